What follows belongs to an exercise in optimizing a design on an open flow for a short achievable clock period and few clock cycles; a production flow would make more cautious choices. RTL that was checked went through simulation tests only; none was proved equivalent to the original. Order is by start time. A run may have started before the one above it ended, and the first run may already hold edits. Not every run is shown, and edits may drop behaviour that the tests do not exercise. No functional check of the RTL was part of runs 1, 4 to 8 and 15. Power is estimated from default activity; no workload was simulated.

## flow/run.sh

```bash
#!/bin/bash
# synth_recipe.tcl (not shown) runs the flow's synth.tcl, then flattens the netlist and writes it again
# the make line also repeats each setting of config.mk as NAME=value (left out here)
make -C /OpenROAD-flow-scripts/flow DESIGN_CONFIG=/design/flow/config.mk WORK_HOME=/design/flow/orfs CLKGATE_MAP_FILE= SYNTH_SCRIPT=/design/flow/synth_recipe.tcl finish
```

## flow/config.mk

```make
export PLATFORM = sky130hd
export DESIGN_NAME = fill_rect_top
export DESIGN_NICKNAME = fill_rect_top
export VERILOG_FILES = /design/flow/design.v
export SDC_FILE = /design/flow/constraint.sdc
export NUM_CORES = 4
export LEC_CHECK = 0
export ABC_CLOCK_PERIOD_IN_PS = 3000
export CAP_MARGIN = 20
export CORE_MARGIN = 2
export CORE_UTILIZATION = 40
export SETUP_SLACK_MARGIN = 3.2
export SLEW_MARGIN = 20
```

## flow/constraint.sdc

```tcl
create_clock -name core_clock -period 6.5 [get_ports {clk}]
set_input_delay 1.3000 -clock core_clock [delete_from_list [all_inputs] [get_ports {clk}]]
set_output_delay 1.3000 -clock core_clock [all_outputs]
set_load 0.01 [all_outputs]
```

## flow/design.v

```verilog
`timescale 1ns/10ps
package fill_rect_pkg;
    typedef logic [15:0] coord_t;
    typedef logic [11:0] rgb_t;
    localparam int CMD_BYTES = 11;
    localparam logic [1:0] REG_FB_BASE = 2'd0;
    localparam logic [1:0] REG_STRIDE  = 2'd1;
    localparam logic [1:0] REG_CLIP    = 2'd2;
    localparam logic [1:0] REG_COUNT   = 2'd3;
endpackage
`timescale 1ns/10ps
module cmd_fifo #(
    parameter int DEPTH = 4,
    parameter int W     = 72
) (
    input  logic         clk,
    input  logic         rst_,
    input  logic         push,
    input  logic [W-1:0] push_data,
    input  logic         pop,
    output logic         head_valid,
    output logic [W-1:0] head_data,
    input  logic         accept_last,
    output logic         cmd_ready,
    output logic         not_empty_next
);
    localparam int CNT_W = $clog2(DEPTH + 1);
    logic [W-1:0]     mem [DEPTH];
    logic [CNT_W-1:0] cnt;
    logic [CNT_W-1:0] cnt_d;
    logic [CNT_W-1:0] occ_d;
    logic             full_q;
    assign head_valid = (cnt != '0);
    assign head_data  = mem[0];
    assign cmd_ready  = !full_q;
    always_comb
    begin
        cnt_d = cnt;
        if (push && !pop)
            cnt_d = cnt + 1'b1;
        else if (!push && pop)
            cnt_d = cnt - 1'b1;
    end
    assign occ_d          = cnt_d + CNT_W'(accept_last);
    assign not_empty_next = (occ_d != '0);
    always_ff @(posedge clk or negedge rst_)
    begin
        if (!rst_)
        begin
            cnt    <= '0;
            full_q <= 1'b0;
        end
        else
        begin
            cnt    <= cnt_d;
            full_q <= (occ_d >= CNT_W'(DEPTH));
        end
    end
    always_ff @(posedge clk)
    begin
        for (int i = 0; i < DEPTH; i++)
        begin
            if (pop)
            begin
                if (push && CNT_W'(i + 1) == cnt)
                    mem[i] <= push_data;
                else if (i + 1 < DEPTH)
                    mem[i] <= mem[(i + 1 < DEPTH) ? i + 1 : i];
            end
            else if (push && CNT_W'(i) == cnt)
                mem[i] <= push_data;
        end
    end
endmodule
`timescale 1ns/10ps
module fill_rect_decode_engine #(
    parameter int ADDR_W = 24
) (
    input  logic                  clk,
    input  logic                  rst_,
    input  logic                  cmd_valid,
    input  logic [7:0]            cmd_data,
    input  logic                  cmd_ready,
    input  logic [ADDR_W-1:0]     fb_base,
    input  fill_rect_pkg::coord_t stride,
    input  logic [17:0]           stride3,
    input  fill_rect_pkg::coord_t clip_w,
    input  fill_rect_pkg::coord_t clip_h,
    output logic                  partial_next,
    output logic                  accept_last,
    output logic                  cmd_push,
    output logic [ADDR_W-1:0]     push_addr,
    output fill_rect_pkg::coord_t push_w,
    output fill_rect_pkg::coord_t push_h,
    output logic                  push_w1,
    output logic                  push_h1,
    output logic                  push_empty,
    output fill_rect_pkg::rgb_t   push_rgb
);
    logic [3:0]  bidx;
    logic        accept;
    logic [7:0]  xh, xl, yh, yl, wh, wl, hh, hl;
    logic [3:0]  rv, gv, bv;
    logic [15:0] x, y, w, h;
    logic [ADDR_W-1:0] bx_q;
    logic [ADDR_W-1:0] acc_q;
    logic [16:0]       dx_q, dy_q;
    logic [15:0]       visw_q, vish_q;
    logic        m_run;
    logic [2:0]  m_step;
    logic        m_stall;
    logic [1:0]  m_dig;
    logic [17:0] m_pp;
    assign accept  = cmd_valid && cmd_ready;
    assign accept_last  = accept && (bidx == 4'd10);
    assign partial_next = accept ? (bidx != 4'd10) : (bidx != 4'd0);
    assign x = {xh, xl};
    assign y = {yh, yl};
    assign w = {wh, wl};
    assign h = {hh, hl};
    always_ff @(posedge clk or negedge rst_)
    begin
        if (!rst_)
        begin
            bidx     <= '0;
            cmd_push <= 1'b0;
            m_run    <= 1'b0;
            m_step   <= '0;
        end
        else
        begin
            cmd_push <= accept_last;
            if (accept)
                bidx <= (bidx == 4'd10) ? 4'd0 : bidx + 4'd1;
            if (accept && bidx == 4'd2)
            begin
                m_run  <= 1'b1;
                m_step <= '0;
            end
            else if (m_run && !m_stall)
            begin
                m_step <= m_step + 3'd1;
                if (m_step == 3'd7)
                    m_run <= 1'b0;
            end
        end
    end
    always_ff @(posedge clk)
    begin
        if (accept)
        begin
            case (bidx)
                4'd0:  xh <= cmd_data;
                4'd1:  xl <= cmd_data;
                4'd2:  yh <= cmd_data;
                4'd3:  yl <= cmd_data;
                4'd4:  wh <= cmd_data;
                4'd5:  wl <= cmd_data;
                4'd6:  hh <= cmd_data;
                4'd7:  hl <= cmd_data;
                4'd8:  rv <= cmd_data[3:0];
                4'd9:  gv <= cmd_data[3:0];
                default: bv <= cmd_data[3:0];
            endcase
        end
    end
    assign m_stall = m_step[2] && (bidx == 4'd3);
    always_comb
    begin
        case (m_step)
            3'd0: m_dig = yh[7:6];
            3'd1: m_dig = yh[5:4];
            3'd2: m_dig = yh[3:2];
            3'd3: m_dig = yh[1:0];
            3'd4: m_dig = yl[7:6];
            3'd5: m_dig = yl[5:4];
            3'd6: m_dig = yl[3:2];
            default: m_dig = yl[1:0];
        endcase
        case (m_dig)
            2'd0: m_pp = '0;
            2'd1: m_pp = {2'b0, stride};
            2'd2: m_pp = {1'b0, stride, 1'b0};
            default: m_pp = stride3;
        endcase
    end
    always_ff @(posedge clk)
    begin
        if (accept && bidx == 4'd2)
            acc_q <= '0;
        else if (m_run && !m_stall)
            acc_q <= {acc_q[ADDR_W-3:0], 2'b00} + ADDR_W'(m_pp);
    end
    always_ff @(posedge clk)
    begin
        bx_q   <= fb_base + ADDR_W'(x);
        dx_q   <= {1'b0, clip_w} - {1'b0, x};
        dy_q   <= {1'b0, clip_h} - {1'b0, y};
        if (dx_q[16] || dx_q[15:0] == 16'd0)
            visw_q <= '0;
        else
            visw_q <= (w < dx_q[15:0]) ? w : dx_q[15:0];
        if (dy_q[16] || dy_q[15:0] == 16'd0)
            vish_q <= '0;
        else
            vish_q <= (h < dy_q[15:0]) ? h : dy_q[15:0];
    end
    assign push_addr  = acc_q + bx_q;
    assign push_w     = visw_q;
    assign push_h     = vish_q;
    assign push_w1    = (visw_q == 16'd1);
    assign push_h1    = (vish_q == 16'd1);
    assign push_empty = (visw_q == 16'd0) || (vish_q == 16'd0);
    assign push_rgb   = {rv, gv, bv};
endmodule
`timescale 1ns/10ps
module fill_rect_pixel_gen #(
    parameter int ADDR_W = 24
) (
    input  logic                  clk,
    input  logic                  rst_,
    input  logic                  head_valid,
    input  logic [ADDR_W-1:0]     head_addr,
    input  fill_rect_pkg::coord_t head_w,
    input  fill_rect_pkg::coord_t head_h,
    input  logic                  head_w1,
    input  logic                  head_h1,
    input  logic                  head_empty,
    input  fill_rect_pkg::rgb_t   head_rgb,
    input  fill_rect_pkg::coord_t stride,
    output logic                  pop,
    output logic                  rect_done,
    output logic                  pv_next,
    output logic                  pix_valid,
    input  logic                  pix_ready,
    output logic [ADDR_W-1:0]     pix_addr,
    output fill_rect_pkg::rgb_t   pix_rgb
);
    logic              xfer;
    logic              last_pix;
    logic              load;
    logic              load_empty;
    fill_rect_pkg::coord_t ccnt, rcnt, wid;
    logic              clast, rlast, wid1;
    logic [ADDR_W-1:0] rowst;
    logic [ADDR_W-1:0] next_row;
    assign xfer       = pix_valid && pix_ready;
    assign last_pix   = clast && rlast;
    assign load       = head_valid && !head_empty && (!pix_valid || (xfer && last_pix));
    assign load_empty = head_valid && head_empty && !pix_valid;
    assign pop        = load || load_empty;
    assign rect_done  = (xfer && last_pix) || load_empty;
    assign next_row   = rowst + ADDR_W'(stride);
    always_comb
    begin
        pv_next = pix_valid;
        if (load)
            pv_next = 1'b1;
        else if (xfer && last_pix)
            pv_next = 1'b0;
    end
    always_ff @(posedge clk or negedge rst_)
    begin
        if (!rst_)
            pix_valid <= 1'b0;
        else
            pix_valid <= pv_next;
    end
    always_ff @(posedge clk)
    begin
        if (load)
        begin
            pix_addr <= head_addr;
            rowst    <= head_addr;
            pix_rgb  <= head_rgb;
            ccnt     <= head_w;
            clast    <= head_w1;
            wid      <= head_w;
            wid1     <= head_w1;
            rcnt     <= head_h;
            rlast    <= head_h1;
        end
        else if (xfer)
        begin
            if (clast)
            begin
                pix_addr <= next_row;
                rowst    <= next_row;
                ccnt     <= wid;
                clast    <= wid1;
                rcnt     <= rcnt - 16'd1;
                rlast    <= (rcnt == 16'd2);
            end
            else
            begin
                pix_addr <= pix_addr + ADDR_W'(1);
                ccnt     <= ccnt - 16'd1;
                clast    <= (ccnt == 16'd2);
            end
        end
    end
endmodule
`timescale 1ns/10ps
module fb_config_regs #(
    parameter int ADDR_W = 24
) (
    input  logic                  clk,
    input  logic                  rst_,
    input  logic                  cfg_wr,
    input  logic [1:0]            cfg_addr,
    input  logic [31:0]           cfg_wdata,
    output logic [31:0]           cfg_rdata,
    output logic [ADDR_W-1:0]     fb_base,
    output fill_rect_pkg::coord_t stride,
    output logic [17:0]           stride3,
    output fill_rect_pkg::coord_t clip_w,
    output fill_rect_pkg::coord_t clip_h,
    input  logic                  rect_done,
    input  logic                  busy_next,
    output logic                  busy
);
    logic [31:0] done_count;
    always_ff @(posedge clk or negedge rst_)
    begin
        if (!rst_)
        begin
            fb_base    <= '0;
            stride     <= '0;
            clip_w     <= '0;
            clip_h     <= '0;
            done_count <= '0;
            busy       <= 1'b0;
        end
        else
        begin
            if (cfg_wr)
            begin
                case (cfg_addr)
                    fill_rect_pkg::REG_FB_BASE: fb_base <= cfg_wdata[ADDR_W-1:0];
                    fill_rect_pkg::REG_STRIDE:  stride  <= cfg_wdata[15:0];
                    fill_rect_pkg::REG_CLIP:
                    begin
                        clip_w <= cfg_wdata[31:16];
                        clip_h <= cfg_wdata[15:0];
                    end
                    default:     ;
                endcase
            end
            if (rect_done)
                done_count <= done_count + 32'd1;
            busy <= busy_next;
        end
    end
    always_ff @(posedge clk)
        stride3 <= {2'b00, stride} + {1'b0, stride, 1'b0};
    always_comb
    begin
        case (cfg_addr)
            fill_rect_pkg::REG_FB_BASE: cfg_rdata = 32'(fb_base);
            fill_rect_pkg::REG_STRIDE:  cfg_rdata = {16'd0, stride};
            fill_rect_pkg::REG_CLIP:    cfg_rdata = {clip_w, clip_h};
            default:     cfg_rdata = done_count;
        endcase
    end
endmodule
`timescale 1ns/10ps
module fill_rect_top #(
    parameter int ADDR_W     = 24,
    parameter int FIFO_DEPTH = 16
) (
    input  logic                clk,
    input  logic                rst_,
    input  logic                cmd_valid,
    input  logic [7:0]          cmd_data,
    output logic                cmd_ready,
    input  logic                cfg_wr,
    input  logic [1:0]          cfg_addr,
    input  logic [31:0]         cfg_wdata,
    output logic [31:0]         cfg_rdata,
    output logic                busy,
    output logic                pix_valid,
    input  logic                pix_ready,
    output logic [ADDR_W-1:0]   pix_addr,
    output fill_rect_pkg::rgb_t pix_rgb
);
    localparam int QW = ADDR_W + 16 + 16 + 3 + 12;
    logic [ADDR_W-1:0]     fb_base;
    fill_rect_pkg::coord_t stride;
    logic [17:0]           stride3;
    fill_rect_pkg::coord_t clip_w;
    fill_rect_pkg::coord_t clip_h;
    logic                  partial_next;
    logic                  accept_last;
    logic                  cmd_push;
    logic [ADDR_W-1:0]     push_addr;
    fill_rect_pkg::coord_t push_w, push_h;
    logic                  push_w1, push_h1, push_empty;
    fill_rect_pkg::rgb_t   push_rgb;
    logic                  q_pop;
    logic                  head_valid;
    logic [QW-1:0]         head_data;
    logic                  q_not_empty_next;
    logic                  rect_done;
    logic                  pv_next;
    logic                  busy_next;
    fill_rect_decode_engine #(
        .ADDR_W (ADDR_W)
    ) u_decode (
        .clk          (clk),
        .rst_         (rst_),
        .cmd_valid    (cmd_valid),
        .cmd_data     (cmd_data),
        .cmd_ready    (cmd_ready),
        .fb_base      (fb_base),
        .stride       (stride),
        .stride3      (stride3),
        .clip_w       (clip_w),
        .clip_h       (clip_h),
        .partial_next (partial_next),
        .accept_last  (accept_last),
        .cmd_push     (cmd_push),
        .push_addr    (push_addr),
        .push_w       (push_w),
        .push_h       (push_h),
        .push_w1      (push_w1),
        .push_h1      (push_h1),
        .push_empty   (push_empty),
        .push_rgb     (push_rgb)
    );
    cmd_fifo #(
        .DEPTH (4),
        .W     (QW)
    ) u_cmd_fifo (
        .clk            (clk),
        .rst_           (rst_),
        .push           (cmd_push),
        .push_data      ({push_addr, push_w, push_h, push_w1, push_h1, push_empty, push_rgb}),
        .pop            (q_pop),
        .head_valid     (head_valid),
        .head_data      (head_data),
        .accept_last    (accept_last),
        .cmd_ready      (cmd_ready),
        .not_empty_next (q_not_empty_next)
    );
    fill_rect_pixel_gen #(
        .ADDR_W (ADDR_W)
    ) u_pixel_gen (
        .clk        (clk),
        .rst_       (rst_),
        .head_valid (head_valid),
        .head_addr  (head_data[QW-1 -: ADDR_W]),
        .head_w     (head_data[46:31]),
        .head_h     (head_data[30:15]),
        .head_w1    (head_data[14]),
        .head_h1    (head_data[13]),
        .head_empty (head_data[12]),
        .head_rgb   (head_data[11:0]),
        .stride     (stride),
        .pop        (q_pop),
        .rect_done  (rect_done),
        .pv_next    (pv_next),
        .pix_valid  (pix_valid),
        .pix_ready  (pix_ready),
        .pix_addr   (pix_addr),
        .pix_rgb    (pix_rgb)
    );
    assign busy_next = partial_next || q_not_empty_next || pv_next;
    fb_config_regs #(
        .ADDR_W (ADDR_W)
    ) u_config_regs (
        .clk        (clk),
        .rst_       (rst_),
        .cfg_wr     (cfg_wr),
        .cfg_addr   (cfg_addr),
        .cfg_wdata  (cfg_wdata),
        .cfg_rdata  (cfg_rdata),
        .fb_base    (fb_base),
        .stride     (stride),
        .stride3    (stride3),
        .clip_w     (clip_w),
        .clip_h     (clip_h),
        .rect_done  (rect_done),
        .busy_next  (busy_next),
        .busy       (busy)
    );
endmodule
```

==> summary.md, run 1 <==
The worst hold path belongs to the class flip-flop to flip-flop. The final max-slew violation count was 0; the final number of setup-violating endpoints was 0. Number of maximum-capacitance constraint violations: 0. After the last flow step, the layout net total stands at 3939. For this block, the initial DRC count from the detailed router was 1941. In the synthesized netlist, the cells that appear most often are 584 x sky130_fd_sc_hd__nand2_1, 444 x sky130_fd_sc_hd__nor2_1, 329 x sky130_fd_sc_hd__edfxtp_1.

The run gives 722 as the number of clock sinks. For the worst setup path, the data required time is 6970 ps. The run finished with no timing, DRC or antenna violations. Data on the critical path arrives at its endpoint at 4670 ps. The die outline width is 301 um.

For this design the static power due to leakage is 17.2 nW. After detailed routing, the number of vias per cell comes to 5.37. Beginning of the worst hold path: u_cmd_fifo.mem[0][3]$_DFFE_PP_. Dividing total power by cell area gives a power density of 546 nW/um^2.

The logs give 0.405 for the effective utilization at floorplan and 0.000269 V for the peak supply drop. In this run, distinct cell masters in the synthesized netlist total 82. The area enclosed by the die boundary was 90500 sq um; the number of vias after detailed routing was 26500.

Clock-pin slew was measured on the worst setup and hold paths at 60 ps. The largest total area in the synthesized netlist belongs to sky130_fd_sc_hd__edfxtp_1. The highest routing layer actually used is met5. The count of mapped cells out of synthesis was 3548. Before antenna repair, the detailed router went through 5 iterations.

The floorplan has 108 rows. The run gives 96200 um as the post-detailed-routing wire length. Once detail routing completed, the nets flagged for antenna violations numbered 0. The average instance in the mapped netlist occupies 9.94 sq um.

Setup repair after global routing could not meet its margin everywhere. The remaining max-slew budget at the tightest pin is 0.172, and the number of design rule violations left after detail routing is 0. Category of the worst setup path capture point: a flip-flop.

CTS built an H-tree with a depth of 3. HPWL after detailed placement: 63600 um. Among all cell types in the netlist, the one instantiated most often is sky130_fd_sc_hd__nand2_1. Among all flip-flop cells after synthesis, the most frequent one is sky130_fd_sc_hd__edfxtp_1.

Clock latency on the worst-skew pair, taken at its later pin, is 640 ps. The proportion of netlist area held by the largest area contributor came out at 0.280. The tools report the type of origin of the critical path as a flip-flop. The critical path is of the flip-flop to flip-flop type. The total routing resource utilization after global routing was 0.210; the pin slew with the least headroom to its limit was 1240 ps. The final RePlAce weighted congestion was 0.859; the maximum fanout along the worst path was 5. TritonCTS built the clock tree. In this run, CTS created clock tree buffers numbering 80. The height of the chip came out at 301 um. The per-cell routed wire length is 19.5 um, and the final critical-path share of the clock period is 0.645.

After synthesis, the cell types taking the most area are sky130_fd_sc_hd__edfxtp_1 28%, sky130_fd_sc_hd__dfxtp_1 16%, sky130_fd_sc_hd__dfrtp_1 8.4%. Counting along the longest clock path gives a buffer depth of 3. Buffers placed on the I/O ports in this run total 117. The smallest clock period supported by the final layout is computed as 4190 ps. Entering global routing, the biggest net connects 88 pins. The cell area that synthesis handed to floorplanning was 35300 sq um. Summed over all failing endpoints, the final setup total negative slack is 0 ps. The placeable core region came out at 87000 sq um. The number of antenna violations at the first check in global routing came out at 1. Routed wire length on met3: 5450 um.

The area of placed instances came out at 37800 sq um. The number of flops mapped to enable cells by yosys came out at 329. The area added between synthesis and finish came out at 18.6%. For the number of top-level design ports, the log shows 118. The worst reg2reg path startpoint is u_decode.m_step[1]$_DFFE_PN0P_. The fraction of final layout cells sized beyond drive strength 1 was 0.133.

Tracing the worst setup path back leads to its startpoint at u_decode.m_step[1]$_DFFE_PN0P_. The first global-routing pass estimated 149000 um of wire. The run gives 41800 sq um as the final standard cell area without fillers. The register area share after synthesis came out at 0.520.

Timing would allow up to 0.238 GHz. The met1 layer wirelength in the final routing came out at 44400 um. For this design, the CTS-stage hold fixing added 0 buffers. Counting the fill cells in the layout gives 8102. In this run the clock root is driven by a sky130_fd_sc_hd__clkbuf_16. The number of global-route vias before repair came out at 25300.

Clock skew on the completed layout was measured at 27.5 ps. The count of final hold-check violations came out at 0. After synthesis the netlist holds a flip-flop and latch count of 722. Detailed routing placed a total of 44200 um of wire on met2. The async set or reset register ratio after synthesis was 0.165.

Global routing finished with a remaining overflow of 0. For this run, the number of Yosys warnings is 5.
-- path summary, 6_finish.rpt --
check	depth (start not counted)	slack, ps	endpoint
max	20	2310	u_decode.acc_q[19]$_SDFFE_PP0P_
min	0	420	u_pixel_gen.pix_rgb[3]$_DFFE_PP_
max reg2reg	20	2310	u_decode.acc_q[19]$_SDFFE_PP0P_
min reg2reg	0	420	u_pixel_gen.pix_rgb[3]$_DFFE_PP_
max in group asynchronous	2	4700	u_config_regs.stride[8]$_DFFE_PN0P_
min in group asynchronous	1	550	u_config_regs.done_count[27]$_DFFE_PN0P_
-- timing repair --
action	4_1_cts	5_1_grt
pin swaps	61	66
gates resized for setup	215	68
endpoints found under the setup margin	542	201
setup buffers	50	21
cloned	12	1
-- per-stage QoR --
step / util / cells / hold WS, ps / worst slack (ps) / power (W)
CTS: 0.476 / 4914 / 417 / 2440 / 0.0224
floorplan: - / 3548 / 400 / 2670 / 0.0143
global placement: 0.434 / 4704 / 403 / 1790 / 0.0168
global route: 0.480 / 4936 / 425 / 2170 / 0.0244
finish: 0.480 / 4937 / 416 / 2310 / 0.0228
detailed placement: 0.434 / 4704 / 405 / 1690 / 0.0169
-- final cells by class --
type | count | area [sq um] | area share
clock buffer | 117 | 2360 | 0.0566
sequential | 722 | 18400 | 0.439
multi-input combinational | 2567 | 16600 | 0.397
timing repair buffer | 223 | 2260 | 0.0540
antenna | 1 | 2.50 | 0.0000598
inverter | 121 | 459 | 0.0110
tap | 1155 | 1450 | 0.0346
clock inverter | 31 | 335 | 0.00802
-- per-layer routing --
metal / vias up / GRT usage
met5: - / 0
met1: 12800 / 0.297
li1: 12900 / -
met3: 124 / 0.0272
met4: 2 / 0.0573
met2: 715 / 0.337
-- power by group --
group	leakage [nW]	internal (W)	switching, W
logic	8.96	0.00423	0.00573
clock network	1.32	0.00274	0.00189
registers	6.92	0.00692	0.00133
total	17.2	0.0139	0.00895
-- sequential cells by signal, summed over array words and instances (netlist names), 12 cells and up --
name / flops
u_pixel_gen.rowst: 24
u_cmd_fifo.mem: 284
u_config_regs.stride: 16
u_decode.vish_q: 16
u_config_regs.clip_w: 16
u_pixel_gen.pix_rgb: 12
u_config_regs.clip_h: 16
u_config_regs.stride3: 18
u_decode.dy_q: 17
u_decode.acc_q: 24
u_pixel_gen.pix_addr: 24
u_decode.dx_q: 17
u_decode.visw_q: 16
u_decode.bx_q: 24
u_pixel_gen.ccnt: 16
u_config_regs.done_count: 32
u_pixel_gen.wid: 16
u_config_regs.fb_base: 24
u_pixel_gen.rcnt: 16
-- kinds of logic after synthesis --
family | count (synthesis) | synth area share
flops | 722 | 0.520
fa+ha+maj | 177 | 0.0643
mux | 162 | 0.0548
simple gates | 1306 | 0.157
xor+xnor | 198 | 0.0492
buf+inv | 266 | 0.0289
compound gates | 717 | 0.126
-- placed cells by master (no fill, tap or decap), drive strengths merged, types with 81 or more instances in the layout --
cell           count
dfrtp            119
dfxtp            274
ha               170
clkdlybuf4s50     81
nand2            586
clkbuf           118
buf              133
o22ai             96
o21ai            210
inv              125
xnor2            124
nor2             449
mux2              87
edfxtp           329
a21oi            189
-- critical path, cell delays in order, from the launching register on --
cell and delay [ps]:
sky130_fd_sc_hd__dfrtp_2 440, sky130_fd_sc_hd__ha_4 180, sky130_fd_sc_hd__ha_4 150, sky130_fd_sc_hd__or4_4 590, sky130_fd_sc_hd__nor2_4 130, sky130_fd_sc_hd__a21oi_4 60
sky130_fd_sc_hd__buf_6 150, sky130_fd_sc_hd__buf_16 130, sky130_fd_sc_hd__buf_4 140, sky130_fd_sc_hd__mux2i_4 180, sky130_fd_sc_hd__o21ai_2 220, sky130_fd_sc_hd__ha_4 230
sky130_fd_sc_hd__a211oi_2 180, sky130_fd_sc_hd__nand2_1 90, sky130_fd_sc_hd__a31o_4 240, sky130_fd_sc_hd__a31oi_4 210, sky130_fd_sc_hd__a21oi_4 90, sky130_fd_sc_hd__a41oi_2 270
sky130_fd_sc_hd__buf_4 150, sky130_fd_sc_hd__xor2_1 130, sky130_fd_sc_hd__a211oi_1 80
==> inputs of run 2 (changes only) <==
--- a/flow/design.v
+++ b/flow/design.v
@@ -108,8 +108,8 @@
     logic [15:0]       visw_q, vish_q;
     logic        m_run;
-    logic [2:0]  m_step;
+    logic [7:0]  m_oh;
     logic        m_stall;
     logic [1:0]  m_dig;
-    logic [17:0] m_pp;
+    logic [17:0] pp_q;
     assign accept  = cmd_valid && cmd_ready;
     assign accept_last  = accept && (bidx == 4'd10);
@@ -126,5 +126,5 @@
             cmd_push <= 1'b0;
             m_run    <= 1'b0;
-            m_step   <= '0;
+            m_oh     <= '0;
         end
         else
@@ -135,11 +135,11 @@
             if (accept && bidx == 4'd2)
             begin
-                m_run  <= 1'b1;
-                m_step <= '0;
+                m_run <= 1'b1;
+                m_oh  <= 8'd1;
             end
             else if (m_run && !m_stall)
             begin
-                m_step <= m_step + 3'd1;
-                if (m_step == 3'd7)
+                m_oh <= {m_oh[6:0], 1'b0};
+                if (m_oh[7])
                     m_run <= 1'b0;
             end
@@ -165,30 +165,31 @@
         end
     end
-    assign m_stall = m_step[2] && (bidx == 4'd3);
-    always_comb
-    begin
-        case (m_step)
-            3'd0: m_dig = yh[7:6];
-            3'd1: m_dig = yh[5:4];
-            3'd2: m_dig = yh[3:2];
-            3'd3: m_dig = yh[1:0];
-            3'd4: m_dig = yl[7:6];
-            3'd5: m_dig = yl[5:4];
-            3'd6: m_dig = yl[3:2];
-            default: m_dig = yl[1:0];
-        endcase
-        case (m_dig)
-            2'd0: m_pp = '0;
-            2'd1: m_pp = {2'b0, stride};
-            2'd2: m_pp = {1'b0, stride, 1'b0};
-            default: m_pp = stride3;
+    function automatic logic [17:0] stride_mul(input logic [1:0] d,
+                                               input fill_rect_pkg::coord_t s,
+                                               input logic [17:0] s3);
+        case (d)
+            2'd0: stride_mul = '0;
+            2'd1: stride_mul = {2'b0, s};
+            2'd2: stride_mul = {1'b0, s, 1'b0};
+            default: stride_mul = s3;
         endcase
-    end
+    endfunction
+    assign m_stall = m_oh[3] && (bidx == 4'd3);
+    assign m_dig   = ({2{m_oh[0]}} & yh[5:4]) | ({2{m_oh[1]}} & yh[3:2]) |
+                     ({2{m_oh[2]}} & yh[1:0]) | ({2{m_oh[3]}} & yl[7:6]) |
+                     ({2{m_oh[4]}} & yl[5:4]) | ({2{m_oh[5]}} & yl[3:2]) |
+                     ({2{m_oh[6]}} & yl[1:0]);
     always_ff @(posedge clk)
     begin
         if (accept && bidx == 4'd2)
+        begin
             acc_q <= '0;
+            pp_q  <= stride_mul(cmd_data[7:6], stride, stride3);
+        end
         else if (m_run && !m_stall)
-            acc_q <= {acc_q[ADDR_W-3:0], 2'b00} + ADDR_W'(m_pp);
+        begin
+            acc_q <= {acc_q[ADDR_W-3:0], 2'b00} + ADDR_W'(pp_q);
+            pp_q  <= stride_mul(m_dig, stride, stride3);
+        end
     end
     always_ff @(posedge clk)
==> summary.md, run 2 <==
The tools report the number of distinct standard cells referenced by the synthesized netlist as 97 (was 82). The number of global-route vias before repair came out at 26300 (was 25300). The height of the chip is 307 um (was 301 um), and the placeable core region is 91400 sq um (was 87000 sq um). The type of origin of the critical path is an input port (was a flip-flop). The number of maximum-capacitance constraint violations was 0 (unchanged). The net switching component of the power came out at 0.00720 W (was 0.00895 W). The pin slew with the least headroom to its limit came out at 1060 ps (was 1240 ps). Biggest regs: u_cmd_fifo.mem (284), u_config_regs.done_count (32) (unchanged). The area enclosed by the die boundary came out at 94500 sq um (was 90500 sq um). For the number of antenna violations at the first check in global routing, the log shows 1 (unchanged).

Worst min-delay path class: flip-flop to flip-flop (unchanged). The most frequent standard cell in the layout excluding fill and tap cells was sky130_fd_sc_hd__nand2_1 (unchanged). The tools report the power after layout as 0.0195 W (was 0.0228 W). The kind of cell with the highest combined delay on the critical path was multiplexers (was compound AO/OA/AOI/OAI gates). The run gives 0 (unchanged) as the total congestion overflow. The number of flops mapped to enable cells by yosys was 347 (was 329); the peak supply drop was 0.000226 V (was 0.000269 V). For the number of search-and-repair iterations in the first detailed-routing pass, the log shows 6 (was 5).

The die outline width was 307 um (was 301 um). The endpoint required time on the critical path is 5200 ps (was 6970 ps), and the first-pass GRT wire length is 154000 um (was 149000 um). The number of design rule violations left after detail routing was 0 (unchanged); the number of top-level design ports was 118 (unchanged).

Leading cell types by count after synthesis: 586 x sky130_fd_sc_hd__nand2_1, 409 x sky130_fd_sc_hd__nor2_1, 347 x sky130_fd_sc_hd__edfxtp_1 (was 584 x sky130_fd_sc_hd__nand2_1, 444 x sky130_fd_sc_hd__nor2_1, 329 x sky130_fd_sc_hd__edfxtp_1). The proportion of netlist area held by the largest area contributor came out at 0.283 (was 0.280). The run finished with no timing, DRC or antenna violations. The final max-slew violation count is 0 (unchanged), and the number of DRC markers after the initial detailed-route iteration is 2109 (was 1941). TritonCTS built the clock tree. The final critical-path share of the clock period was 0.530 (was 0.645). The share of power burned in combinational logic is 0.361 (was 0.436). The per-cell routed wire length came out at 19.5 um (about the same).

The cell-internal power was 0.0123 W (was 0.0139 W). The peak per-stage delay on the critical path was 490 ps (was 590 ps). The area added between synthesis and finish was 15.2% (was 18.6%); the count of final hold-check violations was 0 (unchanged). Buffer cell driving the clock tree root: sky130_fd_sc_hd__clkbuf_16 (unchanged).

The worst setup timing slack at the placement stage is 1600 ps (was 1690 ps), and the antenna cell count is 0 (was 1). The total routing resource utilization after global routing was 0.207 (was 0.210). The number of vias after detailed routing was 27400 (was 26500); the cell area after synthesis was 36800 sq um (was 35300 sq um). The logs give 0.286 (was 0.297) for the global routing met1 resource utilization and 8558 (was 8102) for the number of fill cells. The logs give 745 (was 722) for the number of clock sinks and 0 (unchanged) for the final number of setup-violating endpoints. The power density over cell area is 459 nW/um^2 (was 546 nW/um^2), and the number of nets still failing antenna checks after routing is 0 (unchanged).

The type of the setup path with the least slack was input port to output pin (was flip-flop to flip-flop). The number of hold buffers added after cts is 0 (unchanged). The final cell utilization of the core is 0.464 (was 0.480), and the per-cell via count in the routed design is 5.44 (was 5.37).

The logs give 98400 um (was 96200 um) for the post-detailed-routing wire length and 4848 (was 4704) for the total instance count after detailed placement. The logs give 0.893 (was 0.859) for the final RePlAce weighted congestion and 3 (unchanged) for the H-tree depth reported by CTS. For the pin count of the biggest net entering global routing, the log shows 80 (was 88). The HPWL after detailed placement was 67400 um (was 63600 um); the setup TNS after final layout was 0 ps (unchanged). The fraction of met2 tracks used by global routing is 0.336 (was 0.337).

Ordered cell list for the critical path: buf_16 -> buf_12 -> mux4_2 -> buf_2 (was ha_4 -> ha_4 -> or4_4 -> nor2_4 -> a21oi_4 -> buf_6 -> buf_16 -> buf_4 -> mux2i_4 -> o21ai_2 -> ha_4 -> a211oi_2 -> nand2_1 -> a31o_4 -> a31oi_4 -> a21oi_4 -> a41oi_2 -> buf_4 -> xor2_1 -> a211oi_1). The share of total power in sequential cells is 0.412 (was 0.361). The top flip-flop cell by instance count after synthesis was sky130_fd_sc_hd__edfxtp_1 (unchanged). The most used standard cell by instance count after synthesis was sky130_fd_sc_hd__nand2_1 (unchanged). The logs give 111 (was 108) for the floorplan row count and 3 (unchanged) for the number of buffers on the longest clock path. The logs give 24.5 ps (was 27.5 ps) for the setup skew after layout and 3060 ps (was 2310 ps) for the minimum setup slack in the final design. Count of port buffers added during placement: 117 (unchanged). The fraction of final layout cells sized beyond drive strength 1 was 0.109 (was 0.133); the total buffers and inverters traversed by the critical path was 3 (was 4).

The run gives 2140 ps (was 4670 ps) as the arrival time of data at the critical path endpoint. The logs give 5 (unchanged) for the number of warning messages in the yosys log and 3668 (was 3548) for the count of mapped cells out of synthesis. The switching share of power was 0.370 (was 0.392); the number of buffers created by CTS was 80 (unchanged). The global routing usage on met3 was 0.0298 (was 0.0272); the count of nets after finishing was 4000 (was 3939).

Average cell area after synthesis: 10.0 sq um (was 9.94 sq um). The leading area contributor after synthesis is sky130_fd_sc_hd__edfxtp_1 (unchanged). The cell with the biggest individual delay on the critical path was sky130_fd_sc_hd__mux4_2 (was sky130_fd_sc_hd__or4_4).

The register area share after synthesis was 0.516 (was 0.520); the maximum fanout along the worst path was 4 (was 5). The effective utilization at floorplan is 0.403 (was 0.405). The slack of the worst reg-to-reg path was 3380 ps (was 2310 ps); the minimum period implied by the final worst setup slack was 3440 ps (was 4190 ps).

Commonest cells after routing, fill and taps aside: 581 x sky130_fd_sc_hd__nand2_1, 407 x sky130_fd_sc_hd__nor2_1, 347 x sky130_fd_sc_hd__edfxtp_1, 273 x sky130_fd_sc_hd__dfxtp_1, 227 x sky130_fd_sc_hd__a21oi_1 (was 573 x sky130_fd_sc_hd__nand2_1, 432 x sky130_fd_sc_hd__nor2_1, 329 x sky130_fd_sc_hd__edfxtp_1, 273 x sky130_fd_sc_hd__dfxtp_1, 182 x sky130_fd_sc_hd__o21ai_0). The flip-flop count of the largest register after layout is 284 (unchanged). Synth top area cells: sky130_fd_sc_hd__edfxtp_1 28%, sky130_fd_sc_hd__dfxtp_1 15%, sky130_fd_sc_hd__dfrtp_1 8.4% (was sky130_fd_sc_hd__edfxtp_1 28%, sky130_fd_sc_hd__dfxtp_1 16%, sky130_fd_sc_hd__dfrtp_1 8.4%). The remaining max-slew budget at the tightest pin is 0.286 (was 0.172). The most heavily used metal layer in global routing is met2 (unchanged). Setup repair after global routing could not meet its margin everywhere. Category of the worst setup path capture point: an output pin (was a flip-flop). For the insertion delay to the later sink of the worst-skew pair, the log shows 640 ps (about the same). The tools report the top achievable clock speed as 0.290 GHz (was 0.238 GHz).

The tools report the clock network power share as 0.227 (was 0.202). The async set or reset register ratio after synthesis is 0.166 (was 0.165). The non-filler instance count after layout is 5036 (was 4937).

The register bank with the most flops is u_cmd_fifo.mem (unchanged). The clock transition at the registers of the reported paths works out to 60 ps (about the same). Leakage power: 17.3 nW (was 17.2 nW). Flop and latch count out of synthesis: 745 (was 722).
-- run 2: cell types whose count changed in the layout (fill, tap and decap cells not counted), sizes merged, moves of 8 or more --
cell	delta
mux2	+26
nand3	+22
o21a	+12
edfxtp	+18
buf	-37
clkinv	+11
o21bai	+14
mux2i	-8
a221oi	+28
nor2	-34
xor2	-24
a21oi	+40
xnor2	+14
o21ai	-22
-- run 2: final cells by class --
| cell class | instances | area (sq um) | area share |
|---|---|---|---|
| clock buffers | 113 | 2240 | 0.0528 |
| clock inverters | 37 | 304 | 0.00717 |
| inverters | 120 | 464 | 0.0109 |
| multi-input cells | 2647 | 17000 | 0.401 |
| flip-flops and latches | 745 | 19000 | 0.448 |
| well taps | 1186 | 1480 | 0.0350 |
| repair buffers | 188 | 1920 | 0.0453 |
-- run 2: path summary, 6_finish.rpt --
kind                       cells after the start                             endpoint                                 from
setup / recovery                               4                         cfg_rdata[2]                          cfg_addr[1]
max in group asynchronous                      2  u_config_regs.stride[1]$_DFFE_PN0P_                                 rst_
hold / removal                                 0     u_pixel_gen.pix_rgb[1]$_DFFE_PP_       u_cmd_fifo.mem[0][1]$_DFFE_PP_
min in group asynchronous                      1  u_config_regs.clip_w[9]$_DFFE_PN0P_                                 rst_
hold reg to reg                                0     u_pixel_gen.pix_rgb[1]$_DFFE_PP_       u_cmd_fifo.mem[0][1]$_DFFE_PP_
setup reg to reg                               8   u_pixel_gen.pix_addr[23]$_DFFE_PP_  u_config_regs.stride[6]$_DFFE_PN0P_
-- run 2: what timing repair did --
item,in CTS,in global routing
resized for setup,157,38
endpoints found under the setup margin,484,194
setup buffers,16,9
cloned,10,2
pin swaps,13,9
-- run 2: metrics by stage --
step / instance area (sq um) / hold slack, ps
6_report: 42400 / 420
5_1_grt: 42400 / 430
4_1_cts: 42200 / 423
3_5_place_dp: 39200 / 409
3_3_place_gp: 39200 / 406
2_1_floorplan: 37000 / 400
-- run 2: cells by family after synthesis --
| logic type | count (synthesis) | synth area share |
|---|---|---|
| compound gates | 805 | 0.139 |
| xor+xnor | 188 | 0.0451 |
| fa+ha+maj | 171 | 0.0595 |
| buf+inv | 282 | 0.0306 |
| flops | 745 | 0.516 |
| mux | 180 | 0.0583 |
| simple gates | 1297 | 0.151 |
-- run 2: power by group through the flow --
stage               sequential (W)  combinational (W)  clock, W
floorplan                  0.00756            0.00525         0
global placement           0.00806            0.00671         0
detailed placement         0.00807            0.00681         0
CTS                        0.00800            0.00691   0.00452
global route               0.00820            0.00790   0.00470
finish                     0.00803            0.00703   0.00442
-- run 2: layer usage --
layer  vias to the layer above  share of wire
met3                       124          0.052
li1                      13400              -
met1                     13200           0.47
met2                       728           0.46
met5                         -        0.00012
met4                         2          0.023
Testbench counts for the RTL of run 2, summed over its fixed seeds: cycles 154,316.
==> inputs of run 3 (changes only) <==
--- a/flow/config.mk
+++ b/flow/config.mk
@@ -9,5 +9,5 @@
 export CAP_MARGIN = 20
 export CORE_MARGIN = 2
-export CORE_UTILIZATION = 40
-export SETUP_SLACK_MARGIN = 3.2
+export CORE_UTILIZATION = 60
+export SETUP_SLACK_MARGIN = 3.5
 export SLEW_MARGIN = 20
==> summary.md, run 3 <==
The run finished with no timing, DRC or antenna violations. Biggest regs: u_cmd_fifo.mem (284), u_config_regs.done_count (32) (unchanged). The tools report the buffer cell driving the clock tree root as sky130_fd_sc_hd__clkbuf_16 (unchanged). The tools report the number of antenna violations at the first check in global routing as 7 (was 1).

Total buffers and inverters traversed by the critical path: 4 (was 3). The leading area contributor after synthesis was sky130_fd_sc_hd__edfxtp_1 (unchanged). The logs give 8 (was 6) for the number of search-and-repair iterations in the first detailed-routing pass and 38700 sq um (was 39200 sq um) for the area of placed instances.

The worst reg2reg path startpoint was u_decode.acc_q[10]$_SDFFE_PP0P_ (was u_config_regs.stride[6]$_DFFE_PN0P_). The count of final hold-check violations came out at 0 (unchanged). The top flip-flop cell by instance count after synthesis is sky130_fd_sc_hd__edfxtp_1 (unchanged). The final number of setup-violating endpoints came out at 0 (unchanged). Register bank with the most flops: u_cmd_fifo.mem (unchanged). The final critical-path share of the clock period came out at 0.550 (was 0.530). For the final cell utilization of the core, the log shows 0.705 (was 0.464).

The floorplan row count was 90 (was 111); the minimum period implied by the final worst setup slack was 3570 ps (was 3440 ps). The fraction of final layout cells sized beyond drive strength 1 was 0.135 (was 0.109). TritonCTS built the clock tree. The number of clock sinks was 745 (unchanged); the number of flops mapped to enable cells by yosys was 347 (unchanged). The type of the setup path with the least slack was input port to output pin (unchanged). Kind of cell with the highest combined delay on the critical path: multiplexers (unchanged). The placeable core region was 60500 sq um (was 91400 sq um).

The total routing resource utilization after global routing is 0.316 (was 0.207). For the number of buffers on the longest clock path, the log shows 3 (unchanged). The tools report the insertion delay to the later sink of the worst-skew pair as 630 ps (was 640 ps). Cell with the biggest individual delay on the critical path: sky130_fd_sc_hd__mux4_2 (unchanged). The final RePlAce weighted congestion came out at 0.947 (was 0.893). The most repeated library cell on the critical path was sky130_fd_sc_hd__buf_12.

The effective utilization at floorplan is 0.609 (was 0.403), and the number of buffers created by CTS is 78 (was 80). The most frequent standard cell in the layout excluding fill and tap cells was sky130_fd_sc_hd__nand2_1 (unchanged). The run gives 36800 sq um (unchanged) as the cell area after synthesis. The slack of the worst reg-to-reg path was 3540 ps (was 3380 ps); the per-cell via count in the routed design was 6.17 (was 5.44).

The power density over cell area is 470 nW/um^2 (was 459 nW/um^2). The tools report the number of DRC markers after the initial detailed-route iteration as 2581 (was 2109). Area enclosed by the die boundary: 63400 sq um (was 94500 sq um).

Number of global-route vias before repair: 27500 (was 26300). Number of warning messages in the yosys log: 5 (unchanged). The final standard cell area without fillers is 42600 sq um (was 42400 sq um), and the H-tree depth reported by CTS is 3 (unchanged). The number of instances on the worst hold path came out at 0 (unchanged). The peak per-stage delay on the critical path works out to 520 ps (was 490 ps). The leakage power is 17.5 nW (was 17.3 nW), and the register area share after synthesis is 0.516 (unchanged). The async set or reset register ratio after synthesis was 0.166 (unchanged); the number of distinct standard cells referenced by the synthesized netlist was 97 (unchanged). The die outline width works out to 252 um (was 307 um).

The peak supply drop was 0.000276 V (was 0.000226 V). Ordered cell list for the critical path: buf_8 -> buf_12 -> buf_12 -> mux4_2 -> buf_6 (was buf_16 -> buf_12 -> mux4_2 -> buf_2). For the number of nets still failing antenna checks after routing, the log shows 0 (unchanged).

The flop and latch count out of synthesis is 745 (unchanged), and the flip-flop count of the largest register after layout is 284 (unchanged). The endpoint required time on the critical path was 5200 ps (about the same). The number of maximum-capacitance constraint violations is 0 (unchanged). Leading cell types by count after synthesis: 586 x sky130_fd_sc_hd__nand2_1, 409 x sky130_fd_sc_hd__nor2_1, 347 x sky130_fd_sc_hd__edfxtp_1 (unchanged). The pin count of the biggest net entering global routing was 87 (was 80).

Worst min-delay path class: flip-flop to flip-flop (unchanged). The logs give 21.2 ps (was 24.5 ps) for the setup skew after layout and 0 (unchanged) for the number of hold buffers added after cts. The clock transition at the registers of the reported paths is 60 ps (about the same), and the proportion of netlist area held by the largest area contributor is 0.283 (unchanged).

The beginning of the worst hold path is u_cmd_fifo.mem[0][10]$_DFFE_PP_ (was u_cmd_fifo.mem[0][1]$_DFFE_PP_). The total congestion overflow is 0 (unchanged). The post-detailed-routing wire length was 101000 um (was 98400 um). Commonest cells after routing, fill and taps aside: 579 x sky130_fd_sc_hd__nand2_1, 404 x sky130_fd_sc_hd__nor2_1, 347 x sky130_fd_sc_hd__edfxtp_1, 272 x sky130_fd_sc_hd__dfxtp_1, 221 x sky130_fd_sc_hd__a21oi_1 (was 581 x sky130_fd_sc_hd__nand2_1, 407 x sky130_fd_sc_hd__nor2_1, 347 x sky130_fd_sc_hd__edfxtp_1, 273 x sky130_fd_sc_hd__dfxtp_1, 227 x sky130_fd_sc_hd__a21oi_1). The area added between synthesis and finish is 15.8% (was 15.2%). The category of the worst setup path capture point is an output pin (unchanged). Most used standard cell by instance count after synthesis: sky130_fd_sc_hd__nand2_1 (unchanged). The height of the chip was 252 um (was 307 um); the top achievable clock speed was 0.280 GHz (was 0.290 GHz). The logs give 0 (unchanged) for the number of design rule violations left after detail routing and 2270 ps (was 2140 ps) for the arrival time of data at the critical path endpoint.

The average cell area after synthesis was 10.0 sq um (unchanged). Setup repair after global routing could not meet its margin everywhere. The run gives 4021 (was 4000) as the count of nets after finishing. The tools report the launch point of the worst path as cfg_addr[1] (unchanged).

The worst reg2reg path endpoint is u_cmd_fifo.mem[0][70]$_DFFE_PP_ (was u_pixel_gen.pix_addr[23]$_DFFE_PP_). For the count of mapped cells out of synthesis, the log shows 3668 (unchanged). The count of port buffers added during placement came out at 117 (unchanged). Type of origin of the critical path: an input port (unchanged).

The pin slew with the least headroom to its limit came out at 997 ps (was 1060 ps). The power after layout is 0.0200 W (was 0.0195 W), and the remaining max-slew budget at the tightest pin is 0.333 (was 0.286). The HPWL after detailed placement is 67800 um (was 67400 um). Synth top area cells: sky130_fd_sc_hd__edfxtp_1 28%, sky130_fd_sc_hd__dfxtp_1 15%, sky130_fd_sc_hd__dfrtp_1 8.4% (unchanged). Setup TNS after final layout: 0 ps (unchanged).

The number of fill cells is 4387 (was 8558). The run gives 156000 um (was 154000 um) as the first-pass GRT wire length. End point of the most critical hold path: u_pixel_gen.pix_rgb[10]$_DFFE_PP_ (was u_pixel_gen.pix_rgb[1]$_DFFE_PP_). Per-cell routed wire length: 21.8 um (was 19.5 um). The final max-slew violation count was 0 (unchanged); the number of vias after detailed routing was 28700 (was 27400). The number of cells on the worst reg-to-reg path was 8 (unchanged); the maximum fanout along the worst path was 6 (was 4).

The number of top-level design ports is 118 (unchanged).
run 3: area by class of cell:
class / instances / area [sq um] / area share
diodes: 1 / 2.50 / 0.0000587
clock buffers: 114 / 2270 / 0.0533
clock inverters: 32 / 350 / 0.00822
inverters: 120 / 464 / 0.0109
multi-input cells: 2648 / 17300 / 0.407
flip-flops and latches: 745 / 19000 / 0.447
well taps: 782 / 978 / 0.0230
repair buffers: 210 / 2170 / 0.0510
run 3: power breakdown:
part	internal, W	switching (W)	total [W]	leakage, nW
registers	0.00678	0.00125	0.00804	7.14
logic	0.00312	0.00436	0.00748	9.11
clock network	0.00264	0.00189	0.00453	1.28
total	0.0125	0.00750	0.0200	17.5
run 3: metal layers:
layer	vias up	share of wire	GRT usage
met2	1200	0.46	0.509
met1	13900	0.42	0.428
met3	227	0.080	0.0557
met4	6	0.034	0.123
li1	13400	-	-
met5	-	0.00034	0
run 3: worst max-delay path by stage:
stage                          endpoint  slack, ps  depth (start not counted)
after detailed placement  cfg_rdata[22]       2000                          4
after global placement    cfg_rdata[14]       2060                          4
final                      cfg_rdata[1]       2930                          5
after floorplan           cfg_rdata[19]       3080                          4
after CTS                  cfg_rdata[1]       2940                          5
after global routing       cfg_rdata[1]       2910                          5
run 3: cell families (layout without fill, tap and decap cells):
logic type | Yosys count | after routing | synth area share
other cells | 0 | 1 | 0
flops | 745 | 745 | 0.516
xor+xnor | 188 | 188 | 0.0451
fa+ha+maj | 171 | 171 | 0.0595
compound gates | 805 | 806 | 0.139
simple gates | 1297 | 1303 | 0.151
mux | 180 | 180 | 0.0583
buf+inv | 282 | 476 | 0.0306
run 3: stage by stage:
stage / std cells / setup WS, ps / hold WS (ps)
after global routing: 4651 / 2910 / 429
after detailed placement: 4437 / 2000 / 405
after floorplan: 3668 / 3080 / 400
after CTS: 4632 / 2940 / 418
final: 4652 / 2930 / 419
after global placement: 4437 / 2060 / 401
run 3: what timing repair did:
item / 4_1_cts / 5_1_grt
pin swaps: 18 / 24
resized for setup: 220 / 82
setup buffers: 38 / 18
endpoints found under the setup margin: 628 / 224
cloned: 11 / 1
==> inputs of run 4 (changes only) <==
--- a/flow/design.v
+++ b/flow/design.v
@@ -355,13 +355,32 @@
     always_ff @(posedge clk)
         stride3 <= {2'b00, stride} + {1'b0, stride, 1'b0};
-    always_comb
-    begin
-        case (cfg_addr)
-            fill_rect_pkg::REG_FB_BASE: cfg_rdata = 32'(fb_base);
-            fill_rect_pkg::REG_STRIDE:  cfg_rdata = {16'd0, stride};
-            fill_rect_pkg::REG_CLIP:    cfg_rdata = {clip_w, clip_h};
-            default:     cfg_rdata = done_count;
-        endcase
-    end
+    logic [31:0] rd_base_clip_n;
+    logic [31:0] rd_stride_count_n;
+    fb_rd_mux2i u_rd_lo (
+        .sel (cfg_addr[1]),
+        .a0  (32'(fb_base)),
+        .a1  ({clip_w, clip_h}),
+        .y_n (rd_base_clip_n)
+    );
+    fb_rd_mux2i u_rd_hi (
+        .sel (cfg_addr[1]),
+        .a0  ({16'd0, stride}),
+        .a1  (done_count),
+        .y_n (rd_stride_count_n)
+    );
+    fb_rd_mux2i u_rd_out (
+        .sel (cfg_addr[0]),
+        .a0  (rd_base_clip_n),
+        .a1  (rd_stride_count_n),
+        .y_n (cfg_rdata)
+    );
+endmodule
+module fb_rd_mux2i (
+    input  logic        sel,
+    input  logic [31:0] a0,
+    input  logic [31:0] a1,
+    output logic [31:0] y_n
+);
+    assign y_n = ~(sel ? a1 : a0);
 endmodule
 `timescale 1ns/10ps
--- a/flow/config.mk
+++ b/flow/config.mk
@@ -9,5 +9,7 @@
 export CAP_MARGIN = 20
 export CORE_MARGIN = 2
-export CORE_UTILIZATION = 60
-export SETUP_SLACK_MARGIN = 3.5
+export CORE_UTILIZATION = 40
+export SETUP_SLACK_MARGIN = 3.2
 export SLEW_MARGIN = 20
+export SYNTH_HIERARCHICAL = 1
+export SYNTH_MINIMUM_KEEP_SIZE = 0
==> summary.md, run 4 <==
The run gives 0.398 (was 0.401) as the share of total power in sequential cells. The number of distinct standard cells referenced by the synthesized netlist is 98 (was 97), and the number of flops mapped to enable cells by yosys is 347 (unchanged). The insertion delay to the later sink of the worst-skew pair is 650 ps (was 630 ps). The tools report the number of buffers on the longest clock path as 3 (unchanged). The run gives 41200 sq um (was 38700 sq um) as the area of placed instances.

For the number of nets still failing antenna checks after routing, the log shows 0 (unchanged). The remaining max-slew budget at the tightest pin was 0.230 (was 0.333); the setup skew after layout was 26.6 ps (was 21.2 ps). The number of DRC markers after the initial detailed-route iteration is 1678 (was 2581). The count of mapped cells out of synthesis was 3325 (was 3668). The endpoint required time on the critical path came out at 5200 ps (about the same). The flop and latch count out of synthesis works out to 745 (unchanged). The effective utilization at floorplan is 0.403 (was 0.609), and the final number of setup-violating endpoints is 0 (unchanged).

The most repeated library cell on the critical path is sky130_fd_sc_hd__mux2i_1 (was sky130_fd_sc_hd__buf_12). Switching share of power: 0.353 (was 0.374). The tools report the final max-slew violation count as 0 (unchanged). Leading cell types by count after synthesis: 507 x sky130_fd_sc_hd__mux2i_1, 347 x sky130_fd_sc_hd__edfxtp_1, 274 x sky130_fd_sc_hd__dfxtp_1 (was 586 x sky130_fd_sc_hd__nand2_1, 409 x sky130_fd_sc_hd__nor2_1, 347 x sky130_fd_sc_hd__edfxtp_1). The number of antenna violations at the first check in global routing was 3 (was 7). The number of search-and-repair iterations in the first detailed-routing pass was 5 (was 8).

The category of the worst setup path capture point is an output pin (unchanged). The number of clock sinks is 745 (unchanged), and the setup TNS after final layout is 0 ps (unchanged). The arrival time of data at the critical path endpoint came out at 2080 ps (was 2270 ps).

The run gives 0.366 (was 0.373) as the share of power burned in combinational logic. The leading area contributor after synthesis was sky130_fd_sc_hd__edfxtp_1 (unchanged). The non-filler instance count after layout was 4822 (was 4652); the peak supply drop was 0.000212 V (was 0.000276 V). The most frequent standard cell in the layout excluding fill and tap cells was sky130_fd_sc_hd__mux2i_1 (was sky130_fd_sc_hd__nand2_1). The run gives 68000 um (was 67800 um) as the HPWL after detailed placement. The total instance count after detailed placement was 4629 (was 4437); the number of hold buffers added after cts was 0 (unchanged). The pin slew with the least headroom to its limit is 1150 ps (was 997 ps). The tools report the floorplan row count as 114 (was 90). Net switching component of the power: 0.00721 W (was 0.00750 W). The top flip-flop cell by instance count after synthesis was sky130_fd_sc_hd__edfxtp_1 (unchanged). The async set or reset register ratio after synthesis works out to 0.166 (unchanged). The number of warning messages in the yosys log was 11 (was 5). The number of design rule violations left after detail routing was 0 (unchanged). Biggest regs: u_cmd_fifo.mem (284), u_config_regs.done_count (32) (unchanged). The clock network power share is 0.236 (was 0.226), and the number of vias after detailed routing is 26000 (was 28700).

The worst min-delay path class was flip-flop to flip-flop (unchanged). The fraction of final layout cells sized beyond drive strength 1 was 0.150 (was 0.135); the clock transition at the registers of the reported paths was 60 ps (about the same). The count of final hold-check violations came out at 0 (unchanged). The average cell area after synthesis works out to 11.7 sq um (was 10.0 sq um). For the final standard cell area without fillers, the log shows 44700 sq um (was 42600 sq um). Ordered cell list for the critical path: buf_16 -> mux2i_1 -> mux2i_1 -> dlygate4sd2_1 (was buf_8 -> buf_12 -> buf_12 -> mux4_2 -> buf_6).

Setup repair after global routing could not meet its margin everywhere. Most used standard cell by instance count after synthesis: sky130_fd_sc_hd__mux2i_1 (was sky130_fd_sc_hd__nand2_1). The flow ran to the end and the layout has no timing, DRC or antenna violations. For the number of maximum-capacitance constraint violations, the log shows 0 (unchanged). The count of nets after finishing is 3694 (was 4021). For the antenna cell count, the log shows 0 (was 1). The minimum period implied by the final worst setup slack was 3380 ps (was 3570 ps); the flip-flop count of the largest register after layout was 284 (unchanged).

The die outline width came out at 316 um (was 252 um). The count of port buffers added during placement was 117 (unchanged); the area enclosed by the die boundary was 99700 sq um (was 63400 sq um). Commonest cells after routing, fill and taps aside: 498 x sky130_fd_sc_hd__mux2i_1, 347 x sky130_fd_sc_hd__edfxtp_1, 274 x sky130_fd_sc_hd__dfxtp_1, 193 x sky130_fd_sc_hd__nand2_1, 189 x sky130_fd_sc_hd__nor2_1 (was 579 x sky130_fd_sc_hd__nand2_1, 404 x sky130_fd_sc_hd__nor2_1, 347 x sky130_fd_sc_hd__edfxtp_1, 272 x sky130_fd_sc_hd__dfxtp_1, 221 x sky130_fd_sc_hd__a21oi_1).

The type of the setup path with the least slack was input port to output pin (unchanged). The peak per-stage delay on the critical path was 290 ps (was 520 ps); the top achievable clock speed was 0.296 GHz (was 0.280 GHz). The leakage power came out at 19.4 nW (was 17.5 nW). Cell area after synthesis: 38900 sq um (was 36800 sq um). Synth top area cells: sky130_fd_sc_hd__edfxtp_1 27%, sky130_fd_sc_hd__dfxtp_1 14%, sky130_fd_sc_hd__mux2i_1 13% (was sky130_fd_sc_hd__edfxtp_1 28%, sky130_fd_sc_hd__dfxtp_1 15%, sky130_fd_sc_hd__dfrtp_1 8.4%). The tools report the H-tree depth reported by CTS as 3 (unchanged). Type of origin of the critical path: an input port (unchanged). The area added between synthesis and finish came out at 15.0% (was 15.8%).

Buffer cell driving the clock tree root: sky130_fd_sc_hd__clkbuf_16 (unchanged). For the number of buffers created by CTS, the log shows 83 (was 78). The power density over cell area came out at 457 nW/um^2 (was 470 nW/um^2). The number of top-level design ports came out at 118 (unchanged). Register area share after synthesis: 0.489 (was 0.516). The run gives 0.0132 W (was 0.0125 W) as the cell-internal power. The first-pass GRT wire length was 153000 um (was 156000 um).

The height of the chip came out at 316 um (was 252 um). TritonCTS built the clock tree. The post-detailed-routing wire length came out at 100000 um (was 101000 um). The register bank with the most flops is u_cmd_fifo.mem (unchanged). The cell with the biggest individual delay on the critical path is sky130_fd_sc_hd__dlygate4sd2_1 (was sky130_fd_sc_hd__mux4_2).

The number of global-route vias before repair was 25600 (was 27500); the per-cell routed wire length was 20.8 um (was 21.8 um). The run gives 121 (was 87) as the pin count of the biggest net entering global routing. The total congestion overflow came out at 0 (unchanged). The proportion of netlist area held by the largest area contributor came out at 0.268 (was 0.283). The final RePlAce weighted congestion is 0.863 (was 0.947). For the placeable core region, the log shows 96600 sq um (was 60500 sq um). The total routing resource utilization after global routing is 0.197 (was 0.316), and the number of instances on the worst hold path is 0 (unchanged).

Final critical-path share of the clock period: 0.520 (was 0.550). Per-cell via count in the routed design: 5.40 (was 6.17). The number of cells on the worst reg-to-reg path is 9 (was 8), and the maximum fanout along the worst path is 9 (was 6).
==> run 4: changes by cell type in the layout (fill, tap and decap cells not counted), sizes merged, moves of 67 or more <==
cell,delta
mux2,+120
mux2i,+456
nand2,-384
nor2,-222
o21ai,-67
o22ai,-93
==> run 4: logic make-up (layout without fill, tap and decap cells) <==
family / count (synthesis) / in the layout / share of synthesized area
compound gates: 537 / 538 / 0.0882
buf+inv: 257 / 450 / 0.0331
simple gates: 692 / 696 / 0.0876
flops: 745 / 745 / 0.489
other cells: 1 / 24 / 0.0000965
mux: 740 / 740 / 0.205
xor+xnor: 182 / 182 / 0.0410
fa+ha+maj: 171 / 171 / 0.0564
==> run 4: worst paths after layout <==
path / startpoint / end / slack, ps
worst min-delay path: u_cmd_fifo.mem[0][4]$_DFFE_PP_ / u_pixel_gen.pix_rgb[4]$_DFFE_PP_ / 420
worst max register to register: u_config_regs.stride[0]$_DFFE_PN0P_ / u_pixel_gen.pix_addr[22]$_DFFE_PP_ / 3310
max in group asynchronous: rst_ / u_config_regs.stride[7]$_DFFE_PN0P_ / 4310
worst min register to register: u_cmd_fifo.mem[0][4]$_DFFE_PP_ / u_pixel_gen.pix_rgb[4]$_DFFE_PP_ / 420
min in group asynchronous: rst_ / u_config_regs.clip_w[14]$_DFFE_PN0P_ / 790
worst max-delay path: cfg_addr[1] / cfg_rdata[23] / 3120
==> run 4: modules after synthesis (local to each module, per instance), excerpt <==
module	cells	area (sq um)	flops+latches	copies in the design
fill_rect_top	1	6.26	0	1
fb_rd_mux2i	36	377	0	3
==> run 4: cell type report <==
class / count / area [sq um]
tap: 1276 / 1600
inverter: 120 / 457
timing repair buffer: 175 / 1760
fill: 8785 / 51900
sequential: 745 / 19000
multi-input combinational: 2351 / 19000
clock inverter: 34 / 390
clock buffer: 121 / 2460
==> run 4: power by group through the flow <==
| stage | Sequential [W] | Combinational [W] | Clock (W) |
|---|---|---|---|
| CTS | 0.00811 | 0.00739 | 0.00494 |
| global route | 0.00831 | 0.00830 | 0.00513 |
| floorplan | 0.00768 | 0.00566 | 0 |
| detailed placement | 0.00819 | 0.00729 | 0 |
| global placement | 0.00817 | 0.00716 | 0 |
| finish | 0.00813 | 0.00747 | 0.00483 |
==> run 4: through the flow <==
| step | hold slack, ps | util | setup slack, ps | total power, W |
|---|---|---|---|---|
| final | 417 | 0.463 | 3120 | 0.0204 |
| after detailed placement | 405 | 0.427 | 2080 | 0.0155 |
| after global routing | 433 | 0.463 | 3100 | 0.0217 |
| after floorplan | 400 | - | 2980 | 0.0133 |
| after CTS | 419 | 0.460 | 3060 | 0.0204 |
| after global placement | 403 | 0.427 | 2110 | 0.0153 |
==> run 4: worst max-delay path: cells and delay by family <==
kind,cells,cell delay (ps)
buf+inv,2,430
mux,2,340
==> run 4: what timing repair did <==
| action | in CTS | in global routing |
|---|---|---|
| gates resized for setup | 99 | 69 |
| endpoints found under the setup margin | 242 | 129 |
| setup buffers | 10 | 14 |
| pin swaps | 2 | 2 |
| endpoints found under the hold margin | 0 | 0 |
| gates cloned | 9 | 5 |
==> run 4: per-layer routing <==
layer / track usage / routed length, um / up-vias
li1: - / - / 12600
met4: 0.0493 / 1980 / 0
met2: 0.314 / 45400 / 618
met3: 0.0278 / 4740 / 104
met5: 0 / 0 / -
met1: 0.283 / 48100 / 12800
==> inputs of run 5 (changes only) <==
--- a/flow/design.v
+++ b/flow/design.v
@@ -30,8 +30,8 @@
     logic [CNT_W-1:0] cnt_d;
     logic [CNT_W-1:0] occ_d;
-    logic             full_q;
+    logic             ready_q;
     assign head_valid = (cnt != '0);
     assign head_data  = mem[0];
-    assign cmd_ready  = !full_q;
+    assign cmd_ready  = ready_q;
     always_comb
     begin
@@ -43,16 +43,16 @@
     end
     assign occ_d          = cnt_d + CNT_W'(accept_last);
-    assign not_empty_next = (occ_d != '0);
+    assign not_empty_next = (cnt_d != '0);
     always_ff @(posedge clk or negedge rst_)
     begin
         if (!rst_)
         begin
-            cnt    <= '0;
-            full_q <= 1'b0;
+            cnt     <= '0;
+            ready_q <= 1'b1;
         end
         else
         begin
-            cnt    <= cnt_d;
-            full_q <= (occ_d >= CNT_W'(DEPTH));
+            cnt     <= cnt_d;
+            ready_q <= (occ_d < CNT_W'(DEPTH));
         end
     end
@@ -87,8 +87,9 @@
     input  fill_rect_pkg::coord_t clip_w,
     input  fill_rect_pkg::coord_t clip_h,
-    output logic                  partial_next,
+    output logic                  partial,
     output logic                  accept_last,
     output logic                  cmd_push,
     output logic [ADDR_W-1:0]     push_addr,
+    output logic [ADDR_W-1:0]     push_addr2,
     output fill_rect_pkg::coord_t push_w,
     output fill_rect_pkg::coord_t push_h,
@@ -103,16 +104,18 @@
     logic [3:0]  rv, gv, bv;
     logic [15:0] x, y, w, h;
-    logic [ADDR_W-1:0] bx_q;
     logic [ADDR_W-1:0] acc_q;
+    logic [ADDR_W-1:0] acc2_q;
     logic [16:0]       dx_q, dy_q;
     logic [15:0]       visw_q, vish_q;
-    logic        m_run;
-    logic [7:0]  m_oh;
-    logic        m_stall;
-    logic [1:0]  m_dig;
-    logic [17:0] pp_q;
-    assign accept  = cmd_valid && cmd_ready;
-    assign accept_last  = accept && (bidx == 4'd10);
-    assign partial_next = accept ? (bidx != 4'd10) : (bidx != 4'd0);
+    logic              m_run;
+    logic [7:0]        m_oh;
+    logic              m_stall;
+    logic [1:0]        m_dig;
+    logic [ADDR_W-1:0] m_s1;
+    logic [ADDR_W-1:0] m_s3;
+    logic [ADDR_W-1:0] m_pp;
+    assign accept      = cmd_valid && cmd_ready;
+    assign accept_last = accept && (bidx == 4'd10);
+    assign partial     = (bidx != 4'd0);
     assign x = {xh, xl};
     assign y = {yh, yl};
@@ -165,37 +168,47 @@
         end
     end
-    function automatic logic [17:0] stride_mul(input logic [1:0] d,
-                                               input fill_rect_pkg::coord_t s,
-                                               input logic [17:0] s3);
-        case (d)
-            2'd0: stride_mul = '0;
-            2'd1: stride_mul = {2'b0, s};
-            2'd2: stride_mul = {1'b0, s, 1'b0};
-            default: stride_mul = s3;
+    assign m_stall = m_oh[4] && (bidx == 4'd3);
+    assign m_dig   = ({2{m_oh[0]}} & yh[1:0]) | ({2{m_oh[1]}} & yh[3:2]) |
+                     ({2{m_oh[2]}} & yh[5:4]) | ({2{m_oh[3]}} & yh[7:6]) |
+                     ({2{m_oh[4]}} & yl[1:0]) | ({2{m_oh[5]}} & yl[3:2]) |
+                     ({2{m_oh[6]}} & yl[5:4]) | ({2{m_oh[7]}} & yl[7:6]);
+    always_comb
+    begin
+        case (m_dig)
+            2'd0: m_pp = '0;
+            2'd1: m_pp = m_s1;
+            2'd2: m_pp = {m_s1[ADDR_W-2:0], 1'b0};
+            default: m_pp = m_s3;
         endcase
-    endfunction
-    assign m_stall = m_oh[3] && (bidx == 4'd3);
-    assign m_dig   = ({2{m_oh[0]}} & yh[5:4]) | ({2{m_oh[1]}} & yh[3:2]) |
-                     ({2{m_oh[2]}} & yh[1:0]) | ({2{m_oh[3]}} & yl[7:6]) |
-                     ({2{m_oh[4]}} & yl[5:4]) | ({2{m_oh[5]}} & yl[3:2]) |
-                     ({2{m_oh[6]}} & yl[1:0]);
+    end
     always_ff @(posedge clk)
     begin
         if (accept && bidx == 4'd2)
         begin
-            acc_q <= '0;
-            pp_q  <= stride_mul(cmd_data[7:6], stride, stride3);
+            acc_q  <= fb_base + ADDR_W'(x);
+            acc2_q <= fb_base + ADDR_W'(x) + ADDR_W'(stride);
+            m_s1   <= ADDR_W'({stride, 8'd0});
+            m_s3   <= ADDR_W'({stride3, 8'd0});
         end
         else if (m_run && !m_stall)
         begin
-            acc_q <= {acc_q[ADDR_W-3:0], 2'b00} + ADDR_W'(pp_q);
-            pp_q  <= stride_mul(m_dig, stride, stride3);
+            acc_q  <= acc_q + m_pp;
+            acc2_q <= acc2_q + m_pp;
+            if (m_oh[3])
+            begin
+                m_s1 <= ADDR_W'(stride);
+                m_s3 <= ADDR_W'(stride3);
+            end
+            else
+            begin
+                m_s1 <= {m_s1[ADDR_W-3:0], 2'b00};
+                m_s3 <= {m_s3[ADDR_W-3:0], 2'b00};
+            end
         end
     end
     always_ff @(posedge clk)
     begin
-        bx_q   <= fb_base + ADDR_W'(x);
-        dx_q   <= {1'b0, clip_w} - {1'b0, x};
-        dy_q   <= {1'b0, clip_h} - {1'b0, y};
+        dx_q <= {1'b0, clip_w} - {1'b0, x};
+        dy_q <= {1'b0, clip_h} - {1'b0, y};
         if (dx_q[16] || dx_q[15:0] == 16'd0)
             visw_q <= '0;
@@ -207,5 +220,6 @@
             vish_q <= (h < dy_q[15:0]) ? h : dy_q[15:0];
     end
-    assign push_addr  = acc_q + bx_q;
+    assign push_addr  = acc_q;
+    assign push_addr2 = acc2_q;
     assign push_w     = visw_q;
     assign push_h     = vish_q;
@@ -223,4 +237,5 @@
     input  logic                  head_valid,
     input  logic [ADDR_W-1:0]     head_addr,
+    input  logic [ADDR_W-1:0]     head_addr2,
     input  fill_rect_pkg::coord_t head_w,
     input  fill_rect_pkg::coord_t head_h,
@@ -244,5 +259,4 @@
     fill_rect_pkg::coord_t ccnt, rcnt, wid;
     logic              clast, rlast, wid1;
-    logic [ADDR_W-1:0] rowst;
     logic [ADDR_W-1:0] next_row;
     assign xfer       = pix_valid && pix_ready;
@@ -252,5 +266,4 @@
     assign pop        = load || load_empty;
     assign rect_done  = (xfer && last_pix) || load_empty;
-    assign next_row   = rowst + ADDR_W'(stride);
     always_comb
     begin
@@ -273,5 +286,5 @@
         begin
             pix_addr <= head_addr;
-            rowst    <= head_addr;
+            next_row <= head_addr2;
             pix_rgb  <= head_rgb;
             ccnt     <= head_w;
@@ -287,5 +300,5 @@
             begin
                 pix_addr <= next_row;
-                rowst    <= next_row;
+                next_row <= next_row + ADDR_W'(stride);
                 ccnt     <= wid;
                 clast    <= wid1;
@@ -404,5 +417,5 @@
     output fill_rect_pkg::rgb_t pix_rgb
 );
-    localparam int QW = ADDR_W + 16 + 16 + 3 + 12;
+    localparam int QW = ADDR_W + ADDR_W + 16 + 16 + 3 + 12;
     logic [ADDR_W-1:0]     fb_base;
     fill_rect_pkg::coord_t stride;
@@ -410,8 +423,9 @@
     fill_rect_pkg::coord_t clip_w;
     fill_rect_pkg::coord_t clip_h;
-    logic                  partial_next;
+    logic                  partial;
     logic                  accept_last;
     logic                  cmd_push;
     logic [ADDR_W-1:0]     push_addr;
+    logic [ADDR_W-1:0]     push_addr2;
     fill_rect_pkg::coord_t push_w, push_h;
     logic                  push_w1, push_h1, push_empty;
@@ -437,8 +451,9 @@
         .clip_w       (clip_w),
         .clip_h       (clip_h),
-        .partial_next (partial_next),
+        .partial      (partial),
         .accept_last  (accept_last),
         .cmd_push     (cmd_push),
         .push_addr    (push_addr),
+        .push_addr2   (push_addr2),
         .push_w       (push_w),
         .push_h       (push_h),
@@ -455,5 +470,5 @@
         .rst_           (rst_),
         .push           (cmd_push),
-        .push_data      ({push_addr, push_w, push_h, push_w1, push_h1, push_empty, push_rgb}),
+        .push_data      ({push_addr, push_addr2, push_w, push_h, push_w1, push_h1, push_empty, push_rgb}),
         .pop            (q_pop),
         .head_valid     (head_valid),
@@ -470,4 +485,5 @@
         .head_valid (head_valid),
         .head_addr  (head_data[QW-1 -: ADDR_W]),
+        .head_addr2 (head_data[QW-ADDR_W-1 -: ADDR_W]),
         .head_w     (head_data[46:31]),
         .head_h     (head_data[30:15]),
@@ -485,5 +501,5 @@
         .pix_rgb    (pix_rgb)
     );
-    assign busy_next = partial_next || q_not_empty_next || pv_next;
+    assign busy_next = partial || q_not_empty_next || pv_next;
     fb_config_regs #(
         .ADDR_W (ADDR_W)
==> summary.md, run 5 <==
For the minimum setup slack in the final design, the log shows 2520 ps (was 3120 ps). The number of cells on the worst reg-to-reg path is 16 (was 9), and the proportion of netlist area held by the largest area contributor is 0.300 (was 0.268). The clock transition at the registers of the reported paths works out to 60 ps (about the same).

The tools report the count of nets after finishing as 4394 (was 3694). The HPWL after detailed placement is 81800 um (was 68000 um), and the power density over cell area is 583 nW/um^2 (was 457 nW/um^2). The beginning of the worst hold path is u_cmd_fifo.mem[0][9]$_DFFE_PP_ (was u_cmd_fifo.mem[0][4]$_DFFE_PP_). The async set or reset register ratio after synthesis was 0.142 (was 0.166). The type of the setup path with the least slack was flip-flop to flip-flop (was input port to output pin).

The flow ran to the end and the layout has no timing, DRC or antenna violations. The worst reg2reg path endpoint is u_decode.acc2_q[22]$_DFFE_PP_ (was u_pixel_gen.pix_addr[22]$_DFFE_PP_). The tools report the worst setup timing slack at the placement stage as 1910 ps (was 2080 ps). The number of buffers on the longest clock path came out at 3 (unchanged).

End point of the most critical hold path: u_pixel_gen.pix_rgb[9]$_DFFE_PP_ (was u_pixel_gen.pix_rgb[4]$_DFFE_PP_). The fraction of met2 tracks used by global routing was 0.302 (was 0.314); the final critical-path share of the clock period was 0.613 (was 0.520). The run gives 0.277 (was 0.230) as the remaining max-slew budget at the tightest pin. The number of instances on the worst hold path is 0 (unchanged). Number of maximum-capacitance constraint violations: 0 (unchanged). The xor and xnor fraction of the mapped netlist area came out at 0.0395 (was 0.0410). The register bank with the most flops is u_cmd_fifo.mem (unchanged).

The top flip-flop cell by instance count after synthesis was sky130_fd_sc_hd__edfxtp_1 (unchanged). The minimum period implied by the final worst setup slack came out at 3980 ps (was 3380 ps). The per-cell via count in the routed design is 5.38 (was 5.40), and the insertion delay to the later sink of the worst-skew pair is 680 ps (was 650 ps). The run gives 0 (unchanged) as the total congestion overflow. The number of flops mapped to enable cells by yosys is 457 (was 347). The final number of setup-violating endpoints was 0 (unchanged); the setup skew after layout was 58.4 ps (was 26.6 ps). The post-detailed-routing wire length came out at 120000 um (was 100000 um). Number of DRC markers after the initial detailed-route iteration: 2274 (was 1678). The flop and latch count out of synthesis is 871 (was 745), and the number of search-and-repair iterations in the first detailed-routing pass is 7 (was 5). The slack of the worst reg-to-reg path was 2520 ps (was 3310 ps). The total routing resource utilization after global routing was 0.202 (was 0.197); the per-cell routed wire length was 21.0 um (was 20.8 um). The logs give 0.0318 W (was 0.0204 W) for the power after layout and 117000 sq um (was 99700 sq um) for the area enclosed by the die boundary.

The most heavily used metal layer in global routing was met2 (unchanged). The number of clock sinks was 871 (was 745); the final cell utilization of the core was 0.483 (was 0.463). The count of port buffers added during placement came out at 117 (unchanged).

The pin slew with the least headroom to its limit was 1080 ps (was 1150 ps). The endpoint required time on the critical path is 6910 ps (was 5200 ps), and the maximum fanout along the worst path is 11 (was 9). The placeable core region was 113000 sq um (was 96600 sq um); the net switching component of the power was 0.0122 W (was 0.00721 W). The tools report the number of vias after detailed routing as 30900 (was 26000). The final RePlAce weighted congestion was 0.879 (was 0.863); the top achievable clock speed was 0.251 GHz (was 0.296 GHz).

The tools report the global routing met1 resource utilization as 0.297 (was 0.283). The multiplexer share of the synthesized area was 0.208 (was 0.205). The number of design rule violations left after detail routing is 0 (unchanged), and the count of final hold-check violations is 0 (unchanged). Setup repair after global routing could not meet its margin everywhere. The logs give 0 (unchanged) for the number of nets still failing antenna checks after routing and 0 (unchanged) for the antenna cell count. The compound-gate portion of the synthesized area is 0.0858 (was 0.0882), and the global routing usage on met3 is 0.0383 (was 0.0278).

The arrival time of data at the critical path endpoint was 4390 ps (was 2080 ps). The number of top-level design ports was 118 (unchanged); the share of total power in sequential cells was 0.347 (was 0.398). The adder-cell area share of the yosys netlist works out to 0.0547 (was 0.0564). The tools report the setup TNS after final layout as 0 ps (unchanged). The main combinational cell family by area after synthesis is multiplexers (unchanged). The flip-flop count of the largest register after layout is 380 (was 284).

The number of global-route vias before repair was 30300 (was 25600); the average cell area after synthesis was 11.7 sq um (about the same). The final max-slew violation count was 0 (unchanged); the height of the chip was 342 um (was 316 um). Commonest cells after routing, fill and taps aside: 623 x sky130_fd_sc_hd__mux2i_1, 457 x sky130_fd_sc_hd__edfxtp_1, 290 x sky130_fd_sc_hd__dfxtp_1, 283 x sky130_fd_sc_hd__nand2_1, 172 x sky130_fd_sc_hd__nor2_1 (was 498 x sky130_fd_sc_hd__mux2i_1, 347 x sky130_fd_sc_hd__edfxtp_1, 274 x sky130_fd_sc_hd__dfxtp_1, 193 x sky130_fd_sc_hd__nand2_1, 189 x sky130_fd_sc_hd__nor2_1).

Leakage power: 22.9 nW (was 19.4 nW). The floorplan row count is 123 (was 114). The tools report the worst reg2reg path startpoint as u_decode.m_oh[3]$_DFFE_PN0P_ (was u_config_regs.stride[0]$_DFFE_PN0P_). The leading area contributor after synthesis is sky130_fd_sc_hd__edfxtp_1 (unchanged). The post-synthesis simple-gate area fraction is 0.0837 (was 0.0876), and the number of warning messages in the yosys log is 11 (unchanged). The peak supply drop is 0.000294 V (was 0.000212 V).

The number of distinct standard cells referenced by the synthesized netlist is 97 (was 98). The most used standard cell by instance count after synthesis is sky130_fd_sc_hd__mux2i_1 (unchanged). The type of origin of the critical path was a flip-flop (was an input port). Leading cell types by count after synthesis: 652 x sky130_fd_sc_hd__mux2i_1, 457 x sky130_fd_sc_hd__edfxtp_1, 294 x sky130_fd_sc_hd__nand2_1 (was 507 x sky130_fd_sc_hd__mux2i_1, 347 x sky130_fd_sc_hd__edfxtp_1, 274 x sky130_fd_sc_hd__dfxtp_1).

The logs give 5 (was 3) for the number of antenna violations at the first check in global routing and 0.474 (was 0.366) for the share of power burned in combinational logic. The run gives 96 (was 83) as the number of buffers created by CTS. The buffer cell driving the clock tree root was sky130_fd_sc_hd__clkbuf_16 (unchanged). Synth top area cells: sky130_fd_sc_hd__edfxtp_1 30%, sky130_fd_sc_hd__mux2i_1 14%, sky130_fd_sc_hd__dfxtp_1 13% (was sky130_fd_sc_hd__edfxtp_1 27%, sky130_fd_sc_hd__dfxtp_1 14%, sky130_fd_sc_hd__mux2i_1 13%).

The category of the worst setup path capture point is a flip-flop (was an output pin). The cell-internal power was 0.0196 W (was 0.0132 W). The effective utilization at floorplan came out at 0.405 (was 0.403). The area added between synthesis and finish is 19.3% (was 15.0%). The clock network power share came out at 0.178 (was 0.236).

For the H-tree depth reported by CTS, the log shows 3 (unchanged). TritonCTS built the clock tree. Biggest regs: u_cmd_fifo.mem (380), u_config_regs.done_count (32) (was u_cmd_fifo.mem (284), u_config_regs.done_count (32)). The fraction of final layout cells sized beyond drive strength 1 was 0.187 (was 0.150); the register area share after synthesis was 0.496 (was 0.489).

The die outline width works out to 342 um (was 316 um). The cell area after synthesis came out at 45700 sq um (was 38900 sq um). Pin count of the biggest net entering global routing: 96 (was 121). For the count of mapped cells out of synthesis, the log shows 3904 (was 3325). The most frequent standard cell in the layout excluding fill and tap cells is sky130_fd_sc_hd__mux2i_1 (unchanged). The worst min-delay path class was flip-flop to flip-flop (unchanged). The first-pass GRT wire length was 183000 um (was 153000 um); the switching share of power was 0.385 (was 0.353).

The final hold slack is 417 ps (about the same).
==> run 5: cell count changes after synthesis, sizes merged, moves of 28 or more <==
cell / delta
mux2i: +145
edfxtp: +110
nand2: +97
o21ai: +64
mux2: +31
a21oi: +28
==> run 5: cell families (layout without fill, tap and decap cells) <==
logic type                 count (synthesis)  in the layout
AOI/OAI and AO/OA                        632            632
xor gates and xnor gates                 205            205
adders and majority gates                195            195
buffers and inverters                    290            596
DFF                                      871            871
muxes                                    916            916
other                                      1             24
and+or+nand+nor                          794            797
==> run 5: per-module statistics from Yosys, one instance, submodules excluded, excerpt <==
module | cells | copies in the design | flops+latches | cell area (sq um)
fill_rect_top | 1 | 1 | 0 | 6.26
fb_rd_mux2i | 36 | 3 | 0 | 377
==> run 5: repair_timing <==
| action | 4_1_cts | 5_1_grt |
|---|---|---|
| hold buffers | 0 | 0 |
| setup buffers | 91 | 30 |
| endpoints found under the setup margin | 447 | 451 |
| resized for setup | 320 | 89 |
| pin swaps | 98 | 65 |
| gates cloned | 13 | 3 |
==> run 5: how the worst max path moves through the flow <==
stage,startpoint,end,slack [ps],cells past startpoint
CTS,u_config_regs.fb_base[0]$_DFFE_PN0P_,u_decode.acc2_q[20]$_DFFE_PP_,2500,19
global route,u_decode.xl[0]$_DFFE_PP_,u_decode.acc2_q[19]$_DFFE_PP_,2350,20
global placement,u_decode.m_oh[4]$_DFFE_PN0P_,u_decode.acc_q[20]$_DFFE_PP_,1980,18
detailed placement,u_decode.yl[1]$_DFFE_PP_,u_decode.acc_q[20]$_DFFE_PP_,1910,18
floorplan,u_decode.m_oh[5]$_DFFE_PN0P_,u_decode.acc_q[20]$_DFFE_PP_,2800,18
finish,u_decode.m_oh[3]$_DFFE_PN0P_,u_decode.acc2_q[22]$_DFFE_PP_,2520,16
==> run 5: through the flow <==
step / area (sq um) / std cells
3_3_place_gp: 48500 / 5417
5_1_grt: 54500 / 5736
3_5_place_dp: 48500 / 5417
6_report: 54500 / 5736
2_1_floorplan: 46100 / 3927
4_1_cts: 53800 / 5703
==> run 5: final cells by class <==
class / instances / area (sq um)
clock buffers: 141 / 2950
inverters: 121 / 464
multi-input cells: 2769 / 23200
repair buffers: 293 / 2930
clock inverters: 41 / 407
fillers: 9970 / 58300
well taps: 1500 / 1880
flip-flops and latches: 871 / 22700
==> run 5: power by group through the flow <==
stage               Clock [W]  Sequential, W  Combinational, W
floorplan                   0         0.0102           0.00988
detailed placement          0         0.0110            0.0125
CTS                   0.00578         0.0110            0.0145
global placement            0         0.0110            0.0123
global route          0.00601         0.0113            0.0166
finish                0.00567         0.0110            0.0151
==> run 5: critical path, cell delays in order, from the launching register on <==
cell and delay, ps:
sky130_fd_sc_hd__dfrtp_2 420, sky130_fd_sc_hd__a22oi_2 200, sky130_fd_sc_hd__and4_4 290, sky130_fd_sc_hd__buf_12 110, sky130_fd_sc_hd__buf_4 270, sky130_fd_sc_hd__o21ai_2 180, sky130_fd_sc_hd__fa_2 410, sky130_fd_sc_hd__a211oi_4 290
sky130_fd_sc_hd__o211ai_1 150, sky130_fd_sc_hd__a41oi_2 220, sky130_fd_sc_hd__o2111ai_2 150, sky130_fd_sc_hd__a21oi_2 190, sky130_fd_sc_hd__o21ai_2 90, sky130_fd_sc_hd__a311oi_2 340, sky130_fd_sc_hd__o21ai_1 120, sky130_fd_sc_hd__xnor2_1 160
sky130_fd_sc_hd__mux2i_1 100
==> run 5: per-layer routing <==
| layer | vias to the layer above | routed length, um | share of wire |
|---|---|---|---|
| met5 | - | 27 | 0.00022 |
| met4 | 4 | 3110 | 0.026 |
| met3 | 169 | 7400 | 0.061 |
| met2 | 768 | 51100 | 0.42 |
| met1 | 15100 | 58700 | 0.49 |
| li1 | 14900 | - | - |
==> inputs of run 6 (changes only) <==
==> flow/flow/run.sh (new file) <==
#!/bin/bash
# The standard layout, with the port buffers that buffer_ports inserts
# made plain buf_4 cells instead of its default delay-buffer choice.
set -euo pipefail
export BUFFER_PORTS_ARGS="-buffer_cell sky130_fd_sc_hd__buf_4"
bash standard.sh > standard.log 2>&1
==> flow/standard.sh (new file) <==
#!/bin/bash
# synth_recipe.tcl (not shown) runs the flow's synth.tcl, then flattens the netlist and writes it again
# the make line also repeats each setting of config.mk as NAME=value (left out here)
make -C /OpenROAD-flow-scripts/flow DESIGN_CONFIG=/design/flow/config.mk WORK_HOME=/design/flow/orfs CLKGATE_MAP_FILE= SYNTH_SCRIPT=/design/flow/synth_recipe.tcl "${@:-finish}"
removed: flow/run.sh
==> summary.md, run 6 <==
For the count of final hold-check violations, the log shows 0 (unchanged). TritonCTS built the clock tree. The H-tree depth reported by CTS is 3 (unchanged), and the remaining max-slew budget at the tightest pin is 0.262 (was 0.277).

The count of port buffers added during placement is 117 (unchanged). Number of search-and-repair iterations in the first detailed-routing pass: 5 (was 7). The total congestion overflow came out at 0 (unchanged). The tools report the number of clock sinks as 871 (unchanged). The run gives 95 (was 96) as the number of buffers created by CTS. For the first-pass GRT wire length, the log shows 182000 um (was 183000 um).

The number of top-level design ports is 118 (unchanged). The top achievable clock speed came out at 0.250 GHz (was 0.251 GHz). The floorplan row count is 123 (unchanged), and the register area share after synthesis is 0.496 (unchanged). The insertion delay to the later sink of the worst-skew pair came out at 680 ps (about the same). The run finished with no timing, DRC or antenna violations. The number of design rule violations left after detail routing is 0 (unchanged). Biggest regs: u_cmd_fifo.mem (380), u_config_regs.done_count (32) (unchanged). The non-filler instance count after layout came out at 5695 (was 5736). The tools report the HPWL after detailed placement as 80200 um (was 81800 um).

The flop and latch count out of synthesis works out to 871 (unchanged). The leading area contributor after synthesis was sky130_fd_sc_hd__edfxtp_1 (unchanged). Number of hold buffers added after cts: 0 (unchanged). The peak per-stage delay on the critical path came out at 400 ps (was 420 ps).

For the placeable core region, the log shows 113000 sq um (unchanged). Number of antenna violations at the first check in global routing: 2 (was 5). The total buffers and inverters traversed by the critical path came out at 3 (was 2).

The proportion of netlist area held by the largest area contributor came out at 0.300 (unchanged). The pin slew with the least headroom to its limit was 1110 ps (was 1080 ps); the endpoint required time on the critical path was 6900 ps (was 6910 ps). For the total routing resource utilization after global routing, the log shows 0.201 (was 0.202). The number of buffers on the longest clock path is 3 (unchanged), and the flip-flop count of the largest register after layout is 380 (unchanged). The tools report the area enclosed by the die boundary as 117000 sq um (unchanged). The most repeated library cell on the critical path was sky130_fd_sc_hd__o21ai_4 (was sky130_fd_sc_hd__o21ai_2). The leakage power is 22.6 nW (was 22.9 nW). The logs give 0.834 (was 0.879) for the final RePlAce weighted congestion and 36.0 ps (was 58.4 ps) for the setup skew after layout. The top flip-flop cell by instance count after synthesis was sky130_fd_sc_hd__edfxtp_1 (unchanged). For the number of fill cells, the log shows 10200 (was 9970).

Final number of setup-violating endpoints: 0 (unchanged). Synth top area cells: sky130_fd_sc_hd__edfxtp_1 30%, sky130_fd_sc_hd__mux2i_1 14%, sky130_fd_sc_hd__dfxtp_1 13% (unchanged). The tools report the category of the worst setup path capture point as a flip-flop (unchanged).

The pin count of the biggest net entering global routing is 125 (was 96), and the per-cell routed wire length is 21.2 um (was 21.0 um). The minimum period implied by the final worst setup slack came out at 4000 ps (was 3980 ps). The cell with the biggest individual delay on the critical path was sky130_fd_sc_hd__dfrtp_1 (was sky130_fd_sc_hd__dfrtp_2).

The number of flops mapped to enable cells by yosys was 457 (unchanged); the number of warning messages in the yosys log was 11 (unchanged). The tools report the count of nets after finishing as 4352 (was 4394). The number of nets still failing antenna checks after routing is 0 (unchanged), and the per-cell via count in the routed design is 5.40 (was 5.38). The arrival time of data at the critical path endpoint was 4410 ps (was 4390 ps); the cell count along the critical path was 18 (was 16). The register bank with the most flops is u_cmd_fifo.mem (unchanged). The most used standard cell by instance count after synthesis was sky130_fd_sc_hd__mux2i_1 (unchanged). The power density over cell area was 582 nW/um^2 (was 583 nW/um^2); the number of instances on the worst hold path was 0 (unchanged). For the number of maximum-capacitance constraint violations, the log shows 0 (unchanged). Ordered cell list for the critical path: a22oi_2 -> nand4_1 -> buf_4 -> buf_6 -> buf_16 -> mux2i_4 -> o21ai_4 -> ha_4 -> or3_4 -> o21ai_4 -> a21oi_4 -> a221oi_4 -> a21oi_2 -> o2111ai_2 -> nand3_1 -> a31oi_2 -> xnor2_1 -> o21ai_1 (was a22oi_2 -> and4_4 -> buf_12 -> buf_4 -> o21ai_2 -> fa_2 -> a211oi_4 -> o211ai_1 -> a41oi_2 -> o2111ai_2 -> a21oi_2 -> o21ai_2 -> a311oi_2 -> o21ai_1 -> xnor2_1 -> mux2i_1). Average cell area after synthesis: 11.7 sq um (unchanged).

The tools report the type of origin of the critical path as a flip-flop (unchanged). The number of cells on the worst reg-to-reg path was 18 (was 16). Commonest cells after routing, fill and taps aside: 638 x sky130_fd_sc_hd__mux2i_1, 457 x sky130_fd_sc_hd__edfxtp_1, 290 x sky130_fd_sc_hd__dfxtp_1, 288 x sky130_fd_sc_hd__nand2_1, 220 x sky130_fd_sc_hd__buf_4 (was 623 x sky130_fd_sc_hd__mux2i_1, 457 x sky130_fd_sc_hd__edfxtp_1, 290 x sky130_fd_sc_hd__dfxtp_1, 283 x sky130_fd_sc_hd__nand2_1, 172 x sky130_fd_sc_hd__nor2_1). The area added between synthesis and finish was 16.8% (was 19.3%); the count of mapped cells out of synthesis was 3904 (unchanged). The height of the chip is 342 um (unchanged), and the number of DRC markers after the initial detailed-route iteration is 2602 (was 2274). Setup repair after global routing could not meet its margin everywhere. The total instance count after detailed placement is 5413 (was 5417). The fraction of final layout cells sized beyond drive strength 1 is 0.188 (was 0.187), and the peak supply drop is 0.000410 V (was 0.000294 V).

The worst min-delay path class is flip-flop to flip-flop (unchanged). The maximum fanout along the worst path is 6 (was 11). Leading cell types by count after synthesis: 652 x sky130_fd_sc_hd__mux2i_1, 457 x sky130_fd_sc_hd__edfxtp_1, 294 x sky130_fd_sc_hd__nand2_1 (unchanged).

Type of the setup path with the least slack: flip-flop to flip-flop (unchanged). The number of distinct standard cells referenced by the synthesized netlist was 97 (unchanged); the final critical-path share of the clock period was 0.616 (was 0.613). For the post-detailed-routing wire length, the log shows 121000 um (was 120000 um). Cell area after synthesis: 45700 sq um (unchanged). The kind of cell with the highest combined delay on the critical path is compound AO/OA/AOI/OAI gates (unchanged). Most frequent standard cell in the layout excluding fill and tap cells: sky130_fd_sc_hd__mux2i_1 (unchanged). The tools report the setup TNS after final layout as 0 ps (unchanged). The final max-slew violation count is 0 (unchanged), and the async set or reset register ratio after synthesis is 0.142 (unchanged). The effective utilization at floorplan is 0.405 (unchanged), and the die outline width is 342 um (unchanged). The clock transition at the registers of the reported paths is 60 ps (about the same), and the number of global-route vias before repair is 29700 (was 30300). The number of vias after detailed routing came out at 30800 (was 30900). The tools report the buffer cell driving the clock tree root as sky130_fd_sc_hd__clkbuf_16 (unchanged).
-- run 6: cell counts after synthesis --
No cell type changed its count.
-- run 6: what timing repair did --
action	4_1_cts	5_1_grt
gates resized for setup	150	76
endpoints found under the hold margin	0	0
setup buffers	62	22
endpoints found under the setup margin	167	199
pin swaps	66	50
gates cloned	12	4
-- run 6: layout make-up --
| cell class | instances | area [sq um] | share of cell area |
|---|---|---|---|
| Multi-Input combinational cell | 2770 | 22900 | 0.429 |
| Sequential cell | 871 | 22700 | 0.425 |
| Clock buffer | 140 | 2730 | 0.0512 |
| Timing Repair Buffer | 251 | 2290 | 0.0430 |
| Tap cell | 1500 | 1880 | 0.0352 |
| Inverter | 121 | 464 | 0.00870 |
| Clock inverter | 40 | 410 | 0.00770 |
| Antenna cell | 2 | 5.00 | 0.0000938 |
-- run 6: final timing paths --
check | startpoint | to | slack (ps)
min reg2reg | u_cmd_fifo.mem[0][4]$_DFFE_PP_ | u_pixel_gen.pix_rgb[4]$_DFFE_PP_ | 420
max in group asynchronous | rst_ | u_config_regs.stride[13]$_DFFE_PN0P_ | 4530
max | u_decode.m_oh[0]$_DFFE_PN0P_ | u_decode.acc_q[23]$_DFFE_PP_ | 2500
max reg2reg | u_decode.m_oh[0]$_DFFE_PN0P_ | u_decode.acc_q[23]$_DFFE_PP_ | 2500
min in group asynchronous | rst_ | u_config_regs.done_count[29]$_DFFE_PN0P_ | 630
min | u_cmd_fifo.mem[0][4]$_DFFE_PP_ | u_pixel_gen.pix_rgb[4]$_DFFE_PP_ | 420
-- run 6: per-module statistics from Yosys, one instance, submodules excluded, excerpt --
module	flops+latches	cells
fb_rd_mux2i	0	36
fill_rect_top	0	1
-- run 6: layer usage --
layer,vias to the layer above,wire length [um],track usage
met2,716,52100,0.300
met1,15100,60300,0.306
met4,0,2540,0.0521
li1,14800,-,-
met3,134,5730,0.0254
met5,-,0,0
-- run 6: cells by family after synthesis --
| kind of cell | share of synthesized area |
|---|---|
| AO/OA/AOI/OAI | 0.0858 |
| AND/OR/NAND/NOR | 0.0837 |
| flip-flops | 0.496 |
| adder cells (fa/ha/maj) | 0.0547 |
| XOR/XNOR | 0.0395 |
| multiplexers | 0.208 |
| buffers and inverters | 0.0327 |
| other | 0.0000821 |
-- run 6: worst register-to-register path: cells and delay by family (launching register included) --
family,cells,cell delay (ps)
xor+xnor,1,140
simple gates,3,690
mux,1,190
compound gates,9,1560
fa+ha+maj,1,260
buf+inv,3,480
flops,1,400
-- run 6: per-stage QoR --
stage	setup slack (ps)	area [sq um]	total power, W	util	hold WS (ps)
2_1_floorplan	2800	46100	0.0201	-	400
3_3_place_gp	2010	48100	0.0232	0.427	405
3_5_place_dp	2000	48100	0.0235	0.427	408
4_1_cts	2530	52700	0.0304	0.467	422
5_1_grt	2330	53300	0.0331	0.473	426
6_report	2500	53300	0.0311	0.473	422
-- run 6: where the power goes --
| group | switching, W | internal (W) |
|---|---|---|
| logic | 0.00780 | 0.00683 |
| clock network | 0.00227 | 0.00316 |
| registers | 0.00195 | 0.00905 |
==> inputs of run 7 (changes only) <==
--- a/flow/design.v
+++ b/flow/design.v
@@ -22,9 +22,13 @@
     output logic [W-1:0] head_data,
     input  logic         accept_last,
+    input  logic         push_pend,
     output logic         cmd_ready,
     output logic         not_empty_next
 );
+    localparam int PTR_W = $clog2(DEPTH);
     localparam int CNT_W = $clog2(DEPTH + 1);
     logic [W-1:0]     mem [DEPTH];
+    logic [PTR_W-1:0] wr_ptr;
+    logic [PTR_W-1:0] rd_ptr;
     logic [CNT_W-1:0] cnt;
     logic [CNT_W-1:0] cnt_d;
@@ -32,5 +36,5 @@
     logic             ready_q;
     assign head_valid = (cnt != '0);
-    assign head_data  = mem[0];
+    assign head_data  = mem[rd_ptr];
     assign cmd_ready  = ready_q;
     always_comb
@@ -42,5 +46,5 @@
             cnt_d = cnt - 1'b1;
     end
-    assign occ_d          = cnt_d + CNT_W'(accept_last);
+    assign occ_d          = cnt_d + CNT_W'(push_pend) + CNT_W'(accept_last);
     assign not_empty_next = (cnt_d != '0);
     always_ff @(posedge clk or negedge rst_)
@@ -49,4 +53,6 @@
         begin
             cnt     <= '0;
+            wr_ptr  <= '0;
+            rd_ptr  <= '0;
             ready_q <= 1'b1;
         end
@@ -55,20 +61,14 @@
             cnt     <= cnt_d;
             ready_q <= (occ_d < CNT_W'(DEPTH));
+            if (push)
+                wr_ptr <= wr_ptr + 1'b1;
+            if (pop)
+                rd_ptr <= rd_ptr + 1'b1;
         end
     end
     always_ff @(posedge clk)
     begin
-        for (int i = 0; i < DEPTH; i++)
-        begin
-            if (pop)
-            begin
-                if (push && CNT_W'(i + 1) == cnt)
-                    mem[i] <= push_data;
-                else if (i + 1 < DEPTH)
-                    mem[i] <= mem[(i + 1 < DEPTH) ? i + 1 : i];
-            end
-            else if (push && CNT_W'(i) == cnt)
-                mem[i] <= push_data;
-        end
+        if (push)
+            mem[wr_ptr] <= push_data;
     end
 endmodule
@@ -89,4 +89,5 @@
     output logic                  partial,
     output logic                  accept_last,
+    output logic                  push_pend,
     output logic                  cmd_push,
     output logic [ADDR_W-1:0]     push_addr,
@@ -104,4 +105,6 @@
     logic [3:0]  rv, gv, bv;
     logic [15:0] x, y, w, h;
+    logic [ADDR_W-1:0] bx_q;
+    logic [ADDR_W-1:0] bxs_q;
     logic [ADDR_W-1:0] acc_q;
     logic [ADDR_W-1:0] acc2_q;
@@ -109,5 +112,5 @@
     logic [15:0]       visw_q, vish_q;
     logic              m_run;
-    logic [7:0]        m_oh;
+    logic [8:0]        m_oh;
     logic              m_stall;
     logic [1:0]        m_dig;
@@ -115,4 +118,5 @@
     logic [ADDR_W-1:0] m_s3;
     logic [ADDR_W-1:0] m_pp;
+    logic [ADDR_W-1:0] pp_q;
     assign accept      = cmd_valid && cmd_ready;
     assign accept_last = accept && (bidx == 4'd10);
@@ -126,6 +130,7 @@
         if (!rst_)
         begin
-            bidx     <= '0;
-            cmd_push <= 1'b0;
+            bidx      <= '0;
+            push_pend <= 1'b0;
+            cmd_push  <= 1'b0;
             m_run    <= 1'b0;
             m_oh     <= '0;
@@ -133,5 +138,6 @@
         else
         begin
-            cmd_push <= accept_last;
+            push_pend <= accept_last;
+            cmd_push  <= push_pend;
             if (accept)
                 bidx <= (bidx == 4'd10) ? 4'd0 : bidx + 4'd1;
@@ -139,10 +145,10 @@
             begin
                 m_run <= 1'b1;
-                m_oh  <= 8'd1;
+                m_oh  <= 9'd1;
             end
             else if (m_run && !m_stall)
             begin
-                m_oh <= {m_oh[6:0], 1'b0};
-                if (m_oh[7])
+                m_oh <= {m_oh[7:0], 1'b0};
+                if (m_oh[8])
                     m_run <= 1'b0;
             end
@@ -186,13 +192,20 @@
         if (accept && bidx == 4'd2)
         begin
-            acc_q  <= fb_base + ADDR_W'(x);
-            acc2_q <= fb_base + ADDR_W'(x) + ADDR_W'(stride);
-            m_s1   <= ADDR_W'({stride, 8'd0});
-            m_s3   <= ADDR_W'({stride3, 8'd0});
+            m_s1 <= ADDR_W'({stride, 8'd0});
+            m_s3 <= ADDR_W'({stride3, 8'd0});
         end
         else if (m_run && !m_stall)
         begin
-            acc_q  <= acc_q + m_pp;
-            acc2_q <= acc2_q + m_pp;
+            pp_q <= m_pp;
+            if (m_oh[0])
+            begin
+                acc_q  <= bx_q;
+                acc2_q <= bxs_q;
+            end
+            else
+            begin
+                acc_q  <= acc_q + pp_q;
+                acc2_q <= acc2_q + pp_q;
+            end
             if (m_oh[3])
             begin
@@ -209,6 +222,8 @@
     always_ff @(posedge clk)
     begin
-        dx_q <= {1'b0, clip_w} - {1'b0, x};
-        dy_q <= {1'b0, clip_h} - {1'b0, y};
+        bx_q  <= fb_base + ADDR_W'(x);
+        bxs_q <= fb_base + ADDR_W'(x) + ADDR_W'(stride);
+        dx_q  <= {1'b0, clip_w} - {1'b0, x};
+        dy_q  <= {1'b0, clip_h} - {1'b0, y};
         if (dx_q[16] || dx_q[15:0] == 16'd0)
             visw_q <= '0;
@@ -425,4 +440,5 @@
     logic                  partial;
     logic                  accept_last;
+    logic                  push_pend;
     logic                  cmd_push;
     logic [ADDR_W-1:0]     push_addr;
@@ -453,4 +469,5 @@
         .partial      (partial),
         .accept_last  (accept_last),
+        .push_pend    (push_pend),
         .cmd_push     (cmd_push),
         .push_addr    (push_addr),
@@ -475,4 +492,5 @@
         .head_data      (head_data),
         .accept_last    (accept_last),
+        .push_pend      (push_pend),
         .cmd_ready      (cmd_ready),
         .not_empty_next (q_not_empty_next)
@@ -501,5 +519,5 @@
         .pix_rgb    (pix_rgb)
     );
-    assign busy_next = partial || q_not_empty_next || pv_next;
+    assign busy_next = partial || push_pend || q_not_empty_next || pv_next;
     fb_config_regs #(
         .ADDR_W (ADDR_W)
==> summary.md, run 7 <==
The flip-flop count of the largest register after layout works out to 380 (unchanged). The final RePlAce weighted congestion is 0.858 (was 0.834). Setup repair after global routing could not meet its margin everywhere.

Commonest cells after routing, fill and taps aside: 671 x sky130_fd_sc_hd__edfxtp_1, 271 x sky130_fd_sc_hd__nand2_1, 193 x sky130_fd_sc_hd__nor2_1, 184 x sky130_fd_sc_hd__ha_1, 173 x sky130_fd_sc_hd__o21ai_0 (was 638 x sky130_fd_sc_hd__mux2i_1, 457 x sky130_fd_sc_hd__edfxtp_1, 290 x sky130_fd_sc_hd__dfxtp_1, 288 x sky130_fd_sc_hd__nand2_1, 220 x sky130_fd_sc_hd__buf_4). The count of port buffers added during placement came out at 117 (unchanged). Synth top area cells: sky130_fd_sc_hd__edfxtp_1 45%, sky130_fd_sc_hd__dfrtp_1 7.2%, sky130_fd_sc_hd__dfxtp_1 6.6% (was sky130_fd_sc_hd__edfxtp_1 30%, sky130_fd_sc_hd__mux2i_1 14%, sky130_fd_sc_hd__dfxtp_1 13%).

The minimum period implied by the final worst setup slack was 4300 ps (was 4000 ps); the top achievable clock speed was 0.233 GHz (was 0.250 GHz). The number of warning messages in the yosys log is 10 (was 11). The H-tree depth reported by CTS is 3 (unchanged). Pin slew with the least headroom to its limit: 1080 ps (was 1110 ps).

The setup skew after layout is 45.6 ps (was 36.0 ps), and the number of fill cells is 9819 (was 10200). The area enclosed by the die boundary was 114000 sq um (was 117000 sq um); the per-cell routed wire length was 21.8 um (was 21.2 um). The average cell area after synthesis is 13.2 sq um (was 11.7 sq um), and the number of distinct standard cells referenced by the synthesized netlist is 102 (was 97). The number of cells on the worst reg-to-reg path was 19 (was 18). The final critical-path share of the clock period is 0.661 (was 0.616).

The tools report the first-pass GRT wire length as 170000 um (was 182000 um). The register bank with the most flops was u_cmd_fifo.mem (unchanged). Type of origin of the critical path: a flip-flop (unchanged). The maximum fanout along the worst path came out at 3 (was 6). Beginning of the worst hold path: u_decode.push_pend$_DFF_PN0_ (was u_cmd_fifo.mem[0][4]$_DFFE_PP_). The floorplan row count was 122 (was 123); the power density over cell area was 452 nW/um^2 (was 582 nW/um^2). The leading area contributor after synthesis was sky130_fd_sc_hd__edfxtp_1 (unchanged). The worst min-delay path class was flip-flop to flip-flop (unchanged).

For the placeable core region, the log shows 111000 sq um (was 113000 sq um). The number of top-level design ports is 118 (unchanged), and the number of buffers created by CTS is 100 (was 95). The most frequent standard cell in the layout excluding fill and tap cells was sky130_fd_sc_hd__edfxtp_1 (was sky130_fd_sc_hd__mux2i_1).

The number of buffers on the longest clock path was 3 (unchanged); the count of nets after finishing was 3828 (was 4352). The worst reg2reg path endpoint is u_decode.bxs_q[23]$_DFF_P_ (was u_decode.acc_q[23]$_DFFE_PP_). The async set or reset register ratio after synthesis is 0.137 (was 0.142). The number of maximum-capacitance constraint violations was 0 (unchanged); the die outline width was 338 um (was 342 um). The per-cell via count in the routed design was 5.40 (about the same); the insertion delay to the later sink of the worst-skew pair was 690 ps (was 680 ps).

The cell area after synthesis came out at 44700 sq um (was 45700 sq um). The run gives 6 (was 2) as the number of antenna violations at the first check in global routing. The proportion of netlist area held by the largest area contributor is 0.451 (was 0.300). The flow ran to the end and the layout has no timing, DRC or antenna violations. The category of the worst setup path capture point was a flip-flop (unchanged). The number of instances on the worst hold path works out to 0 (unchanged).

Final cell utilization of the core: 0.464 (was 0.473). The tools report the number of hold buffers added after cts as 0 (unchanged). The area of placed instances was 47100 sq um (was 48100 sq um). Biggest regs: u_cmd_fifo.mem (380), u_config_regs.done_count (32) (unchanged). The final max-slew violation count is 0 (unchanged), and the number of design rule violations left after detail routing is 0 (unchanged). The tools report the arrival time of data at the critical path endpoint as 4840 ps (was 4410 ps). The run gives 27900 (was 30800) as the number of vias after detailed routing. The top flip-flop cell by instance count after synthesis is sky130_fd_sc_hd__edfxtp_1 (unchanged). The area added between synthesis and finish came out at 15.1% (was 16.8%). The most used standard cell by instance count after synthesis was sky130_fd_sc_hd__edfxtp_1 (was sky130_fd_sc_hd__mux2i_1).

The HPWL after detailed placement is 77300 um (was 80200 um), and the final number of setup-violating endpoints is 0 (unchanged). The area used by multi-input combinational logic was 17500 sq um (was 22900 sq um); the number of global-route vias before repair was 27400 (was 29700). The pin count of the biggest net entering global routing was 94 (was 125); the setup TNS after final layout was 0 ps (unchanged). The number of search-and-repair iterations in the first detailed-routing pass was 6 (was 5); the area taken by flip-flops and latches was 26400 sq um (was 22700 sq um).

The final standard cell area without fillers was 51400 sq um (was 53300 sq um). The logs give 0 (unchanged) for the count of final hold-check violations and 3395 (was 3904) for the count of mapped cells out of synthesis. The buffer cell driving the clock tree root was sky130_fd_sc_hd__clkbuf_16 (unchanged).

The height of the chip works out to 338 um (was 342 um). The total congestion overflow was 0 (unchanged); the fraction of final layout cells sized beyond drive strength 1 was 0.173 (was 0.188). The leakage power is 19.3 nW (was 22.6 nW), and the endpoint required time on the critical path is 7050 ps (was 6900 ps).

The tools report the effective utilization at floorplan as 0.403 (was 0.405). The number of DRC markers after the initial detailed-route iteration was 2327 (was 2602). The clock transition at the registers of the reported paths was 60 ps (about the same). The tools report the end point of the most critical hold path as u_decode.cmd_push$_DFF_PN0_ (was u_pixel_gen.pix_rgb[4]$_DFFE_PP_). The peak supply drop was 0.000226 V (was 0.000410 V). Type of the setup path with the least slack: flip-flop to flip-flop (unchanged).

The flop and latch count out of synthesis was 949 (was 871); the total routing resource utilization after global routing was 0.192 (was 0.201). TritonCTS built the clock tree. The tools report the final hold slack as 402 ps (was 422 ps). The tools report the worst reg2reg path startpoint as u_decode.xl[0]$_DFFE_PP_ (was u_decode.m_oh[0]$_DFFE_PN0P_). The number of clock sinks came out at 949 (was 871). For the number of nets still failing antenna checks after routing, the log shows 0 (unchanged). The number of flops mapped to enable cells by yosys is 671 (was 457). The logs give 113000 um (was 121000 um) for the post-detailed-routing wire length and 0.590 (was 0.496) for the register area share after synthesis.

The remaining max-slew budget at the tightest pin is 0.280 (was 0.262). Leading cell types by count after synthesis: 671 x sky130_fd_sc_hd__edfxtp_1, 275 x sky130_fd_sc_hd__nand2_1, 197 x sky130_fd_sc_hd__nor2_1 (was 652 x sky130_fd_sc_hd__mux2i_1, 457 x sky130_fd_sc_hd__edfxtp_1, 294 x sky130_fd_sc_hd__nand2_1). Slack of the worst reg-to-reg path: 2200 ps (was 2500 ps).
## run 7: cell count changes in the layout (fill, tap and decap cells not counted), sizes merged, moves of 12 or more
cell,delta
mux4,+95
o211ai,+12
a21oi,-39
dfxtp,-142
inv,+12
mux2i,-478
nor2,+19
mux2,-185
nand4,+24
nand2,-23
edfxtp,+214
nand3,+12
nor3,-12
buf,-55
## run 7: cell type report
| class | count | share of cell area |
|---|---|---|
| Sequential cell | 949 | 0.513 |
| Antenna cell | 3 | 0.000146 |
| Clock buffer | 129 | 0.0543 |
| Clock inverter | 59 | 0.0134 |
| Timing Repair Buffer | 194 | 0.0330 |
| Inverter | 130 | 0.00959 |
| Tap cell | 1488 | 0.0362 |
| Multi-Input combinational cell | 2211 | 0.340 |
## run 7: layer usage
layer  vias to the layer above  global-route usage  share of wire
met5                         -                   0        0.00012
met4                         2              0.0570          0.024
met3                       153              0.0292          0.054
met2                       711               0.295           0.45
met1                     13900               0.281           0.48
li1                      13100                   -              -
## run 7: per-module statistics from Yosys, one instance, submodules excluded, excerpt
module | times used | cells | area [sq um] | flip-flops and latches
fill_rect_top | 1 | 1 | 7.51 | 0
fb_rd_mux2i | 3 | 36 | 377 | 0
## run 7: logic make-up (layout without fill, tap and decap cells)
logic type / count (synthesis) / in the layout / synth area share
buf+inv: 258 / 512 / 0.0278
mux: 348 / 348 / 0.107
fa+ha+maj: 195 / 195 / 0.0560
simple gates: 809 / 809 / 0.0877
compound gates: 629 / 629 / 0.0898
flops: 949 / 949 / 0.590
xor+xnor: 206 / 206 / 0.0413
other cells: 1 / 27 / 0.0000840
## run 7: worst max-delay path, cell delays in order, from the launching register on
cell and delay [ps]:
sky130_fd_sc_hd__edfxtp_1 430, sky130_fd_sc_hd__ha_4 190, sky130_fd_sc_hd__fa_2 390, sky130_fd_sc_hd__a21oi_4 180, sky130_fd_sc_hd__o211ai_2 120, sky130_fd_sc_hd__a21o_1 200
sky130_fd_sc_hd__a21oi_2 170, sky130_fd_sc_hd__o21ai_2 70, sky130_fd_sc_hd__nor2_1 110, sky130_fd_sc_hd__xnor2_1 150, sky130_fd_sc_hd__ha_1 300, sky130_fd_sc_hd__nand2_1 110
sky130_fd_sc_hd__o21ai_2 70, sky130_fd_sc_hd__or2_1 240, sky130_fd_sc_hd__o41a_1 340, sky130_fd_sc_hd__a41o_1 260, sky130_fd_sc_hd__o31a_1 270, sky130_fd_sc_hd__o2111ai_2 190
sky130_fd_sc_hd__and4bb_1 220, sky130_fd_sc_hd__xor2_1 130
## run 7: report_power, final
part	total, W	leakage [nW]	switching (W)	internal [W]
combinational	0.00768	8.68	0.00428	0.00340
sequential	0.00964	8.96	0.00139	0.00826
clock	0.00592	1.70	0.00242	0.00349
## run 7: worst max path at each step
stage	start	end	depth (start not counted)
detailed placement	u_config_regs.fb_base[0]$_DFFE_PN0P_	u_decode.bxs_q[23]$_DFF_P_	19
CTS	u_decode.xl[0]$_DFFE_PP_	u_decode.bxs_q[23]$_DFF_P_	19
floorplan	u_decode.xl[0]$_DFFE_PP_	u_decode.bxs_q[23]$_DFF_P_	19
global placement	u_config_regs.fb_base[0]$_DFFE_PN0P_	u_decode.bxs_q[23]$_DFF_P_	19
global route	u_decode.xl[0]$_DFFE_PP_	u_decode.bxs_q[19]$_DFF_P_	22
finish	u_decode.xl[0]$_DFFE_PP_	u_decode.bxs_q[23]$_DFF_P_	19
## run 7: per-stage QoR
step | setup WS (ps) | instances | power [W]
2_1_floorplan | 2420 | 3418 | 0.0147
3_3_place_gp | 2110 | 4932 | 0.0170
3_5_place_dp | 2100 | 4932 | 0.0171
4_1_cts | 2270 | 5139 | 0.0231
5_1_grt | 1930 | 5161 | 0.0246
6_report | 2200 | 5163 | 0.0232
## run 7: what timing repair did
action / 4_1_cts / 5_1_grt
gates resized for setup: 48 / 46
pin swaps: 17 / 24
setup endpoints to repair: 155 / 108
gates cloned: 3 / 3
setup buffers: 16 / 18
==> inputs of run 8 (changes only) <==
--- a/flow/config.mk
+++ b/flow/config.mk
@@ -10,5 +10,5 @@
 export CORE_MARGIN = 2
 export CORE_UTILIZATION = 40
-export SETUP_SLACK_MARGIN = 3.2
+export SETUP_SLACK_MARGIN = 3.4
 export SLEW_MARGIN = 20
 export SYNTH_HIERARCHICAL = 1
==> summary.md, run 8 <==
The number of buffers on the longest clock path came out at 3 (unchanged). Biggest regs: u_cmd_fifo.mem (380), u_config_regs.done_count (32) (unchanged). The power after layout is 0.0232 W (about the same), and the setup skew after layout is 35.9 ps (was 45.6 ps).

Top flip-flop cell by instance count after synthesis: sky130_fd_sc_hd__edfxtp_1 (unchanged). The type of origin of the critical path is a flip-flop (unchanged). Commonest cells after routing, fill and taps aside: 671 x sky130_fd_sc_hd__edfxtp_1, 272 x sky130_fd_sc_hd__nand2_1, 194 x sky130_fd_sc_hd__nor2_1, 187 x sky130_fd_sc_hd__buf_4, 185 x sky130_fd_sc_hd__ha_1 (was 671 x sky130_fd_sc_hd__edfxtp_1, 271 x sky130_fd_sc_hd__nand2_1, 193 x sky130_fd_sc_hd__nor2_1, 184 x sky130_fd_sc_hd__ha_1, 173 x sky130_fd_sc_hd__o21ai_0). The final number of setup-violating endpoints came out at 0 (unchanged).

The tools report the category of the worst setup path capture point as a flip-flop (unchanged). TritonCTS built the clock tree. Number of clock sinks: 949 (unchanged).

The maximum fanout along the worst path is 3 (unchanged), and the placeable core region is 111000 sq um (unchanged). The H-tree depth reported by CTS was 3 (unchanged). The register bank with the most flops was u_cmd_fifo.mem (unchanged). The first-pass GRT wire length came out at 171000 um (was 170000 um). The run gives 7050 ps (about the same) as the endpoint required time on the critical path. The leakage power is 19.5 nW (was 19.3 nW), and the die outline width is 338 um (unchanged). For the number of global-route vias before repair, the log shows 27400 (about the same). The count of final hold-check violations was 0 (unchanged). The run gives 47200 sq um (was 47100 sq um) as the area of placed instances.

The arrival time of data at the critical path endpoint is 4930 ps (was 4840 ps). The number of distinct standard cells referenced by the synthesized netlist was 102 (unchanged); the cell area after synthesis was 44700 sq um (unchanged). The cell with the biggest individual delay on the critical path was sky130_fd_sc_hd__edfxtp_1 (unchanged). The buffer cell driving the clock tree root is sky130_fd_sc_hd__clkbuf_16 (unchanged).

For the HPWL after detailed placement, the log shows 76800 um (was 77300 um). The run gives 0.347 (was 0.330) as the share of power burned in combinational logic. For the floorplan row count, the log shows 122 (unchanged). Synth top area cells: sky130_fd_sc_hd__edfxtp_1 45%, sky130_fd_sc_hd__dfrtp_1 7.2%, sky130_fd_sc_hd__dfxtp_1 6.6% (unchanged). The cell-internal power came out at 0.0150 W (was 0.0151 W). The number of flops mapped to enable cells by yosys is 671 (unchanged). The area added between synthesis and finish was 16.3% (was 15.1%).

The pin slew with the least headroom to its limit works out to 1040 ps (was 1080 ps). Most used standard cell by instance count after synthesis: sky130_fd_sc_hd__edfxtp_1 (unchanged). Ordered cell list for the critical path: ha_4 -> fa_2 -> a21oi_4 -> o211ai_2 -> a21o_1 -> a21oi_2 -> o21ai_2 -> nor2_2 -> xnor2_2 -> ha_1 -> nand2_1 -> o21ai_2 -> or2_1 -> o41a_1 -> a41o_1 -> o31a_1 -> o2111ai_2 -> and4bb_1 -> xor2_1 (was ha_4 -> fa_2 -> a21oi_4 -> o211ai_2 -> a21o_1 -> a21oi_2 -> o21ai_2 -> nor2_1 -> xnor2_1 -> ha_1 -> nand2_1 -> o21ai_2 -> or2_1 -> o41a_1 -> a41o_1 -> o31a_1 -> o2111ai_2 -> and4bb_1 -> xor2_1). The run gives 680 ps (was 690 ps) as the insertion delay to the later sink of the worst-skew pair.

Final critical-path share of the clock period: 0.674 (was 0.661). The number of vias after detailed routing came out at 28100 (was 27900). The run gives 0 (unchanged) as the total congestion overflow. The switching share of power is 0.355 (was 0.348).

The number of nets still failing antenna checks after routing came out at 0 (unchanged). The total buffers and inverters traversed by the critical path works out to 0 (unchanged). For the top achievable clock speed, the log shows 0.228 GHz (was 0.233 GHz). The type of the setup path with the least slack is flip-flop to flip-flop (unchanged). The clock transition at the registers of the reported paths works out to 60 ps (about the same).

The per-cell via count in the routed design is 5.40 (about the same). For the clock network power share, the log shows 0.240 (was 0.255). The most frequent standard cell in the layout excluding fill and tap cells is sky130_fd_sc_hd__edfxtp_1 (unchanged). The flip-flop count of the largest register after layout was 380 (unchanged). The worst min-delay path class is flip-flop to flip-flop (unchanged). The count of port buffers added during placement was 117 (unchanged). The tools report the total routing resource utilization after global routing as 0.194 (was 0.192).

Flop and latch count out of synthesis: 949 (unchanged). The number of antenna violations at the first check in global routing is 8 (was 6). The proportion of netlist area held by the largest area contributor came out at 0.451 (unchanged).

Setup TNS after final layout: 0 ps (unchanged). The kind of cell with the highest combined delay on the critical path was compound AO/OA/AOI/OAI gates (unchanged). The number of search-and-repair iterations in the first detailed-routing pass is 5 (was 6), and the minimum period implied by the final worst setup slack is 4380 ps (was 4300 ps). The number of warning messages in the yosys log was 10 (unchanged); the final standard cell area without fillers was 51900 sq um (was 51400 sq um). The number of buffers created by CTS is 99 (was 100), and the area enclosed by the die boundary is 114000 sq um (unchanged).

The share of total power in sequential cells was 0.413 (was 0.415); the async set or reset register ratio after synthesis was 0.137 (unchanged). Number of DRC markers after the initial detailed-route iteration: 2243 (was 2327). The run gives 0 (unchanged) as the number of hold buffers added after cts. The net switching component of the power is 0.00824 W (was 0.00809 W), and the effective utilization at floorplan is 0.403 (unchanged). The logs give 0 (unchanged) for the final max-slew violation count and 0.590 (unchanged) for the register area share after synthesis.

The run gives 0 (unchanged) as the number of maximum-capacitance constraint violations. The height of the chip works out to 338 um (unchanged). The peak per-stage delay on the critical path was 430 ps (about the same). Leading area contributor after synthesis: sky130_fd_sc_hd__edfxtp_1 (unchanged). Setup repair after global routing could not meet its margin everywhere. The flow ran to the end and the layout has no timing, DRC or antenna violations. The pin count of the biggest net entering global routing is 91 (was 94), and the number of design rule violations left after detail routing is 0 (unchanged). The number of top-level design ports is 118 (unchanged), and the count of nets after finishing is 3864 (was 3828). Most repeated library cell on the critical path: sky130_fd_sc_hd__o21ai_2 (unchanged). The fraction of final layout cells sized beyond drive strength 1 came out at 0.188 (was 0.173). The run gives 399 ps (was 402 ps) as the final hold slack.

Leading cell types by count after synthesis: 671 x sky130_fd_sc_hd__edfxtp_1, 275 x sky130_fd_sc_hd__nand2_1, 197 x sky130_fd_sc_hd__nor2_1 (unchanged). The final RePlAce weighted congestion was 0.891 (was 0.858); the peak supply drop was 0.000224 V (was 0.000226 V). The average cell area after synthesis was 13.2 sq um (unchanged); the count of mapped cells out of synthesis was 3395 (unchanged). The per-cell routed wire length was 21.9 um (was 21.8 um); the post-detailed-routing wire length was 114000 um (was 113000 um). The power density over cell area is 447 nW/um^2 (was 452 nW/um^2), and the remaining max-slew budget at the tightest pin is 0.302 (was 0.280).

Slack of the worst reg-to-reg path: 2120 ps (was 2200 ps). The final cell utilization of the core is 0.469 (was 0.464).
-- run 8: power by group through the flow --
stage / registers, W / clock network, W / logic, W
floorplan: 0.00905 / 0 / 0.00566
global placement: 0.00979 / 0 / 0.00716
detailed placement: 0.00982 / 0 / 0.00725
CTS: 0.00962 / 0.00567 / 0.00775
global route: 0.00972 / 0.00592 / 0.00892
finish: 0.00958 / 0.00557 / 0.00807
-- run 8: final cells by class --
type,instances,area (sq um)
Antenna cell,2,5.00
Clock buffer,140,2750
Clock inverter,47,482
Fill cell,9790,58800
Inverter,130,493
Multi-Input combinational cell,2211,17800
Sequential cell,949,26400
Tap cell,1488,1860
Timing Repair Buffer,231,2170
-- run 8: cell families (layout without fill, tap and decap cells) --
| kind of cell | count (synthesis) | in the layout | synth area share |
|---|---|---|---|
| buffers and inverters | 258 | 548 | 0.0278 |
| xor gates and xnor gates | 206 | 206 | 0.0413 |
| and+or+nand+nor | 809 | 809 | 0.0877 |
| DFF | 949 | 949 | 0.590 |
| adders and majority gates | 195 | 195 | 0.0560 |
| AOI/OAI and AO/OA | 629 | 629 | 0.0898 |
| other | 1 | 26 | 0.0000840 |
| muxes | 348 | 348 | 0.107 |
-- run 8: repair_timing --
| action | CTS | global route |
|---|---|---|
| setup buffers | 41 | 27 |
| resized for setup | 79 | 68 |
| endpoints found under the setup margin | 259 | 103 |
| gates cloned | 9 | 1 |
| endpoints found under the hold margin | 0 | 0 |
| pin swaps | 24 | 37 |
-- run 8: path summary, 6_finish.rpt --
| check | startpoint | end | cells after the start |
|---|---|---|---|
| max | u_decode.xl[0]$_DFFE_PP_ | u_decode.bxs_q[23]$_DFF_P_ | 19 |
| min | u_decode.push_pend$_DFF_PN0_ | u_decode.cmd_push$_DFF_PN0_ | 0 |
| max reg2reg | u_decode.xl[0]$_DFFE_PP_ | u_decode.bxs_q[23]$_DFF_P_ | 19 |
| min reg2reg | u_decode.push_pend$_DFF_PN0_ | u_decode.cmd_push$_DFF_PN0_ | 0 |
| max in group asynchronous | rst_ | u_cmd_fifo.rd_ptr[1]$_DFFE_PN0P_ | 2 |
| min in group asynchronous | rst_ | u_config_regs.fb_base[16]$_DFFE_PN0P_ | 1 |
-- run 8: modules after synthesis (local to each module, per instance), excerpt --
module	copies in the design	flops+latches	cells	area [sq um]
fb_rd_mux2i	3	0	36	377
fill_rect_top	1	0	1	7.51
-- run 8: metal layers --
| metal | part of all wire | up-vias | GRT usage |
|---|---|---|---|
| li1 | - | 13200 | - |
| met1 | 0.47 | 14000 | 0.284 |
| met2 | 0.46 | 723 | 0.303 |
| met3 | 0.053 | 124 | 0.0279 |
| met4 | 0.019 | 2 | 0.0479 |
| met5 | 0.000088 | - | 0 |
-- run 8: through the flow --
| step | instances | setup slack, ps |
|---|---|---|
| 2_1_floorplan | 3418 | 2420 |
| 3_3_place_gp | 4929 | 2090 |
| 3_5_place_dp | 4931 | 2060 |
| 4_1_cts | 5168 | 2190 |
| 5_1_grt | 5197 | 1940 |
| 6_report | 5198 | 2120 |
==> inputs of run 9 (changes only) <==
--- a/flow/design.v
+++ b/flow/design.v
@@ -22,5 +22,6 @@
     output logic [W-1:0] head_data,
     input  logic         accept_last,
-    input  logic         push_pend,
+    input  logic         push_pend1,
+    input  logic         push_pend2,
     output logic         cmd_ready,
     output logic         not_empty_next
@@ -46,5 +47,6 @@
             cnt_d = cnt - 1'b1;
     end
-    assign occ_d          = cnt_d + CNT_W'(push_pend) + CNT_W'(accept_last);
+    assign occ_d          = cnt_d + CNT_W'(push_pend2) + CNT_W'(push_pend1) +
+                            CNT_W'(accept_last);
     assign not_empty_next = (cnt_d != '0);
     always_ff @(posedge clk or negedge rst_)
@@ -89,5 +91,6 @@
     output logic                  partial,
     output logic                  accept_last,
-    output logic                  push_pend,
+    output logic                  push_pend1,
+    output logic                  push_pend2,
     output logic                  cmd_push,
     output logic [ADDR_W-1:0]     push_addr,
@@ -106,5 +109,4 @@
     logic [15:0] x, y, w, h;
     logic [ADDR_W-1:0] bx_q;
-    logic [ADDR_W-1:0] bxs_q;
     logic [ADDR_W-1:0] acc_q;
     logic [ADDR_W-1:0] acc2_q;
@@ -131,5 +133,6 @@
         begin
             bidx      <= '0;
-            push_pend <= 1'b0;
+            push_pend1 <= 1'b0;
+            push_pend2 <= 1'b0;
             cmd_push  <= 1'b0;
             m_run    <= 1'b0;
@@ -138,6 +141,7 @@
         else
         begin
-            push_pend <= accept_last;
-            cmd_push  <= push_pend;
+            push_pend1 <= accept_last;
+            push_pend2 <= push_pend1;
+            cmd_push   <= push_pend2;
             if (accept)
                 bidx <= (bidx == 4'd10) ? 4'd0 : bidx + 4'd1;
@@ -199,13 +203,7 @@
             pp_q <= m_pp;
             if (m_oh[0])
-            begin
-                acc_q  <= bx_q;
-                acc2_q <= bxs_q;
-            end
+                acc_q <= bx_q;
             else
-            begin
-                acc_q  <= acc_q + pp_q;
-                acc2_q <= acc2_q + pp_q;
-            end
+                acc_q <= acc_q + pp_q;
             if (m_oh[3])
             begin
@@ -223,5 +221,5 @@
     begin
         bx_q  <= fb_base + ADDR_W'(x);
-        bxs_q <= fb_base + ADDR_W'(x) + ADDR_W'(stride);
+        acc2_q <= acc_q + ADDR_W'(stride);
         dx_q  <= {1'b0, clip_w} - {1'b0, x};
         dy_q  <= {1'b0, clip_h} - {1'b0, y};
@@ -440,5 +438,6 @@
     logic                  partial;
     logic                  accept_last;
-    logic                  push_pend;
+    logic                  push_pend1;
+    logic                  push_pend2;
     logic                  cmd_push;
     logic [ADDR_W-1:0]     push_addr;
@@ -469,5 +468,6 @@
         .partial      (partial),
         .accept_last  (accept_last),
-        .push_pend    (push_pend),
+        .push_pend1   (push_pend1),
+        .push_pend2   (push_pend2),
         .cmd_push     (cmd_push),
         .push_addr    (push_addr),
@@ -492,5 +492,6 @@
         .head_data      (head_data),
         .accept_last    (accept_last),
-        .push_pend      (push_pend),
+        .push_pend1     (push_pend1),
+        .push_pend2     (push_pend2),
         .cmd_ready      (cmd_ready),
         .not_empty_next (q_not_empty_next)
@@ -519,5 +520,6 @@
         .pix_rgb    (pix_rgb)
     );
-    assign busy_next = partial || push_pend || q_not_empty_next || pv_next;
+    assign busy_next = partial || push_pend1 || push_pend2 || q_not_empty_next ||
+                       pv_next;
     fb_config_regs #(
         .ADDR_W (ADDR_W)
==> flow/flow/run.sh (replaced) <==
#!/bin/bash
# The standard layout (standard.sh), with one change: the port buffers
# are inserted by flow/ports.tcl (plain buf cells) instead of buffer_ports'
# default choice, a delay buffer. Make's output goes to standard.log; each
# ORFS step keeps its own log under orfs/logs.
set -euo pipefail
export DONT_BUFFER_PORTS=1
export PRE_GLOBAL_PLACE_TCL="$PWD/flow/ports.tcl"
bash standard.sh > standard.log 2>&1
==> flow/flow/ports.tcl (new file) <==
# Every input and output port gets a buffer, as buffer_ports does by default,
# but with plain buffers; the repair steps resize them later as usual.
buffer_ports -inputs -buffer_cell sky130_fd_sc_hd__buf_4
buffer_ports -outputs -buffer_cell sky130_fd_sc_hd__buf_2
==> summary.md, run 9 <==
The H-tree depth reported by CTS is 3 (unchanged). The number of flops mapped to enable cells by yosys was 647 (was 671). Total buffers and inverters traversed by the critical path: 0 (unchanged). The remaining max-slew budget at the tightest pin was 0.297 (was 0.302); the flip-flop count of the largest register after layout was 380 (unchanged). Number of distinct standard cells referenced by the synthesized netlist: 92 (was 102). Type of origin of the critical path: an input port (was a flip-flop). The pin slew with the least headroom to its limit works out to 1050 ps (was 1040 ps). The post-detailed-routing wire length is 103000 um (was 114000 um), and the switching share of power is 0.354 (was 0.355). Fraction of final layout cells sized beyond drive strength 1: 0.146 (was 0.188).

For the antenna cell count, the log shows 0 (was 2). The most used standard cell by instance count after synthesis was sky130_fd_sc_hd__edfxtp_1 (unchanged). Area of placed instances: 44200 sq um (was 47200 sq um). Leading area contributor after synthesis: sky130_fd_sc_hd__edfxtp_1 (unchanged).

The count of mapped cells out of synthesis was 3158 (was 3395); the final cell utilization of the core was 0.453 (was 0.469). TritonCTS built the clock tree. The total routing resource utilization after global routing came out at 0.188 (was 0.194). The number of vias after detailed routing came out at 25200 (was 28100). The clock transition at the registers of the reported paths was 60 ps (about the same); the minimum period implied by the final worst setup slack was 3130 ps (was 4380 ps).

The logs give 680 ps (about the same) for the insertion delay to the later sink of the worst-skew pair and 0.849 (was 0.891) for the final RePlAce weighted congestion. The number of warning messages in the yosys log is 10 (unchanged), and the HPWL after detailed placement is 72000 um (was 76800 um). The number of global-route vias before repair came out at 24800 (was 27400). The tools report the count of final hold-check violations as 0 (unchanged). The per-cell routed wire length is 21.9 um (about the same). The proportion of netlist area held by the largest area contributor came out at 0.456 (was 0.451). Biggest regs: u_cmd_fifo.mem (380), u_config_regs.done_count (32) (unchanged). The setup TNS after final layout was 0 ps (unchanged); the number of fill cells was 9308 (was 9790). The run gives 0.404 (was 0.403) as the effective utilization at floorplan.

The per-cell via count in the routed design works out to 5.39 (was 5.40). The final critical-path share of the clock period is 0.481 (was 0.674), and the total congestion overflow is 0 (unchanged). The run finished with no timing, DRC or antenna violations. The number of top-level design ports is 118 (unchanged), and the number of buffers on the longest clock path is 3 (unchanged).

The run gives 926 (was 949) as the number of clock sinks. The buffer cell driving the clock tree root was sky130_fd_sc_hd__clkbuf_16 (unchanged). The logs give 0.320 GHz (was 0.228 GHz) for the top achievable clock speed and 0.0152 W (was 0.0150 W) for the cell-internal power.

For the register area share after synthesis, the log shows 0.602 (was 0.590). The kind of cell with the highest combined delay on the critical path was multiplexers (was compound AO/OA/AOI/OAI gates). The leakage power is 17.7 nW (was 19.5 nW).

The flop and latch count out of synthesis is 926 (was 949). The final max-slew violation count is 0 (unchanged), and the async set or reset register ratio after synthesis is 0.141 (was 0.137). Number of buffers created by CTS: 97 (was 99). Ordered cell list for the critical path: mux2i_1 -> mux2i_1 (was ha_4 -> fa_2 -> a21oi_4 -> o211ai_2 -> a21o_1 -> a21oi_2 -> o21ai_2 -> nor2_2 -> xnor2_2 -> ha_1 -> nand2_1 -> o21ai_2 -> or2_1 -> o41a_1 -> a41o_1 -> o31a_1 -> o2111ai_2 -> and4bb_1 -> xor2_1). The share of total power in sequential cells is 0.424 (was 0.413), and the height of the chip is 330 um (was 338 um).

The run gives 0.0236 W (was 0.0232 W) as the power after layout. The setup skew after layout was 35.3 ps (was 35.9 ps). Type of the setup path with the least slack: input port to output pin (was flip-flop to flip-flop). Peak per-stage delay on the critical path: 310 ps (was 430 ps).

The logs give 5 (unchanged) for the number of search-and-repair iterations in the first detailed-routing pass and 3424 (was 3864) for the count of nets after finishing. Top flip-flop cell by instance count after synthesis: sky130_fd_sc_hd__edfxtp_1 (unchanged). First-pass GRT wire length: 156000 um (was 171000 um). The die outline width was 330 um (was 338 um). The count of port buffers added during placement came out at 117 (unchanged). Most frequent standard cell in the layout excluding fill and tap cells: sky130_fd_sc_hd__edfxtp_1 (unchanged).

Register bank with the most flops: u_cmd_fifo.mem (unchanged). Area enclosed by the die boundary: 109000 sq um (was 114000 sq um). Synth top area cells: sky130_fd_sc_hd__edfxtp_1 46%, sky130_fd_sc_hd__dfrtp_1 7.6%, sky130_fd_sc_hd__dfxtp_1 7.0% (was sky130_fd_sc_hd__edfxtp_1 45%, sky130_fd_sc_hd__dfrtp_1 7.2%, sky130_fd_sc_hd__dfxtp_1 6.6%).

The run gives 0 (unchanged) as the number of maximum-capacitance constraint violations. The run gives 0 (unchanged) as the number of design rule violations left after detail routing. The run gives 119 (was 122) as the floorplan row count.

Category of the worst setup path capture point: an output pin (was a flip-flop). Number of nets still failing antenna checks after routing: 0 (unchanged). For the pin count of the biggest net entering global routing, the log shows 132 (was 91).

The arrival time of data at the critical path endpoint came out at 1830 ps (was 4930 ps). Commonest cells after routing, fill and taps aside: 647 x sky130_fd_sc_hd__edfxtp_1, 239 x sky130_fd_sc_hd__nand2_1, 171 x sky130_fd_sc_hd__o21ai_0, 169 x sky130_fd_sc_hd__mux2i_1 (was 671 x sky130_fd_sc_hd__edfxtp_1, 272 x sky130_fd_sc_hd__nand2_1, 194 x sky130_fd_sc_hd__nor2_1, 187 x sky130_fd_sc_hd__buf_4, 185 x sky130_fd_sc_hd__ha_1). The area added between synthesis and finish is 12.3% (was 16.3%), and the share of power burned in combinational logic is 0.336 (was 0.347). The tools report the peak supply drop as 0.000261 V (was 0.000224 V). Setup repair after global routing could not meet its margin everywhere. Cell with the biggest individual delay on the critical path: sky130_fd_sc_hd__mux2i_1 (was sky130_fd_sc_hd__edfxtp_1).

The tools report the number of antenna violations at the first check in global routing as 5 (was 8). Cell area after synthesis: 42600 sq um (was 44700 sq um). Leading cell types by count after synthesis: 647 x sky130_fd_sc_hd__edfxtp_1, 240 x sky130_fd_sc_hd__nand2_1, 198 x sky130_fd_sc_hd__mux2i_1 (was 671 x sky130_fd_sc_hd__edfxtp_1, 275 x sky130_fd_sc_hd__nand2_1, 197 x sky130_fd_sc_hd__nor2_1).

The average cell area after synthesis came out at 13.5 sq um (was 13.2 sq um). Endpoint required time on the critical path: 5200 ps (was 7050 ps). The final number of setup-violating endpoints is 0 (unchanged), and the power density over cell area is 493 nW/um^2 (was 447 nW/um^2). The net switching component of the power came out at 0.00835 W (was 0.00824 W). The final standard cell area without fillers is 47900 sq um (was 51900 sq um).

Placeable core region: 106000 sq um (was 111000 sq um). Worst min-delay path class: input port to asynchronous set/reset pin (was flip-flop to flip-flop). Most repeated library cell on the critical path: sky130_fd_sc_hd__mux2i_1 (was sky130_fd_sc_hd__o21ai_2). The tools report the number of DRC markers after the initial detailed-route iteration as 2239 (was 2243). The maximum fanout along the worst path is 67 (was 3). Clock network power share: 0.240 (about the same).
[run 9: changes by cell type in the layout (fill, tap and decap cells not counted), sizes merged, moves of 14 or more]
cell	previous run	this run
ha	187	164
o31ai	35	9
buf	230	47
inv	136	120
nand2	276	240
nand3	91	61
mux2i	174	198
o211ai	23	9
edfxtp	671	647
nand4	51	29
nor2	197	164
[run 9: cell families (layout without fill, tap and decap cells)]
kind of cell               Yosys count  after routing  synth area share
xor gates and xnor gates           203            203            0.0419
and+or+nand+nor                    681            681            0.0776
buffers and inverters              242            350            0.0269
other                                1             24         0.0000880
DFF                                926            926             0.602
AOI/OAI and AO/OA                  563            563            0.0824
adders and majority gates          172            172            0.0519
muxes                              370            370             0.117
[run 9: worst paths after layout]
check	start	endpoint	slack, ps	depth (start not counted)
worst min-delay path	rst_	u_config_regs.clip_w[0]$_DFFE_PN0P_	330	0
worst max-delay path	cfg_addr[1]	cfg_rdata[13]	3370	2
worst max register to register	u_decode.acc_q[0]$_DFFE_PP_	u_decode.acc_q[22]$_DFFE_PP_	3450	10
max in group asynchronous	rst_	u_cmd_fifo.ready_q$_DFF_PN1_	5860	0
min in group core_clock	u_decode.push_pend1$_DFF_PN0_	u_decode.push_pend2$_DFF_PN0_	420	0
worst min register to register	u_decode.push_pend1$_DFF_PN0_	u_decode.push_pend2$_DFF_PN0_	420	0
[run 9: stage by stage]
step	hold WS (ps)	setup WS [ps]	instances
global placement	404	2730	4481
global route	296	3310	4680
finish	329	3370	4680
CTS	277	3400	4675
floorplan	375	3210	3181
detailed placement	408	2690	4481
[run 9: per-layer routing]
| layer | global-route usage | wire length (um) | vias up |
|---|---|---|---|
| met1 | 0.270 | 47000 | 12600 |
| met2 | 0.291 | 46200 | 655 |
| met4 | 0.0515 | 2170 | 0 |
| met3 | 0.0377 | 7350 | 116 |
| li1 | - | - | 11900 |
| met5 | 0 | 0 | - |
[run 9: Yosys stat by module, one instance, submodules excluded, a selection]
module / flip-flops and latches / times used / area [sq um] / cells inside
fill_rect_top: 0 / 1 / 12.5 / 3
fb_rd_mux2i: 0 / 3 / 377 / 36
[run 9: timing repair]
item / in CTS / in global routing
resized for setup: 31 / 30
pin swaps: 1 / 5
hold buffers: 0 / 0
cloned: 1 / 1
setup endpoints to repair: 269 / 108
setup buffers: 10 / 4
[run 9: area by class of cell]
class / count / area, sq um / area share
well taps: 1391 / 1740 / 0.0364
flip-flops and latches: 926 / 25700 / 0.537
clock buffers: 140 / 2790 / 0.0582
clock inverters: 43 / 514 / 0.0107
repair inverters: 2 / 12.5 / 0.000261
multi-input cells: 2013 / 16300 / 0.340
inverters: 118 / 454 / 0.00949
repair buffers: 47 / 392 / 0.00818
[run 9: power by group through the flow]
| stage | clock network, W | registers [W] | logic [W] |
|---|---|---|---|
| after global routing | 0.00602 | 0.0102 | 0.00886 |
| final | 0.00567 | 0.00999 | 0.00792 |
| after CTS | 0.00578 | 0.00997 | 0.00787 |
| after global placement | 0 | 0.0101 | 0.00756 |
| after floorplan | 0 | 0.00934 | 0.00622 |
| after detailed placement | 0 | 0.0102 | 0.00763 |
Testbench counts for the RTL of run 9, summed over its fixed seeds: cycles 154,333.
==> inputs of run 10 (changes only) <==
==> flow/run.sh (new file) <==
#!/bin/bash
# synth_recipe.tcl (not shown) runs the flow's synth.tcl, then flattens the netlist and writes it again
# the make line also repeats each setting of config.mk as NAME=value (left out here)
make -C /OpenROAD-flow-scripts/flow DESIGN_CONFIG=/design/flow/config.mk WORK_HOME=/design/flow/orfs CLKGATE_MAP_FILE= SYNTH_SCRIPT=/design/flow/synth_recipe.tcl finish
removed: flow/flow/run.sh
removed: flow/flow/ports.tcl
removed: flow/standard.sh
==> summary.md, run 10 <==
The HPWL after detailed placement came out at 70300 um (was 72000 um). The number of cells on the worst reg-to-reg path was 8 (was 10); the fraction of final layout cells sized beyond drive strength 1 was 0.155 (was 0.146). The number of antenna violations at the first check in global routing is 9 (was 5), and the final max-slew violation count is 0 (unchanged). The number of distinct standard cells referenced by the synthesized netlist is 92 (unchanged). The run gives 18.5 nW (was 17.7 nW) as the leakage power.

The pin slew with the least headroom to its limit came out at 1020 ps (was 1050 ps). The per-cell routed wire length was 21.3 um (was 21.9 um); the floorplan row count was 119 (unchanged). Type of origin of the critical path: an input port (unchanged).

The tools report the number of nets still failing antenna checks after routing as 0 (unchanged). The flow ran to the end and the layout has no timing, DRC or antenna violations. The top flip-flop cell by instance count after synthesis is sky130_fd_sc_hd__edfxtp_1 (unchanged). The count of port buffers added during placement is 117 (unchanged). The power density over cell area works out to 479 nW/um^2 (was 493 nW/um^2). Biggest regs: u_cmd_fifo.mem (380), u_config_regs.done_count (32) (unchanged). Synth top area cells: sky130_fd_sc_hd__edfxtp_1 46%, sky130_fd_sc_hd__dfrtp_1 7.6%, sky130_fd_sc_hd__dfxtp_1 7.0% (unchanged). The placeable core region was 106000 sq um (unchanged); the top achievable clock speed was 0.287 GHz (was 0.320 GHz). The effective utilization at floorplan is 0.404 (unchanged). Worst min-delay path class: flip-flop to flip-flop (was input port to asynchronous set/reset pin). The run gives 0 (unchanged) as the total congestion overflow. For the count of nets after finishing, the log shows 3586 (was 3424).

Setup repair after global routing could not meet its margin everywhere. The average cell area after synthesis is 13.5 sq um (unchanged), and the die outline width is 330 um (unchanged). The type of the setup path with the least slack is input port to output pin (unchanged). The number of search-and-repair iterations in the first detailed-routing pass was 9 (was 5); the first-pass GRT wire length was 156000 um (about the same). The final critical-path share of the clock period works out to 0.536 (was 0.481). The per-cell via count in the routed design was 5.33 (was 5.39); the proportion of netlist area held by the largest area contributor was 0.456 (unchanged). Commonest cells after routing, fill and taps aside: 647 x sky130_fd_sc_hd__edfxtp_1, 239 x sky130_fd_sc_hd__nand2_1, 182 x sky130_fd_sc_hd__mux2i_1, 172 x sky130_fd_sc_hd__o21ai_0 (was 647 x sky130_fd_sc_hd__edfxtp_1, 239 x sky130_fd_sc_hd__nand2_1, 171 x sky130_fd_sc_hd__o21ai_0, 169 x sky130_fd_sc_hd__mux2i_1).

The tools report the register area share after synthesis as 0.602 (unchanged). The worst reg2reg path startpoint was u_decode.xh[0]$_DFFE_PP_ (was u_decode.acc_q[0]$_DFFE_PP_). The number of instances on the worst hold path is 0, and the count of final hold-check violations is 0 (unchanged).

The area added between synthesis and finish came out at 16.0% (was 12.3%). Number of DRC markers after the initial detailed-route iteration: 2265 (was 2239). The category of the worst setup path capture point is an output pin (unchanged). The logs give 0.320 (was 0.297) for the remaining max-slew budget at the tightest pin and 3510 ps (was 3450 ps) for the slack of the worst reg-to-reg path.

The switching share of power came out at 0.351 (was 0.354). The tools report the worst reg2reg path endpoint as u_decode.bx_q[21]$_DFF_P_ (was u_decode.acc_q[22]$_DFFE_PP_). The logs give 0.232 (was 0.240) for the clock network power share and 0.0154 W (was 0.0152 W) for the cell-internal power. The insertion delay to the later sink of the worst-skew pair came out at 670 ps (was 680 ps). Most frequent standard cell in the layout excluding fill and tap cells: sky130_fd_sc_hd__edfxtp_1 (unchanged). The number of maximum-capacitance constraint violations is 0 (unchanged).

The area enclosed by the die boundary came out at 109000 sq um (unchanged). The flop and latch count out of synthesis works out to 926 (unchanged). The minimum period implied by the final worst setup slack is 3480 ps (was 3130 ps). The cell area after synthesis was 42600 sq um (unchanged); the flip-flop count of the largest register after layout was 380 (unchanged). The height of the chip is 330 um (unchanged), and the setup skew after layout is 21.3 ps (was 35.3 ps). The clock transition at the registers of the reported paths was 60 ps (about the same); the final RePlAce weighted congestion was 0.834 (was 0.849).

Leading cell types by count after synthesis: 647 x sky130_fd_sc_hd__edfxtp_1, 240 x sky130_fd_sc_hd__nand2_1, 198 x sky130_fd_sc_hd__mux2i_1 (unchanged). The run gives 0.350 (was 0.336) as the share of power burned in combinational logic. The most used standard cell by instance count after synthesis was sky130_fd_sc_hd__edfxtp_1 (unchanged). For hold timing, the worst endpoint is u_decode.push_pend2$_DFF_PN0_. The buffer cell driving the clock tree root is sky130_fd_sc_hd__clkbuf_16 (unchanged). The number of warning messages in the yosys log was 10 (unchanged). TritonCTS built the clock tree.

The async set or reset register ratio after synthesis works out to 0.141 (unchanged). The number of buffers on the longest clock path was 3 (unchanged); the final number of setup-violating endpoints was 0 (unchanged). For the endpoint required time on the critical path, the log shows 5200 ps (about the same). For the post-detailed-routing wire length, the log shows 103000 um (about the same).

The number of global-route vias before repair is 25600 (was 24800). The beginning of the worst hold path is u_decode.push_pend1$_DFF_PN0_. Register bank with the most flops: u_cmd_fifo.mem (unchanged). The number of flops mapped to enable cells by yosys is 647 (unchanged).

The run gives 0.189 (was 0.188) as the total routing resource utilization after global routing. The number of buffers created by CTS is 97 (unchanged), and the number of design rule violations left after detail routing is 0 (unchanged). For the number of fill cells, the log shows 9206 (was 9308).

Leading area contributor after synthesis: sky130_fd_sc_hd__edfxtp_1 (unchanged). The pin count of the biggest net entering global routing was 90 (was 132); the number of clock sinks was 926 (unchanged). Peak supply drop: 0.000220 V (was 0.000261 V). Final cell utilization of the core: 0.468 (was 0.453). The share of total power in sequential cells was 0.418 (was 0.424); the arrival time of data at the critical path endpoint was 2180 ps (was 1830 ps).

The number of vias after detailed routing was 25800 (was 25200); the net switching component of the power was 0.00833 W (was 0.00835 W). The setup TNS after final layout was 0 ps (unchanged). The maximum fanout along the worst path came out at 8 (was 67). The H-tree depth reported by CTS is 3 (unchanged), and the count of mapped cells out of synthesis is 3158 (unchanged).

The number of top-level design ports was 118 (unchanged).
## run 10: cell families after synthesis
kind of cell	Yosys count	share of synthesized area
and+or+nand+nor	681	0.0776
muxes	370	0.117
xor gates and xnor gates	203	0.0419
buffers and inverters	242	0.0269
other	1	0.0000880
adders and majority gates	172	0.0519
DFF	926	0.602
AOI/OAI and AO/OA	563	0.0824
## run 10: what timing repair did
action	4_1_cts	5_1_grt
endpoints found under the setup margin	346	165
gates cloned	12	2
pin swaps	0	5
resized for setup	173	44
hold buffers	0	0
setup buffers	20	28
## run 10: worst max-delay path, stage by stage
cell and delay, ps:
sky130_fd_sc_hd__buf_16 130, sky130_fd_sc_hd__buf_6 130, sky130_fd_sc_hd__buf_16 130, sky130_fd_sc_hd__mux2i_1 130, sky130_fd_sc_hd__mux2i_1 180, sky130_fd_sc_hd__buf_2 160
## run 10: through the flow
stage                     hold slack (ps)  instances  area, sq um  total power (W)  setup slack [ps]
after floorplan                       375       3181        42900           0.0156              3210
after global placement                394       4596        45300           0.0180              1890
after detailed placement              386       4596        45300           0.0181              1820
after CTS                             402       4808        49000           0.0237              2970
after global routing                  416       4839        49400           0.0252              2970
final                                 405       4841        49400           0.0237              3020
## run 10: area by class of cell
class	instances	area [sq um]	share of cell area
Clock buffer	132	2730	0.0553
Tap cell	1391	1740	0.0352
Timing Repair inverter	3	22.5	0.000456
Antenna cell	2	5.00	0.000101
Clock inverter	48	452	0.00914
Multi-Input combinational cell	2015	16200	0.328
Timing Repair Buffer	206	2120	0.0430
Sequential cell	926	25700	0.520
Inverter	118	452	0.00914
## run 10: worst max path at each step
stage               slack (ps)  cells after the start         from                     endpoint
floorplan                 3210                      6    cmd_valid  u_decode.acc_q[0]$_DFFE_PP_
global placement          1890                      5  cfg_addr[1]                cfg_rdata[12]
detailed placement        1820                      5  cfg_addr[1]                cfg_rdata[12]
CTS                       2970                      5  cfg_addr[1]                cfg_rdata[12]
global route              2970                      6  cfg_addr[1]                cfg_rdata[11]
finish                    3020                      6  cfg_addr[1]                 cfg_rdata[7]
## run 10: power by group through the flow
| stage | Sequential, W | Clock, W | Combinational (W) |
|---|---|---|---|
| 2_1_floorplan | 0.00934 | 0 | 0.00622 |
| 4_1_cts | 0.00993 | 0.00561 | 0.00814 |
| 3_3_place_gp | 0.0101 | 0 | 0.00791 |
| 5_1_grt | 0.0101 | 0.00583 | 0.00925 |
| 3_5_place_dp | 0.0101 | 0 | 0.00797 |
| 6_report | 0.00991 | 0.00550 | 0.00829 |
## run 10: per-module statistics from Yosys, one instance, submodules excluded, excerpt
module / cells / cell area (sq um) / copies in the design / flops+latches
fb_rd_mux2i: 36 / 377 / 3 / 0
fill_rect_top: 3 / 12.5 / 1 / 0
## run 10: metal layers
metal  vias up  share of wire  GRT usage  routed length (um)
li1      12200              -          -                   -
met1     12700           0.46      0.273               47800
met2       691           0.45      0.292               46300
met3       146          0.062     0.0282                6400
met4         2          0.027     0.0616                2760
met5         -        0.00013          0                  13
==> inputs of run 11 (changes only) <==
==> flow/flow/run.sh (new file) <==
#!/bin/bash
# The standard layout (standard.sh), with one change: after global
# placement, flow/ports.tcl turns the port buffers that buffer_ports inserted
# (a delay-buffer cell by default) into plain buffers; the later repair steps
# resize them as usual. Make's output goes to standard.log; each ORFS step
# keeps its own log under orfs/logs.
set -euo pipefail
export POST_GLOBAL_PLACE_TCL="$PWD/flow/ports.tcl"
bash standard.sh > standard.log 2>&1
==> flow/flow/ports.tcl (new file) <==
# Runs after global placement. buffer_ports has given every input and output
# port a buffer; make each of them a plain buffer of the same function.
set n_swapped 0
foreach bterm [[ord::get_db_block] getBTerms] {
  set net [$bterm getNet]
  if {$net == "NULL"} { continue }
  foreach iterm [$net getITerms] {
    set inst [$iterm getInst]
    set name [$inst getName]
    if {![regexp {^(input|output)[0-9]+$} $name -> kind]} { continue }
    set master [[$inst getMaster] getName]
    if {![regexp {^sky130_fd_sc_hd__(clkdlybuf|dlygate|dlymetal|clkbuf|buf)} $master]} { continue }
    if {$kind eq "input"} {
      set want sky130_fd_sc_hd__buf_4
    } else {
      set want sky130_fd_sc_hd__buf_2
    }
    if {$master ne $want} {
      replace_cell $name $want
      incr n_swapped
    }
  }
}
puts "ports.tcl: made $n_swapped port buffers plain buffers"
estimate_parasitics -placement
==> flow/standard.sh (new file) <==
#!/bin/bash
# synth_recipe.tcl (not shown) runs the flow's synth.tcl, then flattens the netlist and writes it again
# the make line also repeats each setting of config.mk as NAME=value (left out here)
make -C /OpenROAD-flow-scripts/flow DESIGN_CONFIG=/design/flow/config.mk WORK_HOME=/design/flow/orfs CLKGATE_MAP_FILE= SYNTH_SCRIPT=/design/flow/synth_recipe.tcl "${@:-finish}"
removed: flow/run.sh
==> summary.md, run 11 <==
The run finished with no timing, DRC or antenna violations. The post-detailed-routing wire length is 103000 um (about the same). Area of placed instances: 44900 sq um (was 45300 sq um). The peak per-stage delay on the critical path works out to 190 ps (was 180 ps). The tools report the number of DRC markers after the initial detailed-route iteration as 2258 (was 2265). The die outline width was 330 um (unchanged). The number of global-route vias before repair came out at 25400 (was 25600). Ordered cell list for the critical path: buf_16 -> buf_16 -> mux2i_1 -> mux2i_1 -> buf_2 (was buf_16 -> buf_6 -> buf_16 -> mux2i_1 -> mux2i_1 -> buf_2). Biggest regs: u_cmd_fifo.mem (380), u_config_regs.done_count (32) (unchanged).

The top flip-flop cell by instance count after synthesis was sky130_fd_sc_hd__edfxtp_1 (unchanged). The top achievable clock speed was 0.296 GHz (was 0.287 GHz); the count of final hold-check violations was 0 (unchanged). The number of instances on the worst hold path came out at 0 (unchanged). The switching share of power was 0.355 (was 0.351). The worst min-delay path class is flip-flop to flip-flop (unchanged). The area used by multi-input combinational logic is 16200 sq um (about the same), and the number of cells on the worst reg-to-reg path is 8 (unchanged). Synth top area cells: sky130_fd_sc_hd__edfxtp_1 46%, sky130_fd_sc_hd__dfrtp_1 7.6%, sky130_fd_sc_hd__dfxtp_1 7.0% (unchanged). The tools report the category of the worst setup path capture point as an output pin (unchanged).

The number of buffers created by CTS is 97 (unchanged). The power density over cell area was 485 nW/um^2 (was 479 nW/um^2). The clock network power share is 0.236 (was 0.232). The logs give 106000 sq um (unchanged) for the placeable core region and 11 (was 9) for the number of antenna violations at the first check in global routing. The logs give 10 (unchanged) for the number of warning messages in the yosys log and 2070 ps (was 2180 ps) for the arrival time of data at the critical path endpoint. The final critical-path share of the clock period is 0.519 (was 0.536), and the final standard cell area without fillers is 48700 sq um (was 49400 sq um).

The tools report the buffer cell driving the clock tree root as sky130_fd_sc_hd__clkbuf_16 (unchanged). The area added between synthesis and finish is 14.3% (was 16.0%), and the cell area after synthesis is 42600 sq um (unchanged). The endpoint required time on the critical path is 5200 ps (about the same).

For the final number of setup-violating endpoints, the log shows 0 (unchanged). For the floorplan row count, the log shows 119 (unchanged). For the final max-slew violation count, the log shows 0 (unchanged). Register bank with the most flops: u_cmd_fifo.mem (unchanged). The number of top-level design ports was 118 (unchanged).

Commonest cells after routing, fill and taps aside: 647 x sky130_fd_sc_hd__edfxtp_1, 239 x sky130_fd_sc_hd__nand2_1, 181 x sky130_fd_sc_hd__mux2i_1, 170 x sky130_fd_sc_hd__o21ai_0 (was 647 x sky130_fd_sc_hd__edfxtp_1, 239 x sky130_fd_sc_hd__nand2_1, 182 x sky130_fd_sc_hd__mux2i_1, 172 x sky130_fd_sc_hd__o21ai_0). Setup repair after global routing could not meet its margin everywhere. Cell with the biggest individual delay on the critical path: sky130_fd_sc_hd__mux2i_1 (unchanged). The flop and latch count out of synthesis was 926 (unchanged); the slack of the worst reg-to-reg path was 3550 ps (was 3510 ps). The area enclosed by the die boundary is 109000 sq um (unchanged), and the power after layout is 0.0236 W (was 0.0237 W). The number of design rule violations left after detail routing was 0 (unchanged); the net switching component of the power was 0.00840 W (was 0.00833 W).

TritonCTS built the clock tree. The number of search-and-repair iterations in the first detailed-routing pass was 7 (was 9); the insertion delay to the later sink of the worst-skew pair was 680 ps (was 670 ps). The count of port buffers added during placement works out to 117 (unchanged). The tools report the setup skew after layout as 32.7 ps (was 21.3 ps). The count of nets after finishing was 3544 (was 3586). The fraction of final layout cells sized beyond drive strength 1 came out at 0.170 (was 0.155). The tools report the beginning of the worst hold path as u_decode.push_pend1$_DFF_PN0_ (unchanged). The number of maximum-capacitance constraint violations came out at 0 (unchanged). The tools report the count of mapped cells out of synthesis as 3158 (unchanged). The effective utilization at floorplan came out at 0.404 (unchanged). Most used standard cell by instance count after synthesis: sky130_fd_sc_hd__edfxtp_1 (unchanged).

Per-cell routed wire length: 21.4 um (was 21.3 um). The logs give 2220 ps (was 1820 ps) for the worst setup timing slack at the placement stage and 408 ps (was 405 ps) for the final hold slack. Leading cell types by count after synthesis: 647 x sky130_fd_sc_hd__edfxtp_1, 240 x sky130_fd_sc_hd__nand2_1, 198 x sky130_fd_sc_hd__mux2i_1 (unchanged).

The total routing resource utilization after global routing is 0.188 (was 0.189). The setup TNS after final layout came out at 0 ps (unchanged). The leading area contributor after synthesis is sky130_fd_sc_hd__edfxtp_1 (unchanged). The run gives 0.000247 V (was 0.000220 V) as the peak supply drop. The logs give 25600 (was 25800) for the number of vias after detailed routing and 0 (unchanged) for the total congestion overflow. The number of fill cells came out at 9239 (was 9206). The minimum setup slack in the final design is 3130 ps (was 3020 ps), and the async set or reset register ratio after synthesis is 0.141 (unchanged).

The clock transition at the registers of the reported paths was 60 ps (about the same); the proportion of netlist area held by the largest area contributor was 0.456 (unchanged). The per-cell via count in the routed design came out at 5.33 (about the same). The worst reg2reg path endpoint was u_decode.acc_q[12]$_DFFE_PP_ (was u_decode.bx_q[21]$_DFF_P_). The share of total power in sequential cells came out at 0.418 (about the same). The most frequent standard cell in the layout excluding fill and tap cells is sky130_fd_sc_hd__edfxtp_1 (unchanged). The kind of cell with the highest combined delay on the critical path was buffers and inverters (unchanged). The run gives 926 (unchanged) as the number of clock sinks.

The run gives 90 (unchanged) as the pin count of the biggest net entering global routing. The worst reg2reg path startpoint was u_decode.acc_q[2]$_DFFE_PP_ (was u_decode.xh[0]$_DFFE_PP_). The number of flops mapped to enable cells by yosys is 647 (unchanged), and the pin slew with the least headroom to its limit is 1050 ps (was 1020 ps).

The average cell area after synthesis works out to 13.5 sq um (unchanged). The total buffers and inverters traversed by the critical path came out at 3 (was 4). For the number of distinct standard cells referenced by the synthesized netlist, the log shows 92 (unchanged). Area taken by flip-flops and latches: 25700 sq um (about the same).

The end point of the most critical hold path was u_decode.push_pend2$_DFF_PN0_ (unchanged). H-tree depth reported by CTS: 3 (unchanged). The register area share after synthesis was 0.602 (unchanged). The number of buffers on the longest clock path is 3 (unchanged), and the height of the chip is 330 um (unchanged). The leakage power is 18.3 nW (was 18.5 nW). The first-pass GRT wire length is 156000 um (about the same), and the remaining max-slew budget at the tightest pin is 0.299 (was 0.320). The run gives 0.346 (was 0.350) as the share of power burned in combinational logic.

The type of the setup path with the least slack was input port to output pin (unchanged). Flip-flop count of the largest register after layout: 380 (unchanged). The tools report the type of origin of the critical path as an input port (unchanged). The logs give 0.0152 W (was 0.0154 W) for the cell-internal power and 0 (unchanged) for the number of nets still failing antenna checks after routing. The HPWL after detailed placement is 70500 um (was 70300 um). The minimum period implied by the final worst setup slack was 3370 ps (was 3480 ps); the maximum fanout along the worst path was 8 (unchanged).
[run 11: routing by layer]
layer,global-route usage,routed length [um]
met1,0.275,48500
met2,0.288,45900
met3,0.0321,5760
met4,0.0576,2610
met5,0,0
[run 11: kinds of logic after synthesis]
logic type,Yosys count,share of synthesized area
AO/OA/AOI/OAI,563,0.0824
XOR/XNOR,203,0.0419
adder cells (fa/ha/maj),172,0.0519
buffers and inverters,242,0.0269
flip-flops,926,0.602
multiplexers,370,0.117
other,1,0.0000880
AND/OR/NAND/NOR,681,0.0776
[run 11: modules after synthesis (local to each module, per instance), excerpt]
module	area, sq um	cells inside	flops+latches	copies in the design
fill_rect_top	12.5	3	0	1
fb_rd_mux2i	377	36	0	3
[run 11: how the worst max path moves through the flow]
| stage | start | cells after the start | to |
|---|---|---|---|
| after floorplan | cmd_valid | 6 | u_decode.acc_q[0]$_DFFE_PP_ |
| after global routing | cfg_addr[1] | 5 | cfg_rdata[7] |
| after CTS | cfg_addr[1] | 5 | cfg_rdata[12] |
| after global placement | cfg_addr[1] | 5 | cfg_rdata[12] |
| after detailed placement | cfg_addr[1] | 5 | cfg_rdata[12] |
| final | cfg_addr[1] | 5 | cfg_rdata[7] |
[run 11: layout make-up]
cell class                 count  area share
antenna                        2    0.000103
clock buffer                 139      0.0575
clock inverter                45     0.00930
inverter                     118     0.00927
multi-input combinational   2013       0.333
sequential                   926       0.527
tap                         1391      0.0357
timing repair buffer         168      0.0280
timing repair inverter         1    0.000154
[run 11: through the flow]
stage | std cells | util
floorplan | 3181 | -
global placement | 4596 | 0.429
detailed placement | 4596 | 0.425
CTS | 4794 | 0.460
global route | 4803 | 0.461
finish | 4803 | 0.461
[run 11: repair_timing]
action	4_1_cts	5_1_grt
resized for setup	38	24
endpoints found under the setup margin	314	105
gates cloned	7	0
pin swaps	1	3
setup buffers	7	7
hold buffers	0	0
[run 11: power groups by stage]
stage          registers (W)  logic [W]  clock network (W)
6_report             0.00988    0.00818            0.00559
5_1_grt               0.0100    0.00912            0.00594
4_1_cts              0.00991    0.00805            0.00570
3_5_place_dp          0.0101    0.00785                  0
3_3_place_gp          0.0101    0.00791                  0
2_1_floorplan        0.00934    0.00622                  0
==> inputs of run 12 (changes only) <==
==> flow/flow/run.sh (replaced) <==
#!/bin/bash
# The standard layout (standard.sh), with two changes:
#  - before pin placement, flow/pins.tcl keeps the register read port's pins
#    (cfg_addr, cfg_rdata) together on one stretch of the left edge, so the
#    combinational read path stays short;
#  - after global placement, flow/ports.tcl turns the port buffers that
#    buffer_ports inserted (a delay-buffer cell by default) into plain
#    buffers; the later repair steps resize them as usual.
# Make's output goes to standard.log; each ORFS step keeps its own log under
# orfs/logs.
set -euo pipefail
export PRE_IO_PLACEMENT_TCL="$PWD/flow/pins.tcl"
export POST_GLOBAL_PLACE_TCL="$PWD/flow/ports.tcl"
bash standard.sh > standard.log 2>&1
==> flow/flow/pins.tcl (new file) <==
# Runs before place_pins: the read port's pins go on the middle of the left
# edge, next to each other.
set block [ord::get_db_block]
set dbu [$block getDbUnitsPerMicron]
set die [$block getDieArea]
set h [expr {double([$die yMax] - [$die yMin]) / $dbu}]
set lo [expr {round($h * 0.40)}]
set hi [expr {round($h * 0.60)}]
set names {}
foreach bterm [$block getBTerms] {
  set n [$bterm getName]
  if {[string match {cfg_addr*} $n] || [string match {cfg_rdata*} $n]} {
    lappend names $n
  }
}
puts "pins.tcl: [llength $names] pins on left:${lo}-${hi}"
set_io_pin_constraint -pin_names $names -region left:${lo}-${hi}
==> summary.md, run 12 <==
The run finished with no timing, DRC or antenna violations. Proportion of netlist area held by the largest area contributor: 0.456 (unchanged). Fraction of final layout cells sized beyond drive strength 1: 0.172 (was 0.170).

The per-cell routed wire length was 21.8 um (was 21.4 um). The final number of setup-violating endpoints came out at 0 (unchanged). The total congestion overflow was 0 (unchanged). The number of distinct standard cells referenced by the synthesized netlist was 92 (unchanged). The number of search-and-repair iterations in the first detailed-routing pass was 5 (was 7); the peak supply drop was 0.000259 V (was 0.000247 V).

Share of total power in sequential cells: 0.418 (about the same). The tools report the total instance count after detailed placement as 4597 (was 4596). The number of DRC markers after the initial detailed-route iteration is 2084 (was 2258), and the placeable core region is 106000 sq um (unchanged). Synth top area cells: sky130_fd_sc_hd__edfxtp_1 46%, sky130_fd_sc_hd__dfrtp_1 7.6%, sky130_fd_sc_hd__dfxtp_1 7.0% (unchanged). Biggest regs: u_cmd_fifo.mem (380), u_config_regs.done_count (32) (unchanged). The number of nets still failing antenna checks after routing is 0 (unchanged), and the flip-flop count of the largest register after layout is 380 (unchanged). The switching share of power works out to 0.356 (was 0.355).

Leading cell types by count after synthesis: 647 x sky130_fd_sc_hd__edfxtp_1, 240 x sky130_fd_sc_hd__nand2_1, 198 x sky130_fd_sc_hd__mux2i_1 (unchanged). The number of clock sinks came out at 926 (unchanged). The arrival time of data at the critical path endpoint is 1930 ps (was 2070 ps), and the maximum fanout along the worst path is 11 (was 8).

The category of the worst setup path capture point was an output pin (unchanged). The pin slew with the least headroom to its limit was 1060 ps (was 1050 ps). The register bank with the most flops was u_cmd_fifo.mem (unchanged). The endpoint required time on the critical path was 5200 ps (about the same). The tools report the buffer cell driving the clock tree root as sky130_fd_sc_hd__clkbuf_16 (unchanged). The insertion delay to the later sink of the worst-skew pair is 680 ps (about the same), and the clock network power share is 0.237 (was 0.236).

Number of top-level design ports: 118 (unchanged). The per-cell via count in the routed design works out to 5.39 (was 5.33). TritonCTS built the clock tree. The number of cells on the worst reg-to-reg path works out to 10 (was 8).

The number of hold buffers added after cts came out at 0 (unchanged). The most used standard cell by instance count after synthesis is sky130_fd_sc_hd__edfxtp_1 (unchanged). The tools report the launch point of the worst path as cfg_addr[1] (unchanged). The worst min-delay path class is flip-flop to flip-flop (unchanged). The number of flops mapped to enable cells by yosys is 647 (unchanged). The logs give 0 (unchanged) for the number of maximum-capacitance constraint violations and 3550 ps (about the same) for the slack of the worst reg-to-reg path. The clock transition at the registers of the reported paths was 60 ps (about the same).

The most frequent standard cell in the layout excluding fill and tap cells is sky130_fd_sc_hd__edfxtp_1 (unchanged). The tools report the cell area after synthesis as 42600 sq um (unchanged). The number of design rule violations left after detail routing was 0 (unchanged); the final critical-path share of the clock period was 0.497 (was 0.519). The remaining max-slew budget at the tightest pin is 0.293 (was 0.299).

The number of buffers on the longest clock path is 3 (unchanged). The run gives 25500 (was 25400) as the number of global-route vias before repair. The setup TNS after final layout came out at 0 ps (unchanged). The count of nets after finishing was 3546 (was 3544); the async set or reset register ratio after synthesis was 0.141 (unchanged).

The height of the chip works out to 330 um (unchanged). The die outline width is 330 um (unchanged). The tools report the non-filler instance count after layout as 4804 (was 4803).

Area added between synthesis and finish: 14.7% (was 14.3%). The final max-slew violation count was 0 (unchanged); the top achievable clock speed was 0.310 GHz (was 0.296 GHz). Top flip-flop cell by instance count after synthesis: sky130_fd_sc_hd__edfxtp_1 (unchanged).

The setup skew after layout is 47.5 ps (was 32.7 ps), and the post-detailed-routing wire length is 105000 um (was 103000 um). The H-tree depth reported by CTS was 3 (unchanged); the share of power burned in combinational logic was 0.345 (was 0.346). The cell-internal power is 0.0153 W (was 0.0152 W). Worst setup path endpoint: cfg_rdata[2] (was cfg_rdata[7]). The count of port buffers added during placement is 117 (unchanged), and the floorplan row count is 119 (unchanged). Type of the setup path with the least slack: input port to output pin (unchanged). The number of vias after detailed routing was 25900 (was 25600); the average cell area after synthesis was 13.5 sq um (unchanged).

The leading area contributor after synthesis was sky130_fd_sc_hd__edfxtp_1 (unchanged). The number of antenna violations at the first check in global routing was 8 (was 11); the register area share after synthesis was 0.602 (unchanged). The worst reg2reg path startpoint was u_config_regs.stride[0]$_DFFE_PN0P_ (was u_decode.acc_q[2]$_DFFE_PP_).

The count of mapped cells out of synthesis was 3158 (unchanged); the number of buffers created by CTS was 96 (was 97). The area enclosed by the die boundary came out at 109000 sq um (unchanged). The worst reg2reg path endpoint is u_pixel_gen.next_row[22]$_DFFE_PP_ (was u_decode.acc_q[12]$_DFFE_PP_). The HPWL after detailed placement is 72700 um (was 70500 um).

The total routing resource utilization after global routing was 0.192 (was 0.188). The first-pass GRT wire length was 159000 um (was 156000 um); the power density over cell area was 485 nW/um^2 (about the same). Setup repair after global routing could not meet its margin everywhere. The count of final hold-check violations was 0 (unchanged). The pin count of the biggest net entering global routing was 87 (was 90).

The leakage power is 18.4 nW (was 18.3 nW), and the net switching component of the power is 0.00843 W (was 0.00840 W). Minimum period implied by the final worst setup slack: 3230 ps (was 3370 ps). The type of origin of the critical path was an input port (unchanged). The number of warning messages in the yosys log was 10 (unchanged).

Commonest cells after routing, fill and taps aside: 647 x sky130_fd_sc_hd__edfxtp_1, 239 x sky130_fd_sc_hd__nand2_1, 178 x sky130_fd_sc_hd__mux2i_1, 171 x sky130_fd_sc_hd__o21ai_0, 164 x sky130_fd_sc_hd__ha_1 (was 647 x sky130_fd_sc_hd__edfxtp_1, 239 x sky130_fd_sc_hd__nand2_1, 181 x sky130_fd_sc_hd__mux2i_1, 170 x sky130_fd_sc_hd__o21ai_0). The flop and latch count out of synthesis is 926 (unchanged). For the effective utilization at floorplan, the log shows 0.404 (unchanged).
## run 12: power by group through the flow
stage	clock [W]	combinational (W)	sequential [W]
after global routing	0.00595	0.00914	0.0101
after global placement	0	0.00782	0.0101
after detailed placement	0	0.00778	0.0102
after floorplan	0	0.00622	0.00934
final	0.00561	0.00817	0.00991
after CTS	0.00572	0.00808	0.00993
## run 12: logic make-up after synthesis
logic type / share of synthesized area
buf+inv: 0.0269
simple gates: 0.0776
mux: 0.117
flops: 0.602
xor+xnor: 0.0419
other cells: 0.0000880
compound gates: 0.0824
fa+ha+maj: 0.0519
## run 12: how the worst min path moves through the flow
| stage | cells past startpoint | startpoint | slack (ps) | endpoint |
|---|---|---|---|---|
| 6_report | 0 | u_decode.push_pend2$_DFF_PN0_ | 410 | u_decode.cmd_push$_DFF_PN0_ |
| 5_1_grt | 0 | u_decode.push_pend2$_DFF_PN0_ | 420 | u_decode.cmd_push$_DFF_PN0_ |
| 4_1_cts | 0 | u_decode.push_pend2$_DFF_PN0_ | 410 | u_decode.cmd_push$_DFF_PN0_ |
| 3_5_place_dp | 0 | u_decode.push_pend2$_DFF_PN0_ | 390 | u_decode.cmd_push$_DFF_PN0_ |
| 3_3_place_gp | 0 | u_decode.push_pend2$_DFF_PN0_ | 390 | u_decode.cmd_push$_DFF_PN0_ |
| 2_1_floorplan | 0 | u_decode.push_pend2$_DFF_PN0_ | 370 | u_decode.cmd_push$_DFF_PN0_ |
## run 12: layer usage
layer | routed length (um) | share of wire | track usage | up-vias
met3 | 6400 | 0.061 | 0.0366 | 167
met1 | 48300 | 0.46 | 0.273 | 12800
li1 | - | - | - | 12200
met5 | 17 | 0.00016 | 0 | -
met2 | 46400 | 0.44 | 0.291 | 677
met4 | 3750 | 0.036 | 0.0760 | 4
## run 12: critical path, stage by stage
cell and delay, ps:
sky130_fd_sc_hd__buf_16 120, sky130_fd_sc_hd__mux2i_1 130, sky130_fd_sc_hd__mux2i_1 200, sky130_fd_sc_hd__buf_2 180
## run 12: per-module statistics from Yosys (local to each module, per instance), excerpt
module	flip-flops and latches	cells inside	area [sq um]
fb_rd_mux2i	0	36	377
fill_rect_top	0	3	12.5
## run 12: layout make-up
cell class | count | area, sq um
fillers | 9345 | 56700
well taps | 1391 | 1740
clock inverters | 45 | 546
inverters | 118 | 463
flip-flops and latches | 926 | 25700
clock buffers | 137 | 2720
repair inverters | 1 | 7.51
diodes | 2 | 5.00
repair buffers | 171 | 1470
multi-input cells | 2013 | 16200
## run 12: repair_timing
action                     4_1_cts  5_1_grt
setup endpoints to repair      331      108
pin swaps                        0        1
gates resized for setup         47       28
setup buffers                    5        5
cloned                          13        0
## run 12: per-stage QoR
step	setup WS (ps)	cell area (sq um)	total power [W]	hold WS [ps]	util
2_1_floorplan	3210	42900	0.0156	375	-
3_3_place_gp	2070	45300	0.0179	394	0.429
3_5_place_dp	2450	44900	0.0179	394	0.425
4_1_cts	3300	48700	0.0237	413	0.461
5_1_grt	3240	48900	0.0252	425	0.463
6_report	3270	48900	0.0237	407	0.463
==> inputs of run 13 (changes only) <==
--- a/flow/config.mk
+++ b/flow/config.mk
@@ -10,5 +10,5 @@
 export CORE_MARGIN = 2
 export CORE_UTILIZATION = 40
-export SETUP_SLACK_MARGIN = 3.4
+export SETUP_SLACK_MARGIN = 3.6
 export SLEW_MARGIN = 20
 export SYNTH_HIERARCHICAL = 1
==> summary.md, run 13 <==
Average cell area after synthesis: 13.5 sq um (unchanged). Leading cell types by count after synthesis: 647 x sky130_fd_sc_hd__edfxtp_1, 240 x sky130_fd_sc_hd__nand2_1, 198 x sky130_fd_sc_hd__mux2i_1 (unchanged). The flip-flop count of the largest register after layout is 380 (unchanged), and the endpoint required time on the critical path is 5200 ps (about the same). The xor and xnor fraction of the mapped netlist area is 0.0419 (unchanged).

The number of distinct standard cells referenced by the synthesized netlist is 92 (unchanged), and the count of nets after finishing is 3547 (was 3546). The count of mapped cells out of synthesis came out at 3158 (unchanged). The tools report the launch point of the worst path as cfg_addr[1] (unchanged).

The number of flops mapped to enable cells by yosys was 647 (unchanged); the peak supply drop was 0.000279 V (was 0.000259 V). The run gives 49000 sq um (was 48900 sq um) as the final standard cell area without fillers. The run gives 42600 sq um (unchanged) as the cell area after synthesis. The tools report the beginning of the worst hold path as u_decode.push_pend1$_DFF_PN0_ (was u_decode.push_pend2$_DFF_PN0_).

The number of hold buffers added after cts is 0 (unchanged), and the number of antenna violations at the first check in global routing is 5 (was 8). The tools report the number of buffers on the longest clock path as 3 (unchanged). The number of warning messages in the yosys log came out at 10 (unchanged).

The multiplexer share of the synthesized area works out to 0.117 (unchanged). The placeable core region was 106000 sq um (unchanged). The setup skew after layout came out at 33.6 ps (was 47.5 ps). The top achievable clock speed was 0.308 GHz (was 0.310 GHz); the antenna cell count was 0 (was 2).

The HPWL after detailed placement was 73000 um (was 72700 um); the number of design rule violations left after detail routing was 0 (unchanged). The number of clock sinks is 926 (unchanged), and the count of port buffers added during placement is 117 (unchanged). Type of the setup path with the least slack: input port to output pin (unchanged). The number of top-level design ports came out at 118 (unchanged). Number of maximum-capacitance constraint violations: 0 (unchanged). Synth top area cells: sky130_fd_sc_hd__edfxtp_1 46%, sky130_fd_sc_hd__dfrtp_1 7.6%, sky130_fd_sc_hd__dfxtp_1 7.0% (unchanged). The adder-cell area share of the yosys netlist was 0.0519 (unchanged).

The area of placed instances is 44900 sq um (about the same), and the first-pass GRT wire length is 159000 um (about the same). The final number of setup-violating endpoints was 0 (unchanged). The total instance count after detailed placement was 4596 (was 4597). The height of the chip came out at 330 um (unchanged). The setup TNS after final layout is 0 ps (unchanged). The per-cell via count in the routed design is 5.36 (was 5.39), and the total congestion overflow is 0 (unchanged).

The proportion of netlist area held by the largest area contributor works out to 0.456 (unchanged). The flop and latch count out of synthesis is 926 (unchanged), and the area enclosed by the die boundary is 109000 sq um (unchanged). The insertion delay to the later sink of the worst-skew pair is 680 ps (about the same).

The met1 layer wirelength in the final routing is 49100 um (was 48300 um). Most used standard cell by instance count after synthesis: sky130_fd_sc_hd__edfxtp_1 (unchanged). The non-filler instance count after layout is 4804 (unchanged), and the clock transition at the registers of the reported paths is 50 ps (was 60 ps). TritonCTS built the clock tree.

The worst min-delay path class was flip-flop to flip-flop (unchanged). The leading area contributor after synthesis was sky130_fd_sc_hd__edfxtp_1 (unchanged). The run gives 3 (unchanged) as the H-tree depth reported by CTS. The highest routing layer actually used was met4 (was met5).

Post-synthesis simple-gate area fraction: 0.0776 (unchanged). The buffer cell driving the clock tree root was sky130_fd_sc_hd__clkbuf_16 (unchanged). The type of origin of the critical path was an input port (unchanged).

Minimum period implied by the final worst setup slack: 3250 ps (was 3230 ps). The per-cell routed wire length was 21.8 um (about the same); the post-detailed-routing wire length was 105000 um (about the same). The tools report the pin count of the biggest net entering global routing as 78 (was 87).

The number of vias after detailed routing was 25800 (was 25900). The fraction of final layout cells sized beyond drive strength 1 was 0.179 (was 0.172). Main combinational cell family by area after synthesis: multiplexers (unchanged).

The run gives 1950 ps (was 1930 ps) as the arrival time of data at the critical path endpoint. The area added between synthesis and finish was 15.0% (was 14.7%). Worst reg2reg path startpoint: u_config_regs.stride[0]$_DFFE_PN0P_ (unchanged). The number of DRC markers after the initial detailed-route iteration was 2058 (was 2084); the die outline width was 330 um (unchanged).

The final critical-path share of the clock period came out at 0.500 (was 0.497). Commonest cells after routing, fill and taps aside: 647 x sky130_fd_sc_hd__edfxtp_1, 239 x sky130_fd_sc_hd__nand2_1, 176 x sky130_fd_sc_hd__mux2i_1, 164 x sky130_fd_sc_hd__nor2_1 (was 647 x sky130_fd_sc_hd__edfxtp_1, 239 x sky130_fd_sc_hd__nand2_1, 178 x sky130_fd_sc_hd__mux2i_1, 171 x sky130_fd_sc_hd__o21ai_0, 164 x sky130_fd_sc_hd__ha_1). The tools report the routed wire length on met3 as 5980 um (was 6400 um). The final max-slew violation count came out at 0 (unchanged). The category of the worst setup path capture point was an output pin (unchanged). The tools report the number of buffers created by CTS as 97 (was 96). The total routing resource utilization after global routing was 0.192 (about the same).

The power after layout is 0.0239 W (was 0.0237 W), and the async set or reset register ratio after synthesis is 0.141 (unchanged). The flow ran to the end and the layout has no timing, DRC or antenna violations. The register area share after synthesis is 0.602 (unchanged), and the number of search-and-repair iterations in the first detailed-routing pass is 5 (unchanged). The register bank with the most flops was u_cmd_fifo.mem (unchanged). Most frequent standard cell in the layout excluding fill and tap cells: sky130_fd_sc_hd__edfxtp_1 (unchanged). The run gives 119 (unchanged) as the floorplan row count.

Biggest regs: u_cmd_fifo.mem (380), u_config_regs.done_count (32) (unchanged). Leakage power: 18.4 nW (about the same). Top flip-flop cell by instance count after synthesis: sky130_fd_sc_hd__edfxtp_1 (unchanged). The number of global-route vias before repair is 25300 (was 25500), and the total length of routed met2 wires is 47000 um (was 46400 um). The remaining max-slew budget at the tightest pin came out at 0.281 (was 0.293). The pin slew with the least headroom to its limit was 1080 ps (was 1060 ps). The count of final hold-check violations was 0 (unchanged).

The maximum fanout along the worst path came out at 8 (was 11). Setup repair after global routing could not meet its margin everywhere. The compound-gate portion of the synthesized area works out to 0.0824 (unchanged). The power density over cell area was 488 nW/um^2 (was 485 nW/um^2); the effective utilization at floorplan was 0.404 (unchanged). For the number of nets still failing antenna checks after routing, the log shows 0 (unchanged).
==> run 13: cell counts after synthesis <==
No cell type changed its count.
==> run 13: kinds of logic (layout without fill, tap and decap cells) <==
kind of cell               count (synthesis)  after routing
AOI/OAI and AO/OA                        563            563
xor gates and xnor gates                 203            203
adders and majority gates                172            172
buffers and inverters                    242            474
DFF                                      926            926
muxes                                    370            370
other                                      1             24
and+or+nand+nor                          681            681
==> run 13: area by class of cell <==
cell class / instances / area, sq um
inverters: 118 / 454
repair buffers: 171 / 1430
fillers: 9289 / 56500
multi-input cells: 2013 / 16400
flip-flops and latches: 926 / 25700
clock buffers: 130 / 2690
repair inverters: 1 / 7.51
well taps: 1391 / 1740
clock inverters: 54 / 664
==> run 13: Yosys stat by module (local to each module, per instance), excerpt <==
module,flops+latches,area [sq um],times used,cells inside
fb_rd_mux2i,0,377,3,36
fill_rect_top,0,12.5,1,3
==> run 13: final timing paths <==
check | to | slack, ps | depth (start not counted)
min in group asynchronous | u_config_regs.fb_base[13]$_DFFE_PN0P_ | 650 | 1
worst min-delay path | u_decode.push_pend2$_DFF_PN0_ | 420 | 0
max in group asynchronous | u_config_regs.stride[0]$_DFFE_PN0P_ | 4490 | 2
worst min register to register | u_decode.push_pend2$_DFF_PN0_ | 420 | 0
worst max-delay path | cfg_rdata[23] | 3250 | 4
worst max register to register | u_pixel_gen.next_row[20]$_DFFE_PP_ | 3590 | 12
==> run 13: critical path, stage by stage <==
cell and delay [ps]:
sky130_fd_sc_hd__buf_16 120, sky130_fd_sc_hd__mux2i_4 180, sky130_fd_sc_hd__mux2i_1 180, sky130_fd_sc_hd__buf_2 160
==> run 13: where the power goes <==
part / switching, W / internal [W]
combinational: 0.00464 / 0.00361
sequential: 0.00147 / 0.00844
clock: 0.00234 / 0.00341
total: 0.00845 / 0.0155
==> run 13: through the flow <==
stage               worst slack [ps]   util  hold slack, ps
CTS                             3260  0.462             424
finish                          3250  0.465             417
global placement                2070  0.430             387
global route                    3230  0.465             438
detailed placement              2390  0.425             411
floorplan                       3210      -             375
==> run 13: routing by layer <==
layer,up-vias,GRT usage
met5,-,0
met4,0,0.0534
met3,133,0.0310
met2,698,0.298
met1,12800,0.278
li1,12200,-
==> run 13: what timing repair did <==
item	CTS	global route
setup buffers	8	6
endpoints found under the setup margin	290	129
endpoints found under the hold margin	0	0
gates cloned	7	3
pin swaps	3	7
gates resized for setup	60	44
==> inputs of run 14 (changes only) <==
--- a/flow/flow/pins.tcl
+++ b/flow/flow/pins.tcl
@@ -5,6 +5,6 @@
 set die [$block getDieArea]
 set h [expr {double([$die yMax] - [$die yMin]) / $dbu}]
-set lo [expr {round($h * 0.40)}]
-set hi [expr {round($h * 0.60)}]
+set lo [expr {round($h * 0.45)}]
+set hi [expr {round($h * 0.55)}]
 set names {}
 foreach bterm [$block getBTerms] {
--- a/flow/config.mk
+++ b/flow/config.mk
@@ -10,5 +10,5 @@
 export CORE_MARGIN = 2
 export CORE_UTILIZATION = 40
-export SETUP_SLACK_MARGIN = 3.6
+export SETUP_SLACK_MARGIN = 3.4
 export SLEW_MARGIN = 20
 export SYNTH_HIERARCHICAL = 1
==> summary.md, run 14 <==
The run stopped with a tool error. Last stage reached: 3_2_place_iop. The tool reported: "[ERROR PPL-0111] 1 constraint(s) does not have available slots for the pins". Adder-cell area share of the yosys netlist: 0.0519 (unchanged). Leading cell types by count after synthesis: 647 x sky130_fd_sc_hd__edfxtp_1, 240 x sky130_fd_sc_hd__nand2_1, 198 x sky130_fd_sc_hd__mux2i_1 (unchanged). The flop and latch count out of synthesis was 926 (unchanged); the multiplexer share of the synthesized area was 0.117 (unchanged). The number of distinct standard cells referenced by the synthesized netlist is 92 (unchanged).

The leading area contributor after synthesis is sky130_fd_sc_hd__edfxtp_1 (unchanged). The tools report the floorplan row count as 119 (unchanged). The number of flops mapped to enable cells by yosys was 647 (unchanged); the number of warning messages in the yosys log was 10 (unchanged).

The cell area after synthesis is 42600 sq um (unchanged). The async set or reset register ratio after synthesis was 0.141 (unchanged); the xor and xnor fraction of the mapped netlist area was 0.0419 (unchanged). The register area share after synthesis is 0.602 (unchanged), and the average cell area after synthesis is 13.5 sq um (unchanged). Proportion of netlist area held by the largest area contributor: 0.456 (unchanged). The most used standard cell by instance count after synthesis was sky130_fd_sc_hd__edfxtp_1 (unchanged).

The die outline width was 330 um (unchanged). Synth top area cells: sky130_fd_sc_hd__edfxtp_1 46%, sky130_fd_sc_hd__dfrtp_1 7.6%, sky130_fd_sc_hd__dfxtp_1 7.0% (unchanged). The top flip-flop cell by instance count after synthesis is sky130_fd_sc_hd__edfxtp_1 (unchanged).

The main combinational cell family by area after synthesis was multiplexers (unchanged). The height of the chip is 330 um (unchanged). The effective utilization at floorplan was 0.404 (unchanged). Post-synthesis simple-gate area fraction: 0.0776 (unchanged).

The compound-gate portion of the synthesized area came out at 0.0824 (unchanged). Count of mapped cells out of synthesis: 3158 (unchanged).
run 14: cell counts after synthesis:
No cell type changed its count.
run 14: cell families after synthesis:
| group | after synthesis |
|---|---|
| XOR/XNOR | 203 |
| other | 1 |
| AO/OA/AOI/OAI | 563 |
| buffers and inverters | 242 |
| adder cells (fa/ha/maj) | 172 |
| flip-flops | 926 |
| multiplexers | 370 |
| AND/OR/NAND/NOR | 681 |
run 14: Yosys stat by module (local to each module, per instance), a selection:
module	cell area, sq um	cells inside	flops+latches
fb_rd_mux2i	377	36	0
fill_rect_top	12.5	3	0
==> inputs of run 15 (changes only) <==
--- a/flow/design.v
+++ b/flow/design.v
@@ -22,6 +22,5 @@
     output logic [W-1:0] head_data,
     input  logic         accept_last,
-    input  logic         push_pend1,
-    input  logic         push_pend2,
+    input  logic         push_pend,
     output logic         cmd_ready,
     output logic         not_empty_next
@@ -36,6 +35,6 @@
     logic [CNT_W-1:0] occ_d;
     logic             ready_q;
-    assign head_valid = (cnt != '0);
-    assign head_data  = mem[rd_ptr];
+    assign head_valid = (cnt != '0) || push;
+    assign head_data  = (cnt != '0) ? mem[rd_ptr] : push_data;
     assign cmd_ready  = ready_q;
     always_comb
@@ -47,6 +46,5 @@
             cnt_d = cnt - 1'b1;
     end
-    assign occ_d          = cnt_d + CNT_W'(push_pend2) + CNT_W'(push_pend1) +
-                            CNT_W'(accept_last);
+    assign occ_d          = cnt_d + CNT_W'(push_pend) + CNT_W'(accept_last);
     assign not_empty_next = (cnt_d != '0);
     always_ff @(posedge clk or negedge rst_)
@@ -91,6 +89,5 @@
     output logic                  partial,
     output logic                  accept_last,
-    output logic                  push_pend1,
-    output logic                  push_pend2,
+    output logic                  push_pend,
     output logic                  cmd_push,
     output logic [ADDR_W-1:0]     push_addr,
@@ -109,4 +106,8 @@
     logic [15:0] x, y, w, h;
     logic [ADDR_W-1:0] bx_q;
+    logic [ADDR_W-1:0] bxs_s_q;
+    logic [ADDR_W-1:0] bxs_c_q;
+    logic [ADDR_W-1:0] x_ext;
+    logic [ADDR_W-1:0] s_ext;
     logic [ADDR_W-1:0] acc_q;
     logic [ADDR_W-1:0] acc2_q;
@@ -128,4 +129,6 @@
     assign w = {wh, wl};
     assign h = {hh, hl};
+    assign x_ext = ADDR_W'(x);
+    assign s_ext = ADDR_W'(stride);
     always_ff @(posedge clk or negedge rst_)
     begin
@@ -133,6 +136,5 @@
         begin
             bidx      <= '0;
-            push_pend1 <= 1'b0;
-            push_pend2 <= 1'b0;
+            push_pend <= 1'b0;
             cmd_push  <= 1'b0;
             m_run    <= 1'b0;
@@ -141,7 +143,6 @@
         else
         begin
-            push_pend1 <= accept_last;
-            push_pend2 <= push_pend1;
-            cmd_push   <= push_pend2;
+            push_pend <= accept_last;
+            cmd_push  <= push_pend;
             if (accept)
                 bidx <= (bidx == 4'd10) ? 4'd0 : bidx + 4'd1;
@@ -194,16 +195,22 @@
     always_ff @(posedge clk)
     begin
-        if (accept && bidx == 4'd2)
+        if (!m_run)
         begin
             m_s1 <= ADDR_W'({stride, 8'd0});
             m_s3 <= ADDR_W'({stride3, 8'd0});
         end
-        else if (m_run && !m_stall)
+        else if (!m_stall)
         begin
             pp_q <= m_pp;
             if (m_oh[0])
-                acc_q <= bx_q;
+            begin
+                acc_q  <= bx_q;
+                acc2_q <= bxs_s_q + bxs_c_q;
+            end
             else
-                acc_q <= acc_q + pp_q;
+            begin
+                acc_q  <= acc_q + pp_q;
+                acc2_q <= acc2_q + pp_q;
+            end
             if (m_oh[3])
             begin
@@ -221,5 +228,6 @@
     begin
         bx_q  <= fb_base + ADDR_W'(x);
-        acc2_q <= acc_q + ADDR_W'(stride);
+        bxs_s_q <= fb_base ^ x_ext ^ s_ext;
+        bxs_c_q <= ((fb_base & x_ext) | (fb_base & s_ext) | (x_ext & s_ext)) << 1;
         dx_q  <= {1'b0, clip_w} - {1'b0, x};
         dy_q  <= {1'b0, clip_h} - {1'b0, y};
@@ -381,32 +389,60 @@
     always_ff @(posedge clk)
         stride3 <= {2'b00, stride} + {1'b0, stride, 1'b0};
-    logic [31:0] rd_base_clip_n;
-    logic [31:0] rd_stride_count_n;
-    fb_rd_mux2i u_rd_lo (
-        .sel (cfg_addr[1]),
-        .a0  (32'(fb_base)),
-        .a1  ({clip_w, clip_h}),
-        .y_n (rd_base_clip_n)
+    localparam logic [31:0] EVEN = 32'h5555_5555;
+    logic [31:0] rd_base;
+    logic [31:0] rd_stride;
+    logic [31:0] rd_clip;
+    logic [31:0] rd_count;
+    logic [31:0] first_a0, first_a1, second_a0, second_a1;
+    logic [31:0] rd_first_n;
+    logic [31:0] rd_second_n;
+    assign rd_base    = 32'(fb_base);
+    assign rd_stride  = {16'd0, stride};
+    assign rd_clip    = {clip_w, clip_h};
+    assign rd_count   = done_count;
+    assign first_a0   = rd_base;
+    assign first_a1   = (EVEN & rd_clip)  | (~EVEN & rd_stride);
+    assign second_a0  = (EVEN & rd_stride) | (~EVEN & rd_clip);
+    assign second_a1  = rd_count;
+    fb_rd_mux2i_bits #(
+        .ALT (~EVEN)
+    ) u_rd_first (
+        .sel     (cfg_addr[1]),
+        .sel_alt (cfg_addr[0]),
+        .a0      (first_a0),
+        .a1      (first_a1),
+        .y_n     (rd_first_n)
     );
-    fb_rd_mux2i u_rd_hi (
-        .sel (cfg_addr[1]),
-        .a0  ({16'd0, stride}),
-        .a1  (done_count),
-        .y_n (rd_stride_count_n)
+    fb_rd_mux2i_bits #(
+        .ALT (~EVEN)
+    ) u_rd_second (
+        .sel     (cfg_addr[1]),
+        .sel_alt (cfg_addr[0]),
+        .a0      (second_a0),
+        .a1      (second_a1),
+        .y_n     (rd_second_n)
     );
-    fb_rd_mux2i u_rd_out (
-        .sel (cfg_addr[0]),
-        .a0  (rd_base_clip_n),
-        .a1  (rd_stride_count_n),
-        .y_n (cfg_rdata)
+    fb_rd_mux2i_bits #(
+        .ALT (~EVEN)
+    ) u_rd_out (
+        .sel     (cfg_addr[0]),
+        .sel_alt (cfg_addr[1]),
+        .a0      (rd_first_n),
+        .a1      (rd_second_n),
+        .y_n     (cfg_rdata)
     );
 endmodule
-module fb_rd_mux2i (
+module fb_rd_mux2i_bits #(
+    parameter logic [31:0] ALT = 32'd0
+) (
     input  logic        sel,
+    input  logic        sel_alt,
     input  logic [31:0] a0,
     input  logic [31:0] a1,
     output logic [31:0] y_n
 );
-    assign y_n = ~(sel ? a1 : a0);
+    always_comb
+        for (int i = 0; i < 32; i++)
+            y_n[i] = ~((ALT[i] ? sel_alt : sel) ? a1[i] : a0[i]);
 endmodule
 `timescale 1ns/10ps
@@ -438,6 +474,5 @@
     logic                  partial;
     logic                  accept_last;
-    logic                  push_pend1;
-    logic                  push_pend2;
+    logic                  push_pend;
     logic                  cmd_push;
     logic [ADDR_W-1:0]     push_addr;
@@ -468,6 +503,5 @@
         .partial      (partial),
         .accept_last  (accept_last),
-        .push_pend1   (push_pend1),
-        .push_pend2   (push_pend2),
+        .push_pend    (push_pend),
         .cmd_push     (cmd_push),
         .push_addr    (push_addr),
@@ -492,6 +526,5 @@
         .head_data      (head_data),
         .accept_last    (accept_last),
-        .push_pend1     (push_pend1),
-        .push_pend2     (push_pend2),
+        .push_pend      (push_pend),
         .cmd_ready      (cmd_ready),
         .not_empty_next (q_not_empty_next)
@@ -520,6 +553,5 @@
         .pix_rgb    (pix_rgb)
     );
-    assign busy_next = partial || push_pend1 || push_pend2 || q_not_empty_next ||
-                       pv_next;
+    assign busy_next = partial || push_pend || q_not_empty_next || pv_next;
     fb_config_regs #(
         .ADDR_W (ADDR_W)
--- a/flow/flow/pins.tcl
+++ b/flow/flow/pins.tcl
@@ -5,6 +5,6 @@
 set die [$block getDieArea]
 set h [expr {double([$die yMax] - [$die yMin]) / $dbu}]
-set lo [expr {round($h * 0.45)}]
-set hi [expr {round($h * 0.55)}]
+set lo [expr {round($h * 0.40)}]
+set hi [expr {round($h * 0.60)}]
 set names {}
 foreach bterm [$block getBTerms] {
--- a/flow/config.mk
+++ b/flow/config.mk
@@ -10,5 +10,5 @@
 export CORE_MARGIN = 2
 export CORE_UTILIZATION = 40
-export SETUP_SLACK_MARGIN = 3.4
+export SETUP_SLACK_MARGIN = 3.6
 export SLEW_MARGIN = 20
 export SYNTH_HIERARCHICAL = 1
==> summary.md, run 15 <==
Entering global routing, the biggest net connects 96 pins. The run gives 118 as the number of top-level design ports. Traced cell by cell, the critical path runs through buf_16 -> buf_4 -> mux2i_1 -> mux2i_2 -> buf_2.

The clock arrives with 35.3 ps of skew. The number of warning messages in the yosys log was 11 (was 10). For this run, the detailed router's first-pass iteration total came to 5.

For the remaining max-slew budget at the tightest pin, the log shows 0.225. Area added between synthesis and finish: 15.6%. The flop and latch count out of synthesis was 965 (was 926). The tools report the H-tree depth reported by CTS as 3.

TritonCTS built the clock tree. The tools report the register area share after synthesis as 0.569 (was 0.602). Number of DRC markers after the initial detailed-route iteration: 2482. The library cell used most frequently in the layout, excluding fill and tap cells, is sky130_fd_sc_hd__edfxtp_1. The final cell utilization of the core came out at 0.466. The proportion of netlist area held by the largest area contributor was 0.430 (was 0.456). The largest registers in the layout are u_cmd_fifo.mem (380), u_config_regs.done_count (32). The cell sitting at the root of the clock tree is a sky130_fd_sc_hd__clkbuf_16. Leading cell types by count after synthesis: 671 x sky130_fd_sc_hd__edfxtp_1, 314 x sky130_fd_sc_hd__nand2_1, 202 x sky130_fd_sc_hd__o21ai_0 (was 647 x sky130_fd_sc_hd__edfxtp_1, 240 x sky130_fd_sc_hd__nand2_1, 198 x sky130_fd_sc_hd__mux2i_1). Setup repair after global routing could not meet its margin everywhere. Detailed placement finished with a half-perimeter wire length of 81500 um. The effective utilization at floorplan was 0.403 (was 0.404). Among all stages on the critical path, the largest delay is contributed by sky130_fd_sc_hd__mux2i_2. The run gives 0 as the total congestion overflow. The count of port buffers added during placement works out to 117. The number of hold buffers added after cts is 0, and the number of distinct standard cells referenced by the synthesized netlist is 106 (was 92). The tools report the category of the worst setup path capture point as an output pin. The area used by multi-input combinational logic was 19500 sq um; the number of global-route vias before repair was 29300. Summed over all layers, the routed wires come to 121000 um.

Register bank with the most flops: u_cmd_fifo.mem. Summed over all failing endpoints, the final setup total negative slack is 0 ps. Synth top area cells: sky130_fd_sc_hd__edfxtp_1 43%, sky130_fd_sc_hd__dfxtp_1 7.0%, sky130_fd_sc_hd__dfrtp_1 6.9% (was sky130_fd_sc_hd__edfxtp_1 46%, sky130_fd_sc_hd__dfrtp_1 7.6%, sky130_fd_sc_hd__dfxtp_1 7.0%). After layout, the worst setup slack is 3100 ps. The height of the chip is 346 um (was 330 um). The logs give 120000 sq um for the area enclosed by the die boundary and 0 for the number of design rule violations left after detail routing. The average cell area after synthesis came out at 12.9 sq um (was 13.5 sq um). In this run the power density over the cells is 476 nW/um^2. The clock passes through at most 3 buffers.

The top achievable clock speed was 0.294 GHz. For the first-pass GRT wire length, the log shows 183000 um. The clock drives 965 sinks. For the floorplan row count, the log shows 125 (was 119). The leading area contributor after synthesis is sky130_fd_sc_hd__edfxtp_1 (unchanged). The type of the setup path with the least slack was input port to output pin. The die outline width came out at 346 um (was 330 um). The run finished with no timing, DRC or antenna violations. On the worst path, the slowest cell contributes a delay of 220 ps.

The count of final hold-check violations is 0, and the number of fill cells is 10300. The most used standard cell by instance count after synthesis was sky130_fd_sc_hd__edfxtp_1 (unchanged). Async set or reset register ratio after synthesis: 0.135 (was 0.141). The number of clock buffers added by TritonCTS is 103.

Summing all flip-flop and latch instances after layout gives 26700 sq um. In this run the standard cell core region covers 116000 sq um. For the total routing resource utilization after global routing, the log shows 0.199. The number of flops mapped to enable cells by yosys is 671 (was 647), and the insertion delay to the later sink of the worst-skew pair is 690 ps. STA puts the critical path data arrival time at 2100 ps. Count of mapped cells out of synthesis: 3644 (was 3158).

Prior to clock tree synthesis, the placed netlist has a worst setup slack of 2410 ps. The logs give 418 ps for the final hold slack and 20.5 nW for the leakage power. The pin slew with the least headroom to its limit was 1160 ps. Clock-pin slew was measured on the worst setup and hold paths at 60 ps. Worst min-delay path class: flip-flop to flip-flop. The peak supply drop was 0.000319 V; the fraction of final layout cells sized beyond drive strength 1 was 0.212. Max-cap violations in this run came to 0. In the layout the commonest cells are 671 x sky130_fd_sc_hd__edfxtp_1, 312 x sky130_fd_sc_hd__nand2_1, 195 x sky130_fd_sc_hd__o21ai_0, 187 x sky130_fd_sc_hd__mux2_2, 177 x sky130_fd_sc_hd__a21oi_1. The final critical-path share of the clock period works out to 0.523. The top flip-flop cell by instance count after synthesis was sky130_fd_sc_hd__edfxtp_1 (unchanged). In this run the worst path has a maximum fanout of 7. Setup violations remaining at the end of the flow were counted as 0. For the number of nets still failing antenna checks after routing, the log shows 0. The per-cell via count in the routed design works out to 5.45.

The logs give 0 for the final max-slew violation count and 29800 for the number of vias after detailed routing. The count of nets after finishing came out at 4118. The number of antenna violations at the first check in global routing was 10; the flip-flop count of the largest register after layout was 380. The type of origin of the critical path was an input port.

The endpoint required time on the critical path was 5200 ps; the per-cell routed wire length was 22.2 um. The cell area after synthesis is 46900 sq um (was 42600 sq um), and the minimum period implied by the final worst setup slack is 3400 ps.
==> run 15: cell count changes after synthesis, moves of 29 or more <==
cell | previous run | this run
sky130_fd_sc_hd__o21ai_0 | 173 | 202
sky130_fd_sc_hd__mux2_2 | 77 | 188
sky130_fd_sc_hd__nand3_1 | 60 | 92
sky130_fd_sc_hd__mux2i_1 | 198 | 158
sky130_fd_sc_hd__nand2_1 | 240 | 314
sky130_fd_sc_hd__inv_1 | 117 | 159
sky130_fd_sc_hd__a21oi_1 | 150 | 181
==> run 15: per-layer routing <==
metal | part of all wire | up-vias | GRT usage | routed length, um
met5 | 0.00048 | - | 0 | 58
met1 | 0.47 | 14900 | 0.294 | 57300
li1 | - | 14000 | - | -
met3 | 0.057 | 148 | 0.0300 | 6870
met4 | 0.026 | 8 | 0.0610 | 3170
met2 | 0.44 | 810 | 0.303 | 53800
==> run 15: logic make-up after synthesis <==
group / share of synthesized area
flops: 0.569
simple gates: 0.0863
compound gates: 0.0896
mux: 0.125
buf+inv: 0.0305
fa+ha+maj: 0.0602
xor+xnor: 0.0389
other cells: 0.0000800
==> run 15: layout make-up <==
class | instances | area share
Sequential cell | 965 | 0.493
Multi-Input combinational cell | 2396 | 0.360
Clock buffer | 144 | 0.0556
Timing Repair Buffer | 231 | 0.0359
Tap cell | 1524 | 0.0352
Inverter | 162 | 0.0115
Clock inverter | 46 | 0.00868
Timing Repair inverter | 1 | 0.000162
Antenna cell | 1 | 0.0000462
==> run 15: through the flow <==
step / total power [W] / area, sq um / instances
after floorplan: 0.0165 / 47100 / 3667
after global placement: 0.0191 / 49600 / 5199
after detailed placement: 0.0191 / 49100 / 5199
after CTS: 0.0257 / 53700 / 5450
after global routing: 0.0274 / 54200 / 5469
final: 0.0258 / 54200 / 5470
==> run 15: power breakdown <==
group,total (W),leakage (nW),switching [W],internal (W)
Combinational,0.00969,9.64,0.00539,0.00431
Sequential,0.0101,9.16,0.00149,0.00863
Clock,0.00601,1.72,0.00242,0.00358
Total,0.0258,20.5,0.00930,0.0165
==> run 15: final timing paths <==
kind / cells after the start / endpoint / from / slack, ps
setup / recovery: 5 / cfg_rdata[2] / cfg_addr[1] / 3100
max in group asynchronous: 2 / u_config_regs.fb_base[1]$_DFFE_PN0P_ / rst_ / 4730
min in group asynchronous: 1 / u_config_regs.clip_h[13]$_DFFE_PN0P_ / rst_ / 710
hold / removal: 0 / u_decode.cmd_push$_DFF_PN0_ / u_decode.push_pend$_DFF_PN0_ / 420
setup reg to reg: 9 / u_decode.acc_q[14]$_DFFE_PP_ / u_decode.pp_q[3]$_DFFE_PP_ / 3550
hold reg to reg: 0 / u_decode.cmd_push$_DFF_PN0_ / u_decode.push_pend$_DFF_PN0_ / 420
==> run 15: repair_timing <==
item | in CTS | in global routing
gates cloned | 10 | 1
endpoints found under the setup margin | 355 | 93
hold endpoints to repair | 0 | 0
resized for setup | 95 | 70
pin swaps | 20 | 33
setup buffers | 51 | 18
==> run 15: worst max-delay path, delay by kind of cell <==
family / cells / cell delay (ps)
buffers and inverters: 3 / 450
multiplexers: 2 / 350
==> inputs of run 16 (changes only) <==
--- a/flow/design.v
+++ b/flow/design.v
@@ -389,60 +389,32 @@
     always_ff @(posedge clk)
         stride3 <= {2'b00, stride} + {1'b0, stride, 1'b0};
-    localparam logic [31:0] EVEN = 32'h5555_5555;
-    logic [31:0] rd_base;
-    logic [31:0] rd_stride;
-    logic [31:0] rd_clip;
-    logic [31:0] rd_count;
-    logic [31:0] first_a0, first_a1, second_a0, second_a1;
-    logic [31:0] rd_first_n;
-    logic [31:0] rd_second_n;
-    assign rd_base    = 32'(fb_base);
-    assign rd_stride  = {16'd0, stride};
-    assign rd_clip    = {clip_w, clip_h};
-    assign rd_count   = done_count;
-    assign first_a0   = rd_base;
-    assign first_a1   = (EVEN & rd_clip)  | (~EVEN & rd_stride);
-    assign second_a0  = (EVEN & rd_stride) | (~EVEN & rd_clip);
-    assign second_a1  = rd_count;
-    fb_rd_mux2i_bits #(
-        .ALT (~EVEN)
-    ) u_rd_first (
-        .sel     (cfg_addr[1]),
-        .sel_alt (cfg_addr[0]),
-        .a0      (first_a0),
-        .a1      (first_a1),
-        .y_n     (rd_first_n)
+    logic [31:0] rd_base_clip_n;
+    logic [31:0] rd_stride_count_n;
+    fb_rd_mux2i u_rd_lo (
+        .sel (cfg_addr[1]),
+        .a0  (32'(fb_base)),
+        .a1  ({clip_w, clip_h}),
+        .y_n (rd_base_clip_n)
     );
-    fb_rd_mux2i_bits #(
-        .ALT (~EVEN)
-    ) u_rd_second (
-        .sel     (cfg_addr[1]),
-        .sel_alt (cfg_addr[0]),
-        .a0      (second_a0),
-        .a1      (second_a1),
-        .y_n     (rd_second_n)
+    fb_rd_mux2i u_rd_hi (
+        .sel (cfg_addr[1]),
+        .a0  ({16'd0, stride}),
+        .a1  (done_count),
+        .y_n (rd_stride_count_n)
     );
-    fb_rd_mux2i_bits #(
-        .ALT (~EVEN)
-    ) u_rd_out (
-        .sel     (cfg_addr[0]),
-        .sel_alt (cfg_addr[1]),
-        .a0      (rd_first_n),
-        .a1      (rd_second_n),
-        .y_n     (cfg_rdata)
+    fb_rd_mux2i u_rd_out (
+        .sel (cfg_addr[0]),
+        .a0  (rd_base_clip_n),
+        .a1  (rd_stride_count_n),
+        .y_n (cfg_rdata)
     );
 endmodule
-module fb_rd_mux2i_bits #(
-    parameter logic [31:0] ALT = 32'd0
-) (
+module fb_rd_mux2i (
     input  logic        sel,
-    input  logic        sel_alt,
     input  logic [31:0] a0,
     input  logic [31:0] a1,
     output logic [31:0] y_n
 );
-    always_comb
-        for (int i = 0; i < 32; i++)
-            y_n[i] = ~((ALT[i] ? sel_alt : sel) ? a1[i] : a0[i]);
+    assign y_n = ~(sel ? a1 : a0);
 endmodule
 `timescale 1ns/10ps
==> summary.md, run 16 <==
The tools report the area enclosed by the die boundary as 120000 sq um (about the same). For the endpoint required time on the critical path, the log shows 5200 ps (about the same). The tools report the final cell utilization of the core as 0.466 (about the same).

The most frequent standard cell in the layout excluding fill and tap cells was sky130_fd_sc_hd__edfxtp_1 (unchanged). The number of instances on the worst hold path was 0 (unchanged). TritonCTS built the clock tree. The per-cell via count in the routed design is 5.45 (about the same). The worst reg2reg path endpoint was u_decode.acc_q[14]$_DFFE_PP_ (unchanged).

The tools report the antenna cell count as 0 (was 1). Count of port buffers added during placement: 117 (unchanged). The leakage power came out at 20.5 nW (about the same). Ordered cell list for the critical path: buf_16 -> mux2i_1 -> mux2i_1 -> buf_2 (was buf_16 -> buf_4 -> mux2i_1 -> mux2i_2 -> buf_2).

The tools report the count of nets after finishing as 4082 (was 4118). Register bank with the most flops: u_cmd_fifo.mem (unchanged). The number of buffers created by CTS was 103 (unchanged).

The per-cell routed wire length is 22.3 um (was 22.2 um). The number of top-level design ports is 118 (unchanged), and the final hold slack is 412 ps (was 418 ps). The tools report the type of origin of the critical path as an input port (unchanged).

The number of flops mapped to enable cells by yosys works out to 671 (unchanged). The category of the worst setup path capture point was an output pin (unchanged). The flop and latch count out of synthesis works out to 965 (unchanged). Number of buffers on the longest clock path: 3 (unchanged).

The tools report the floorplan row count as 125 (unchanged). The number of vias after detailed routing is 29700 (was 29800), and the power density over cell area is 476 nW/um^2 (about the same). For the count of mapped cells out of synthesis, the log shows 3612 (was 3644). For the number of hold buffers added after cts, the log shows 0 (unchanged). For the number of design rule violations left after detail routing, the log shows 0 (unchanged).

The run gives 965 (unchanged) as the number of clock sinks. The die outline width came out at 346 um (about the same). The height of the chip was 346 um (about the same). The number of maximum-capacitance constraint violations is 0 (unchanged), and the number of warning messages in the yosys log is 10 (was 11). The tools report the minimum setup slack in the final design as 3270 ps (was 3100 ps).

Leading cell types by count after synthesis: 671 x sky130_fd_sc_hd__edfxtp_1, 302 x sky130_fd_sc_hd__nand2_1, 189 x sky130_fd_sc_hd__mux2_2 (was 671 x sky130_fd_sc_hd__edfxtp_1, 314 x sky130_fd_sc_hd__nand2_1, 202 x sky130_fd_sc_hd__o21ai_0). The logs give 82 (was 96) for the pin count of the biggest net entering global routing and 0 (unchanged) for the total congestion overflow. The arrival time of data at the critical path endpoint is 1930 ps (was 2100 ps), and the remaining max-slew budget at the tightest pin is 0.305 (was 0.225). The run gives 0.309 GHz (was 0.294 GHz) as the top achievable clock speed. The buffer cell driving the clock tree root is sky130_fd_sc_hd__clkbuf_16 (unchanged). The logs give 0 (unchanged) for the final max-slew violation count and 0.000252 V (was 0.000319 V) for the peak supply drop. The most used standard cell by instance count after synthesis was sky130_fd_sc_hd__edfxtp_1 (unchanged).

The flip-flop count of the largest register after layout is 380 (unchanged). Slack of the worst reg-to-reg path: 3600 ps (was 3550 ps). Synth top area cells: sky130_fd_sc_hd__edfxtp_1 43%, sky130_fd_sc_hd__dfxtp_1 7.0%, sky130_fd_sc_hd__dfrtp_1 6.9% (unchanged). The clock transition at the registers of the reported paths came out at 60 ps (about the same).

The H-tree depth reported by CTS is 3 (unchanged). End point of the most critical hold path: u_decode.cmd_push$_DFF_PN0_ (unchanged). The logs give 0.403 (about the same) for the effective utilization at floorplan and 0 ps (unchanged) for the setup TNS after final layout.

The HPWL after detailed placement is 82200 um (was 81500 um), and the pin slew with the least headroom to its limit is 1040 ps (was 1160 ps). The worst setup timing slack at the placement stage was 2410 ps (about the same); the minimum period implied by the final worst setup slack was 3230 ps (was 3400 ps). For the number of DRC markers after the initial detailed-route iteration, the log shows 2237 (was 2482). The total instance count after detailed placement was 5174 (was 5199); the post-detailed-routing wire length was 122000 um (was 121000 um).

The final number of setup-violating endpoints is 0 (unchanged). Setup repair after global routing could not meet its margin everywhere. The tools report the number of search-and-repair iterations in the first detailed-routing pass as 5 (unchanged). Area added between synthesis and finish: 15.6% (about the same). The number of fill cells is 10400 (was 10300), and the async set or reset register ratio after synthesis is 0.135 (unchanged).

The number of global-route vias before repair came out at 29200 (was 29300). The tools report the total routing resource utilization after global routing as 0.200 (was 0.199). The beginning of the worst hold path is u_decode.push_pend$_DFF_PN0_ (unchanged). Average cell area after synthesis: 13.0 sq um (was 12.9 sq um). Biggest regs: u_cmd_fifo.mem (380), u_config_regs.done_count (32) (unchanged). Worst min-delay path class: flip-flop to flip-flop (unchanged). The peak per-stage delay on the critical path came out at 200 ps (was 220 ps).

Maximum fanout along the worst path: 9 (was 7). For the cell area after synthesis, the log shows 46800 sq um (was 46900 sq um). The number of distinct standard cells referenced by the synthesized netlist was 109 (was 106); the register area share after synthesis was 0.570 (was 0.569). The fraction of final layout cells sized beyond drive strength 1 works out to 0.209 (was 0.212).

The count of final hold-check violations was 0 (unchanged). In this design, the critical path's most frequently occurring cell is sky130_fd_sc_hd__mux2i_1. The number of nets still failing antenna checks after routing was 0 (unchanged). The top flip-flop cell by instance count after synthesis is sky130_fd_sc_hd__edfxtp_1 (unchanged). Commonest cells after routing, fill and taps aside: 671 x sky130_fd_sc_hd__edfxtp_1, 300 x sky130_fd_sc_hd__nand2_1, 188 x sky130_fd_sc_hd__mux2_2, 185 x sky130_fd_sc_hd__o21ai_0, 183 x sky130_fd_sc_hd__ha_1 (was 671 x sky130_fd_sc_hd__edfxtp_1, 312 x sky130_fd_sc_hd__nand2_1, 195 x sky130_fd_sc_hd__o21ai_0, 187 x sky130_fd_sc_hd__mux2_2, 177 x sky130_fd_sc_hd__a21oi_1). The final critical-path share of the clock period works out to 0.497 (was 0.523).

The number of cells on the worst reg-to-reg path works out to 11 (was 9). The proportion of netlist area held by the largest area contributor is 0.431 (was 0.430). For the non-filler instance count after layout, the log shows 5439 (was 5470). The tools report the number of antenna violations at the first check in global routing as 9 (was 10).

The worst reg2reg path startpoint is u_decode.pp_q[0]$_DFFE_PP_ (was u_decode.pp_q[3]$_DFFE_PP_). The run finished with no timing, DRC or antenna violations. The tools report the first-pass GRT wire length as 183000 um (about the same).

For the setup skew after layout, the log shows 26.6 ps (was 35.3 ps). The type of the setup path with the least slack is input port to output pin (unchanged). The leading area contributor after synthesis is sky130_fd_sc_hd__edfxtp_1 (unchanged).

The insertion delay to the later sink of the worst-skew pair is 680 ps (was 690 ps). Cell with the biggest individual delay on the critical path: sky130_fd_sc_hd__mux2i_1 (was sky130_fd_sc_hd__mux2i_2). The run gives 116000 sq um (about the same) as the placeable core region.
==> run 16: metal layers <==
layer	share of wire	track usage	up-vias
li1	-	-	13900
met4	0.027	0.0599	4
met2	0.44	0.305	862
met5	0.00021	0	-
met3	0.060	0.0272	159
met1	0.47	0.295	14700
==> run 16: kinds of logic after synthesis <==
| family | synth area share |
|---|---|
| buffers and inverters | 0.0306 |
| and+or+nand+nor | 0.0849 |
| adders and majority gates | 0.0603 |
| other | 0.0000802 |
| AOI/OAI and AO/OA | 0.0882 |
| DFF | 0.570 |
| xor gates and xnor gates | 0.0388 |
| muxes | 0.127 |
==> run 16: power by group <==
| part | internal (W) | switching (W) |
|---|---|---|
| sequential | 0.00861 | 0.00144 |
| clock | 0.00350 | 0.00247 |
| combinational | 0.00432 | 0.00540 |
==> run 16: worst max-delay path by stage <==
stage / end / startpoint / slack [ps] / cells after the start
finish: cfg_rdata[19] / cfg_addr[1] / 3270 / 4
global route: cfg_rdata[5] / cfg_addr[1] / 3240 / 4
detailed placement: cfg_rdata[5] / cfg_addr[1] / 2410 / 4
global placement: cfg_rdata[5] / cfg_addr[1] / 2040 / 4
floorplan: cfg_rdata[1] / cfg_addr[1] / 3300 / 4
CTS: cfg_rdata[5] / cfg_addr[1] / 3290 / 4
==> run 16: Yosys stat by module (local to each module, per instance), excerpt <==
module | flops+latches | copies in the design | cells
fill_rect_top | 0 | 1 | 1
fb_rd_mux2i | 0 | 3 | 36
==> run 16: cell type report <==
cell class                      count  area [sq um]  share of cell area
Clock buffer                      141          2900              0.0537
Tap cell                         1524          1910              0.0353
Sequential cell                   965         26700               0.494
Timing Repair Buffer              220          1920              0.0354
Inverter                          164           637              0.0118
Clock inverter                     55           576              0.0106
Multi-Input combinational cell   2370         19400               0.359
==> run 16: repair_timing <==
item | in CTS | in global routing
hold endpoints to repair | 0 | 0
setup buffers | 34 | 17
setup endpoints to repair | 310 | 152
resized for setup | 77 | 52
gates cloned | 13 | 4
pin swaps | 19 | 25
==> run 16: worst max-delay path: cells and delay by family <==
| family | cells | cell delay, ps |
|---|---|---|
| buf+inv | 2 | 300 |
| mux | 2 | 320 |
==> run 16: through the flow <==
| step | power [W] | cell area (sq um) |
|---|---|---|
| finish | 0.0257 | 54100 |
| global route | 0.0273 | 54100 |
| CTS | 0.0256 | 53600 |
| detailed placement | 0.0191 | 49200 |
| global placement | 0.0191 | 49600 |
| floorplan | 0.0165 | 47100 |
Testbench counts for the RTL of run 16, summed over its fixed seeds: cycles 154,316.
==> inputs of run 17 (changes only) <==
--- a/flow/config.mk
+++ b/flow/config.mk
@@ -8,6 +8,8 @@
 export ABC_CLOCK_PERIOD_IN_PS = 3000
 export CAP_MARGIN = 20
+export CELL_PAD_IN_SITES_DETAIL_PLACEMENT = 0
+export CELL_PAD_IN_SITES_GLOBAL_PLACEMENT = 0
 export CORE_MARGIN = 2
-export CORE_UTILIZATION = 40
+export CORE_UTILIZATION = 55
 export SETUP_SLACK_MARGIN = 3.6
 export SLEW_MARGIN = 20
==> summary.md, run 17 <==
The tools report the buffer cell driving the clock tree root as sky130_fd_sc_hd__clkbuf_16 (unchanged). For the cell area after synthesis, the log shows 46800 sq um (unchanged). The HPWL after detailed placement is 83000 um (was 82200 um). The most frequent standard cell in the layout excluding fill and tap cells is sky130_fd_sc_hd__edfxtp_1 (unchanged).

Commonest cells after routing, fill and taps aside: 671 x sky130_fd_sc_hd__edfxtp_1, 299 x sky130_fd_sc_hd__nand2_1, 188 x sky130_fd_sc_hd__mux2_2, 185 x sky130_fd_sc_hd__o21ai_0, 183 x sky130_fd_sc_hd__ha_1 (was 671 x sky130_fd_sc_hd__edfxtp_1, 300 x sky130_fd_sc_hd__nand2_1, 188 x sky130_fd_sc_hd__mux2_2, 185 x sky130_fd_sc_hd__o21ai_0, 183 x sky130_fd_sc_hd__ha_1). For the arrival time of data at the critical path endpoint, the log shows 1960 ps (was 1930 ps). Ordered cell list for the critical path: buf_16 -> mux2i_1 -> mux2i_2 -> buf_2 (was buf_16 -> mux2i_1 -> mux2i_1 -> buf_2). The tools report the beginning of the worst hold path as u_decode.push_pend$_DFF_PN0_ (unchanged). The area taken by flip-flops and latches is 26700 sq um (about the same), and the final number of setup-violating endpoints is 0 (unchanged). The count of mapped cells out of synthesis came out at 3612 (unchanged). Worst reg2reg path endpoint: u_decode.acc_q[16]$_DFFE_PP_ (was u_decode.acc_q[14]$_DFFE_PP_). For the number of maximum-capacitance constraint violations, the log shows 0 (unchanged). The tools report the slack of the worst reg-to-reg path as 3470 ps (was 3600 ps). Top flip-flop cell by instance count after synthesis: sky130_fd_sc_hd__edfxtp_1 (unchanged). The number of design rule violations left after detail routing was 0 (unchanged); the H-tree depth reported by CTS was 3 (unchanged). The power density over cell area is 481 nW/um^2 (was 476 nW/um^2), and the cell-internal power is 0.0164 W (about the same).

The remaining max-slew budget at the tightest pin is 0.276 (was 0.305), and the number of instances on the worst hold path is 0 (unchanged). For the insertion delay to the later sink of the worst-skew pair, the log shows 670 ps (was 680 ps). The fraction of final layout cells sized beyond drive strength 1 is 0.212 (was 0.209). Setup repair after global routing could not meet its margin everywhere. The number of vias after detailed routing is 30100 (was 29700), and the total congestion overflow is 0 (unchanged). The worst min-delay path class is flip-flop to flip-flop (unchanged). The height of the chip was 296 um (was 346 um). End point of the most critical hold path: u_decode.cmd_push$_DFF_PN0_ (unchanged).

Fraction of met2 tracks used by global routing: 0.425 (was 0.305). The post-detailed-routing wire length was 123000 um (was 122000 um); the number of top-level design ports was 118 (unchanged). The flow ran to the end and the layout has no timing, DRC or antenna violations. The flop and latch count out of synthesis is 965 (unchanged), and the share of power burned in combinational logic is 0.379 (was 0.378).

Die outline width: 296 um (was 346 um). The number of cells on the worst reg-to-reg path works out to 12 (was 11). The number of hold buffers added after cts was 0 (unchanged). The proportion of netlist area held by the largest area contributor was 0.431 (unchanged).

The first-pass GRT wire length came out at 184000 um (was 183000 um). The logs give 0 (unchanged) for the count of final hold-check violations and 87400 sq um (was 120000 sq um) for the area enclosed by the die boundary. The number of antenna violations at the first check in global routing came out at 5 (was 9). Worst reg2reg path startpoint: u_decode.pp_q[0]$_DFFE_PP_ (unchanged). The tools report the type of origin of the critical path as an input port (unchanged). The clock network power share is 0.229 (was 0.232), and the top achievable clock speed is 0.307 GHz (was 0.309 GHz). The maximum fanout along the worst path works out to 7 (was 9). Floorplan row count: 106 (was 125).

The per-cell via count in the routed design works out to 5.98 (was 5.45). Biggest regs: u_cmd_fifo.mem (380), u_config_regs.done_count (32) (unchanged). The clock transition at the registers of the reported paths is 60 ps (about the same). The count of port buffers added during placement works out to 117 (unchanged).

The run gives 0.282 (was 0.200) as the total routing resource utilization after global routing. The number of DRC markers after the initial detailed-route iteration was 2795 (was 2237). The register bank with the most flops was u_cmd_fifo.mem (unchanged). The number of buffers on the longest clock path is 3 (unchanged).

The number of fill cells came out at 6316 (was 10400). The type of the setup path with the least slack was input port to output pin (unchanged). The number of global-route vias before repair was 29500 (was 29200); the placeable core region was 84000 sq um (was 116000 sq um). The leakage power is 20.5 nW (about the same). The leading area contributor after synthesis is sky130_fd_sc_hd__edfxtp_1 (unchanged).

Per-cell routed wire length: 24.4 um (was 22.3 um). The average cell area after synthesis came out at 13.0 sq um (unchanged). The async set or reset register ratio after synthesis was 0.135 (unchanged).

The effective utilization at floorplan was 0.557 (was 0.403). The global routing usage on met3 was 0.0420 (was 0.0272); the number of clock sinks was 965 (unchanged). The most used standard cell by instance count after synthesis is sky130_fd_sc_hd__edfxtp_1 (unchanged). The endpoint required time on the critical path was 5200 ps (about the same); the number of buffers created by CTS was 99 (was 103). The global routing met1 resource utilization was 0.426 (was 0.295); the number of flops mapped to enable cells by yosys was 671 (unchanged).

The area used by multi-input combinational logic came out at 19500 sq um (was 19400 sq um). The setup skew after layout is 38.5 ps (was 26.6 ps), and the number of distinct standard cells referenced by the synthesized netlist is 109 (unchanged). The total buffers and inverters traversed by the critical path works out to 2 (unchanged). Synth top area cells: sky130_fd_sc_hd__edfxtp_1 43%, sky130_fd_sc_hd__dfxtp_1 7.0%, sky130_fd_sc_hd__dfrtp_1 6.9% (unchanged).

Minimum period implied by the final worst setup slack: 3260 ps (was 3230 ps). Kind of cell with the highest combined delay on the critical path: multiplexers (unchanged). Leading cell types by count after synthesis: 671 x sky130_fd_sc_hd__edfxtp_1, 302 x sky130_fd_sc_hd__nand2_1, 189 x sky130_fd_sc_hd__mux2_2 (unchanged).

The switching share of power came out at 0.364 (was 0.362). The cell with the biggest individual delay on the critical path is sky130_fd_sc_hd__mux2i_2 (was sky130_fd_sc_hd__mux2i_1). The minimum setup slack in the final design was 3240 ps (was 3270 ps); the final max-slew violation count was 0 (unchanged). The area added between synthesis and finish was 14.5% (was 15.6%). The final critical-path share of the clock period works out to 0.501 (was 0.497).

The register area share after synthesis came out at 0.570 (unchanged). Share of total power in sequential cells: 0.392 (was 0.391). The run gives 0.000280 V (was 0.000252 V) as the peak supply drop.

The logs give 0 (unchanged) for the number of nets still failing antenna checks after routing and 0.00938 W (was 0.00930 W) for the net switching component of the power. The peak per-stage delay on the critical path works out to 230 ps (was 200 ps). The count of nets after finishing was 4074 (was 4082); the pin count of the biggest net entering global routing was 83 (was 82). The setup TNS after final layout was 0 ps (unchanged); the pin slew with the least headroom to its limit was 1080 ps (was 1040 ps). TritonCTS built the clock tree. The tools report the category of the worst setup path capture point as an output pin (unchanged).

The flip-flop count of the largest register after layout was 380 (unchanged); the worst setup timing slack at the placement stage was 2390 ps (was 2410 ps). The number of search-and-repair iterations in the first detailed-routing pass is 6 (was 5), and the number of warning messages in the yosys log is 10 (unchanged). The most heavily used metal layer in global routing is met1 (was met2).
run 17: cell counts after synthesis:
No cell type changed its count.
run 17: area by class of cell:
class | instances | area share
Sequential cell | 965 | 0.499
Multi-Input combinational cell | 2370 | 0.364
Clock buffer | 128 | 0.0509
Timing Repair Buffer | 215 | 0.0340
Tap cell | 1134 | 0.0265
Clock inverter | 59 | 0.0131
Inverter | 164 | 0.0120
Timing Repair inverter | 1 | 0.000164
Antenna cell | 1 | 0.0000467
run 17: metrics by stage:
| stage | hold WS (ps) | total power [W] | utilization | cells | instance area (sq um) |
|---|---|---|---|---|---|
| after floorplan | 367 | 0.0165 | - | 3635 | 47100 |
| after global placement | 388 | 0.0190 | 0.585 | 4783 | 49100 |
| after detailed placement | 379 | 0.0191 | 0.580 | 4783 | 48700 |
| after CTS | 405 | 0.0255 | 0.632 | 5015 | 53000 |
| after global routing | 426 | 0.0272 | 0.638 | 5037 | 53600 |
| final | 416 | 0.0258 | 0.638 | 5037 | 53600 |
run 17: kinds of logic (layout without fill, tap and decap cells):
kind of cell / Yosys count / after routing / synth area share
and+or+nand+nor: 827 / 829 / 0.0849
muxes: 449 / 449 / 0.127
AOI/OAI and AO/OA: 649 / 650 / 0.0882
other: 1 / 25 / 0.0000802
xor gates and xnor gates: 207 / 207 / 0.0388
adders and majority gates: 211 / 211 / 0.0603
DFF: 965 / 965 / 0.570
buffers and inverters: 303 / 567 / 0.0306
run 17: modules after synthesis, one instance, submodules excluded, excerpt:
module / copies in the design / cell area, sq um
fill_rect_top: 1 / 7.51
fb_rd_mux2i: 3 / 377
run 17: how the worst max path moves through the flow:
stage	start	end	slack, ps	depth (start not counted)
after CTS	cfg_addr[1]	cfg_rdata[19]	3240	4
after floorplan	cfg_addr[1]	cfg_rdata[1]	3300	4
after detailed placement	cfg_addr[1]	cfg_rdata[19]	2390	4
after global routing	cfg_addr[1]	cfg_rdata[9]	3210	4
after global placement	cfg_addr[1]	cfg_rdata[19]	2060	4
final	cfg_addr[1]	cfg_rdata[19]	3240	4
run 17: power groups by stage:
stage | Sequential (W) | Clock [W] | Combinational [W]
3_3_place_gp | 0.0103 | 0 | 0.00871
5_1_grt | 0.0102 | 0.00624 | 0.0108
2_1_floorplan | 0.00948 | 0 | 0.00699
4_1_cts | 0.0101 | 0.00599 | 0.00948
3_5_place_dp | 0.0103 | 0 | 0.00876
6_report | 0.0101 | 0.00590 | 0.00975
run 17: layer usage:
| metal | up-vias | part of all wire |
|---|---|---|
| li1 | 13900 | - |
| met1 | 15100 | 0.46 |
| met2 | 946 | 0.45 |
| met3 | 156 | 0.063 |
| met4 | 4 | 0.028 |
| met5 | - | 0.00024 |
run 17: worst reg2reg max path, delay by kind of cell (launching register included):
kind                       cells  cell delay, ps
AOI/OAI and AO/OA              6            1330
DFF                            1             460
adders and majority gates      2             440
buffers and inverters          2             210
xor gates and xnor gates       1             170
and+or+nand+nor                1             140
run 17: what timing repair did:
item / in CTS / in global routing
gates resized for setup: 91 / 64
gates cloned: 12 / 2
pin swaps: 16 / 32
endpoints found under the hold margin: 0 / 0
setup buffers: 33 / 18
endpoints found under the setup margin: 396 / 126
==> inputs of run 18 (changes only) <==
--- a/flow/config.mk
+++ b/flow/config.mk
@@ -8,8 +8,7 @@
 export ABC_CLOCK_PERIOD_IN_PS = 3000
 export CAP_MARGIN = 20
-export CELL_PAD_IN_SITES_DETAIL_PLACEMENT = 0
-export CELL_PAD_IN_SITES_GLOBAL_PLACEMENT = 0
 export CORE_MARGIN = 2
-export CORE_UTILIZATION = 55
+export CORE_UTILIZATION = 40
+export PLACE_DENSITY = 0.75
 export SETUP_SLACK_MARGIN = 3.6
 export SLEW_MARGIN = 20
==> summary.md, run 18 <==
The tools report the setup skew after layout as 23.0 ps (was 38.5 ps). The most used standard cell by instance count after synthesis was sky130_fd_sc_hd__edfxtp_1 (unchanged). For the post-detailed-routing wire length, the log shows 118000 um (was 123000 um). The leading area contributor after synthesis was sky130_fd_sc_hd__edfxtp_1 (unchanged).

The register area share after synthesis was 0.570 (unchanged); the per-cell routed wire length was 21.8 um (was 24.4 um). The share of power burned in combinational logic came out at 0.379 (about the same). Commonest cells after routing, fill and taps aside: 671 x sky130_fd_sc_hd__edfxtp_1, 299 x sky130_fd_sc_hd__nand2_1, 188 x sky130_fd_sc_hd__mux2_2, 185 x sky130_fd_sc_hd__o21ai_0, 182 x sky130_fd_sc_hd__ha_1 (was 671 x sky130_fd_sc_hd__edfxtp_1, 299 x sky130_fd_sc_hd__nand2_1, 188 x sky130_fd_sc_hd__mux2_2, 185 x sky130_fd_sc_hd__o21ai_0, 183 x sky130_fd_sc_hd__ha_1).

The number of warning messages in the yosys log was 10 (unchanged). Most frequent standard cell in the layout excluding fill and tap cells: sky130_fd_sc_hd__edfxtp_1 (unchanged). The tools report the area of placed instances as 49200 sq um (was 48700 sq um).

Leading cell types by count after synthesis: 671 x sky130_fd_sc_hd__edfxtp_1, 302 x sky130_fd_sc_hd__nand2_1, 189 x sky130_fd_sc_hd__mux2_2 (unchanged). The run gives 0.307 GHz (about the same) as the top achievable clock speed. For the total congestion overflow, the log shows 0 (unchanged).

The flop and latch count out of synthesis was 965 (unchanged). The pin slew with the least headroom to its limit was 1060 ps (was 1080 ps); the final critical-path share of the clock period was 0.501 (about the same). The proportion of netlist area held by the largest area contributor is 0.431 (unchanged).

The logs give 0 (unchanged) for the number of hold buffers added after cts and 0.291 (was 0.276) for the remaining max-slew budget at the tightest pin. For the setup TNS after final layout, the log shows 0 ps (unchanged). The tools report the number of maximum-capacitance constraint violations as 0 (unchanged).

The run gives 4070 (was 4074) as the count of nets after finishing. The power density over cell area is 472 nW/um^2 (was 481 nW/um^2), and the HPWL after detailed placement is 79500 um (was 83000 um). The number of buffers on the longest clock path is 3 (unchanged), and the clock network power share is 0.223 (was 0.229). The arrival time of data at the critical path endpoint is 1950 ps (was 1960 ps).

The minimum period implied by the final worst setup slack works out to 3250 ps (was 3260 ps). Register bank with the most flops: u_cmd_fifo.mem (unchanged). The number of global-route vias before repair was 29100 (was 29500). The count of port buffers added during placement came out at 117 (unchanged).

The final number of setup-violating endpoints came out at 0 (unchanged). The fraction of final layout cells sized beyond drive strength 1 came out at 0.206 (was 0.212). The type of the setup path with the least slack is input port to output pin (unchanged). Biggest regs: u_cmd_fifo.mem (380), u_config_regs.done_count (32) (unchanged).

The cell-internal power came out at 0.0162 W (was 0.0164 W). The final max-slew violation count is 0 (unchanged). The tools report the share of total power in sequential cells as 0.398 (was 0.392).

Number of distinct standard cells referenced by the synthesized netlist: 109 (unchanged). The maximum fanout along the worst path is 10 (was 7). The final cell utilization of the core was 0.463 (was 0.638); the total routing resource utilization after global routing was 0.190 (was 0.282). Switching share of power: 0.362 (was 0.364). The tools report the first-pass GRT wire length as 177000 um (was 184000 um).

The tools report the leakage power as 20.3 nW (was 20.5 nW). The die outline width was 346 um (was 296 um); the number of DRC markers after the initial detailed-route iteration was 3008 (was 2795). The number of buffers created by CTS was 98 (was 99); the placeable core region was 116000 sq um (was 84000 sq um). The endpoint required time on the critical path was 5200 ps (about the same); the number of top-level design ports was 118 (unchanged).

The count of mapped cells out of synthesis is 3612 (unchanged), and the area added between synthesis and finish is 14.9% (was 14.5%). The effective utilization at floorplan is 0.403 (was 0.557). The tools report the type of origin of the critical path as an input port (unchanged). The power after layout was 0.0254 W (was 0.0258 W). The category of the worst setup path capture point is an output pin (unchanged). The number of search-and-repair iterations in the first detailed-routing pass was 5 (was 6). The average cell area after synthesis works out to 13.0 sq um (unchanged). The H-tree depth reported by CTS came out at 3 (unchanged). The worst min-delay path class is flip-flop to flip-flop (unchanged).

The buffer cell driving the clock tree root was sky130_fd_sc_hd__clkbuf_16 (unchanged). For the number of antenna violations at the first check in global routing, the log shows 7 (was 5). Setup repair after global routing could not meet its margin everywhere. The floorplan row count came out at 125 (was 106). Height of the chip: 346 um (was 296 um). The pin count of the biggest net entering global routing came out at 76 (was 83).

The run finished with no timing, DRC or antenna violations. Synth top area cells: sky130_fd_sc_hd__edfxtp_1 43%, sky130_fd_sc_hd__dfxtp_1 7.0%, sky130_fd_sc_hd__dfrtp_1 6.9% (unchanged). Per-cell via count in the routed design: 5.60 (was 5.98). Flip-flop count of the largest register after layout: 380 (unchanged). The async set or reset register ratio after synthesis is 0.135 (unchanged), and the cell area after synthesis is 46800 sq um (unchanged). The logs give 461 ps (was 416 ps) for the final hold slack and 0 (unchanged) for the count of final hold-check violations.

The area enclosed by the die boundary is 120000 sq um (was 87400 sq um), and the number of clock sinks is 965 (unchanged). The clock transition at the registers of the reported paths was 60 ps (about the same); the net switching component of the power was 0.00917 W (was 0.00938 W). Number of fill cells: 10000 (was 6316). The tools report the number of vias after detailed routing as 30300 (was 30100). For the final standard cell area without fillers, the log shows 53800 sq um (was 53600 sq um). TritonCTS built the clock tree. For the number of design rule violations left after detail routing, the log shows 0 (unchanged). For the insertion delay to the later sink of the worst-skew pair, the log shows 660 ps (was 670 ps). The top flip-flop cell by instance count after synthesis was sky130_fd_sc_hd__edfxtp_1 (unchanged).

The peak supply drop was 0.000235 V (was 0.000280 V). The tools report the number of nets still failing antenna checks after routing as 0 (unchanged). The number of flops mapped to enable cells by yosys is 671 (unchanged).
==> run 18: cell count changes in the layout (fill, tap and decap cells not counted), sizes merged <==
cell,change
bufbuf,-1
clkbuf,+10
buf,-2
clkinv,-4
clkinvlp,-4
bufinv,-5
inv,+1
==> run 18: final timing paths <==
check,start,endpoint,slack (ps),cells past startpoint
max,cfg_addr[1],cfg_rdata[2],3250,4
max in group asynchronous,rst_,u_cmd_fifo.rd_ptr[0]$_DFFE_PN0P_,4270,2
min,u_decode.push_pend$_DFF_PN0_,u_decode.cmd_push$_DFF_PN0_,460,0
min in group asynchronous,rst_,u_config_regs.done_count[31]$_DFFE_PN0P_,750,1
max reg2reg,u_decode.visw_q[5]$_SDFF_PP0_,u_config_regs.busy$_DFF_PN0_,3320,11
min reg2reg,u_decode.push_pend$_DFF_PN0_,u_decode.cmd_push$_DFF_PN0_,460,0
==> run 18: per-layer routing <==
layer / routed length, um / share of wire / track usage
met2: 52800 / 0.45 / 0.292
met1: 51100 / 0.43 / 0.267
met4: 4350 / 0.037 / 0.0706
met5: 31 / 0.00026 / 0
met3: 10100 / 0.085 / 0.0380
==> run 18: logic make-up (layout without fill, tap and decap cells) <==
| family | Yosys count | in the layout | share of synthesized area |
|---|---|---|---|
| compound gates | 649 | 650 | 0.0882 |
| xor+xnor | 207 | 207 | 0.0388 |
| fa+ha+maj | 211 | 211 | 0.0603 |
| buf+inv | 303 | 562 | 0.0306 |
| flops | 965 | 965 | 0.570 |
| mux | 449 | 449 | 0.127 |
| other cells | 1 | 25 | 0.0000802 |
| simple gates | 827 | 829 | 0.0849 |
==> run 18: area by class of cell <==
class / instances / area (sq um) / share of cell area
multi-input cells: 2370 / 19400 / 0.362
repair inverters: 1 / 8.76 / 0.000163
repair buffers: 212 / 1780 / 0.0331
clock inverters: 47 / 415 / 0.00773
flip-flops and latches: 965 / 26700 / 0.497
diodes: 1 / 2.50 / 0.0000465
well taps: 1524 / 1910 / 0.0355
clock buffers: 138 / 2830 / 0.0527
inverters: 164 / 644 / 0.0120
==> run 18: critical path, cell delays in order <==
cell and delay, ps:
sky130_fd_sc_hd__buf_16 140, sky130_fd_sc_hd__mux2i_2 150, sky130_fd_sc_hd__mux2i_1 180, sky130_fd_sc_hd__buf_2 170
==> run 18: per-module statistics from Yosys (local to each module, per instance), excerpt <==
module	cell area (sq um)	copies in the design
fb_rd_mux2i	377	3
fill_rect_top	7.51	1
==> run 18: power groups by stage <==
stage	logic, W	registers, W	clock network [W]
6_report	0.00961	0.0101	0.00565
4_1_cts	0.00928	0.0100	0.00572
5_1_grt	0.0105	0.0102	0.00595
3_3_place_gp	0.00862	0.0102	0
3_5_place_dp	0.00865	0.0103	0
2_1_floorplan	0.00699	0.00948	0
==> run 18: stage by stage <==
step | cells | setup WS [ps]
floorplan | 3635 | 3300
global placement | 5175 | 2070
detailed placement | 5175 | 2400
CTS | 5400 | 3310
global route | 5422 | 3250
finish | 5422 | 3250
==> run 18: repair_timing <==
item,CTS,global route
gates cloned,11,4
hold endpoints to repair,0,0
resized for setup,78,68
endpoints found under the setup margin,336,156
pin swaps,14,25
setup buffers,29,16
==> inputs of run 19 (changes only) <==
--- a/flow/design.v
+++ b/flow/design.v
@@ -268,4 +268,5 @@
     output logic                  pop,
     output logic                  rect_done,
+    output logic                  credit_next,
     output logic                  pv_next,
     output logic                  pix_valid,
@@ -278,4 +279,5 @@
     logic              load;
     logic              load_empty;
+    logic              credit;
     fill_rect_pkg::coord_t ccnt, rcnt, wid;
     logic              clast, rlast, wid1;
@@ -284,7 +286,9 @@
     assign last_pix   = clast && rlast;
     assign load       = head_valid && !head_empty && (!pix_valid || (xfer && last_pix));
-    assign load_empty = head_valid && head_empty && !pix_valid;
+    assign load_empty = head_valid && head_empty && !credit &&
+                        (!pix_valid || (xfer && last_pix));
     assign pop        = load || load_empty;
-    assign rect_done  = (xfer && last_pix) || load_empty;
+    assign rect_done   = (xfer && last_pix) || load_empty || credit;
+    assign credit_next = xfer && last_pix && load_empty;
     always_comb
     begin
@@ -298,7 +302,13 @@
     begin
         if (!rst_)
+        begin
             pix_valid <= 1'b0;
+            credit    <= 1'b0;
+        end
         else
+        begin
             pix_valid <= pv_next;
+            credit    <= credit_next;
+        end
     end
     always_ff @(posedge clk)
@@ -459,4 +469,5 @@
     logic                  rect_done;
     logic                  pv_next;
+    logic                  credit_next;
     logic                  busy_next;
     fill_rect_decode_engine #(
@@ -518,5 +529,6 @@
         .stride     (stride),
         .pop        (q_pop),
-        .rect_done  (rect_done),
+        .rect_done   (rect_done),
+        .credit_next (credit_next),
         .pv_next    (pv_next),
         .pix_valid  (pix_valid),
@@ -525,5 +537,6 @@
         .pix_rgb    (pix_rgb)
     );
-    assign busy_next = partial || push_pend || q_not_empty_next || pv_next;
+    assign busy_next = partial || push_pend || q_not_empty_next || pv_next ||
+                       credit_next;
     fb_config_regs #(
         .ADDR_W (ADDR_W)
--- a/flow/config.mk
+++ b/flow/config.mk
@@ -10,5 +10,4 @@
 export CORE_MARGIN = 2
 export CORE_UTILIZATION = 40
-export PLACE_DENSITY = 0.75
 export SETUP_SLACK_MARGIN = 3.6
 export SLEW_MARGIN = 20
==> summary.md, run 19 <==
The average cell area after synthesis is 12.9 sq um (was 13.0 sq um). Leading area contributor after synthesis: sky130_fd_sc_hd__edfxtp_1 (unchanged). The tools report the top achievable clock speed as 0.310 GHz (was 0.307 GHz). For the total congestion overflow, the log shows 0 (unchanged). The height of the chip is 346 um (about the same).

The worst reg2reg path endpoint was u_decode.acc_q[18]$_DFFE_PP_ (was u_config_regs.busy$_DFF_PN0_). The maximum fanout along the worst path is 8 (was 10). The tools report the number of vias after detailed routing as 29500 (was 30300). The die outline width works out to 346 um (about the same). The tools report the cell-internal power as 0.0163 W (was 0.0162 W).

The tools report the post-detailed-routing wire length as 121000 um (was 118000 um). The run gives 118 (unchanged) as the number of top-level design ports. The run gives 966 (was 965) as the number of clock sinks. Worst reg2reg path startpoint: u_decode.pp_q[0]$_DFFE_PP_ (was u_decode.visw_q[5]$_SDFF_PP0_). For the number of distinct standard cells referenced by the synthesized netlist, the log shows 108 (was 109). Setup repair after global routing could not meet its margin everywhere. The run gives 4091 (was 4070) as the count of nets after finishing.

The power density over cell area is 458 nW/um^2 (was 472 nW/um^2), and the number of maximum-capacitance constraint violations is 0 (unchanged). The clock transition at the registers of the reported paths is 60 ps (about the same). The switching share of power came out at 0.347 (was 0.362).

The type of origin of the critical path is an input port (unchanged). The run gives 5445 (was 5422) as the non-filler instance count after layout. Ordered cell list for the critical path: buf_16 -> mux2i_1 -> mux2i_1 -> buf_2 (was buf_16 -> mux2i_2 -> mux2i_1 -> buf_2).

The number of flops mapped to enable cells by yosys was 671 (unchanged); the register area share after synthesis was 0.571 (was 0.570). The area of placed instances came out at 49200 sq um (about the same). The run gives 0.352 (was 0.379) as the share of power burned in combinational logic. For the final number of setup-violating endpoints, the log shows 0 (unchanged). Biggest regs: u_cmd_fifo.mem (380), u_config_regs.done_count (32) (unchanged). The tools report the number of search-and-repair iterations in the first detailed-routing pass as 5 (unchanged). The logs give 1920 ps (was 1950 ps) for the arrival time of data at the critical path endpoint and 26.9 ps (was 23.0 ps) for the setup skew after layout. The area used by multi-input combinational logic came out at 19500 sq um (was 19400 sq um). The run gives 5183 (was 5175) as the total instance count after detailed placement.

Pin count of the biggest net entering global routing: 73 (was 76). The tools report the number of fill cells as 10400 (was 10000). The pin slew with the least headroom to its limit is 1080 ps (was 1060 ps), and the slack of the worst reg-to-reg path is 3550 ps (was 3320 ps). The proportion of netlist area held by the largest area contributor is 0.431 (about the same), and the clock network power share is 0.255 (was 0.223). The tools report the number of antenna violations at the first check in global routing as 7 (unchanged). The final critical-path share of the clock period was 0.495 (was 0.501); the total routing resource utilization after global routing was 0.199 (was 0.190). The peak supply drop came out at 0.000255 V (was 0.000235 V).

The number of warning messages in the yosys log was 10 (unchanged); the antenna cell count was 0 (was 1). The leakage power was 20.7 nW (was 20.3 nW); the number of hold buffers added after cts was 0 (unchanged). The tools report the final hold slack as 415 ps (was 461 ps). For the number of design rule violations left after detail routing, the log shows 0 (unchanged). The floorplan row count came out at 125 (unchanged). Most repeated library cell on the critical path: sky130_fd_sc_hd__mux2i_1. The logs give 54400 sq um (was 53800 sq um) for the final standard cell area without fillers and 0.393 (was 0.398) for the share of total power in sequential cells. Flip-flop count of the largest register after layout: 380 (unchanged). Number of buffers created by CTS: 102 (was 98).

The count of mapped cells out of synthesis was 3612 (unchanged). Category of the worst setup path capture point: an output pin (unchanged). The first-pass GRT wire length was 182000 um (was 177000 um); the per-cell routed wire length was 22.2 um (was 21.8 um).

The number of cells on the worst reg-to-reg path came out at 12 (was 11). The flow ran to the end and the layout has no timing, DRC or antenna violations. Synth top area cells: sky130_fd_sc_hd__edfxtp_1 43%, sky130_fd_sc_hd__dfxtp_1 7.0%, sky130_fd_sc_hd__dfrtp_1 7.0% (was sky130_fd_sc_hd__edfxtp_1 43%, sky130_fd_sc_hd__dfxtp_1 7.0%, sky130_fd_sc_hd__dfrtp_1 6.9%). The effective utilization at floorplan is 0.403 (about the same), and the peak per-stage delay on the critical path is 190 ps (was 180 ps). The cell with the biggest individual delay on the critical path was sky130_fd_sc_hd__mux2i_1 (unchanged). Commonest cells after routing, fill and taps aside: 671 x sky130_fd_sc_hd__edfxtp_1, 305 x sky130_fd_sc_hd__nand2_1, 192 x sky130_fd_sc_hd__o21ai_0, 189 x sky130_fd_sc_hd__mux2_2, 181 x sky130_fd_sc_hd__ha_1 (was 671 x sky130_fd_sc_hd__edfxtp_1, 299 x sky130_fd_sc_hd__nand2_1, 188 x sky130_fd_sc_hd__mux2_2, 185 x sky130_fd_sc_hd__o21ai_0, 182 x sky130_fd_sc_hd__ha_1).

For the final max-slew violation count, the log shows 0 (unchanged). Remaining max-slew budget at the tightest pin: 0.280 (was 0.291). Most frequent standard cell in the layout excluding fill and tap cells: sky130_fd_sc_hd__edfxtp_1 (unchanged). Type of the setup path with the least slack: input port to output pin (unchanged). The tools report the end point of the most critical hold path as u_decode.cmd_push$_DFF_PN0_ (unchanged). The H-tree depth reported by CTS was 3 (unchanged); the insertion delay to the later sink of the worst-skew pair was 680 ps (was 660 ps). The most used standard cell by instance count after synthesis was sky130_fd_sc_hd__edfxtp_1 (unchanged). The per-cell via count in the routed design was 5.42 (was 5.60). The run gives 29100 (about the same) as the number of global-route vias before repair. The area added between synthesis and finish works out to 16.3% (was 14.9%).

The cell area after synthesis is 46800 sq um (about the same). The tools report the beginning of the worst hold path as u_decode.push_pend$_DFF_PN0_ (unchanged). The tools report the buffer cell driving the clock tree root as sky130_fd_sc_hd__clkbuf_16 (unchanged). The minimum period implied by the final worst setup slack is 3220 ps (was 3250 ps), and the number of DRC markers after the initial detailed-route iteration is 2319 (was 3008). The setup TNS after final layout was 0 ps (unchanged). The async set or reset register ratio after synthesis is 0.136 (was 0.135). Area enclosed by the die boundary: 120000 sq um (about the same).

The count of port buffers added during placement is 117 (unchanged), and the area taken by flip-flops and latches is 26700 sq um (about the same). Leading cell types by count after synthesis: 671 x sky130_fd_sc_hd__edfxtp_1, 309 x sky130_fd_sc_hd__nand2_1, 194 x sky130_fd_sc_hd__o21ai_0 (was 671 x sky130_fd_sc_hd__edfxtp_1, 302 x sky130_fd_sc_hd__nand2_1, 189 x sky130_fd_sc_hd__mux2_2). The number of buffers on the longest clock path is 3 (unchanged), and the flop and latch count out of synthesis is 966 (was 965). The register bank with the most flops was u_cmd_fifo.mem (unchanged). The tools report the count of final hold-check violations as 0 (unchanged).

Worst min-delay path class: flip-flop to flip-flop (unchanged). Net switching component of the power: 0.00865 W (was 0.00917 W). TritonCTS built the clock tree.

The fraction of final layout cells sized beyond drive strength 1 works out to 0.216 (was 0.206). The final cell utilization of the core was 0.469 (was 0.463); the number of nets still failing antenna checks after routing was 0 (unchanged). The run gives 116000 sq um (unchanged) as the placeable core region. The HPWL after detailed placement is 82500 um (was 79500 um), and the number of instances on the worst hold path is 0 (unchanged). The endpoint required time on the critical path is 5200 ps (about the same).

Top flip-flop cell by instance count after synthesis: sky130_fd_sc_hd__edfxtp_1 (unchanged).
run 19: cell types whose count changed after synthesis, moves of 5 or more:
| cell | previous run | this run |
|---|---|---|
| sky130_fd_sc_hd__nand2_1 | 302 | 309 |
| sky130_fd_sc_hd__xor2_1 | 81 | 71 |
| sky130_fd_sc_hd__o21ai_0 | 187 | 194 |
| sky130_fd_sc_hd__nand3_1 | 100 | 95 |
| sky130_fd_sc_hd__xnor2_1 | 126 | 139 |
run 19: what timing repair did:
item	CTS	global route
gates cloned	10	2
setup buffers	28	30
hold endpoints to repair	0	0
gates resized for setup	74	77
endpoints found under the setup margin	356	163
pin swaps	18	37
run 19: logic make-up (layout without fill, tap and decap cells):
kind of cell    after synthesis  in the layout  synth area share
other cells                   1             24         0.0000802
xor+xnor                    210            210            0.0393
compound gates              656            657            0.0887
flops                       966            966             0.571
simple gates                814            816            0.0831
fa+ha+maj                   211            211            0.0603
mux                         451            451             0.127
buf+inv                     303            586            0.0299
run 19: layer usage:
layer | track usage | vias up | routed length [um]
met5 | 0 | - | 38
met4 | 0.0527 | 6 | 2760
met3 | 0.0289 | 152 | 6550
met2 | 0.305 | 791 | 53900
met1 | 0.294 | 14700 | 57500
li1 | - | 13900 | -
run 19: critical path: cells and delay by family:
kind,cells,cell delay [ps]
buffers and inverters,2,310
multiplexers,2,300
run 19: final cells by class:
type / count / share of cell area
repair buffers: 231 / 0.0351
clock inverters: 44 / 0.0106
clock buffers: 148 / 0.0581
flip-flops and latches: 966 / 0.492
inverters: 163 / 0.0116
well taps: 1524 / 0.0351
multi-input cells: 2369 / 0.358
run 19: power groups by stage:
stage	logic, W	clock network, W	registers (W)
after floorplan	0.00628	0	0.00927
after global placement	0.00803	0	0.00999
after detailed placement	0.00797	0	0.00999
after CTS	0.00850	0.00645	0.00978
after global routing	0.00973	0.00672	0.00993
final	0.00878	0.00634	0.00979
run 19: per-module statistics from Yosys (local to each module, per instance), a selection:
module         times used  cell area, sq um  cells  flip-flops and latches
fb_rd_mux2i             3               377     36                       0
fill_rect_top           1              12.5      3                       0
run 19: worst max-delay path by stage:
stage	from	to
floorplan	cfg_addr[1]	cfg_rdata[1]
global placement	cfg_addr[1]	cfg_rdata[0]
detailed placement	cfg_addr[1]	cfg_rdata[20]
CTS	cfg_addr[1]	cfg_rdata[0]
global route	cfg_addr[1]	cfg_rdata[0]
finish	cfg_addr[1]	cfg_rdata[0]
run 19: stage by stage:
stage,setup WS [ps],power [W]
after floorplan,3300,0.0156
after global placement,2030,0.0180
after detailed placement,2410,0.0180
after CTS,3280,0.0247
after global routing,3230,0.0264
final,3280,0.0249
Testbench counts for the RTL of run 19, summed over its fixed seeds: cycles 154,240.

## static timing again, ports no longer ideal
In the flow no input, the clock included, has a driving cell. The finished layouts below were timed again as built, in two steps.
Step 1 assumes that a clkbuf_16 drives the clock port and a buf_2 every other input.
Step 2, shift: input delay + t, output delay - t, t = (earliest + latest rising clock arrival at the registers) / 2. This alone moves slack from input paths to output paths.
a / b / c = ideal ports / drivers / drivers and shift; a / b = the first two.
run | t, ns | slack for setup (ns) | hold WS [ns] | worst data-port slew with drivers (ns) | slew violations | max-capacitance violations
run 1 | 0.690 | 2.307 / 2.307 / 2.307 | 0.416 / 0.416 / 0.416 | 0.29 | 0 / 0 | 0 / 0
run 2 | 0.689 | 3.056 / 2.641 / 2.641 | 0.420 / 0.420 / 0.420 | 0.55 | 0 / 0 | 0 / 0
run 3 | 0.690 | 2.927 / 2.688 / 2.688 | 0.419 / 0.419 / 0.419 | 0.32 | 0 / 0 | 0 / 0
run 4 | 0.696 | 3.120 / 2.666 / 2.577 | 0.417 / 0.417 / 0.417 | 0.52 | 0 / 0 | 0 / 0
run 5 | 0.722 | 2.516 / 2.516 / 2.516 | 0.417 / 0.417 / 0.417 | 0.43 | 0 / 0 | 0 / 0
run 6 | 0.738 | 2.499 / 2.499 / 2.499 | 0.422 / 0.422 / 0.422 | 0.58 | 0 / 0 | 0 / 0
run 7 | 0.728 | 2.203 / 2.203 / 2.203 | 0.402 / 0.402 / 0.402 | 0.44 | 0 / 0 | 0 / 0
run 8 | 0.730 | 2.120 / 2.120 / 2.120 | 0.399 / 0.399 / 0.399 | 0.66 | 0 / 0 | 0 / 0
run 9 | 0.728 | 3.372 / 1.665 / 1.665 | 0.329 / 0.424 / 0.424 | 3.11 | 0 / 200 | 0 / 2
run 10 | 0.724 | 3.018 / 2.704 / 2.704 | 0.405 / 0.405 / 0.405 | 0.34 | 0 / 0 | 0 / 0
run 11 | 0.734 | 3.126 / 2.926 / 2.854 | 0.408 / 0.408 / 0.408 | 0.21 | 0 / 0 | 0 / 0
run 12 | 0.716 | 3.271 / 2.604 / 2.604 | 0.407 / 0.407 / 0.407 | 0.83 | 0 / 0 | 0 / 0
run 13 | 0.726 | 3.252 / 2.765 / 2.765 | 0.417 / 0.417 / 0.417 | 0.55 | 0 / 0 | 0 / 0
run 15 | 0.742 | 3.103 / 2.997 / 2.997 | 0.418 / 0.418 / 0.418 | 0.16 | 0 / 0 | 0 / 0
run 16 | 0.736 | 3.268 / 2.712 / 2.712 | 0.412 / 0.412 / 0.412 | 0.62 | 0 / 0 | 0 / 0
run 17 | 0.715 | 3.243 / 2.803 / 2.803 | 0.416 / 0.416 / 0.416 | 0.52 | 0 / 0 | 0 / 0
run 18 | 0.710 | 3.247 / 2.666 / 2.666 | 0.461 / 0.461 / 0.461 | 0.70 | 0 / 0 | 0 / 0
run 19 | 0.734 | 3.279 / 2.806 / 2.806 | 0.415 / 0.415 / 0.415 | 0.55 | 0 / 0 | 0 / 0
After both steps every run listed still meets setup and hold. The drivers bring new slew violations in run 9. With drivers on, capacitance violations rise in run 9. For run 9, which loses most, drivers alone change the setup slack by -1.707 ns; drivers and shift together by -1.707 ns.
